Background: an optimization exercise with open tools, aiming at small area, a short achievable clock period and few clock cycles. Do not read the settings as production practice. At most, simulation tests tie the RTL to the original design; equivalence was not proved. Runs are listed by start time; runs that overlapped did not see each other's results, and the first one shown may already differ from the original design. The series may have gaps, and a smaller design here may also do less where the tests do not look. For runs 2, 5 to 10, 16 and 21 to 23, only the layout was checked, not whether the RTL still works. Power is estimated from default activity; no workload was simulated.

==> design/flow/design.v <==
package sha2_pkg;
  localparam int REG_W   = 64;
  localparam int REG_CNT = 8;
  localparam int DEC_W   = 3;
  localparam int BLK_W   = REG_W * REG_CNT;
  localparam logic [63:0] SHA2_PAD_WORD = 64'h8000_0000_0000_0000;
  typedef enum logic [1:0] {
    IDLE = 2'd0,
    CHK  = 2'd1,
    SEND = 2'd2
  } state_t;
endpackage
module sha2_pad_chk #(
  parameter int reg_w   = sha2_pkg::REG_W,
  parameter int reg_cnt = sha2_pkg::REG_CNT,
  parameter int dec_w   = sha2_pkg::DEC_W
) (
  input  logic [reg_cnt*reg_w-1:0]  blk,
  input  logic [reg_w-dec_w-7:0]    bcnt,
  output logic                      ok,
  output logic [dec_w-1:0]          p
);
  localparam int LW = $clog2(reg_w);
  localparam int NW = reg_cnt - 1;
  logic [reg_w-1:0] len;
  logic [NW-1:0]    z, t;       
  logic [NW:0]      sz, st;     
  logic             pad_ok;
  always_comb begin
    len = blk[(reg_cnt-1)*reg_w +: reg_w];
    p   = len[LW +: dec_w];
    for (int i = 0; i < NW; i++) begin
      z[i] = (blk[i*reg_w +: reg_w-1] == '0);
      t[i] = blk[i*reg_w + reg_w-1];
    end
    sz[NW] = 1'b1;
    st[NW] = 1'b1;
    for (int i = NW-1; i >= 0; i--) begin
      sz[i] = sz[i+1] & z[i];
      st[i] = st[i+1] & !t[i];
    end
    pad_ok = 1'b0;
    for (int i = 0; i < NW; i++)
      if (p == dec_w'(i)) pad_ok = sz[i] & t[i] & st[i+1];
    ok = pad_ok && (len[LW-1:0] == '0) && (len[reg_w-1:LW+dec_w] == bcnt);
  end
endmodule
module sha2_blk_unpack #(
  parameter int reg_w   = sha2_pkg::REG_W,
  parameter int reg_cnt = sha2_pkg::REG_CNT,
  parameter int dec_w   = sha2_pkg::DEC_W
) (
  input  logic                     clk,
  input  logic                     rst,
  input  logic [reg_cnt*reg_w-1:0] blk,
  input  logic                     blk_vld,
  input  logic                     blk_last,
  output logic                     blk_rdy,
  output logic [reg_w-1:0]         pkt,
  output logic                     pkt_vld,
  input  logic                     pkt_rdy,
  output logic [dec_w-1:0]         idx,
  output logic                     msg_done,
  output logic                     len_err
);
  localparam int CW = reg_w - dec_w - 6;    
  logic [(reg_cnt-1)*reg_w-1:0] buf_q;      
  logic                         ld, ld_n;   
  logic                         ld_d;
  logic [dec_w-1:0]             lst;        
  logic                         fin;        
  logic [CW-1:0]                bcnt;
  logic                         pend, pend_err;
  logic                         chk_ok;
  logic [dec_w-1:0]             chk_p;
  logic at_end, take, acc, imm, more;
  logic ra, rb, rb_err;
  logic [reg_cnt-1:0] sel;                  
  sha2_pad_chk #(.reg_w(reg_w), .reg_cnt(reg_cnt), .dec_w(dec_w)) u_chk (
    .blk  (blk),
    .bcnt (bcnt),
    .ok   (chk_ok),
    .p    (chk_p)
  );
  assign at_end  = idx == lst;                       
  assign more    = pkt_vld && !at_end;
  assign take    = pkt_vld && pkt_rdy;
  assign blk_rdy = !rst && (!pkt_vld || (at_end && pkt_rdy));
  assign acc     = blk_vld && blk_rdy;
  assign imm     = blk_last && !(chk_ok && chk_p != '0);    
  assign ra      = take && at_end && fin;
  assign rb      = acc && imm;
  assign rb_err  = !chk_ok;
  always_comb begin
    for (int k = 0; k < reg_cnt; k++) sel[k] = (idx == dec_w'(k-1));
    sel[0] = !more;
  end
  logic [reg_w-1:0] pkt_d;
  always_comb begin
    pkt_d = '0;
    if (pkt_vld && !pkt_rdy) pkt_d = pkt;
    else if (!more) pkt_d = blk[0 +: reg_w];
    else
      for (int k = 1; k < reg_cnt; k++)
        pkt_d = pkt_d | ({reg_w{sel[k]}} & buf_q[(k-1)*reg_w +: reg_w]);
  end
  always_comb begin
    ld_d = 1'b1;
    if (rst) ld_d = 1'b1;
    else if (acc) ld_d = blk_last && (imm || chk_p == dec_w'(1));
    else if (take && !at_end) ld_d = idx == lst - dec_w'(1);
    else ld_d = !more;
  end
  always_ff @(posedge clk) begin
    pkt <= pkt_d;
    for (int k = 1; k < reg_cnt; k++)
      buf_q[(k-1)*reg_w +: reg_w] <= (({reg_w{ld}} & blk[k*reg_w +: reg_w]) |
                                      ({reg_w{ld_n}} & buf_q[(k-1)*reg_w +: reg_w]));
    ld   <= ld_d;
    ld_n <= !ld_d;
    if (acc) begin
      idx <= '0;
      lst <= blk_last ? chk_p - dec_w'(1) : dec_w'(reg_cnt-1);
      fin <= blk_last;
    end else if (take && !at_end) begin
      idx <= idx + 1'b1;
    end
    if (rst) begin
      pkt_vld  <= 1'b0;
      msg_done <= 1'b0;
      len_err  <= 1'b0;
      pend     <= 1'b0;
      pend_err <= 1'b0;
      bcnt     <= '0;
    end else begin
      if (acc) pkt_vld <= !imm;
      else if (take && at_end) pkt_vld <= 1'b0;
      if (acc) bcnt <= blk_last ? '0 : bcnt + 1'b1;
      msg_done <= pend ? !pend_err : (ra || (rb && !rb_err));
      len_err  <= pend ? pend_err  : (!ra && rb && rb_err);
      pend     <= rb && (pend || ra);
      pend_err <= rb_err;
    end
  end
endmodule
==> design/flow/run.sh <==
#!/bin/bash
# synth_recipe.tcl (not shown) runs the flow's synth.tcl, then flattens the netlist and writes it again
# the make line also repeats each setting of config.mk as NAME=value (left out here)
make -C /OpenROAD-flow-scripts/flow DESIGN_CONFIG=/design/flow/config.mk WORK_HOME=/design/flow/orfs CLKGATE_MAP_FILE= SYNTH_SCRIPT=/design/flow/synth_recipe.tcl finish
==> design/flow/config.mk <==
export PLATFORM = sky130hd
export DESIGN_NAME = sha2_blk_unpack
export DESIGN_NICKNAME = sha2_blk_unpack
export VERILOG_FILES = /design/flow/design.v
export SDC_FILE = /design/flow/constraint.sdc
export NUM_CORES = 4
export LEC_CHECK = 0
export CAP_MARGIN = 20
export CORE_MARGIN = 2
export CORE_UTILIZATION = 40
export PLACE_DENSITY = 0.6
export SLEW_MARGIN = 20
==> design/flow/constraint.sdc <==
create_clock -name core_clock -period 6.0 [get_ports {clk}]
set_input_delay 1.2000 -clock core_clock [delete_from_list [all_inputs] [get_ports {clk}]]
set_output_delay 1.2000 -clock core_clock [all_outputs]
set_load 0.01 [all_outputs]
==> metrics.yaml, run 1 <==
clk_latency_ns: 0.64
die_area_um2: 60930
grt_pass1_vias: 20990
path_cells: "clkdlybuf4s50_1 -> inv_1 -> o41a_1 -> nor2_1 -> clkdlybuf4s50_1"
dieWidth_um: 246.8
slew_violations: 0
status: "finished clean"
ctsHoldBuffers: 0
drt_iter0_drc: 3230
ff_latch_area_um2: 12320
tightest_slew_ns: 1.087
ys_seq_area_share_pct: 52.20
critPathMaxFanout: 4
portBuffers: 587
worstReg2RegStart: "idx[1]"
antenna_found_initial: 25
dieHeight_um: 246.8
maxCapViolCount: 0
netlist.area_leader.share_pct: 43.54
nFillCells: 5147
setup_tns_ns: 0
cts_resized: 0
crit_path_end_kind: "output port"
worstHoldStart: "buf_q[432]"
slew_headroom_pct: 26.84
drc_errors: 0
clock_path_buffers: 3
syn2layout_area_growth_pct: 36.38
avgRoutedWirePerCell_um: 33.56
yosys-top-cells-area: "dfxtp_1 44%, a22o_1 17%, edfxtp_1 8.7%, a222oi_1 3.6%, nor4_1 3.3%"
rsz0062_at_grt: "false"
fin_nets: 3210
setup_slack_ns: 1.826
gp_congestion: 1.004
pre_cts_ws_ns: 1.305
slowest_stage: "clkdlybuf4s50_1"
crit_start: "pkt_rdy"
hold_class: "reg2reg"
grt_max_degree: 196
boundaryPins: 588
hold_viol_final: 0
ys_seq_elements: 581
cts_tree: "done"
synth_area_per_cell_um2: 10.75
num_rows: 89
power_leakage_nw: 12.91
synthesis.area_um2: 23590
reg2reg_depth: 8
async_flop_share_pct: 0
critPathRequiredTime_ns: 4.80
critPathLaunchType: "input pin"
power_density_nw_per_um2: 362.2
max_freq_mhz: 239.6
drive_gt1_share_pct: 6.845
drt_pass1_iterations: 8
yosys-top-cells-count: "513 x dfxtp_1, 452 x a22o_1, 155 x clkbuf_1, 123 x nor4_1, 109 x a21oi_1"
syn-num-nets: 2723
h-tree-depth: 2
ir_drop_mv: 0.2752
vias: 22260
core_um2: 58690
crit_path_frequent_cell: "clkdlybuf4s50_1"
whs_path_depth: 1
period_needed_ns: 4.174
dpl.hpwl_um: 91350
multi_input_comb_area_um2: 10510
period_share_pct: 69.56
cts_made_buffers: 61
yosys_warnings: 2
arrival_ns: 2.97
max_stage_delay_ns: 0.54
skew_ns: 0.02215
routed_wl_um: 118400
via_per_inst: 6.311
start_util_pct: 40.19
yosysMostFrequentCell: "dfxtp_1"
synth_top_area_cell: "dfxtp_1"
synth-edff-count: 68
antenna_left: 0
path_clk_slew_ns: 0.06
clkSinkCount: 581
critical_path_class: "in2out"
grt_usage_pct: 37.37
synth.distinct_cells: 60
finalSetupViolCount: 0
cts-root-buf: "clkbuf_16"
grt_pass1_wl_um: 160600
ys.flop_type: "dfxtp_1"
post_cts_buffers: 0
overflow: 0
syn_inst: 2194
logic make-up (layout without fill, tap and decap cells):
family / after synthesis / after routing / synth area share (%)
other: 0 / 23 / 0
DFF: 581 / 581 / 52.20
muxes: 69 / 69 / 3.167
xor gates and xnor gates: 98 / 98 / 3.639
and+or+nand+nor: 429 / 429 / 9.723
AOI/OAI and AO/OA: 792 / 792 / 27.14
adders and majority gates: 12 / 12 / 0.6365
buffers and inverters: 213 / 751 / 3.496
cell type report:
type / instances / share of cell area [%]
inverters: 30 / 0.3501
multi-input cells: 1400 / 32.67
repair buffers: 607 / 18.89
well taps: 773 / 3.007
flip-flops and latches: 581 / 38.31
clock buffers: 93 / 5.624
clock inverters: 21 / 0.9724
diodes: 23 / 0.1789
worst max-delay path: cells and delay by family:
family          cells  cell delay, ns
simple gates        1            0.11
compound gates      1            0.49
buf+inv             3            1.17
final timing paths:
path | endpoint | slack, ns
worst min-delay path | buf_q[432] | 0.48
worst max-delay path | blk_rdy | 1.83
worst min register to register | buf_q[432] | 0.48
worst max register to register | pkt[1] | 2.29
cell usage in the layout, fill, tap and decap left out, types with 5 or more instances in the layout:
master and instances:
a21o_1 42, a21oi_1 109, a222oi_1 85, a22o_1 452, a22oi_1 43, and2_1 5
and3_1 7, and4_1 7, buf_4 16, bufinv_16 8, clkbuf_1 18, clkbuf_16 63
clkbuf_8 12, clkdlybuf4s50_1 587, clkinv_2 11, dfxtp_1 510, diode_2 23, edfxtp_1 68
ha_1 8, inv_1 28, mux2_2 45, mux2i_1 24, nand2_1 62, nand3_1 21
nand4_1 50, nor2_1 102, nor3_1 20, nor4_1 122, o21ai_0 33, xnor2_1 65
xor2_1 33
per-stage QoR:
step / instances / utilization [%] / hold WS (ns) / power, mW / cell area (um^2)
2_1_floorplan: 2194 / - / 0.4366 / 6.080 / 23590
3_3_place_gp: 3391 / 51.09 / 0.4513 / 7.553 / 29980
3_5_place_dp: 3391 / 51.10 / 0.4555 / 7.565 / 29990
4_1_cts: 3505 / 54.72 / 0.4768 / 11.58 / 32110
5_1_grt: 3525 / 54.80 / 0.4851 / 11.96 / 32160
6_report: 3528 / 54.82 / 0.4759 / 11.65 / 32170
report_power, final:
part	switching, mW	internal (mW)
clock	1.64	2.41
combinational	1.61	1.22
sequential	0.352	4.41
total	3.60	8.05
registers in the layout (all words and copies together), names as in the netlist, 3 cells and up:
register  flops
idx           3
bcnt         55
lst           3
buf_q       448
pkt          64
per-layer routing:
layer / part of all wire [%] / global-route usage (%)
met1: 42 / 51.43
met2: 44 / 55.77
met3: 10 / 8.639
met4: 4.3 / 16.55
met5: 0.034 / 0
Testbench counts, summed over its fixed seeds: cycles 5,519.
==> inputs of run 2 (changes only) <==
--- a/design/flow/design.v
+++ b/design/flow/design.v
@@ -75,2 +75,7 @@
   logic [dec_w-1:0]             chk_p;
+  logic [CW-1:0] bc_t;                      
+  always_comb begin
+    bc_t[0] = 1'b1;
+    for (int i = 1; i < CW; i++) bc_t[i] = bc_t[i-1] & bcnt[i-1];
+  end
   logic at_end, take, acc, imm, more;
@@ -137,3 +142,3 @@
       else if (take && at_end) pkt_vld <= 1'b0;
-      if (acc) bcnt <= blk_last ? '0 : bcnt + 1'b1;
+      bcnt <= (acc && blk_last) ? '0 : bcnt ^ (bc_t & {CW{acc}});
       msg_done <= pend ? !pend_err : (ra || (rb && !rb_err));
==> design/flow/flow/run.sh (new file) <==
#!/bin/bash
# The standard layout, with the port buffers made of the smallest buffer cell instead of
# the flow's default delay buffer. Each tool's output goes to its own log in the work folder.
set -euo pipefail
export BUFFER_PORTS_ARGS="-buffer_cell sky130_fd_sc_hd__buf_1"
bash standard.sh finish > standard_make.log 2>&1
==> design/flow/standard.sh (new file) <==
#!/bin/bash
# synth_recipe.tcl (not shown) runs the flow's synth.tcl, then flattens the netlist and writes it again
# the make line also repeats each setting of config.mk as NAME=value (left out here)
make -C /OpenROAD-flow-scripts/flow DESIGN_CONFIG=/design/flow/config.mk WORK_HOME=/design/flow/orfs CLKGATE_MAP_FILE= SYNTH_SCRIPT=/design/flow/synth_recipe.tcl "${@:-finish}"
removed: design/flow/run.sh
==> metrics.yaml, run 2 <==
grt_max_degree: 241  # +23%
cts_resized: 0  # unchanged
power_density_nw_per_um2: 384.7  # +6.2%
final_common_cell: "buf_1"
slowest_stage: "nor4_1"
start_util_pct: 40.42  # +0.22 points
avgRoutedWirePerCell_um: 29.73  # -11%
synth_area_per_cell_um2: 10.82  # +0.69%
total_power_mw: 10.86  # -6.8%
overflow: 0  # unchanged
yosys-top-cells-count: "513 x dfxtp_1, 454 x a22o_1, 168 x clkbuf_1, 128 x a222oi_1, 119 x nor4_1"
period_share_pct: 64.17  # -5.4 points
tightest_slew_ns: 1.369  # +0.2814 ns
syn2layout_area_growth_pct: 21.32
via_per_inst: 6.292  # -0.29%
crit_start: "blk[347]"
cts-root-buf: "clkbuf_16"
grt_usage_pct: 32.82  # -4.5 points
worstHoldStart: "buf_q[191]"
ys_seq_elements: 581  # unchanged
ff_latch_area_um2: 12320  # about the same
maxCapViolCount: 0  # unchanged
num_rows: 88  # -1.1%
hold_viol_final: 0  # unchanged
post_cts_buffers: 0  # unchanged
grt_pass1_wl_um: 143700  # -11%
nFillCells: 5416  # +5.2%
clkSinkCount: 581  # unchanged
portBuffers: 587  # unchanged
skew_ns: 0.02362  # +0.001473 ns
ys_seq_area_share_pct: 52.90  # +0.70 points
ir_drop_mv: 0.2252  # -18%
status: "finished clean"
multi_input_comb_area_um2: 10200  # -3.0%
period_needed_ns: 3.850  # -0.3238 ns
drc_errors: 0  # unchanged
largest-register: "buf_q"
max_stage_delay_ns: 0.77  # +0.23 ns
antenna_found_initial: 15  # -40%
h-tree-depth: 3  # +1
netlist.area_leader.share_pct: 44.13  # +0.59 points
reg_top3: "buf_q (448), pkt (64), bcnt (55)"
syn_inst: 2150  # -2.0%
slew_violations: 0  # unchanged
finalSetupViolCount: 0  # unchanged
async_flop_share_pct: 0  # unchanged
placed_cells: 3345  # -1.4%
critical_path_class: "in2reg"
vias: 21870  # -1.8%
yosys-top-cells-area: "dfxtp_1 44%, a22o_1 17%, edfxtp_1 8.8%, a222oi_1 5.5%, nor4_1 3.2%"
max_freq_mhz: 259.7  # +8.4%
cts_tree: "done"
path_cells: "buf_1 -> nor4_1 -> nand4_1 -> nor4_1 -> nand4_1 -> or4_1 -> a311o_1 -> a21bo_1"
largest_register_ffs: 448  # unchanged
synth_top_area_cell: "dfxtp_1"
layout_common_cells: "587 x buf_1, 511 x dfxtp_1, 454 x a22o_1"
rsz0062_at_grt: "false"
boundaryPins: 588  # unchanged
grt_pass1_vias: 20610  # -1.8%
gp_congestion: 0.9543  # -4.9%
antenna_left: 0  # unchanged
drive_gt1_share_pct: 5.739  # -1.1 points
slew_headroom_pct: 8.746  # -18 points
drt_pass1_iterations: 7  # -1
yosys_warnings: 2  # unchanged
clk_latency_ns: 0.61  # -0.03 ns
synthesis.area_um2: 23270  # -1.3%
power_leakage_nw: 11.51  # -11%
routed_wl_um: 103300  # -13%
critPathTopFamily: "simple AND/OR/NAND/NOR gates"
ys.flop_type: "dfxtp_1"
synth.distinct_cells: 59  # -1.7%
synth-edff-count: 68  # unchanged
dieHeight_um: 245.2  # -0.66%
fin_cells: 3476  # -1.5%
path_buf_inv: 1  # -2
setup_tns_ns: 0  # unchanged
post-route-util_pct: 49.03  # -5.8 points
hold_class: "reg2reg"
syn-num-nets: 2679  # -1.6%
arrival_ns: 4.35  # +1.38 ns
critPathRequiredTime_ns: 6.50  # +1.70 ns
dpl.hpwl_um: 78080  # -15%
crit_path_end_kind: "flop"
worstReg2RegStart: "idx[1]"
dieWidth_um: 245.2  # -0.66%
die_area_um2: 60130  # -1.3%
yosysMostFrequentCell: "dfxtp_1"
critPathMaxFanout: 3  # -1
cts_made_buffers: 66  # +8.2%
core_um2: 57590  # -1.9%
fin_nets: 3180  # -0.93%
ctsHoldBuffers: 0  # unchanged
drt_iter0_drc: 2623  # -19%
path_clk_slew_ns: 0.06  # about the same
clock_path_buffers: 3  # unchanged
critPathLaunchType: "input pin"
## run 2: cell types whose count changed after synthesis, moves of 10 or more
cell,change
mux2_2,-45
a222oi_1,+43
a22oi_1,-42
a21o_1,-41
mux2i_1,+41
nand2_1,+39
nor2_1,-39
o21ai_0,+39
a21oi_1,-35
clkbuf_1,+13
nor2b_1,+10
## run 2: where the power goes
part / switching (mW) / internal, mW / leakage (nW) / total, mW
Sequential: 0.275 / 4.40 / 5.02 / 4.67
Clock: 1.67 / 2.35 / 1.05 / 4.01
Combinational: 1.41 / 0.767 / 5.45 / 2.18
## run 2: path summary, 6_finish.rpt
kind                      to  slack (ns)  cells after the start
setup / recovery          ld        2.15                      8
hold / removal    buf_q[191]        0.48                      1
setup reg to reg     pkt[60]        2.53                      7
hold reg to reg   buf_q[191]        0.48                      1
## run 2: kinds of logic after synthesis
kind of cell	count (synthesis)	synth area share, %
adder cells (fa/ha/maj)	12	0.6451
buffers and inverters	219	3.548
AO/OA/AOI/OAI	761	26.91
flip-flops	581	52.90
XOR/XNOR	85	3.263
AND/OR/NAND/NOR	427	9.940
multiplexers	65	2.796
## run 2: layout make-up
| type | instances | share of cell area, % |
|---|---|---|
| Clock buffer | 102 | 7.081 |
| Multi-Input combinational cell | 1350 | 36.12 |
| Antenna cell | 10 | 0.08863 |
| Clock inverter | 16 | 0.5273 |
| Sequential cell | 581 | 43.63 |
| Inverter | 34 | 0.4564 |
| Tap cell | 765 | 3.390 |
| Timing Repair Buffer | 618 | 8.703 |
## run 2: through the flow
step                      worst slack [ns]  instance area, um^2  hold WS [ns]
after floorplan                      2.729                23270        0.4388
after global placement               1.588                26020        0.4546
after detailed placement             1.537                26040        0.4563
after CTS                            2.176                28180        0.4744
after global routing                 1.980                28220        0.4886
final                                2.150                28230        0.4754
## run 2: layer usage
| metal | vias up | routed length [um] | track usage [%] |
|---|---|---|---|
| met4 | 8 | 3616 | 11.46 |
| met5 | - | 51 | 0 |
| li1 | 9584 | - | - |
| met3 | 156 | 10290 | 6.309 |
| met1 | 10820 | 41780 | 44.48 |
| met2 | 1301 | 47600 | 52.19 |
==> inputs of run 3 (changes only) <==
--- a/design/flow/design.v
+++ b/design/flow/design.v
@@ -71,3 +71,4 @@
   logic                         fin;        
-  logic [CW-1:0]                bcnt;
+  logic [CW-1:0]                bcnt;       
+  logic [CW-1:0]                bc_t;       
   logic                         pend, pend_err;
@@ -75,10 +76,4 @@
   logic [dec_w-1:0]             chk_p;
-  logic [CW-1:0] bc_t;                      
-  always_comb begin
-    bc_t[0] = 1'b1;
-    for (int i = 1; i < CW; i++) bc_t[i] = bc_t[i-1] & bcnt[i-1];
-  end
-  logic at_end, take, acc, imm, more;
-  logic ra, rb, rb_err;
-  logic [reg_cnt-1:0] sel;                  
+  logic                         take, acc, imm, ra, rb;
+  logic [reg_cnt-1:0]           sel;        
   sha2_pad_chk #(.reg_w(reg_w), .reg_cnt(reg_cnt), .dec_w(dec_w)) u_chk (
@@ -89,14 +84,12 @@
   );
-  assign at_end  = idx == lst;                       
-  assign more    = pkt_vld && !at_end;
+  assign blk_rdy = !rst && pkt_rdy && ld;
+  assign acc     = blk_vld && blk_rdy;
   assign take    = pkt_vld && pkt_rdy;
-  assign blk_rdy = !rst && (!pkt_vld || (at_end && pkt_rdy));
-  assign acc     = blk_vld && blk_rdy;
   assign imm     = blk_last && !(chk_ok && chk_p != '0);    
-  assign ra      = take && at_end && fin;
-  assign rb      = acc && imm;
-  assign rb_err  = !chk_ok;
+  assign ra      = take && ld && fin;                       
+  assign rb      = acc && imm;                              
   always_comb begin
     for (int k = 0; k < reg_cnt; k++) sel[k] = (idx == dec_w'(k-1));
-    sel[0] = !more;
+    bc_t[0] = 1'b1;
+    for (int i = 1; i < CW; i++) bc_t[i] = bc_t[i-1] & bcnt[i-1];
   end
@@ -105,4 +98,4 @@
     pkt_d = '0;
-    if (pkt_vld && !pkt_rdy) pkt_d = pkt;
-    else if (!more) pkt_d = blk[0 +: reg_w];
+    if (!pkt_rdy) pkt_d = pkt;
+    else if (ld) pkt_d = blk[0 +: reg_w];
     else
@@ -112,7 +105,6 @@
   always_comb begin
-    ld_d = 1'b1;
     if (rst) ld_d = 1'b1;
     else if (acc) ld_d = blk_last && (imm || chk_p == dec_w'(1));
-    else if (take && !at_end) ld_d = idx == lst - dec_w'(1);
-    else ld_d = !more;
+    else if (take && !ld) ld_d = idx == lst - dec_w'(1);
+    else ld_d = ld;
   end
@@ -129,3 +121,3 @@
       fin <= blk_last;
-    end else if (take && !at_end) begin
+    end else if (take && !ld) begin
       idx <= idx + 1'b1;
@@ -141,8 +133,8 @@
       if (acc) pkt_vld <= !imm;
-      else if (take && at_end) pkt_vld <= 1'b0;
+      else if (take && ld) pkt_vld <= 1'b0;
       bcnt <= (acc && blk_last) ? '0 : bcnt ^ (bc_t & {CW{acc}});
-      msg_done <= pend ? !pend_err : (ra || (rb && !rb_err));
-      len_err  <= pend ? pend_err  : (!ra && rb && rb_err);
+      msg_done <= pend ? !pend_err : (ra || (rb && chk_ok));
+      len_err  <= pend ? pend_err  : (!ra && rb && !chk_ok);
       pend     <= rb && (pend || ra);
-      pend_err <= rb_err;
+      pend_err <= !chk_ok;
     end
--- a/design/flow/config.mk
+++ b/design/flow/config.mk
@@ -9,4 +9,5 @@
 export CORE_MARGIN = 2
-export CORE_UTILIZATION = 40
-export PLACE_DENSITY = 0.6
+export CORE_UTILIZATION = 60
+export PLACE_DENSITY = 0.7
+export SETUP_SLACK_MARGIN = 3.1
 export SLEW_MARGIN = 20
==> metrics.yaml, run 3 <==
drive_gt1_share_pct: 7.234  # +1.5 points
fin_hold_ws_ns: 0.4787  # +0.003353 ns
num_rows: 72  # -18%
final_common_cell: "buf_1"
syn-num-nets: 2754  # +2.8%
finalSetupViolCount: 0  # unchanged
dieWidth_um: 201.0  # -18%
layout_common_cells: "580 x buf_1, 507 x dfxtp_1, 449 x a22o_1"
antenna_left: 0  # unchanged
syn2layout_area_growth_pct: 20.93
routed_wl_um: 97840  # -5.3%
skew_ns: 0.01747  # -0.006151 ns
drc_errors: 0  # unchanged
overflow: 0  # unchanged
power_density_nw_per_um2: 329.5  # -14%
yosys-top-cells-area: "dfxtp_1 44%, a22o_1 17%, edfxtp_1 8.8%, a222oi_1 5.5%, nor4_1 3.1%"
grt_pass1_wl_um: 140000  # -2.5%
drt_pass1_iterations: 12  # +5
gp_congestion: 1.065  # +12%
yosys-top-cells-count: "513 x dfxtp_1, 449 x a22o_1, 169 x nand2_1, 168 x clkbuf_1, 128 x a222oi_1"
portBuffers: 587  # unchanged
rsz0062_at_grt: "true"
arrival_ns: 3.42  # -0.93 ns
status: "finished clean"
synth-edff-count: 68  # unchanged
maxCapViolCount: 0  # unchanged
dieHeight_um: 201.0  # -18%
crit_path_end_kind: "flop"
grt_max_degree: 199  # -17%
clkSinkCount: 581  # unchanged
reg2reg_depth: 7  # unchanged
core_um2: 38470  # -33%
hold_class: "reg2reg"
grt_pass1_vias: 21780  # +5.7%
drt_iter0_drc: 3818  # +46%
hold_viol_final: 0  # unchanged
vias: 23100  # +5.6%
max_freq_mhz: 341.7  # +32%
whs_path_depth: 1  # unchanged
critical_path_class: "in2reg"
clock_path_buffers: 3  # unchanged
synth.distinct_cells: 56  # -5.1%
async_flop_share_pct: 0  # unchanged
power_leakage_nw: 11.51  # about the same
ys.flop_type: "dfxtp_1"
critPathMaxFanout: 3  # unchanged
cts-root-buf: "clkbuf_16"
yosys_warnings: 2  # unchanged
antenna_found_initial: 15  # unchanged
yosysMostFrequentCell: "dfxtp_1"
synth_area_per_cell_um2: 10.46  # -3.4%
ir_drop_mv: 0.2590  # +15%
setup_tns_ns: 0  # unchanged
start_util_pct: 60.51  # +20 points
synthesis.area_um2: 23280  # about the same
ys_seq_area_share_pct: 52.89  # about the same
largest_register_ffs: 448  # unchanged
path_clk_slew_ns: 0.06  # about the same
syn_inst: 2225  # +3.5%
ys_seq_elements: 581  # unchanged
slew_headroom_pct: 27.91  # +19 points
boundaryPins: 588  # unchanged
tightest_slew_ns: 1.081  # -0.2874 ns
clk_latency_ns: 0.64  # +0.03 ns
h-tree-depth: 2  # -1
cts_made_buffers: 58  # -12%
critPathLaunchType: "input pin"
slew_violations: 0  # unchanged
largest-register: "buf_q"
avgRoutedWirePerCell_um: 29.83  # +0.33%
netlist.area_leader.share_pct: 44.12  # about the same
reg_top3: "buf_q (448), pkt (64), bcnt (55)"
cts_tree: "done"
synth_top_area_cell: "dfxtp_1"
critPathRequiredTime_ns: 6.49  # about the same
die_area_um2: 40380  # -33%
via_per_inst: 7.041  # +12%
grt_usage_pct: 46.30  # +13 points
period_share_pct: 48.77  # -15 points
fin_nets: 3232  # +1.6%
dpl.hpwl_um: 70860  # -9.2%
period_needed_ns: 2.926  # -0.9238 ns
run 3: cell type report:
| type | count | area (um^2) |
|---|---|---|
| Sequential cell | 581 | 12320 |
| Multi-Input combinational cell | 1350 | 10360 |
| Fill cell | 2841 | 10320 |
| Timing Repair Buffer | 610 | 2485 |
| Clock buffer | 80 | 1677 |
| Tap cell | 518 | 648.1 |
| Inverter | 102 | 382.9 |
| Clock inverter | 28 | 246.5 |
| Antenna cell | 11 | 27.53 |
run 3: layer usage:
metal | GRT usage [%] | part of all wire [%]
met1 | 57.31 | 35
met2 | 71.55 | 45
met3 | 12.50 | 12
met4 | 29.87 | 7.8
met5 | 0 | 0.038
run 3: timing repair:
| action | in CTS | in global routing |
|---|---|---|
| pin swaps | 5 | 15 |
| resized for setup | 32 | 47 |
| hold buffers | 0 | 0 |
| setup buffers | 7 | 1 |
| setup endpoints to repair | 235 | 28 |
run 3: cells by family (layout without fill, tap and decap cells):
logic type / Yosys count / in the layout / share of synthesized area (%)
other: 0 / 11 / 0
and+or+nand+nor: 491 / 491 / 10.66
buffers and inverters: 294 / 820 / 4.752
AOI/OAI and AO/OA: 764 / 764 / 27.92
adders and majority gates: 12 / 12 / 0.6450
xor gates and xnor gates: 83 / 83 / 3.123
DFF: 581 / 581 / 52.89
run 3: critical path, stage by stage:
cell and delay, ns:
clkbuf_2 0.18, nor4_4 0.38, nand4_1 0.28, nor4_4 0.44
a41oi_2 0.17, o31ai_2 0.28, a22oi_1 0.15, nor2b_2 0.21
a211oi_1 0.12
run 3: path summary, 6_finish.rpt:
kind | slack [ns] | startpoint | end
setup / recovery | 3.07 | blk[308] | pend
hold / removal | 0.48 | buf_q[319] | buf_q[319]
setup reg to reg | 3.12 | idx[1] | pkt[40]
hold reg to reg | 0.48 | buf_q[319] | buf_q[319]
run 3: per-stage QoR:
| stage | std cells | setup WS, ns | instance area [um^2] | power [mW] | util [%] |
|---|---|---|---|---|---|
| global placement | 3153 | 1.923 | 25700 | 5.549 | 66.80 |
| CTS | 3268 | 3.075 | 27850 | 9.190 | 72.39 |
| finish | 3280 | 3.074 | 28150 | 9.273 | 73.17 |
| detailed placement | 3153 | 1.865 | 25700 | 5.576 | 66.80 |
| floorplan | 2225 | 2.875 | 23350 | 5.057 | - |
| global route | 3278 | 3.026 | 28140 | 9.503 | 73.16 |
run 3: power breakdown:
group | internal [mW] | total, mW | switching, mW | leakage, nW
clock network | 2.12 | 3.69 | 1.57 | 0.956
logic | 0.426 | 1.08 | 0.655 | 5.59
registers | 4.28 | 4.50 | 0.225 | 4.96
total | 6.82 | 9.27 | 2.45 | 11.5
Testbench counts for the RTL of run 3, summed over its fixed seeds: cycles 5,519.
==> inputs of run 4 (changes only) <==
==> design/flow/flow/run.sh (replaced) <==
#!/bin/bash
# The standard layout, with the port buffers made of the smallest buffer cell instead of
# the flow's default delay buffer, and a clock tree of smaller buffers without dummy loads.
# Each tool's output goes to its own log in the work folder.
set -euo pipefail
export BUFFER_PORTS_ARGS="-buffer_cell sky130_fd_sc_hd__buf_1"
export CTS_ARGS="-sink_clustering_enable -repair_clock_nets -dont_use_dummy_load -buf_list {sky130_fd_sc_hd__clkbuf_4 sky130_fd_sc_hd__clkbuf_8}"
bash standard.sh finish > standard_make.log 2>&1
--- a/design/flow/config.mk
+++ b/design/flow/config.mk
@@ -11,3 +11,3 @@
 export PLACE_DENSITY = 0.7
-export SETUP_SLACK_MARGIN = 3.1
+export SETUP_SLACK_MARGIN = 3.4
 export SLEW_MARGIN = 20
==> metrics.yaml, run 4 <==
status: "finished clean"
yosys_warnings: 2  # unchanged
syn-num-nets: 2754  # unchanged
rsz0062_at_grt: "true"
synthesis.area_um2: 23280  # unchanged
vias: 23270  # +0.76%
final_common_cell: "buf_1"
ys_seq_area_share_pct: 52.89  # unchanged
critPathLaunchType: "input pin"
crit_start: "blk[333]"
fin_nets: 3304  # +2.2%
async_flop_share_pct: 0  # unchanged
grt_pass1_wl_um: 140500  # +0.34%
via_per_inst: 7.024  # -0.24%
layout_common_cells: "578 x buf_1, 498 x dfxtp_1, 449 x a22o_1"
maxCapViolCount: 0  # unchanged
cts_made_buffers: 91  # +57%
arrival_ns: 3.47  # +0.05 ns
skew_ns: 0.03492  # +0.01745 ns
h-tree-depth: 3  # +1
whs_path_depth: 1  # unchanged
worstReg2RegEnd: "bcnt[40]"
synth.distinct_cells: 56  # unchanged
yosys-top-cells-count: "513 x dfxtp_1, 449 x a22o_1, 169 x nand2_1, 168 x clkbuf_1, 128 x a222oi_1"
ys_seq_elements: 581  # unchanged
synth_xor_area_share_pct: 3.123  # unchanged
start_util_pct: 60.51  # unchanged
synth_top_area_cell: "dfxtp_1"
largest_register_ffs: 448  # unchanged
worstSetupEndpoint: "pend"
synth-adder-area-share_pct: 0.6451  # unchanged
yosysMostFrequentCell: "dfxtp_1"
clock_path_buffers: 3  # unchanged
die_area_um2: 40380  # unchanged
tightest_slew_ns: 1.077  # -0.004452 ns
synth_area_per_cell_um2: 10.46  # unchanged
synth_mux_area_share_pct: 0  # unchanged
drt_iter0_drc: 3770  # -1.3%
finalSetupViolCount: 0  # unchanged
clkSinkCount: 581  # unchanged
reg_top3: "buf_q (448), pkt (64), bcnt (55)"
synth_compound_area_share_pct: 27.92  # unchanged
routed_wl_um: 100000  # +2.2%
synth-edff-count: 68  # unchanged
boundaryPins: 588  # unchanged
critPathMaxFanout: 3  # unchanged
slew_headroom_pct: 28.21  # +0.30 points
worstReg2RegStart: "bcnt[13]"
dieHeight_um: 201.0  # unchanged
slowest_stage: "nor4_4"
path_cells: "buf_8 -> nor4_4 -> nand4_1 -> nor4_2 -> nand4_1 -> o31ai_2 -> a22oi_1 -> nor2b_2 -> a211oi_1"
crit_path_end_kind: "flop"
drc_errors: 0  # unchanged
reg2reg_depth: 7  # unchanged
period_share_pct: 48.99  # +0.22 points
ys.flop_type: "dfxtp_1"
grt_usage_pct: 46.82  # +0.53 points
power_leakage_nw: 11.63  # +1.1%
drive_gt1_share_pct: 10.06  # +2.8 points
r2r_slack_ns: 3.36  # +0.24 ns
syn2layout_area_growth_pct: 21.53
gp_congestion: 1.014  # -4.8%
max_stage_delay_ns: 0.54  # +0.10 ns
antenna_found_initial: 22  # +7
critPathRequiredTime_ns: 6.53  # +0.04 ns
post-route-util_pct: 73.54  # +0.37 points
netlist.area_leader.share_pct: 44.12  # unchanged
syn_inst: 2225  # unchanged
clk_latency_ns: 0.67  # +0.03 ns
dpl.hpwl_um: 70260  # -0.85%
hold_viol_final: 0  # unchanged
yosys-top-cells-area: "dfxtp_1 44%, a22o_1 17%, edfxtp_1 8.8%, a222oi_1 5.5%, nor4_1 3.1%"
cts_tree: "done"
portBuffers: 587  # unchanged
path_clk_slew_ns: 0.07  # about the same
core_um2: 38470  # unchanged
drt_pass1_iterations: 14  # +2
cts-root-buf: "clkbuf_8"
ir_drop_mv: 0.2005  # -23%
critical_path_class: "in2reg"
dieWidth_um: 201.0  # unchanged
setup_tns_ns: 0  # unchanged
synth_comb_area_leader: "compound AO/OA/AOI/OAI gates"
overflow: 0  # unchanged
power_density_nw_per_um2: 296.8  # -9.9%
fin_hold_ws_ns: 0.4806  # +0.001817 ns
synthSimpleGateAreaFrac_pct: 10.66  # unchanged
period_needed_ns: 2.939  # +0.01319 ns
slew_violations: 0  # unchanged
num_rows: 72  # unchanged
grt_pass1_vias: 21920  # +0.63%
antenna_left: 0  # unchanged
largest-register: "buf_q"
crit_path_frequent_cell: "nand4_1"
avgRoutedWirePerCell_um: 30.19  # +1.2%
hold_class: "reg2reg"
grt_max_degree: 257  # +29%
max_freq_mhz: 340.2  # -0.45%
==> run 4: per-stage QoR <==
stage          power [mW]  cells  setup slack (ns)  area [um^2]
2_1_floorplan       5.058   2225             2.875        23430
3_3_place_gp        5.544   3155             1.617        25750
3_5_place_dp        5.569   3155             1.904        25760
4_1_cts             8.301   3278             3.130        27860
5_1_grt             8.598   3308             3.116        28280
6_report            8.395   3313             3.061        28290
==> run 4: layer usage <==
metal  global-route usage (%)  vias to the layer above  part of all wire, %
met5                        0                        -                0.022
met2                    71.23                     1894                   44
li1                         -                     9831                    -
met1                    59.86                    11220                   36
met4                    29.37                        4                  6.8
met3                    11.70                      324                   13
==> run 4: repair_timing <==
action / in CTS / in global routing
hold endpoints to repair: 0 / 0
cloned: 4 / 1
pin swaps: 33 / 33
setup buffers: 28 / 11
hold buffers: 0 / 0
setup endpoints to repair: 112 / 67
resized for setup: 105 / 48
==> run 4: how the worst min path moves through the flow <==
stage,from,end,slack (ns)
after CTS,buf_q[135],buf_q[135],0.48
final,buf_q[135],buf_q[135],0.48
after detailed placement,buf_q[390],buf_q[390],0.46
after global routing,buf_q[446],buf_q[446],0.49
after global placement,buf_q[446],buf_q[446],0.46
after floorplan,buf_q[191],buf_q[191],0.44
==> run 4: layout make-up <==
type | instances | area [um^2]
flip-flops and latches | 581 | 12350
diodes | 22 | 55.05
inverters | 102 | 382.9
fillers | 2928 | 10180
well taps | 518 | 648.1
multi-input cells | 1350 | 10530
clock buffers | 91 | 1252
repair buffers | 649 | 3075
==> run 4: critical path, delay by kind of cell <==
| kind | cells | cell delay, ns |
|---|---|---|
| AND/OR/NAND/NOR | 5 | 1.57 |
| AO/OA/AOI/OAI | 3 | 0.58 |
| buffers and inverters | 1 | 0.10 |
==> run 4: cell families after synthesis <==
| kind of cell | after synthesis |
|---|---|
| adders and majority gates | 12 |
| AOI/OAI and AO/OA | 764 |
| buffers and inverters | 294 |
| DFF | 581 |
| xor gates and xnor gates | 83 |
| and+or+nand+nor | 491 |
==> run 4: power breakdown <==
part	switching, mW	internal (mW)
registers	0.216	4.28
logic	0.670	0.452
clock network	1.44	1.34
==> inputs of run 5 (changes only) <==
--- a/design/flow/design.v
+++ b/design/flow/design.v
@@ -96,9 +96,11 @@
   logic [reg_w-1:0] pkt_d;
+  logic             s_hold, s_blk;
+  logic [reg_cnt-1:1] s_buf;
   always_comb begin
-    pkt_d = '0;
-    if (!pkt_rdy) pkt_d = pkt;
-    else if (ld) pkt_d = blk[0 +: reg_w];
-    else
-      for (int k = 1; k < reg_cnt; k++)
-        pkt_d = pkt_d | ({reg_w{sel[k]}} & buf_q[(k-1)*reg_w +: reg_w]);
+    s_hold = !pkt_rdy;
+    s_blk  = pkt_rdy && ld;
+    for (int k = 1; k < reg_cnt; k++) s_buf[k] = pkt_rdy && !ld && sel[k];
+    pkt_d = ({reg_w{s_hold}} & pkt) | ({reg_w{s_blk}} & blk[0 +: reg_w]);
+    for (int k = 1; k < reg_cnt; k++)
+      pkt_d = pkt_d | ({reg_w{s_buf[k]}} & buf_q[(k-1)*reg_w +: reg_w]);
   end
--- a/design/flow/config.mk
+++ b/design/flow/config.mk
@@ -9,5 +9,5 @@
 export CORE_MARGIN = 2
-export CORE_UTILIZATION = 60
-export PLACE_DENSITY = 0.7
-export SETUP_SLACK_MARGIN = 3.4
+export CORE_UTILIZATION = 50
+export PLACE_DENSITY = 0.65
+export SETUP_SLACK_MARGIN = 3.1
 export SLEW_MARGIN = 20
==> metrics.yaml, run 5 <==
clkSinkCount: 581  # unchanged
ir_drop_mv: 0.1814  # -9.5%
grt_pass1_vias: 20540  # -6.3%
cts_made_buffers: 92  # +1.1%
period_needed_ns: 2.898  # -0.04104 ns
ys_seq_area_share_pct: 51.46  # -1.4 points
synth-edff-count: 4  # -94%
antenna_left: 0  # unchanged
netlist.area_leader.share_pct: 50.93  # +6.8 points
dieHeight_um: 217.0  # +8.0%
critical_path_class: "in2reg"
syn-num-nets: 2730  # -0.87%
slew_violations: 0  # unchanged
syn2layout_area_growth_pct: 19.50
rsz0062_at_grt: "true"
skew_ns: 0.04500  # +0.01008 ns
hold_class: "reg2reg"
layout_common_cells: "581 x buf_1, 575 x dfxtp_1, 514 x a22o_1"
synth.distinct_cells: 55  # -1.8%
fin_area_um2: 27100  # -4.2%
yosys-top-cells-area: "dfxtp_1 51%, a22o_1 20%, a22oi_1 4.2%, nor4_1 3.3%, xnor2_1 2.9%"
max_freq_mhz: 345.0  # +1.4%
fin_nets: 3266  # -1.2%
period_share_pct: 48.31  # -0.68 points
drt_pass1_iterations: 6  # -8
total_power_mw: 8.294  # -1.2%
critPathRequiredTime_ns: 6.54  # about the same
worstHoldStart: "buf_q[250]"
via_per_inst: 6.701  # -4.6%
crit_path_end_kind: "flop"
grt_usage_pct: 42.37  # -4.4 points
crit_start: "blk[304]"
core_um2: 45090  # +17%
synthesis.area_um2: 22680  # -2.6%
yosys-top-cells-count: "577 x dfxtp_1, 514 x a22o_1, 148 x clkbuf_1, 128 x a22oi_1, 119 x nor4_1"
antenna_found_initial: 10  # -55%
dieWidth_um: 217.0  # +8.0%
num_rows: 78  # +8.3%
clock_path_buffers: 3  # unchanged
dpl.hpwl_um: 78430  # +12%
h-tree-depth: 3  # unchanged
drc_errors: 0  # unchanged
boundaryPins: 588  # unchanged
ys_seq_elements: 581  # unchanged
reg_top3: "buf_q (448), pkt (64), bcnt (55)"
critPathMaxFanout: 7  # +4
path_clk_slew_ns: 0.06  # about the same
cts_tree: "done"
clk_latency_ns: 0.68  # about the same
avgRoutedWirePerCell_um: 31.19  # +3.3%
overflow: 0  # unchanged
start_util_pct: 50.30  # -10 points
grt_pass1_wl_um: 144600  # +2.9%
yosysMostFrequentCell: "dfxtp_1"
power_density_nw_per_um2: 306.0  # +3.1%
worstReg2RegStart: "idx[0]"
die_area_um2: 47080  # +17%
synth_area_per_cell_um2: 10.30  # -1.5%
yosys_warnings: 2  # unchanged
routed_wl_um: 104200  # +4.2%
synth_top_area_cell: "dfxtp_1"
largest_register_ffs: 448  # unchanged
setup_tns_ns: 0  # unchanged
maxCapViolCount: 0  # unchanged
finalSetupViolCount: 0  # unchanged
syn_inst: 2201  # -1.1%
largest-register: "buf_q"
tightest_slew_ns: 1.109  # +0.03163 ns
nFillCells: 4048  # +38%
portBuffers: 587  # unchanged
setup_slack_ns: 3.102  # +0.04104 ns
fin_cells: 3342  # +0.88%
drive_gt1_share_pct: 7.495  # -2.6 points
cts-root-buf: "clkbuf_8"
power_leakage_nw: 9.705  # -17%
slew_headroom_pct: 26.10  # -2.1 points
hold_viol_final: 0  # unchanged
async_flop_share_pct: 0  # unchanged
grt_max_degree: 237  # -7.8%
placed_cells: 3231  # +2.4%
final_common_cell: "buf_1"
arrival_ns: 3.44  # -0.03 ns
critPathLaunchType: "input pin"
vias: 22400  # -3.8%
postPlaceCellArea_um2: 25280  # -1.9%
drt_iter0_drc: 3157  # -16%
status: "finished clean"
pre_cts_ws_ns: 1.815  # -0.08878 ns
ys.flop_type: "dfxtp_1"
gp_congestion: 1.056  # +4.1%
-- run 5: kinds of logic (layout without fill, tap and decap cells) --
group	after synthesis	after routing	synth area share, %
xor+xnor	97	97	3.746
compound gates	809	809	29.23
flops	581	581	51.46
buf+inv	204	738	3.387
other cells	0	7	0
fa+ha+maj	12	12	0.6620
mux	1	1	0.04413
simple gates	497	497	11.47
-- run 5: timing repair --
item | CTS | global route
resized for setup | 38 | 34
pin swaps | 4 | 7
setup buffers | 4 | 6
setup endpoints to repair | 216 | 17
hold buffers | 0 | 0
cloned | 2 | 0
endpoints found under the hold margin | 0 | 0
-- run 5: where the power goes --
part	switching, mW	internal [mW]	leakage [nW]
clock	1.45	1.35	0.662
sequential	0.240	4.22	4.88
combinational	0.612	0.420	4.16
total	2.31	5.99	9.70
-- run 5: path summary, 6_finish.rpt --
path	endpoint	slack (ns)	cells after the start
max reg2reg	pkt[20]	3.12	8
min reg2reg	buf_q[250]	0.47	1
min	buf_q[250]	0.47	1
max	ld_n	3.10	8
-- run 5: final cells by class --
type	instances	area, um^2	share of cell area, %
flip-flops and latches	581	11680	43.09
multi-input cells	1416	10720	39.56
inverters	25	101.3	0.3739
well taps	600	750.7	2.770
clock buffers	92	1266	4.672
repair buffers	621	2566	9.468
diodes	7	17.52	0.06463
-- run 5: critical path: stages --
cell and delay, ns:
buf_1 0.11, nor4_2 0.36, nand4_1 0.29, nor4_4 0.51, a41oi_1 0.21, o31ai_2 0.26
a32oi_2 0.16, o311ai_0 0.33
-- run 5: layer usage --
layer | routed length [um] | up-vias | track usage, %
met4 | 4689 | 6 | 18.49
li1 | - | 9669 | -
met2 | 45640 | 1492 | 63.23
met1 | 42490 | 11000 | 58.27
met3 | 11370 | 231 | 10.37
met5 | 38 | - | 0
-- run 5: through the flow --
step	util, %	hold WS, ns
final	60.11	0.4700
after global routing	60.11	0.4738
after CTS	59.52	0.4716
after detailed placement	56.06	0.4540
after global placement	56.05	0.4516
after floorplan	-	0.4392
==> inputs of run 6 (changes only) <==
--- a/design/flow/flow/run.sh
+++ b/design/flow/flow/run.sh
@@ -6,3 +6,3 @@
 export BUFFER_PORTS_ARGS="-buffer_cell sky130_fd_sc_hd__buf_1"
-export CTS_ARGS="-sink_clustering_enable -repair_clock_nets -dont_use_dummy_load -buf_list {sky130_fd_sc_hd__clkbuf_4 sky130_fd_sc_hd__clkbuf_8}"
+export CTS_ARGS="-sink_clustering_enable -repair_clock_nets -dont_use_dummy_load -buf_list {sky130_fd_sc_hd__clkbuf_4} -sink_clustering_size 16"
 bash standard.sh finish > standard_make.log 2>&1
==> metrics.yaml, run 6 <==
arrival_ns: 3.89  # +0.45 ns
synth_area_per_cell_um2: 10.30  # unchanged
avgRoutedWirePerCell_um: 30.91  # -0.90%
drc_errors: 0  # unchanged
synth_top_area_cell: "dfxtp_1"
yosys-top-cells-area: "dfxtp_1 51%, a22o_1 20%, a22oi_1 4.2%, nor4_1 3.3%, xnor2_1 2.9%"
yosys_warnings: 2  # unchanged
reg2reg_depth: 8  # unchanged
grt_max_degree: 237  # unchanged
drive_gt1_share_pct: 8.092  # +0.60 points
setup_tns_ns: 0  # unchanged
ys_seq_elements: 581  # unchanged
finalSetupViolCount: 0  # unchanged
skew_ns: 0.04602  # +0.001016 ns
syn2layout_area_growth_pct: 17.36
cts_made_buffers: 153  # +66%
synth_compound_area_share_pct: 29.23  # unchanged
clk_latency_ns: 1.00  # +0.32 ns
critPathMaxFanout: 7  # unchanged
num_rows: 78  # unchanged
yosysMostFrequentCell: "dfxtp_1"
slew_violations: 0  # unchanged
max_stage_delay_ns: 0.62  # +0.11 ns
path_clk_slew_ns: 0.08  # +0.02 ns
worstHoldStart: "blk[347]"
period_needed_ns: 3.034  # +0.1355 ns
period_share_pct: 50.56  # +2.3 points
vias: 22730  # +1.5%
antenna_left: 0  # unchanged
portBuffers: 587  # unchanged
gp_congestion: 1.056  # unchanged
synth_mux_area_share_pct: 0.04413  # unchanged
critPathLaunchType: "input pin"
maxCapViolCount: 0  # unchanged
fin_nets: 3324  # +1.8%
rsz0062_at_grt: "true"
syn-num-nets: 2730  # unchanged
total_power_mw: 8.144  # -1.8%
r2r_slack_ns: 3.03  # -0.09 ns
path_buf_inv: 1  # unchanged
dpl.hpwl_um: 78430  # unchanged
critPathTopFamily: "simple AND/OR/NAND/NOR gates"
worstReg2RegStart: "ld"
netlist.area_leader.share_pct: 50.93  # unchanged
tightest_slew_ns: 1.187  # +0.07834 ns
ys_seq_area_share_pct: 51.46  # unchanged
synth.distinct_cells: 55  # unchanged
synth_comb_area_leader: "compound AO/OA/AOI/OAI gates"
final_common_cell: "buf_1"
path_cells: "buf_1 -> nor4_1 -> nand4_1 -> nor4_4 -> a41oi_1 -> o31ai_1 -> a32oi_2 -> o311a_1"
clock_path_buffers: 3  # unchanged
synthSimpleGateAreaFrac_pct: 11.47  # unchanged
layout_common_cells: "579 x buf_1, 571 x dfxtp_1, 514 x a22o_1"
die_area_um2: 47080  # unchanged
drt_iter0_drc: 3083  # -2.3%
dieHeight_um: 217.0  # unchanged
cts_tree: "done"
hold_viol_final: 0  # unchanged
clkSinkCount: 581  # unchanged
hold_class: "in2reg"
largest-register: "buf_q"
core_um2: 45090  # unchanged
power_leakage_nw: 9.703  # about the same
antenna_found_initial: 15  # +5
synth-adder-area-share_pct: 0.6620  # unchanged
h-tree-depth: 4  # +1
min_to: "buf_q[283]"
boundaryPins: 588  # unchanged
power_density_nw_per_um2: 306.0  # about the same
grt_usage_pct: 42.92  # +0.54 points
reg_top3: "buf_q (448), pkt (64), bcnt (55)"
async_flop_share_pct: 0  # unchanged
syn_inst: 2201  # unchanged
grt_pass1_vias: 20980  # +2.1%
via_per_inst: 6.682  # -0.29%
dieWidth_um: 217.0  # unchanged
grt_pass1_wl_um: 145900  # +0.85%
overflow: 0  # unchanged
status: "finished clean"
synth_xor_area_share_pct: 3.746  # unchanged
drt_pass1_iterations: 6  # unchanged
slew_headroom_pct: 20.87  # -5.2 points
synthesis.area_um2: 22680  # unchanged
ir_drop_mv: 0.1778  # -2.0%
max_freq_mhz: 329.6  # -4.5%
ys.flop_type: "dfxtp_1"
yosys-top-cells-count: "577 x dfxtp_1, 514 x a22o_1, 148 x clkbuf_1, 128 x a22oi_1, 119 x nor4_1"
synth-edff-count: 4  # unchanged
nFillCells: 4105  # +1.4%
critPathRequiredTime_ns: 6.86  # +0.32 ns
cts-root-buf: "clkbuf_4"
crit_path_end_kind: "flop"
largest_register_ffs: 448  # unchanged
slowest_stage: "nor4_1"
critical_path_class: "in2reg"
ctsHoldBuffers: 0  # unchanged
routed_wl_um: 105200  # +0.88%
whs_path_depth: 2  # +1
worstReg2RegEnd: "pkt[20]"
start_util_pct: 50.30  # unchanged
==> run 6: cell counts after synthesis <==
Identical to the previous run, type by type.
==> run 6: layer usage <==
layer,GRT usage (%),up-vias,routed length [um]
met4,17.53,12,4403
met3,12.13,246,11570
met1,58.62,11050,42950
met5,0,-,80
li1,-,9839,-
met2,63.84,1585,46150
==> run 6: repair_timing <==
item,4_1_cts,5_1_grt
pin swaps,0,1
setup buffers,5,3
resized for setup,13,8
cloned,0,1
endpoints found under the setup margin,175,21
==> run 6: cell families (layout without fill, tap and decap cells) <==
family | count (synthesis) | in the layout
compound gates | 809 | 809
flops | 581 | 581
simple gates | 497 | 497
buf+inv | 204 | 796
xor+xnor | 97 | 97
fa+ha+maj | 12 | 12
mux | 1 | 1
other cells | 0 | 9
==> run 6: cell type report <==
cell class	instances	area [um^2]	area share, %
clock buffers	153	1149	4.315
repair buffers	618	2539	9.537
flip-flops and latches	581	11680	43.89
diodes	9	22.52	0.08461
well taps	600	750.7	2.820
multi-input cells	1416	10380	39.00
inverters	25	93.84	0.3525
==> run 6: worst max-delay path by stage <==
| stage | start | to | slack, ns | cells past startpoint |
|---|---|---|---|---|
| 3_5_place_dp | pkt_rdy | bcnt[43] | 1.82 | 11 |
| 2_1_floorplan | pkt_rdy | bcnt[43] | 2.86 | 11 |
| 4_1_cts | pkt_rdy | blk_rdy | 3.01 | 4 |
| 6_report | blk[308] | ld | 2.97 | 8 |
| 3_3_place_gp | pkt_rdy | bcnt[44] | 1.87 | 11 |
| 5_1_grt | ld | blk_rdy | 3.01 | 3 |
==> run 6: per-stage QoR <==
| step | utilization (%) | hold WS (ns) | cell area (um^2) | worst slack (ns) | instances |
|---|---|---|---|---|---|
| floorplan | - | 0.4392 | 22730 | 2.860 | 2201 |
| global placement | 56.05 | 0.4516 | 25270 | 1.867 | 3231 |
| detailed placement | 56.06 | 0.4540 | 25280 | 1.815 | 3231 |
| CTS | 58.83 | 0.3785 | 26520 | 3.010 | 3389 |
| global route | 59.04 | 0.3821 | 26620 | 3.011 | 3402 |
| finish | 59.04 | 0.4393 | 26620 | 2.966 | 3402 |
==> run 6: power breakdown <==
group          switching, mW  internal (mW)
Combinational          0.604          0.415
Clock                   1.52           1.16
Sequential             0.235           4.22
==> inputs of run 7 (changes only) <==
--- a/design/flow/design.v
+++ b/design/flow/design.v
@@ -26,3 +26,2 @@
   logic [NW-1:0]    z, t;       
-  logic [NW:0]      sz, st;     
   logic             pad_ok;
@@ -35,11 +34,5 @@
     end
-    sz[NW] = 1'b1;
-    st[NW] = 1'b1;
-    for (int i = NW-1; i >= 0; i--) begin
-      sz[i] = sz[i+1] & z[i];
-      st[i] = st[i+1] & !t[i];
-    end
-    pad_ok = 1'b0;
+    pad_ok = (p != dec_w'(NW));
     for (int i = 0; i < NW; i++)
-      if (p == dec_w'(i)) pad_ok = sz[i] & t[i] & st[i+1];
+      if (!(p > dec_w'(i)) && !(z[i] && (t[i] == (p == dec_w'(i))))) pad_ok = 1'b0;
     ok = pad_ok && (len[LW-1:0] == '0) && (len[reg_w-1:LW+dec_w] == bcnt);
@@ -74,2 +67,3 @@
   logic                         pend, pend_err;
+  logic                         ra_q, rb_q, rb_ok;    
   logic                         chk_ok;
@@ -108,5 +102,5 @@
     if (rst) ld_d = 1'b1;
-    else if (acc) ld_d = blk_last && (imm || chk_p == dec_w'(1));
+    else if (acc) ld_d = blk_last && chk_p <= dec_w'(1);    
     else if (take && !ld) ld_d = idx == lst - dec_w'(1);
-    else ld_d = ld;
+    else ld_d = ld || !pkt_vld;
   end
@@ -132,2 +126,5 @@
       pend_err <= 1'b0;
+      ra_q     <= 1'b0;
+      rb_q     <= 1'b0;
+      rb_ok    <= 1'b0;
       bcnt     <= '0;
@@ -137,6 +134,9 @@
       bcnt <= (acc && blk_last) ? '0 : bcnt ^ (bc_t & {CW{acc}});
-      msg_done <= pend ? !pend_err : (ra || (rb && chk_ok));
-      len_err  <= pend ? pend_err  : (!ra && rb && !chk_ok);
-      pend     <= rb && (pend || ra);
-      pend_err <= !chk_ok;
+      ra_q     <= ra;
+      rb_q     <= rb;
+      rb_ok    <= chk_ok;
+      msg_done <= pend ? !pend_err : (ra_q || (rb_q && rb_ok));
+      len_err  <= pend ? pend_err  : (!ra_q && rb_q && !rb_ok);
+      pend     <= rb_q && (pend || ra_q);
+      pend_err <= !rb_ok;
     end
--- a/design/flow/flow/run.sh
+++ b/design/flow/flow/run.sh
@@ -6,3 +6,3 @@
 export BUFFER_PORTS_ARGS="-buffer_cell sky130_fd_sc_hd__buf_1"
-export CTS_ARGS="-sink_clustering_enable -repair_clock_nets -dont_use_dummy_load -buf_list {sky130_fd_sc_hd__clkbuf_4} -sink_clustering_size 16"
+export CTS_ARGS="-sink_clustering_enable -repair_clock_nets -dont_use_dummy_load -buf_list {sky130_fd_sc_hd__clkbuf_4 sky130_fd_sc_hd__clkbuf_8}"
 bash standard.sh finish > standard_make.log 2>&1
==> metrics.yaml, run 7 <==
status: "finished clean"
synth_area_per_cell_um2: 10.32  # +0.19%
cts_tree: "done"
synth-edff-count: 4  # unchanged
drt_pass1_iterations: 6  # unchanged
skew_ns: 0.04142  # -0.004602 ns
fin_nets: 3268  # -1.7%
clockPowerShare_pct: 35.4  # +2.6 points
overflow: 0  # unchanged
clkSinkCount: 584  # +0.52%
ys.flop_type: "dfxtp_1"
antenna_found_initial: 19  # +4
start_util_pct: 50.31  # about the same
arrival_ns: 3.61  # -0.28 ns
largest_register_ffs: 448  # unchanged
async_flop_share_pct: 0  # unchanged
die_area_um2: 47080  # about the same
worstReg2RegEnd: "pkt[44]"
p_int_mw: 5.907  # +2.0%
grt_usage_pct: 43.33  # +0.41 points
placed_cells: 3227  # -0.12%
grt_max_degree: 178  # -25%
seqPwrFrac_pct: 53.7  # -1.0 points
h-tree-depth: 3  # -1
dieWidth_um: 217.0  # about the same
r2r_slack_ns: 3.09  # +0.06 ns
drt_iter0_drc: 3268  # +6.0%
comb_power_share_pct: 10.8  # -1.7 points
ff_latch_area_um2: 11740  # +0.47%
post-route-util_pct: 60.31  # +1.3 points
ctsHoldBuffers: 0  # unchanged
power_leakage_nw: 9.846  # +1.5%
swShare_pct: 26.89  # -2.0 points
syn-num-nets: 2726  # -0.15%
max_freq_mhz: 327.6  # -0.61%
grt_pass1_wl_um: 147200  # +0.94%
netlist.area_leader.share_pct: 51.19  # +0.26 points
clk_latency_ns: 0.69  # -0.31 ns
nFillCells: 3992  # -2.8%
slew_violations: 0  # unchanged
multi_input_comb_area_um2: 10550  # +1.7%
portBuffers: 587  # unchanged
drc_errors: 0  # unchanged
syn2layout_area_growth_pct: 19.87
worstReg2RegStart: "ld"
synth_top_area_cell: "dfxtp_1"
finalSetupViolCount: 0  # unchanged
reg2reg_depth: 7  # -1
ys_seq_elements: 584  # +0.52%
synthesis.area_um2: 22680  # about the same
synth.distinct_cells: 44  # -20%
fin_hold_ws_ns: 0.4406  # +0.001248 ns
cts-root-buf: "clkbuf_8"
num_rows: 78  # unchanged
crit_path_end_kind: "flop"
critPathLaunchType: "input pin"
routed_wl_um: 106400  # +1.2%
via_per_inst: 6.725  # +0.66%
syn_inst: 2197  # -0.18%
yosys-top-cells-area: "dfxtp_1 51%, a22o_1 20%, a22oi_1 4.3%, nor4_1 3.3%, clkbuf_1 2.7%"
slew_headroom_pct: 22.48  # +1.6 points
antenna_left: 0  # unchanged
dpl.hpwl_um: 79720  # +1.6%
final_common_cell: "buf_1"
yosysMostFrequentCell: "dfxtp_1"
grt_pass1_vias: 20870  # -0.51%
worstSetupEndpoint: "rb_ok"
setup_tns_ns: 0  # unchanged
largest-register: "buf_q"
gp_congestion: 1.025  # -2.9%
path_clk_slew_ns: 0.07  # about the same
layout_common_cells: "583 x buf_1, 578 x dfxtp_1, 512 x a22o_1"
clock_path_buffers: 3  # unchanged
tightest_slew_ns: 1.163  # -0.02408 ns
power_density_nw_per_um2: 297.1  # -2.9%
maxCapViolCount: 0  # unchanged
yosys-top-cells-count: "580 x dfxtp_1, 512 x a22o_1, 163 x clkbuf_1, 131 x a22oi_1, 121 x nor4_1"
ys_seq_area_share_pct: 51.72  # +0.26 points
ir_drop_mv: 0.2323  # +31%
boundaryPins: 588  # unchanged
dieHeight_um: 217.0  # about the same
critical_path_class: "in2reg"
avgRoutedWirePerCell_um: 31.79  # +2.8%
period_needed_ns: 3.053  # +0.01867 ns
hold_viol_final: 0  # unchanged
drive_gt1_share_pct: 7.161  # -0.93 points
core_um2: 45090  # unchanged
fin_cells: 3347  # -1.6%
crit_start: "blk[144]"
rsz0062_at_grt: "true"
vias: 22510  # -0.97%
hold_class: "reg2reg"
p_switching_mw: 2.173  # -7.7%
period_share_pct: 50.88  # +0.31 points
cts_made_buffers: 95  # -38%
reg_top3: "buf_q (448), pkt (64), bcnt (55)"
critPathMaxFanout: 2  # -5
yosys_warnings: 2  # unchanged
critPathRequiredTime_ns: 6.56  # -0.30 ns
==> run 7: cell count changes after synthesis, sizes merged, moves of 8 or more <==
| cell | delta |
|---|---|
| xnor2 | -25 |
| xor2 | +33 |
| nand2b | -8 |
| buf | -13 |
| clkbuf | +15 |
| nor3 | -8 |
==> run 7: logic make-up after synthesis <==
group,Yosys count,share of synthesized area (%)
AND/OR/NAND/NOR,486,11.19
AO/OA/AOI/OAI,809,29.00
adder cells (fa/ha/maj),12,0.6619
flip-flops,584,51.72
buffers and inverters,201,3.376
XOR/XNOR,105,4.054
==> run 7: area by class of cell <==
type,count,area share [%]
well taps,600,2.761
diodes,10,0.09203
flip-flops and latches,584,43.17
repair buffers,626,10.09
multi-input cells,1412,38.80
clock buffers,95,4.809
inverters,20,0.2761
==> run 7: how the worst min path moves through the flow <==
stage                     startpoint  endpoint  slack, ns  cells past startpoint
after global routing           rb_ok  pend_err       0.46                      1
after floorplan                rb_ok  pend_err       0.39                      1
after detailed placement       rb_ok  pend_err       0.44                      1
after CTS                      rb_ok  pend_err       0.43                      1
after global placement         rb_ok  pend_err       0.45                      1
final                          rb_ok  pend_err       0.44                      1
==> run 7: per-stage QoR <==
stage	worst slack [ns]	total power [mW]	instance area [um^2]
6_report	2.948	8.080	27190
5_1_grt	3.051	8.300	27180
4_1_cts	2.941	8.025	26930
3_5_place_dp	1.739	5.220	25280
3_3_place_gp	1.785	5.206	25270
2_1_floorplan	3.092	4.740	22710
==> run 7: what timing repair did <==
item                                    in CTS  in global routing
gates resized for setup                     35                 26
pin swaps                                    1                  5
endpoints found under the setup margin     104                 46
hold endpoints to repair                     0                  0
setup buffers                                1                  8
gates cloned                                 5                  0
==> run 7: power groups by stage <==
stage	combinational [mW]	sequential [mW]	clock (mW)
2_1_floorplan	0.379	4.36	0
3_3_place_gp	0.798	4.41	0
3_5_place_dp	0.806	4.41	0
4_1_cts	0.836	4.34	2.85
5_1_grt	0.912	4.36	3.03
6_report	0.876	4.34	2.86
==> run 7: critical path, stage by stage <==
cell	delay (ns)
buf_1	0.09
nor4_1	0.79
nand4_1	0.30
nor4_1	0.23
nand4_1	0.25
a31oi_1	0.31
nand4_1	0.16
nor3_1	0.28
==> run 7: layer usage <==
layer / GRT usage [%] / part of all wire (%) / wire, um
met4: 21.37 / 5.6 / 5914
met3: 11.81 / 13 / 13310
met5: 0 / 0.13 / 133
met1: 57.16 / 39 / 41040
met2: 65.50 / 43 / 46000
==> inputs of run 8 (changes only) <==
--- a/design/flow/flow/run.sh
+++ b/design/flow/flow/run.sh
@@ -6,3 +6,3 @@
 export BUFFER_PORTS_ARGS="-buffer_cell sky130_fd_sc_hd__buf_1"
-export CTS_ARGS="-sink_clustering_enable -repair_clock_nets -dont_use_dummy_load -buf_list {sky130_fd_sc_hd__clkbuf_4 sky130_fd_sc_hd__clkbuf_8}"
+export CTS_ARGS="-sink_clustering_enable -repair_clock_nets -dont_use_dummy_load -buf_list {sky130_fd_sc_hd__clkbuf_4 sky130_fd_sc_hd__clkbuf_8} -sink_clustering_size 20"
 bash standard.sh finish > standard_make.log 2>&1
==> metrics.yaml, run 8 <==
synth_mux_area_share_pct: 0  # unchanged
async_flop_share_pct: 0  # unchanged
nFillCells: 3992  # unchanged
power_density_nw_per_um2: 297.1  # unchanged
synth-adder-area-share_pct: 0.6619  # unchanged
synth_area_per_cell_um2: 10.32  # unchanged
swShare_pct: 26.89  # unchanged
clock_path_buffers: 3  # unchanged
h-tree-depth: 3  # unchanged
postPlaceCellArea_um2: 25280  # unchanged
reg2reg_depth: 7  # unchanged
hold_viol_final: 0  # unchanged
portBuffers: 587  # unchanged
worstHoldStart: "rb_ok"
avgRoutedWirePerCell_um: 31.79  # unchanged
maxCapViolCount: 0  # unchanged
fin_area_um2: 27190  # unchanged
placed_cells: 3227  # unchanged
syn_inst: 2197  # unchanged
synth-edff-count: 4  # unchanged
cts-root-buf: "clkbuf_8"
die_area_um2: 47080  # unchanged
ff_latch_area_um2: 11740  # unchanged
grt_pass1_vias: 20870  # unchanged
overflow: 0  # unchanged
gp_congestion: 1.025  # unchanged
finalSetupViolCount: 0  # unchanged
netlist.area_leader.share_pct: 51.19  # unchanged
yosysMostFrequentCell: "dfxtp_1"
worstReg2RegStart: "ld"
yosys-top-cells-area: "dfxtp_1 51%, a22o_1 20%, a22oi_1 4.3%, nor4_1 3.3%, clkbuf_1 2.7%"
period_share_pct: 50.88  # unchanged
drc_errors: 0  # unchanged
min_to: "pend_err"
clkSinkCount: 584  # unchanged
cts_made_buffers: 95  # unchanged
core_um2: 45090  # unchanged
grt_pass1_wl_um: 147200  # unchanged
synth_top_area_cell: "dfxtp_1"
post-route-util_pct: 60.31  # unchanged
routed_wl_um: 106400  # unchanged
max_stage_delay_ns: 0.79  # about the same
yosys-top-cells-count: "580 x dfxtp_1, 512 x a22o_1, 163 x clkbuf_1, 131 x a22oi_1, 121 x nor4_1"
grt_usage_pct: 43.33  # unchanged
hold_class: "reg2reg"
p_int_mw: 5.907  # unchanged
synthSimpleGateAreaFrac_pct: 11.19  # unchanged
clockPowerShare_pct: 35.4  # about the same
arrival_ns: 3.61  # about the same
critPathMaxFanout: 2  # unchanged
skew_ns: 0.04142  # unchanged
ir_drop_mv: 0.2323  # unchanged
clk_latency_ns: 0.69  # about the same
critPathRequiredTime_ns: 6.56  # about the same
dieWidth_um: 217.0  # unchanged
ctsHoldBuffers: 0  # unchanged
boundaryPins: 588  # unchanged
whs_path_depth: 1  # unchanged
largest-register: "buf_q"
worstReg2RegEnd: "pkt[44]"
crit_path_end_kind: "flop"
ys_seq_elements: 584  # unchanged
comb_power_share_pct: 10.8  # about the same
antenna_left: 0  # unchanged
start_util_pct: 50.31  # unchanged
drt_pass1_iterations: 6  # unchanged
grt_max_degree: 178  # unchanged
drt_iter0_drc: 3268  # unchanged
crit_path_frequent_cell: "nand4_1"
yosys_warnings: 2  # unchanged
drive_gt1_share_pct: 7.161  # unchanged
path_cells: "buf_1 -> nor4_1 -> nand4_1 -> nor4_1 -> nand4_1 -> a31oi_1 -> nand4_1 -> nor3_1"
dieHeight_um: 217.0  # unchanged
slowest_stage: "nor4_1"
syn-num-nets: 2726  # unchanged
p_switching_mw: 2.173  # unchanged
slew_headroom_pct: 22.48  # unchanged
vias: 22510  # unchanged
fin_nets: 3268  # unchanged
layout_common_cells: "583 x buf_1, 578 x dfxtp_1, 512 x a22o_1"
power_leakage_nw: 9.846  # unchanged
largest_register_ffs: 448  # unchanged
seqPwrFrac_pct: 53.7  # about the same
period_needed_ns: 3.053  # unchanged
syn2layout_area_growth_pct: 19.87  # unchanged
critPathLaunchType: "input pin"
total_power_mw: 8.080  # unchanged
cts_tree: "done"
synth_comb_area_leader: "compound AO/OA/AOI/OAI gates"
fin_cells: 3347  # unchanged
synth.distinct_cells: 44  # unchanged
num_rows: 78  # unchanged
critical_path_class: "in2reg"
synth_xor_area_share_pct: 4.054  # unchanged
final_common_cell: "buf_1"
status: "finished clean"
multi_input_comb_area_um2: 10550  # unchanged
synth_compound_area_share_pct: 29.00  # unchanged
slew_violations: 0  # unchanged
antenna_found_initial: 19  # unchanged
reg_top3: "buf_q (448), pkt (64), bcnt (55)"
ys.flop_type: "dfxtp_1"
via_per_inst: 6.725  # unchanged
max_freq_mhz: 327.6  # unchanged
r2r_slack_ns: 3.09  # about the same
rsz0062_at_grt: "true"
setup_tns_ns: 0  # unchanged
dpl.hpwl_um: 79720  # unchanged
path_clk_slew_ns: 0.07  # about the same
ys_seq_area_share_pct: 51.72  # unchanged
synthesis.area_um2: 22680  # unchanged
tightest_slew_ns: 1.163  # unchanged
==> run 8: cell counts after synthesis <==
No cell type changed its count.
==> run 8: worst max path at each step <==
stage                    end     start
floorplan           bcnt[46]   pkt_rdy
global placement     blk_rdy   pkt_rdy
detailed placement     rb_ok  blk[302]
CTS                  blk_rdy   pkt_rdy
global route         pkt[44]        ld
finish                 rb_ok  blk[144]
==> run 8: power groups by stage <==
stage	sequential, mW	clock (mW)	combinational [mW]
5_1_grt	4.36	3.03	0.912
2_1_floorplan	4.36	0	0.379
6_report	4.34	2.86	0.876
3_5_place_dp	4.41	0	0.806
4_1_cts	4.34	2.85	0.836
3_3_place_gp	4.41	0	0.798
==> run 8: timing repair <==
action,CTS,global route
pin swaps,1,5
cloned,5,0
setup endpoints to repair,104,46
gates resized for setup,35,26
setup buffers,1,8
==> run 8: cells by family after synthesis <==
kind of cell / after synthesis
AO/OA/AOI/OAI: 809
XOR/XNOR: 105
adder cells (fa/ha/maj): 12
buffers and inverters: 201
flip-flops: 584
AND/OR/NAND/NOR: 486
==> run 8: layout make-up <==
cell class              count  area share (%)
multi-input cells        1412           38.80
well taps                 600           2.761
inverters                  20          0.2761
clock buffers              95           4.809
diodes                     10         0.09203
repair buffers            626           10.09
flip-flops and latches    584           43.17
==> run 8: routing by layer <==
layer	track usage, %	vias to the layer above	wire length (um)
li1	-	9665	-
met1	57.16	10880	41040
met2	65.50	1663	46000
met3	11.81	278	13310
met4	21.37	22	5914
met5	0	-	133
==> run 8: critical path: cells and delay by family <==
| kind | cells | cell delay (ns) |
|---|---|---|
| AND/OR/NAND/NOR | 6 | 2.01 |
| AO/OA/AOI/OAI | 1 | 0.31 |
| buffers and inverters | 1 | 0.09 |
==> run 8: metrics by stage <==
| stage | hold slack (ns) | setup slack (ns) |
|---|---|---|
| global placement | 0.4476 | 1.785 |
| floorplan | 0.3931 | 3.092 |
| global route | 0.4569 | 3.051 |
| detailed placement | 0.4424 | 1.739 |
| CTS | 0.4293 | 2.941 |
| finish | 0.4406 | 2.948 |
==> inputs of run 9 (changes only) <==
--- a/design/flow/flow/run.sh
+++ b/design/flow/flow/run.sh
@@ -6,3 +6,3 @@
 export BUFFER_PORTS_ARGS="-buffer_cell sky130_fd_sc_hd__buf_1"
-export CTS_ARGS="-sink_clustering_enable -repair_clock_nets -dont_use_dummy_load -buf_list {sky130_fd_sc_hd__clkbuf_4 sky130_fd_sc_hd__clkbuf_8} -sink_clustering_size 20"
+export CTS_ARGS="-sink_clustering_enable -repair_clock_nets -dont_use_dummy_load -buf_list {sky130_fd_sc_hd__clkbuf_4 sky130_fd_sc_hd__clkbuf_8} -sink_clustering_size 16 -sink_clustering_max_diameter 60"
 bash standard.sh finish > standard_make.log 2>&1
--- a/design/flow/config.mk
+++ b/design/flow/config.mk
@@ -11,3 +11,3 @@
 export PLACE_DENSITY = 0.65
-export SETUP_SLACK_MARGIN = 3.1
+export SETUP_SLACK_MARGIN = 3.05
 export SLEW_MARGIN = 20
==> metrics.yaml, run 9 <==
status: "finished clean"
yosys-top-cells-area: "dfxtp_1 51%, a22o_1 20%, a22oi_1 4.3%, nor4_1 3.3%, clkbuf_1 2.7%"
yosysMostFrequentCell: "dfxtp_1"
num_rows: 78  # unchanged
vias: 22240  # -1.2%
syn2layout_area_growth_pct: 16.79
h-tree-depth: 2  # -1
worstReg2RegStart: "ld"
swShare_pct: 27.48  # +0.59 points
placed_cells: 3227  # unchanged
start_util_pct: 50.31  # unchanged
via_per_inst: 6.730  # about the same
grt_max_degree: 234  # +31%
finalSetupViolCount: 0  # unchanged
met3_usage_pct: 8.456  # -3.4 points
layout_common_cells: "584 x buf_1, 578 x dfxtp_1, 512 x a22o_1"
fin_cells: 3304  # -1.3%
largest-register: "buf_q"
drt_iter0_drc: 2835  # -13%
ir_drop_mv: 0.1902  # -18%
synth_area_per_cell_um2: 10.32  # unchanged
critPathRequiredTime_ns: 6.55  # about the same
portBuffers: 587  # unchanged
clockPowerShare_pct: 27.7  # -7.7 points
p_switching_mw: 1.969  # -9.4%
synth_top_area_cell: "dfxtp_1"
dieWidth_um: 217.0  # unchanged
drive_gt1_share_pct: 4.868  # -2.3 points
overflow: 0  # unchanged
grt_pass1_wl_um: 142300  # -3.4%
period_needed_ns: 3.049  # -0.003170 ns
dieHeight_um: 217.0  # unchanged
use_met1_pct: 58.82  # +1.7 points
ys_seq_elements: 584  # unchanged
gp_congestion: 1.007  # -1.8%
critPathLaunchType: "input pin"
seqPwrFrac_pct: 60.3  # +6.6 points
cts_made_buffers: 46  # -52%
largest_register_ffs: 448  # unchanged
hold_viol_final: 0  # unchanged
crit_start: "blk[338]"
power_density_nw_per_um2: 270.5  # -9.0%
synth.distinct_cells: 44  # unchanged
p_int_mw: 5.197  # -12%
slew_headroom_pct: 16.00  # -6.5 points
arrival_ns: 3.60  # about the same
worstReg2RegEnd: "pkt[39]"
tightest_slew_ns: 1.260  # +0.09720 ns
fin_hold_ws_ns: 0.3985  # -0.04211 ns
pre_cts_ws_ns: 1.690  # -0.04883 ns
r2r_slack_ns: 3.07  # -0.02 ns
reg_top3: "buf_q (448), pkt (64), bcnt (55)"
antenna_left: 0  # unchanged
grt_pass1_vias: 19940  # -4.5%
grt_usage_pct: 41.73  # -1.6 points
async_flop_share_pct: 0  # unchanged
cts-root-buf: "clkbuf_8"
syn-num-nets: 2726  # unchanged
ctsHoldBuffers: 0  # unchanged
period_share_pct: 50.82  # -0.053 points
yosys_warnings: 2  # unchanged
nFillCells: 4126  # +3.4%
met2_usage_pct: 60.63  # -4.9 points
yosys-top-cells-count: "580 x dfxtp_1, 512 x a22o_1, 163 x clkbuf_1, 131 x a22oi_1, 121 x nor4_1"
top_usage_layer: "met2"
ys_seq_area_share_pct: 51.72  # unchanged
path_clk_slew_ns: 0.11  # +0.04 ns
dpl.hpwl_um: 76730  # -3.7%
die_area_um2: 47080  # unchanged
ys.flop_type: "dfxtp_1"
avgRoutedWirePerCell_um: 31.16  # -2.0%
drt_pass1_iterations: 6  # unchanged
core_um2: 45090  # unchanged
critPathMaxFanout: 2  # unchanged
drc_errors: 0  # unchanged
synthesis.area_um2: 22680  # unchanged
clk_latency_ns: 0.67  # -0.02 ns
max_freq_mhz: 327.9  # +0.10%
power_leakage_nw: 9.510  # -3.4%
hold_class: "reg2reg"
comb_power_share_pct: 12.0  # +1.2 points
worstSetupEndpoint: "rb_ok"
critical_path_class: "in2reg"
clkSinkCount: 584  # unchanged
setup_tns_ns: 0  # unchanged
final_common_cell: "buf_1"
syn_inst: 2197  # unchanged
netlist.area_leader.share_pct: 51.19  # unchanged
setup_slack_ns: 2.951  # +0.003170 ns
cts_tree: "done"
boundaryPins: 588  # unchanged
maxCapViolCount: 0  # unchanged
routed_wl_um: 103000  # -3.2%
clock_path_buffers: 3  # unchanged
rsz0062_at_grt: "true"
crit_path_end_kind: "flop"
synth-edff-count: 4  # unchanged
antenna_found_initial: 15  # -4
slew_violations: 0  # unchanged
skew_ns: 0.03210  # -0.009313 ns
reg2reg_depth: 8  # +1
fin_nets: 3222  # -1.4%
[run 9: cell counts after synthesis]
Identical to the previous run, type by type.
[run 9: repair_timing]
item	4_1_cts	5_1_grt
setup buffers	8	2
pin swaps	3	1
resized for setup	33	15
setup endpoints to repair	95	20
hold endpoints to repair	0	0
cloned	6	2
[run 9: final cells by class]
class                   count  area, um^2  area share (%)
clock buffers              46       633.1           2.390
diodes                     13       32.53          0.1228
well taps                 600       750.7           2.834
inverters                  20       75.07          0.2834
multi-input cells        1413       10470           39.51
flip-flops and latches    584       11740           44.31
repair buffers            628        2794           10.55
[run 9: worst min-delay path by stage]
stage / from / end / cells after the start
floorplan: rb_ok / pend_err / 1
global placement: rb_ok / pend_err / 1
detailed placement: rb_ok / pend_err / 1
CTS: rb_ok / pend_err / 1
global route: rb_ok / pend_err / 1
finish: rb_ok / pend_err / 1
[run 9: cell families (layout without fill, tap and decap cells)]
logic type / count (synthesis) / after routing / share of synthesized area [%]
AO/OA/AOI/OAI: 809 / 809 / 29.00
XOR/XNOR: 105 / 105 / 4.054
adder cells (fa/ha/maj): 12 / 12 / 0.6619
buffers and inverters: 201 / 694 / 3.376
flip-flops: 584 / 584 / 51.72
other: 0 / 13 / 0
AND/OR/NAND/NOR: 486 / 487 / 11.19
[run 9: power by group through the flow]
| stage | Sequential (mW) | Clock [mW] | Combinational [mW] |
|---|---|---|---|
| 6_report | 4.32 | 1.98 | 0.863 |
| 4_1_cts | 4.31 | 1.97 | 0.834 |
| 2_1_floorplan | 4.36 | 0 | 0.378 |
| 3_3_place_gp | 4.40 | 0 | 0.785 |
| 5_1_grt | 4.34 | 2.11 | 0.901 |
| 3_5_place_dp | 4.40 | 0 | 0.793 |
[run 9: metrics by stage]
step	util, %	total power [mW]	area [um^2]
after CTS	58.37	7.119	26320
after global placement	56.00	5.185	25250
after detailed placement	56.04	5.197	25270
after floorplan	-	4.740	22700
final	58.75	7.166	26490
after global routing	58.73	7.356	26480
[run 9: critical path, cell delays in order]
cell and delay, ns:
buf_1 0.14, nor4_1 0.82, nand4_1 0.18, nor4_1 0.35, nand2_1 0.13, a221oi_1 0.36, nand4_1 0.18, nor3_1 0.25
[run 9: layer usage]
| layer | wire length, um | share of wire (%) |
|---|---|---|
| met1 | 42320 | 41 |
| met2 | 43940 | 43 |
| met3 | 11280 | 11 |
| met4 | 5368 | 5.2 |
| met5 | 55 | 0.053 |
==> inputs of run 10 (changes only) <==
--- a/design/flow/config.mk
+++ b/design/flow/config.mk
@@ -11,3 +11,3 @@
 export PLACE_DENSITY = 0.65
-export SETUP_SLACK_MARGIN = 3.05
+export SETUP_SLACK_MARGIN = 2.95
 export SLEW_MARGIN = 20
==> metrics.yaml, run 10 <==
status: "finished clean"
yosys-top-cells-count: "580 x dfxtp_1, 512 x a22o_1, 163 x clkbuf_1, 131 x a22oi_1, 121 x nor4_1"
path_clk_slew_ns: 0.09  # -0.02 ns
crit_path_end_kind: "flop"
via_per_inst: 6.700  # -0.45%
fin_cells: 3304  # unchanged
yosysMostFrequentCell: "dfxtp_1"
ys_seq_area_share_pct: 51.72  # unchanged
clk_latency_ns: 0.69  # +0.02 ns
ir_drop_mv: 0.1822  # -4.2%
drt_iter0_drc: 3053  # +7.7%
portBuffers: 587  # unchanged
final_common_cell: "buf_1"
grt_usage_pct: 42.83  # +1.1 points
reg_top3: "buf_q (448), pkt (64), bcnt (55)"
syn_inst: 2197  # unchanged
die_area_um2: 47080  # unchanged
gp_congestion: 1.012  # +0.57%
layout_common_cells: "585 x buf_1, 578 x dfxtp_1, 512 x a22o_1"
overflow: 0  # unchanged
max_freq_mhz: 316.1  # -3.6%
synthesis.area_um2: 22680  # unchanged
synth_area_per_cell_um2: 10.32  # unchanged
ys_seq_elements: 584  # unchanged
maxCapViolCount: 0  # unchanged
grt_pass1_vias: 20790  # +4.3%
worstHoldStart: "buf_q[94]"
avgRoutedWirePerCell_um: 31.86  # +2.2%
drive_gt1_share_pct: 4.425  # -0.44 points
start_util_pct: 50.31  # unchanged
syn2layout_area_growth_pct: 16.42
yosys_warnings: 2  # unchanged
yosys-top-cells-area: "dfxtp_1 51%, a22o_1 20%, a22oi_1 4.3%, nor4_1 3.3%, clkbuf_1 2.7%"
routed_wl_um: 105300  # +2.2%
period_needed_ns: 3.163  # +0.1139 ns
vias: 22140  # -0.45%
nFillCells: 4091  # -0.85%
setup_tns_ns: 0  # unchanged
async_flop_share_pct: 0  # unchanged
synth-edff-count: 4  # unchanged
largest-register: "buf_q"
antenna_found_initial: 18  # +3
synth_top_area_cell: "dfxtp_1"
hold_viol_final: 0  # unchanged
finalSetupViolCount: 0  # unchanged
boundaryPins: 588  # unchanged
hold_class: "reg2reg"
arrival_ns: 3.74  # +0.14 ns
rsz0062_at_grt: "false"
critPathRequiredTime_ns: 6.57  # +0.02 ns
placed_cells: 3230  # +0.093%
netlist.area_leader.share_pct: 51.19  # unchanged
dpl.hpwl_um: 78510  # +2.3%
drc_errors: 0  # unchanged
slew_headroom_pct: 17.67  # +1.7 points
period_share_pct: 52.72  # +1.9 points
total_power_mw: 7.230  # +0.89%
dieWidth_um: 217.0  # unchanged
power_leakage_nw: 9.480  # -0.31%
skew_ns: 0.05894  # +0.02684 ns
cts_made_buffers: 48  # +4.3%
drt_pass1_iterations: 5  # -1
power_density_nw_per_um2: 273.8  # +1.2%
fin_hold_ws_ns: 0.4704  # +0.07191 ns
dieHeight_um: 217.0  # unchanged
grt_pass1_wl_um: 146200  # +2.8%
grt_max_degree: 150  # -36%
largest_register_ffs: 448  # unchanged
critPathLaunchType: "input pin"
core_um2: 45090  # unchanged
ys.flop_type: "dfxtp_1"
clkSinkCount: 584  # unchanged
syn-num-nets: 2726  # unchanged
cts-root-buf: "clkbuf_8"
h-tree-depth: 2  # unchanged
cts_tree: "done"
crit_start: "blk[13]"
critPathMaxFanout: 2  # unchanged
worstReg2RegStart: "idx[0]"
critical_path_class: "in2reg"
slew_violations: 0  # unchanged
ctsHoldBuffers: 0  # unchanged
num_rows: 78  # unchanged
antenna_left: 0  # unchanged
synth.distinct_cells: 44  # unchanged
tightest_slew_ns: 1.224  # -0.03638 ns
fin_nets: 3220  # -0.062%
clock_path_buffers: 3  # unchanged
## run 10: cell counts after synthesis
No cell type changed its count.
## run 10: worst paths after layout
check,endpoint,slack [ns],depth (start not counted)
min,pkt[30],0.47,2
max reg2reg,pkt[49],3.26,8
max,rb_ok,2.84,7
min reg2reg,pkt[30],0.47,2
## run 10: layout make-up
| type | instances | area [um^2] | share of cell area [%] |
|---|---|---|---|
| antenna | 15 | 37.54 | 0.1421 |
| clock buffer | 48 | 660.6 | 2.502 |
| inverter | 20 | 75.07 | 0.2843 |
| multi-input combinational | 1412 | 10370 | 39.26 |
| sequential | 584 | 11740 | 44.45 |
| tap | 600 | 750.7 | 2.843 |
| timing repair buffer | 625 | 2776 | 10.51 |
## run 10: timing repair
item	4_1_cts	5_1_grt
resized for setup	18	12
cloned	7	1
setup buffers	3	0
setup endpoints to repair	137	9
pin swaps	1	1
## run 10: metal layers
layer | vias to the layer above | global-route usage, % | share of wire [%]
met2 | 1590 | 63.04 | 43
li1 | 9573 | - | -
met4 | 8 | 24.06 | 6.3
met1 | 10680 | 56.39 | 39
met5 | - | 0 | 0.041
met3 | 289 | 12.27 | 12
## run 10: critical path, cell delays in order
cell	delay [ns]
buf_1	0.09
nor4_1	1.03
nand4_1	0.34
or4_1	0.59
nand3_1	0.16
nand4_1	0.13
nor3_1	0.20
## run 10: power breakdown
group / internal (mW) / switching [mW] / leakage, nW
combinational: 0.360 / 0.509 / 4.23
clock: 0.716 / 1.31 / 0.345
sequential: 4.15 / 0.182 / 4.91
total: 5.22 / 2.01 / 9.48
## run 10: cell families (layout without fill, tap and decap cells)
| group | Yosys count | after routing | synth area share [%] |
|---|---|---|---|
| compound gates | 809 | 809 | 29.00 |
| other cells | 0 | 15 | 0 |
| simple gates | 486 | 486 | 11.19 |
| buf+inv | 201 | 693 | 3.376 |
| xor+xnor | 105 | 105 | 4.054 |
| fa+ha+maj | 12 | 12 | 0.6619 |
| flops | 584 | 584 | 51.72 |
## run 10: through the flow
stage | area, um^2 | setup slack (ns) | utilization [%]
floorplan | 22680 | 3.003 | -
global placement | 25300 | 1.684 | 56.11
detailed placement | 25300 | 1.680 | 56.11
CTS | 26270 | 2.941 | 58.27
global route | 26390 | 2.961 | 58.53
finish | 26410 | 2.837 | 58.57
==> inputs of run 11 (changes only) <==
--- a/design/flow/design.v
+++ b/design/flow/design.v
@@ -71,3 +71,2 @@
   logic                         take, acc, imm, ra, rb;
-  logic [reg_cnt-1:0]           sel;        
   sha2_pad_chk #(.reg_w(reg_w), .reg_cnt(reg_cnt), .dec_w(dec_w)) u_chk (
@@ -84,4 +83,5 @@
   assign rb      = acc && imm;                              
+  logic [reg_cnt-1:1] nx, nx_d;              
+  always_ff @(posedge clk) nx <= nx_d;
   always_comb begin
-    for (int k = 0; k < reg_cnt; k++) sel[k] = (idx == dec_w'(k-1));
     bc_t[0] = 1'b1;
@@ -95,3 +95,3 @@
     s_blk  = pkt_rdy && ld;
-    for (int k = 1; k < reg_cnt; k++) s_buf[k] = pkt_rdy && !ld && sel[k];
+    for (int k = 1; k < reg_cnt; k++) s_buf[k] = pkt_rdy && nx[k];
     pkt_d = ({reg_w{s_hold}} & pkt) | ({reg_w{s_blk}} & blk[0 +: reg_w]);
@@ -105,2 +105,9 @@
     else ld_d = ld || !pkt_vld;
+  end
+  logic [dec_w-1:0] idx_d;
+  always_comb begin
+    idx_d = idx;
+    if (acc) idx_d = '0;
+    else if (take && !ld) idx_d = idx + 1'b1;
+    for (int k = 1; k < reg_cnt; k++) nx_d[k] = !ld_d && idx_d == dec_w'(k-1);
   end
--- a/design/flow/config.mk
+++ b/design/flow/config.mk
@@ -11,3 +11,3 @@
 export PLACE_DENSITY = 0.65
-export SETUP_SLACK_MARGIN = 2.95
+export SETUP_SLACK_MARGIN = 3.1
 export SLEW_MARGIN = 20
==> metrics.yaml, run 11 <==
start_util_pct: 50.88  # +0.58 points
tightest_slew_ns: 1.164  # -0.05979 ns
syn_inst: 2132  # -3.0%
crit_path_end_kind: "flop"
slew_headroom_pct: 22.41  # +4.7 points
ys_seq_elements: 591  # +1.2%
via_per_inst: 6.700  # about the same
grt_usage_pct: 41.70  # -1.1 points
ctsHoldBuffers: 0  # unchanged
path_cells: "buf_1 -> nor4_1 -> nand4_1 -> nor4_4 -> a31oi_1 -> nor4_4 -> a41o_1 -> a32o_1"
setup_tns_ns: 0  # unchanged
finalSetupViolCount: 0  # unchanged
gp_congestion: 1.001  # -1.1%
final_common_cell: "dfxtp_1"
ys_seq_area_share_pct: 52.53  # +0.81 points
vias: 21450  # -3.1%
ys.flop_type: "dfxtp_1"
slowest_stage: "nor4_1"
netlist.area_leader.share_pct: 52.00  # +0.81 points
slew_violations: 0  # unchanged
avgRoutedWirePerCell_um: 31.95  # +0.26%
clock_path_buffers: 3  # unchanged
drive_gt1_share_pct: 5.332  # +0.91 points
critical_path_class: "in2reg"
h-tree-depth: 2  # unchanged
cts-root-buf: "clkbuf_8"
period_share_pct: 51.71  # -1.0 points
cts_made_buffers: 46  # -4.2%
grt_pass1_vias: 20170  # -3.0%
dieHeight_um: 216.6  # -0.18%
clk_latency_ns: 0.67  # -0.02 ns
syn-num-nets: 2657  # -2.5%
grt_max_degree: 144  # -4.0%
max_freq_mhz: 322.3  # +2.0%
synth.distinct_cells: 59  # +34%
yosysMostFrequentCell: "dfxtp_1"
yosys-top-cells-count: "587 x dfxtp_1, 447 x a22o_1, 164 x nand2_1, 159 x clkbuf_1, 130 x a22oi_1"
synth_top_area_cell: "dfxtp_1"
synth_area_per_cell_um2: 10.60  # +2.7%
critPathMaxFanout: 3  # +1
path_clk_slew_ns: 0.10  # about the same
critPathRequiredTime_ns: 6.59  # +0.02 ns
yosys-top-cells-area: "dfxtp_1 52%, a22o_1 17%, a22oi_1 4.3%, nor4_1 3.4%, a222oi_1 2.8%"
total_power_mw: 7.210  # -0.27%
dieWidth_um: 216.6  # -0.18%
ir_drop_mv: 0.1982  # +8.7%
core_um2: 44410  # -1.5%
antenna_left: 0  # unchanged
synth-edff-count: 4  # unchanged
status: "finished clean"
overflow: 0  # unchanged
reg_top3: "buf_q (448), pkt (64), bcnt (55)"
cts_tree: "done"
max_stage_delay_ns: 0.79  # -0.24 ns
largest-register: "buf_q"
hold_class: "reg2reg"
layout_common_cells: "585 x dfxtp_1, 583 x buf_1, 447 x a22o_1"
critPathLaunchType: "input pin"
drt_pass1_iterations: 10  # +5
synthesis.area_um2: 22600  # -0.37%
die_area_um2: 46920  # -0.36%
power_density_nw_per_um2: 277.3  # +1.3%
rsz0062_at_grt: "false"
antenna_found_initial: 8  # -10
largest_register_ffs: 448  # unchanged
boundaryPins: 588  # unchanged
grt_pass1_wl_um: 141800  # -3.0%
drc_errors: 0  # unchanged
crit_path_frequent_cell: "nor4_4"
syn2layout_area_growth_pct: 15.05
dpl.hpwl_um: 77850  # -0.83%
arrival_ns: 3.70  # -0.04 ns
yosys_warnings: 2  # unchanged
maxCapViolCount: 0  # unchanged
fin_nets: 3134  # -2.7%
async_flop_share_pct: 0  # unchanged
drt_iter0_drc: 2987  # -2.2%
routed_wl_um: 102300  # -2.8%
r2r_slack_ns: 3.24  # -0.02 ns
skew_ns: 0.04762  # -0.01132 ns
period_needed_ns: 3.102  # -0.06078 ns
clkSinkCount: 591  # +1.2%
power_leakage_nw: 9.809  # +3.5%
portBuffers: 587  # unchanged
hold_viol_final: 0  # unchanged
num_rows: 77  # -1.3%
==> run 11: what timing repair did <==
item	4_1_cts	5_1_grt
gates resized for setup	25	26
endpoints found under the setup margin	274	25
setup buffers	2	0
hold endpoints to repair	0	0
pin swaps	1	10
gates cloned	0	0
==> run 11: path summary, 6_finish.rpt <==
kind | start | endpoint | depth (start not counted)
worst max register to register | ld | buf_q[343] | 3
worst min register to register | pend_err | msg_done | 1
worst min-delay path | pend_err | msg_done | 1
worst max-delay path | blk[176] | pkt_vld | 8
==> run 11: per-stage QoR <==
step | utilization [%] | std cells | area, um^2 | worst slack [ns] | hold slack (ns)
floorplan | - | 2132 | 22620 | 3.080 | 0.3931
global placement | 56.33 | 3151 | 25020 | 1.625 | 0.4440
detailed placement | 56.36 | 3151 | 25030 | 1.896 | 0.4461
CTS | 58.17 | 3199 | 25840 | 3.014 | 0.4602
global route | 58.53 | 3199 | 25990 | 3.018 | 0.4850
finish | 58.54 | 3202 | 26000 | 2.898 | 0.4566
==> run 11: area by class of cell <==
class / instances / area (um^2)
diodes: 3 / 7.507
multi-input cells: 1343 / 10230
well taps: 592 / 740.7
inverters: 17 / 63.81
clock buffers: 46 / 633.1
repair buffers: 610 / 2445
flip-flops and latches: 591 / 11880
fillers: 3962 / 18410
==> run 11: logic make-up (layout without fill, tap and decap cells) <==
family	after synthesis	count (layout)	synth area share, %
simple gates	480	480	11.05
xor+xnor	105	105	4.069
buf+inv	198	673	3.549
mux	1	1	0.04429
fa+ha+maj	8	8	0.4429
flops	591	591	52.53
other cells	0	3	0
compound gates	749	749	28.31
==> run 11: layer usage <==
layer	vias up	track usage, %	routed length (um)
li1	9350	-	-
met1	10490	50.89	38390
met2	1342	68.44	47590
met3	264	9.895	10040
met4	8	21.87	6215
met5	-	0	56
==> run 11: critical path, delay by kind of cell <==
family	cells	cell delay (ns)
AND/OR/NAND/NOR	4	1.85
buffers and inverters	1	0.11
AO/OA/AOI/OAI	3	0.54
==> run 11: power by group <==
group | leakage [nW] | internal, mW | switching, mW
clock | 0.331 | 0.688 | 1.30
sequential | 4.96 | 4.19 | 0.179
combinational | 4.52 | 0.346 | 0.500
total | 9.81 | 5.23 | 1.98
Testbench counts for the RTL of run 11, summed over its fixed seeds: cycles 5,527.
==> inputs of run 12 (changes only) <==
--- a/design/flow/config.mk
+++ b/design/flow/config.mk
@@ -11,3 +11,3 @@
 export PLACE_DENSITY = 0.65
-export SETUP_SLACK_MARGIN = 3.1
+export SETUP_SLACK_MARGIN = 3.35
 export SLEW_MARGIN = 20
==> metrics.yaml, run 12 <==
core_um2: 44410  # unchanged
h-tree-depth: 2  # unchanged
grt_pass1_vias: 20610  # +2.2%
period_needed_ns: 2.951  # -0.1519 ns
skew_ns: 0.05160  # +0.003983 ns
crit_path_end_kind: "flop"
drt_iter0_drc: 2924  # -2.1%
yosysMostFrequentCell: "dfxtp_1"
slew_violations: 0  # unchanged
clock_path_buffers: 3  # unchanged
antenna_found_initial: 11  # +3
synth_area_per_cell_um2: 10.60  # unchanged
max_stage_delay_ns: 0.64  # -0.15 ns
syn_inst: 2132  # unchanged
start_util_pct: 50.88  # unchanged
path_clk_slew_ns: 0.08  # -0.02 ns
die_area_um2: 46920  # unchanged
cts_made_buffers: 46  # unchanged
rsz0062_at_grt: "true"
reg_top3: "buf_q (448), pkt (64), bcnt (55)"
grt_max_degree: 207  # +44%
vias: 21770  # +1.5%
yosys-top-cells-area: "dfxtp_1 52%, a22o_1 17%, a22oi_1 4.3%, nor4_1 3.4%, a222oi_1 2.8%"
ys_seq_elements: 591  # unchanged
ctsHoldBuffers: 0  # unchanged
drt_pass1_iterations: 9  # -1
cts-root-buf: "clkbuf_8"
critPathLaunchType: "input pin"
syn2layout_area_growth_pct: 17.62
tightest_slew_ns: 1.036  # -0.1282 ns
power_leakage_nw: 10.01  # +2.1%
total_power_mw: 7.266  # +0.77%
dpl.hpwl_um: 77860  # about the same
portBuffers: 587  # unchanged
routed_wl_um: 103800  # +1.5%
fin_nets: 3142  # +0.26%
critPathRequiredTime_ns: 6.57  # -0.02 ns
gp_congestion: 1.044  # +4.3%
maxCapViolCount: 0  # unchanged
layout_common_cells: "585 x dfxtp_1, 564 x buf_1, 447 x a22o_1"
slew_headroom_pct: 30.96  # +8.5 points
largest-register: "buf_q"
largest_register_ffs: 448  # unchanged
fin_area_um2: 26580  # +2.2%
hold_class: "reg2reg"
hold_viol_final: 0  # unchanged
finalSetupViolCount: 0  # unchanged
max_freq_mhz: 338.9  # +5.1%
num_rows: 77  # unchanged
dieWidth_um: 216.6  # unchanged
clkSinkCount: 591  # unchanged
period_share_pct: 49.18  # -2.5 points
grt_usage_pct: 42.11  # +0.41 points
synthesis.area_um2: 22600  # unchanged
yosys-top-cells-count: "587 x dfxtp_1, 447 x a22o_1, 164 x nand2_1, 159 x clkbuf_1, 130 x a22oi_1"
synth_top_area_cell: "dfxtp_1"
async_flop_share_pct: 0  # unchanged
syn-num-nets: 2657  # unchanged
arrival_ns: 3.52  # -0.18 ns
ir_drop_mv: 0.2260  # +14%
drive_gt1_share_pct: 7.763  # +2.4 points
nFillCells: 3954  # -0.20%
netlist.area_leader.share_pct: 52.00  # unchanged
slowest_stage: "a2111oi_0"
cts_tree: "done"
path_cells: "buf_1 -> inv_1 -> a2111oi_0 -> nand4_1 -> nor4_2 -> a41o_1 -> a32o_1"
avgRoutedWirePerCell_um: 32.30  # +1.1%
drc_errors: 0  # unchanged
critPathMaxFanout: 3  # unchanged
synth-edff-count: 4  # unchanged
ys_seq_area_share_pct: 52.53  # unchanged
yosys_warnings: 2  # unchanged
power_density_nw_per_um2: 273.4  # -1.4%
dieHeight_um: 216.6  # unchanged
clk_latency_ns: 0.67  # about the same
setup_slack_ns: 3.049  # +0.1519 ns
status: "finished clean"
fin_hold_ws_ns: 0.4765  # +0.01991 ns
overflow: 0  # unchanged
final_common_cell: "dfxtp_1"
postPlaceCellArea_um2: 25070  # +0.14%
pre_cts_ws_ns: 1.819  # -0.07706 ns
boundaryPins: 588  # unchanged
antenna_left: 0  # unchanged
setup_tns_ns: 0  # unchanged
critical_path_class: "in2reg"
via_per_inst: 6.774  # +1.1%
grt_pass1_wl_um: 143700  # +1.4%
synth.distinct_cells: 59  # unchanged
ys.flop_type: "dfxtp_1"
-- run 12: cell types whose count changed in the layout (fill, tap and decap cells not counted), moves of 4 or more --
cell / delta
diode_2: +4
buf_6: +11
buf_4: +5
nor4_2: +13
nor4_1: -27
clkbuf_2: +4
nor4_4: +14
buf_1: -19
-- run 12: repair_timing --
item,CTS,global route
setup buffers,10,0
gates resized for setup,76,86
endpoints found under the setup margin,312,78
pin swaps,23,26
-- run 12: power by group --
group | internal [mW] | total, mW | switching, mW | leakage (nW)
registers | 4.19 | 4.38 | 0.181 | 4.96
logic | 0.364 | 0.883 | 0.519 | 4.72
clock network | 0.689 | 2.01 | 1.32 | 0.331
total | 5.25 | 7.27 | 2.02 | 10.0
-- run 12: critical path, delay by kind of cell --
kind	cells	cell delay (ns)
AO/OA/AOI/OAI	3	1.05
AND/OR/NAND/NOR	2	0.82
buffers and inverters	2	0.44
-- run 12: final timing paths --
kind | start | endpoint | slack, ns | cells after the start
setup / recovery | blk[487] | pkt_vld | 3.05 | 7
hold / removal | buf_q[262] | buf_q[262] | 0.48 | 1
setup reg to reg | bcnt[50] | pkt_vld | 3.48 | 7
hold reg to reg | buf_q[262] | buf_q[262] | 0.48 | 1
-- run 12: final cells by class --
class / instances / area, um^2 / share of cell area [%]
multi-input cells: 1343 / 10580 / 39.82
clock buffers: 46 / 633.1 / 2.382
well taps: 592 / 740.7 / 2.787
repair buffers: 618 / 2663 / 10.02
flip-flops and latches: 591 / 11880 / 44.69
inverters: 17 / 63.81 / 0.2401
diodes: 7 / 17.52 / 0.06590
-- run 12: cells by family after synthesis --
family	count (synthesis)	synth area share, %
AND/OR/NAND/NOR	480	11.05
flip-flops	591	52.53
buffers and inverters	198	3.549
XOR/XNOR	105	4.069
AO/OA/AOI/OAI	749	28.31
multiplexers	1	0.04429
adder cells (fa/ha/maj)	8	0.4429
-- run 12: routing by layer --
layer  part of all wire, %  vias to the layer above  wire length, um  global-route usage, %
met5                 0.051                        -               53                      0
met4                   5.9                       10             6094                  22.69
met1                    37                    10720            38460                  51.74
met2                    46                     1444            48220                  68.18
li1                      -                     9345                -                      -
met3                    11                      257            10980                  10.32
-- run 12: metrics by stage --
step | utilization, % | cells
CTS | 59.03 | 3207
global placement | 56.44 | 3151
finish | 59.85 | 3214
global route | 59.82 | 3209
floorplan | - | 2132
detailed placement | 56.44 | 3151
==> inputs of run 13 (changes only) <==
==> design/flow/flow/run.sh (replaced) <==
#!/bin/bash
# The standard layout with three changes to how it is made:
#  - the port buffers are the smallest buffer cell instead of the flow's default delay buffer;
#  - the clock tree uses smaller buffers in larger clusters, without dummy loads;
#  - the pins of the one input-to-output path (rst, pkt_rdy -> blk_rdy) are placed side by side.
# Each tool's output goes to its own log in the work folder.
set -euo pipefail
export BUFFER_PORTS_ARGS="-buffer_cell sky130_fd_sc_hd__buf_1"
export CTS_ARGS="-sink_clustering_enable -repair_clock_nets -dont_use_dummy_load -buf_list {sky130_fd_sc_hd__clkbuf_4 sky130_fd_sc_hd__clkbuf_8} -sink_clustering_size 16 -sink_clustering_max_diameter 60"
export PRE_IO_PLACEMENT_TCL="$(pwd)/flow/io_pins.tcl"
bash standard.sh finish > standard_make.log 2>&1
==> design/flow/flow/io_pins.tcl (new file) <==
# Keep the pins of the combinational path rst/pkt_rdy -> blk_rdy next to each other.
set_io_pin_constraint -group -order -pin_names {pkt_rdy rst blk_rdy}
--- a/design/flow/config.mk
+++ b/design/flow/config.mk
@@ -11,3 +11,3 @@
 export PLACE_DENSITY = 0.65
-export SETUP_SLACK_MARGIN = 3.35
+export SETUP_SLACK_MARGIN = 3.3
 export SLEW_MARGIN = 20
==> metrics.yaml, run 13 <==
cts_tree: "done"
reg_top3: "buf_q (448), pkt (64), bcnt (55)"
critical_path_class: "in2reg"
largest-register: "buf_q"
h-tree-depth: 2  # unchanged
cts-root-buf: "clkbuf_8"
grt_usage_pct: 41.74  # -0.37 points
grt_pass1_vias: 20440  # -0.86%
synth_top_area_cell: "dfxtp_1"
setup_slack_ns: 3.167  # +0.1175 ns
num_rows: 77  # unchanged
p_switching_mw: 1.993  # -1.3%
async_flop_share_pct: 0  # unchanged
syn2layout_area_growth_pct: 16.31
layout_common_cells: "585 x dfxtp_1, 572 x buf_1, 447 x a22o_1"
crit_path_end_kind: "flop"
drt_pass1_iterations: 10  # +1
syn-num-nets: 2657  # unchanged
antenna_found_initial: 8  # -3
skew_ns: 0.04631  # -0.005300 ns
swShare_pct: 27.56  # -0.23 points
synth_area_per_cell_um2: 10.60  # unchanged
critPathMaxFanout: 3  # unchanged
grt_max_degree: 222  # +7.2%
post-route-util_pct: 59.18  # -0.67 points
period_share_pct: 47.22  # -2.0 points
ir_drop_mv: 0.1726  # -24%
arrival_ns: 3.43  # -0.09 ns
grt_pass1_wl_um: 142600  # -0.77%
maxCapViolCount: 0  # unchanged
slew_headroom_pct: 20.83  # -10 points
final_common_cell: "dfxtp_1"
seqPwrFrac_pct: 60.5  # +0.3 points
ys_seq_area_share_pct: 52.53  # unchanged
ys.flop_type: "dfxtp_1"
power_leakage_nw: 9.920  # -0.94%
gp_congestion: 1.020  # -2.4%
clk_latency_ns: 0.66  # about the same
clkSinkCount: 591  # unchanged
ys_seq_elements: 591  # unchanged
drt_iter0_drc: 2958  # +1.2%
p_int_mw: 5.238  # -0.17%
clockPowerShare_pct: 27.6  # about the same
synth-edff-count: 4  # unchanged
fin_nets: 3135  # -0.22%
drive_gt1_share_pct: 6.557  # -1.2 points
status: "finished clean"
pre_cts_ws_ns: 1.724  # -0.09461 ns
largest_register_ffs: 448  # unchanged
dieWidth_um: 216.6  # unchanged
vias: 21670  # -0.49%
dpl.hpwl_um: 76880  # -1.2%
drc_errors: 0  # unchanged
dieHeight_um: 216.6  # unchanged
avgRoutedWirePerCell_um: 32.02  # -0.85%
comb_power_share_pct: 11.9  # -0.3 points
portBuffers: 587  # unchanged
hold_viol_final: 0  # unchanged
finalSetupViolCount: 0  # unchanged
yosys_warnings: 2  # unchanged
yosysMostFrequentCell: "dfxtp_1"
antenna_left: 0  # unchanged
max_freq_mhz: 353.0  # +4.1%
start_util_pct: 50.88  # unchanged
syn_inst: 2132  # unchanged
hold_class: "reg2reg"
via_per_inst: 6.767  # -0.11%
slew_violations: 0  # unchanged
overflow: 0  # unchanged
cts_made_buffers: 46  # unchanged
critPathLaunchType: "input pin"
yosys-top-cells-area: "dfxtp_1 52%, a22o_1 17%, a22oi_1 4.3%, nor4_1 3.4%, a222oi_1 2.8%"
period_needed_ns: 2.833  # -0.1175 ns
tightest_slew_ns: 1.187  # +0.1518 ns
rsz0062_at_grt: "true"
routed_wl_um: 102500  # -1.2%
core_um2: 44410  # unchanged
synth.distinct_cells: 59  # unchanged
synthesis.area_um2: 22600  # unchanged
path_clk_slew_ns: 0.11  # +0.03 ns
clock_path_buffers: 3  # unchanged
setup_tns_ns: 0  # unchanged
yosys-top-cells-count: "587 x dfxtp_1, 447 x a22o_1, 164 x nand2_1, 159 x clkbuf_1, 130 x a22oi_1"
die_area_um2: 46920  # unchanged
netlist.area_leader.share_pct: 52.00  # unchanged
ctsHoldBuffers: 0  # unchanged
boundaryPins: 588  # unchanged
power_density_nw_per_um2: 275.1  # +0.63%
critPathRequiredTime_ns: 6.60  # +0.03 ns
==> run 13: power by group through the flow <==
stage | logic, mW | clock network [mW] | registers [mW]
5_1_grt | 0.901 | 2.12 | 4.40
2_1_floorplan | 0.376 | 0 | 4.41
4_1_cts | 0.828 | 2.00 | 4.37
3_3_place_gp | 0.793 | 0 | 4.45
3_5_place_dp | 0.801 | 0 | 4.46
6_report | 0.863 | 1.99 | 4.37
==> run 13: cell families (layout without fill, tap and decap cells) <==
family | Yosys count | after routing | synth area share [%]
xor+xnor | 105 | 105 | 4.069
simple gates | 480 | 480 | 11.05
mux | 1 | 1 | 0.04429
flops | 591 | 591 | 52.53
buf+inv | 198 | 674 | 3.549
compound gates | 749 | 749 | 28.31
fa+ha+maj | 8 | 8 | 0.4429
other cells | 0 | 2 | 0
==> run 13: routing by layer <==
metal	track usage [%]	part of all wire, %
met5	0	0.085
met1	51.33	38
met4	20.71	5.4
met3	9.923	10
met2	68.58	47
==> run 13: final timing paths <==
path / from / depth (start not counted) / end / slack [ns]
max: blk[38] / 8 / pkt_vld / 3.17
min: buf_q[332] / 2 / pkt[12] / 0.47
max reg2reg: ld / 3 / buf_q[242] / 3.40
min reg2reg: buf_q[332] / 2 / pkt[12] / 0.47
==> run 13: final cells by class <==
cell class | instances | area, um^2
fillers | 3983 | 18130
multi-input cells | 1343 | 10420
diodes | 2 | 5.005
repair buffers | 611 | 2542
flip-flops and latches | 591 | 11880
inverters | 17 | 63.81
well taps | 592 | 740.7
clock buffers | 46 | 633.1
==> run 13: critical path, cell delays in order <==
cell,delay (ns)
buf_1,0.10
nor4_2,0.46
nand4_1,0.25
or4_4,0.59
and3_1,0.22
nor4_4,0.29
a41o_1,0.21
a32o_1,0.11
==> run 13: per-stage QoR <==
stage,hold slack (ns),instance area (um^2),power [mW],instances
2_1_floorplan,0.3931,22650,4.787,2132
3_3_place_gp,0.4511,25030,5.245,3147
3_5_place_dp,0.4541,25040,5.258,3147
4_1_cts,0.4725,26030,7.190,3199
5_1_grt,0.4864,26280,7.422,3202
6_report,0.4685,26280,7.230,3202
==> run 13: timing repair <==
item	4_1_cts	5_1_grt
pin swaps	7	16
hold endpoints to repair	0	0
endpoints found under the setup margin	114	14
setup buffers	6	1
resized for setup	54	55
==> inputs of run 14 (changes only) <==
--- a/design/flow/config.mk
+++ b/design/flow/config.mk
@@ -11,3 +11,3 @@
 export PLACE_DENSITY = 0.65
-export SETUP_SLACK_MARGIN = 3.3
+export SETUP_SLACK_MARGIN = 3.5
 export SLEW_MARGIN = 20
==> metrics.yaml, run 14 <==
status: "finished clean"
tightest_slew_ns: 1.136  # -0.05138 ns
dieWidth_um: 216.6  # unchanged
skew_ns: 0.03105  # -0.01525 ns
period_needed_ns: 2.880  # +0.04716 ns
slowest_stage: "nor4_4"
antenna_found_initial: 9  # +1
boundaryPins: 588  # unchanged
finalSetupViolCount: 0  # unchanged
grt_max_degree: 215  # -3.2%
crit_path_frequent_cell: "nor4_4"
setup_tns_ns: 0  # unchanged
num_rows: 77  # unchanged
arrival_ns: 3.49  # +0.06 ns
nFillCells: 3947  # -0.90%
power_density_nw_per_um2: 273.3  # -0.64%
drt_pass1_iterations: 7  # -3
synth_top_area_cell: "dfxtp_1"
slew_headroom_pct: 24.26  # +3.4 points
drc_errors: 0  # unchanged
avgRoutedWirePerCell_um: 31.90  # -0.39%
ir_drop_mv: 0.1892  # +9.6%
antenna_left: 0  # unchanged
critPathMaxFanout: 3  # unchanged
path_depth: 8  # unchanged
synthesis.area_um2: 22600  # unchanged
min_to: "buf_q[189]"
worstReg2RegStart: "ld"
portBuffers: 587  # unchanged
core_um2: 44410  # unchanged
yosys-top-cells-area: "dfxtp_1 52%, a22o_1 17%, a22oi_1 4.3%, nor4_1 3.4%, a222oi_1 2.8%"
routed_wl_um: 102500  # about the same
path_buf_inv: 1  # unchanged
max_stage_delay_ns: 0.59  # about the same
grt_pass1_wl_um: 141900  # -0.53%
hold_viol_final: 0  # unchanged
ys_seq_elements: 591  # unchanged
yosysMostFrequentCell: "dfxtp_1"
yosys-top-cells-count: "587 x dfxtp_1, 447 x a22o_1, 164 x nand2_1, 159 x clkbuf_1, 130 x a22oi_1"
critPathTopFamily: "simple AND/OR/NAND/NOR gates"
syn2layout_area_growth_pct: 17.00
grt_usage_pct: 41.55  # -0.19 points
synth.distinct_cells: 59  # unchanged
clkSinkCount: 591  # unchanged
dpl.hpwl_um: 76280  # -0.79%
ys.flop_type: "dfxtp_1"
critPathRequiredTime_ns: 6.61  # about the same
fin_nets: 3145  # +0.32%
die_area_um2: 46920  # unchanged
period_share_pct: 48.01  # +0.79 points
drive_gt1_share_pct: 8.060  # +1.5 points
vias: 21720  # +0.26%
syn-num-nets: 2657  # unchanged
syn_inst: 2132  # unchanged
worstHoldStart: "buf_q[189]"
overflow: 0  # unchanged
synth_area_per_cell_um2: 10.60  # unchanged
max_freq_mhz: 347.2  # -1.6%
ff_latch_area_um2: 11890  # about the same
h-tree-depth: 2  # unchanged
largest_register_ffs: 448  # unchanged
largest-register: "buf_q"
cts_made_buffers: 45  # -2.2%
crit_path_end_kind: "flop"
via_per_inst: 6.761  # about the same
multi_input_comb_area_um2: 10440  # +0.22%
maxCapViolCount: 0  # unchanged
reg_top3: "buf_q (448), pkt (64), bcnt (55)"
r2r_slack_ns: 3.56  # +0.16 ns
power_leakage_nw: 10.05  # +1.3%
clock_path_buffers: 3  # unchanged
clk_latency_ns: 0.68  # +0.02 ns
dieHeight_um: 216.6  # unchanged
rsz0062_at_grt: "true"
cts-root-buf: "clkbuf_8"
slew_violations: 0  # unchanged
path_clk_slew_ns: 0.11  # about the same
netlist.area_leader.share_pct: 52.00  # unchanged
critical_path_class: "in2reg"
path_cells: "buf_1 -> nor4_4 -> nand4_1 -> or4_4 -> and3_4 -> nor4_4 -> a41o_1 -> a32o_1"
grt_pass1_vias: 20370  # -0.32%
worstReg2RegEnd: "buf_q[294]"
hold_class: "reg2reg"
drt_iter0_drc: 3083  # +4.2%
gp_congestion: 1.042  # +2.2%
cts_tree: "done"
reg2reg_depth: 4  # +1
yosys_warnings: 2  # unchanged
ys_seq_area_share_pct: 52.53  # unchanged
start_util_pct: 50.88  # unchanged
fin_hold_ws_ns: 0.4799  # +0.01138 ns
async_flop_share_pct: 0  # unchanged
layout_common_cells: "577 x dfxtp_1, 551 x buf_1, 447 x a22o_1"
final_common_cell: "dfxtp_1"
critPathLaunchType: "input pin"
synth-edff-count: 4  # unchanged
whs_path_depth: 1  # -1
==> run 14: timing repair <==
item | 4_1_cts | 5_1_grt
pin swaps | 23 | 9
resized for setup | 112 | 39
gates cloned | 0 | 1
endpoints found under the setup margin | 341 | 225
hold buffers | 0 | 0
setup buffers | 5 | 10
==> run 14: worst max path at each step <==
stage | startpoint | end | slack, ns
3_3_place_gp | blk[10] | pkt_vld | 1.48
3_5_place_dp | pkt_rdy | bcnt[18] | 1.61
2_1_floorplan | rst | bcnt[40] | 3.08
4_1_cts | pkt_rdy | blk_rdy | 3.20
5_1_grt | blk[251] | pkt_vld | 3.17
6_report | blk[5] | pkt_vld | 3.12
==> run 14: per-stage QoR <==
stage                     instances  power [mW]  setup slack, ns  instance area (um^2)  utilization (%)
final                          3213       7.227            3.120                 26440            59.53
after global routing           3211       7.428            3.169                 26440            59.52
after floorplan                2132       4.788            3.081                 22680                -
after detailed placement       3148       5.255            1.610                 25060            56.42
after CTS                      3198       7.178            3.204                 26230            59.05
after global placement         3148       5.241            1.477                 25050            56.41
==> run 14: cells by family after synthesis <==
group           Yosys count  share of synthesized area [%]
fa+ha+maj                 8                         0.4429
flops                   591                          52.53
simple gates            480                          11.05
compound gates          749                          28.31
mux                       1                        0.04429
xor+xnor                105                          4.069
buf+inv                 198                          3.549
==> run 14: final cells by class <==
type                            instances  share of cell area (%)
Sequential cell                       591                   44.96
Multi-Input combinational cell       1344                   39.49
Timing Repair Buffer                  621                   10.12
Tap cell                              592                   2.801
Clock buffer                           45                   2.342
Inverter                               17                  0.2461
Antenna cell                            3                 0.02839
==> run 14: per-layer routing <==
| metal | global-route usage, % | wire length, um | vias up |
|---|---|---|---|
| met5 | 0 | 83 | - |
| met4 | 21.58 | 6074 | 14 |
| met3 | 9.937 | 10720 | 257 |
| met2 | 67.57 | 47750 | 1455 |
| met1 | 51.26 | 37860 | 10640 |
| li1 | - | - | 9362 |
==> run 14: power by group <==
part           leakage [nW]  total, mW  internal [mW]  switching, mW
logic                  4.76      0.877          0.364          0.513
registers              4.96       4.37           4.19          0.176
clock network         0.324       1.98          0.675           1.30
total                  10.0       7.23           5.23           1.99
==> inputs of run 15 (changes only) <==
--- a/design/flow/config.mk
+++ b/design/flow/config.mk
@@ -9,5 +9,5 @@
 export CORE_MARGIN = 2
-export CORE_UTILIZATION = 50
-export PLACE_DENSITY = 0.65
-export SETUP_SLACK_MARGIN = 3.5
+export CORE_UTILIZATION = 58
+export PLACE_DENSITY = 0.72
+export SETUP_SLACK_MARGIN = 3.3
 export SLEW_MARGIN = 20
==> metrics.yaml, run 15 <==
portBuffers: 587  # unchanged
h-tree-depth: 2  # unchanged
die_area_um2: 40560  # -14%
max_freq_mhz: 346.0  # -0.35%
via_per_inst: 7.091  # +4.9%
layout_common_cells: "585 x dfxtp_1, 573 x buf_1, 447 x a22o_1"
hold_class: "reg2reg"
crit_path_end_kind: "flop"
vias: 22190  # +2.1%
finalSetupViolCount: 0  # unchanged
core_um2: 38560  # -13%
gp_congestion: 1.077  # +3.3%
worstHoldStart: "buf_q[143]"
rsz0062_at_grt: "true"
period_share_pct: 48.17  # +0.17 points
dpl.hpwl_um: 74160  # -2.8%
comb_power_share_pct: 12.0  # about the same
synth.distinct_cells: 59  # unchanged
power_density_nw_per_um2: 274.7  # +0.49%
cts_made_buffers: 44  # -2.2%
grt_max_degree: 227  # +5.6%
ys_seq_elements: 591  # unchanged
yosys-top-cells-count: "587 x dfxtp_1, 447 x a22o_1, 164 x nand2_1, 159 x clkbuf_1, 130 x a22oi_1"
hold_viol_final: 0  # unchanged
multi_input_comb_area_um2: 10380  # -0.65%
drt_iter0_drc: 3174  # +3.0%
grt_usage_pct: 46.74  # +5.2 points
critPathMaxFanout: 3  # unchanged
antenna_found_initial: 6  # -3
slew_violations: 0  # unchanged
avgRoutedWirePerCell_um: 31.71  # -0.58%
clk_latency_ns: 0.67  # about the same
start_util_pct: 58.61  # +7.7 points
clock_path_buffers: 3  # unchanged
cts_tree: "done"
tightest_slew_ns: 1.227  # +0.09118 ns
min_to: "buf_q[143]"
netlist.area_leader.share_pct: 52.00  # unchanged
antenna_left: 0  # unchanged
fin_nets: 3132  # -0.41%
routed_wl_um: 99230  # -3.2%
grt_pass1_wl_um: 139300  # -1.8%
ys.flop_type: "dfxtp_1"
cts-root-buf: "clkbuf_8"
critical_path_class: "in2reg"
drive_gt1_share_pct: 6.257  # -1.8 points
async_flop_share_pct: 0  # unchanged
clkSinkCount: 591  # unchanged
setup_tns_ns: 0  # unchanged
drc_errors: 0  # unchanged
path_clk_slew_ns: 0.10  # about the same
total_power_mw: 7.172  # -0.76%
reg2reg_depth: 7  # +3
synth-edff-count: 4  # unchanged
power_leakage_nw: 9.874  # -1.7%
largest_register_ffs: 448  # unchanged
whs_path_depth: 1  # unchanged
ir_drop_mv: 0.1773  # -6.3%
clockPowerShare_pct: 27.0  # -0.4 points
grt_pass1_vias: 20610  # +1.2%
overflow: 0  # unchanged
worstReg2RegEnd: "bcnt[40]"
p_switching_mw: 1.964  # -1.5%
critPathRequiredTime_ns: 6.58  # -0.03 ns
ys_seq_area_share_pct: 52.53  # unchanged
synthesis.area_um2: 22600  # unchanged
swShare_pct: 27.38  # -0.19 points
period_needed_ns: 2.890  # +0.01008 ns
syn_inst: 2132  # unchanged
reg_top3: "buf_q (448), pkt (64), bcnt (55)"
maxCapViolCount: 0  # unchanged
syn-num-nets: 2657  # unchanged
post-route-util_pct: 67.72  # +8.2 points
syn2layout_area_growth_pct: 15.54
slew_headroom_pct: 18.18  # -6.1 points
ff_latch_area_um2: 11880  # about the same
num_rows: 72  # -6.5%
yosys_warnings: 2  # unchanged
final_common_cell: "dfxtp_1"
worstReg2RegStart: "ld"
p_int_mw: 5.208  # -0.50%
r2r_slack_ns: 3.46  # -0.10 ns
synth_area_per_cell_um2: 10.60  # unchanged
dieHeight_um: 201.4  # -7.0%
status: "finished clean"
yosysMostFrequentCell: "dfxtp_1"
synth_top_area_cell: "dfxtp_1"
nFillCells: 3153  # -20%
arrival_ns: 3.47  # -0.02 ns
boundaryPins: 588  # unchanged
critPathLaunchType: "input pin"
largest-register: "buf_q"
seqPwrFrac_pct: 61.0  # +0.5 points
drt_pass1_iterations: 10  # +3
dieWidth_um: 201.4  # -7.0%
yosys-top-cells-area: "dfxtp_1 52%, a22o_1 17%, a22oi_1 4.3%, nor4_1 3.4%, a222oi_1 2.8%"
skew_ns: 0.04800  # +0.01695 ns
==> run 15: cell counts after synthesis <==
No cell type changed its count.
==> run 15: cells by family (layout without fill, tap and decap cells) <==
kind of cell / Yosys count / count (layout) / synth area share (%)
adders and majority gates: 8 / 8 / 0.4429
buffers and inverters: 198 / 671 / 3.549
AOI/OAI and AO/OA: 749 / 749 / 28.31
and+or+nand+nor: 480 / 480 / 11.05
muxes: 1 / 1 / 0.04429
DFF: 591 / 591 / 52.53
other: 0 / 6 / 0
xor gates and xnor gates: 105 / 105 / 4.069
==> run 15: power groups by stage <==
stage,clock (mW),combinational (mW),sequential [mW]
global route,2.06,0.887,4.40
global placement,0,0.780,4.45
finish,1.93,0.859,4.38
CTS,1.92,0.825,4.37
detailed placement,0,0.792,4.46
floorplan,0,0.376,4.41
==> run 15: worst max-delay path by stage <==
| stage | startpoint | to | slack (ns) |
|---|---|---|---|
| after floorplan | rst | bcnt[40] | 3.08 |
| after global placement | blk[10] | pkt_vld | 1.85 |
| after detailed placement | blk[10] | pkt_vld | 1.84 |
| after CTS | pkt_rdy | blk_rdy | 3.19 |
| after global routing | blk[3] | rb_ok | 3.13 |
| final | blk[73] | pkt_vld | 3.11 |
==> run 15: cell type report <==
cell class              count  share of cell area, %
clock buffers              44                  2.319
multi-input cells        1343                  39.73
well taps                 518                  2.482
inverters                  17                 0.2444
flip-flops and latches    591                  45.49
repair buffers            610                  9.670
diodes                      6                0.05750
==> run 15: through the flow <==
| step | instances | setup WS [ns] | area [um^2] | hold slack [ns] |
|---|---|---|---|---|
| 2_1_floorplan | 2132 | 3.080 | 22650 | 0.3931 |
| 3_3_place_gp | 3074 | 1.854 | 24930 | 0.4522 |
| 3_5_place_dp | 3074 | 1.844 | 24940 | 0.4530 |
| 4_1_cts | 3122 | 3.186 | 26000 | 0.4791 |
| 5_1_grt | 3127 | 3.125 | 26110 | 0.4902 |
| 6_report | 3129 | 3.110 | 26110 | 0.4784 |
==> run 15: layer usage <==
| metal | share of wire [%] | up-vias | GRT usage, % |
|---|---|---|---|
| li1 | - | 9342 | - |
| met1 | 36 | 10660 | 57.63 |
| met2 | 45 | 1774 | 73.82 |
| met3 | 12 | 407 | 10.88 |
| met4 | 7.9 | 2 | 29.88 |
| met5 | 0.011 | - | 0 |
==> run 15: timing repair <==
action | CTS | global route
resized for setup | 78 | 27
hold buffers | 0 | 0
pin swaps | 22 | 12
setup buffers | 4 | 1
endpoints found under the setup margin | 412 | 267
==> run 15: critical path: stages <==
cell	delay (ns)
buf_1	0.10
nor4_2	0.46
buf_4	0.25
nand4_1	0.31
nor4_2	0.37
nand3_1	0.15
a32oi_2	0.27
a41o_1	0.22
a32o_1	0.14
==> inputs of run 16 (changes only) <==
--- a/design/flow/design.v
+++ b/design/flow/design.v
@@ -68,2 +68,3 @@
   logic                         ra_q, rb_q, rb_ok;    
+  logic                         vq, okq;    
   logic                         chk_ok;
@@ -78,2 +79,3 @@
   assign blk_rdy = !rst && pkt_rdy && ld;
+  assign pkt_vld = vq && okq;
   assign acc     = blk_vld && blk_rdy;
@@ -120,2 +122,4 @@
     ld_n <= !ld_d;
+    if (acc) okq <= !blk_last || chk_ok;
+    rb_ok <= chk_ok;
     if (acc) begin
@@ -128,3 +132,3 @@
     if (rst) begin
-      pkt_vld  <= 1'b0;
+      vq       <= 1'b0;
       msg_done <= 1'b0;
@@ -135,7 +139,6 @@
       rb_q     <= 1'b0;
-      rb_ok    <= 1'b0;
       bcnt     <= '0;
     end else begin
-      if (acc) pkt_vld <= !imm;
-      else if (take && ld) pkt_vld <= 1'b0;
+      if (acc) vq <= !(blk_last && chk_p == '0);
+      else if (take && ld) vq <= 1'b0;
       bcnt <= (acc && blk_last) ? '0 : bcnt ^ (bc_t & {CW{acc}});
@@ -143,3 +146,2 @@
       rb_q     <= rb;
-      rb_ok    <= chk_ok;
       msg_done <= pend ? !pend_err : (ra_q || (rb_q && rb_ok));
--- a/design/flow/config.mk
+++ b/design/flow/config.mk
@@ -9,4 +9,4 @@
 export CORE_MARGIN = 2
-export CORE_UTILIZATION = 58
-export PLACE_DENSITY = 0.72
+export CORE_UTILIZATION = 50
+export PLACE_DENSITY = 0.65
 export SETUP_SLACK_MARGIN = 3.3
==> metrics.yaml, run 16 <==
syn_inst: 2150  # +0.84%
finalSetupViolCount: 0  # unchanged
die_area_um2: 47090  # +16%
setup_tns_ns: 0  # unchanged
via_per_inst: 6.708  # -5.4%
antenna_left: 0  # unchanged
h-tree-depth: 2  # unchanged
avgRoutedWirePerCell_um: 30.76  # -3.0%
yosys-top-cells-count: "587 x dfxtp_1, 448 x a22o_1, 164 x nand2_1, 150 x clkbuf_1, 128 x a22oi_1"
grt_max_degree: 241  # +6.2%
status: "finished clean"
dieWidth_um: 217  # +7.7%
layout_common_cells: "584 x dfxtp_1, 567 x buf_1, 448 x a22o_1"
hold_viol_final: 0  # unchanged
ctsHoldBuffers: 0  # unchanged
clock_path_buffers: 3  # unchanged
async_flop_share_pct: 0  # unchanged
routed_wl_um: 99840  # +0.61%
maxCapViolCount: 0  # unchanged
gp_congestion: 1.023  # -5.0%
ys_seq_area_share_pct: 52.47  # -0.065 points
critPathLaunchType: "input pin"
path_clk_slew_ns: 0.10  # about the same
clk_latency_ns: 0.69  # +0.02 ns
period_needed_ns: 2.914  # +0.02365 ns
largest-register: "buf_q"
syn2layout_area_growth_pct: 18.09
ys.flop_type: "dfxtp_1"
cts_tree: "done"
post-route-util_pct: 59.41  # -8.3 points
rsz0062_at_grt: "true"
start_util_pct: 50.31  # -8.3 points
fin_nets: 3162  # +0.96%
ys_seq_elements: 592  # +0.17%
dpl.hpwl_um: 74410  # +0.34%
ir_drop_mv: 0.2053  # +16%
ff_latch_area_um2: 11910  # +0.26%
synth.distinct_cells: 56  # -5.1%
yosysMostFrequentCell: "dfxtp_1"
dieHeight_um: 217  # +7.7%
netlist.area_leader.share_pct: 51.80  # -0.20 points
multi_input_comb_area_um2: 10790  # +4.0%
portBuffers: 587  # unchanged
synthesis.area_um2: 22680  # +0.38%
reg_top3: "buf_q (448), pkt (64), bcnt (55)"
grt_pass1_wl_um: 139100  # -0.20%
slew_headroom_pct: 8.876  # -9.3 points
synth_area_per_cell_um2: 10.55  # -0.46%
core_um2: 45090  # +17%
yosys_warnings: 2  # unchanged
nFillCells: 4061  # +29%
drc_errors: 0  # unchanged
final_common_cell: "dfxtp_1"
tightest_slew_ns: 1.367  # +0.1396 ns
max_freq_mhz: 343.2  # -0.81%
grt_pass1_vias: 20280  # -1.6%
largest_register_ffs: 448  # unchanged
antenna_found_initial: 15  # +9
boundaryPins: 588  # unchanged
grt_usage_pct: 40.47  # -6.3 points
cts-root-buf: "clkbuf_8"
slew_violations: 0  # unchanged
period_share_pct: 48.57  # +0.39 points
cts_made_buffers: 46  # +4.5%
power_density_nw_per_um2: 269.4  # -1.9%
power_leakage_nw: 10.07  # +2.0%
vias: 21780  # -1.9%
critPathRequiredTime_ns: 6.52  # -0.06 ns
arrival_ns: 3.43  # -0.04 ns
synth-edff-count: 5  # +1
critical_path_class: "in2reg"
num_rows: 78  # +8.3%
crit_path_end_kind: "flop"
drive_gt1_share_pct: 7.818  # +1.6 points
skew_ns: 0.04911  # +0.001111 ns
synth_top_area_cell: "dfxtp_1"
hold_class: "reg2reg"
clkSinkCount: 592  # +0.17%
syn-num-nets: 2675  # +0.68%
drt_iter0_drc: 3351  # +5.6%
critPathMaxFanout: 3  # unchanged
drt_pass1_iterations: 11  # +1
overflow: 0  # unchanged
yosys-top-cells-area: "dfxtp_1 52%, a22o_1 17%, a22oi_1 4.2%, nor4_1 3.4%, a222oi_1 2.8%"
-- run 16: cell types whose count changed in the layout (fill, tap and decap cells not counted), moves of 6 or more --
cell     before  now
xor2_1       56   42
buf_1       573  567
nor2_1       66   47
nor4_2       27   16
o21ai_0       6   14
a21oi_1       8   22
nand4_1      45   39
buf_4        15   21
nor4_4       14   29
inv_1        16   22
or3_4         0    6
-- run 16: path summary, 6_finish.rpt --
path	start	end	slack [ns]	depth (start not counted)
setup reg to reg	bcnt[33]	bcnt[48]	3.44	6
hold reg to reg	buf_q[63]	pkt[63]	0.47	2
hold / removal	buf_q[63]	pkt[63]	0.47	2
setup / recovery	blk[120]	rb_q	3.09	7
-- run 16: cell type report --
class | count | share of cell area [%]
inverters | 24 | 0.3456
diodes | 11 | 0.1028
flip-flops and latches | 592 | 44.46
well taps | 600 | 2.803
clock buffers | 46 | 2.363
multi-input cells | 1357 | 40.29
repair buffers | 616 | 9.636
-- run 16: what timing repair did --
item / in CTS / in global routing
setup buffers: 9 / 9
gates resized for setup: 94 / 37
pin swaps: 24 / 18
endpoints found under the setup margin: 221 / 113
hold endpoints to repair: 0 / 0
-- run 16: per-layer routing --
layer  vias up  routed length (um)  part of all wire, %  global-route usage (%)
li1       9440                   -                    -                       -
met1     10630               39130                   39                   55.43
met2      1482               43830                   44                   60.43
met3       216               11910                   12                   9.336
met4        12                4887                  4.9                   19.13
met5         -                  78                0.078                       0
-- run 16: worst max-delay path, cell delays in order --
cell and delay (ns):
buf_2 0.15, nor4_4 0.28, nand4_1 0.32, nor4_1 0.32
a31oi_1 0.21, or4_4 0.60, o41a_1 0.34
-- run 16: power breakdown --
group	internal, mW	total, mW	switching [mW]
combinational	0.360	0.846	0.486
clock	0.688	1.99	1.30
sequential	4.20	4.38	0.178
total	5.25	7.22	1.97
-- run 16: per-stage QoR --
stage	worst slack [ns]	power, mW	instance area (um^2)	instances	hold slack, ns
CTS	3.132	7.168	26500	3226	0.4601
global placement	1.812	5.218	25260	3171	0.4514
floorplan	2.972	4.791	22910	2150	0.3931
detailed placement	1.802	5.232	25260	3171	0.4534
global route	3.108	7.410	26780	3242	0.4852
finish	3.086	7.215	26790	3246	0.4681
-- run 16: logic make-up (layout without fill, tap and decap cells) --
logic type	Yosys count	in the layout	synth area share, %
adders and majority gates	8	8	0.4413
other	0	11	0
and+or+nand+nor	486	486	11.33
buffers and inverters	201	686	3.469
xor gates and xnor gates	99	99	3.822
DFF	592	592	52.47
muxes	1	1	0.04413
AOI/OAI and AO/OA	763	763	28.42
==> inputs of run 17 (changes only) <==
--- a/design/flow/design.v
+++ b/design/flow/design.v
@@ -68,3 +68,2 @@
   logic                         ra_q, rb_q, rb_ok;    
-  logic                         vq, okq;    
   logic                         chk_ok;
@@ -79,3 +78,2 @@
   assign blk_rdy = !rst && pkt_rdy && ld;
-  assign pkt_vld = vq && okq;
   assign acc     = blk_vld && blk_rdy;
@@ -122,4 +120,2 @@
     ld_n <= !ld_d;
-    if (acc) okq <= !blk_last || chk_ok;
-    rb_ok <= chk_ok;
     if (acc) begin
@@ -132,3 +128,3 @@
     if (rst) begin
-      vq       <= 1'b0;
+      pkt_vld  <= 1'b0;
       msg_done <= 1'b0;
@@ -139,6 +135,7 @@
       rb_q     <= 1'b0;
+      rb_ok    <= 1'b0;
       bcnt     <= '0;
     end else begin
-      if (acc) vq <= !(blk_last && chk_p == '0);
-      else if (take && ld) vq <= 1'b0;
+      if (acc) pkt_vld <= !imm;
+      else if (take && ld) pkt_vld <= 1'b0;
       bcnt <= (acc && blk_last) ? '0 : bcnt ^ (bc_t & {CW{acc}});
@@ -146,2 +143,3 @@
       rb_q     <= rb;
+      rb_ok    <= chk_ok;
       msg_done <= pend ? !pend_err : (ra_q || (rb_q && rb_ok));
--- a/design/flow/config.mk
+++ b/design/flow/config.mk
@@ -11,3 +11,3 @@
 export PLACE_DENSITY = 0.65
-export SETUP_SLACK_MARGIN = 3.3
+export SETUP_SLACK_MARGIN = 3.2
 export SLEW_MARGIN = 20
==> metrics.yaml, run 17 <==
yosys-top-cells-area: "dfxtp_1 52%, a22o_1 17%, a22oi_1 4.3%, nor4_1 3.4%, a222oi_1 2.8%"
placed_cells: 3150  # -0.66%
dieWidth_um: 216.6  # -0.18%
vias: 21630  # -0.67%
yosys-top-cells-count: "587 x dfxtp_1, 447 x a22o_1, 164 x nand2_1, 159 x clkbuf_1, 130 x a22oi_1"
synth_top_area_cell: "dfxtp_1"
yosys_warnings: 2  # unchanged
boundaryPins: 588  # unchanged
die_area_um2: 46920  # -0.37%
clock_path_buffers: 3  # unchanged
maxCapViolCount: 0  # unchanged
netlist.area_leader.share_pct: 52.00  # +0.20 points
synth_area_per_cell_um2: 10.60  # +0.47%
critPathRequiredTime_ns: 6.56  # +0.04 ns
fin_cells: 3208  # -1.2%
ir_drop_mv: 0.2032  # -1.0%
power_leakage_nw: 9.870  # -2.0%
cts_made_buffers: 47  # +2.2%
start_util_pct: 50.88  # +0.57 points
arrival_ns: 3.62  # +0.19 ns
synth-edff-count: 4  # -1
grt_pass1_vias: 20100  # -0.85%
ctsHoldBuffers: 0  # unchanged
critPathLaunchType: "input pin"
syn-num-nets: 2657  # -0.67%
ys.flop_type: "dfxtp_1"
reg_top3: "buf_q (448), pkt (64), bcnt (55)"
antenna_found_initial: 9  # -6
h-tree-depth: 2  # unchanged
hold_viol_final: 0  # unchanged
drc_errors: 0  # unchanged
max_freq_mhz: 327.5  # -4.6%
path_clk_slew_ns: 0.10  # about the same
nFillCells: 3960  # -2.5%
crit_path_end_kind: "flop"
overflow: 0  # unchanged
rsz0062_at_grt: "true"
yosysMostFrequentCell: "dfxtp_1"
skew_ns: 0.06708  # +0.01796 ns
syn2layout_area_growth_pct: 15.28
drt_pass1_iterations: 8  # -3
fin_area_um2: 26050  # -2.7%
grt_pass1_wl_um: 141600  # +1.8%
hold_class: "reg2reg"
core_um2: 44410  # -1.5%
grt_usage_pct: 41.50  # +1.0 points
portBuffers: 587  # unchanged
fin_hold_ws_ns: 0.4587  # -0.009409 ns
postPlaceCellArea_um2: 25020  # -0.97%
cts-root-buf: "clkbuf_8"
gp_congestion: 1.015  # -0.83%
critPathMaxFanout: 3  # unchanged
ys_seq_elements: 591  # -0.17%
critical_path_class: "in2reg"
largest_register_ffs: 448  # unchanged
largest-register: "buf_q"
ys_seq_area_share_pct: 52.53  # +0.065 points
slew_violations: 0  # unchanged
synthesis.area_um2: 22600  # -0.38%
syn_inst: 2132  # -0.84%
status: "finished clean"
routed_wl_um: 102400  # +2.6%
fin_nets: 3140  # -0.70%
synth.distinct_cells: 59  # +5.4%
grt_max_degree: 221  # -8.3%
finalSetupViolCount: 0  # unchanged
slew_headroom_pct: 24.12  # +15 points
drive_gt1_share_pct: 5.626  # -2.2 points
clkSinkCount: 591  # -0.17%
num_rows: 77  # -1.3%
layout_common_cells: "585 x dfxtp_1, 578 x buf_1, 447 x a22o_1"
async_flop_share_pct: 0  # unchanged
tightest_slew_ns: 1.138  # -0.2286 ns
dpl.hpwl_um: 76570  # +2.9%
via_per_inst: 6.742  # +0.51%
setup_tns_ns: 0  # unchanged
final_common_cell: "dfxtp_1"
cts_tree: "done"
avgRoutedWirePerCell_um: 31.93  # +3.8%
antenna_left: 0  # unchanged
dieHeight_um: 216.6  # -0.18%
period_share_pct: 50.89  # +2.3 points
clk_latency_ns: 0.65  # -0.04 ns
period_needed_ns: 3.053  # +0.1393 ns
power_density_nw_per_um2: 277.6  # +3.0%
total_power_mw: 7.231  # +0.22%
drt_iter0_drc: 3057  # -8.8%
run 17: changes by cell type after synthesis, sizes merged, moves of 7 or more:
cell    delta
nor2      +19
xor2      +14
o21ai     -12
a21oi     -10
clkbuf     +9
or3        -9
nor3       -8
xnor2      -8
inv        -7
run 17: path summary, 6_finish.rpt:
check | startpoint | endpoint | slack, ns | depth (start not counted)
worst min-delay path | buf_q[329] | pkt[9] | 0.46 | 2
worst min register to register | buf_q[329] | pkt[9] | 0.46 | 2
worst max register to register | ld | buf_q[102] | 3.31 | 3
worst max-delay path | blk[36] | pkt_vld | 2.95 | 8
run 17: where the power goes:
part,leakage [nW],internal (mW),switching [mW]
clock network,0.338,0.702,1.30
logic,4.57,0.351,0.502
registers,4.96,4.19,0.179
run 17: metrics by stage:
step	utilization [%]	worst slack, ns
final	58.66	2.947
after global routing	58.64	3.022
after floorplan	-	3.080
after detailed placement	56.33	1.638
after CTS	58.49	3.108
after global placement	56.30	1.571
run 17: critical path, stage by stage:
cell	delay, ns
buf_1	0.14
nor4_1	0.61
nand4_1	0.27
or4_4	0.60
and3_4	0.17
nor4_4	0.28
a41o_1	0.23
a32o_1	0.11
run 17: per-layer routing:
metal  global-route usage (%)  vias to the layer above  part of all wire [%]
li1                         -                     9371                     -
met1                    52.24                    10540                    38
met2                    68.46                     1466                    47
met3                    8.435                      239                    10
met4                    19.25                       10                   5.3
met5                        0                        -                 0.069
run 17: layout make-up:
cell class | count | area, um^2 | share of cell area [%]
flip-flops and latches | 591 | 11880 | 45.60
multi-input cells | 1344 | 10210 | 39.20
repair buffers | 614 | 2501 | 9.601
well taps | 592 | 740.7 | 2.843
clock buffers | 47 | 646.9 | 2.483
inverters | 17 | 65.06 | 0.2497
diodes | 3 | 7.507 | 0.02882
run 17: kinds of logic after synthesis:
group	synth area share [%]
AOI/OAI and AO/OA	28.31
DFF	52.53
and+or+nand+nor	11.05
buffers and inverters	3.549
xor gates and xnor gates	4.069
adders and majority gates	0.4429
muxes	0.04429
run 17: timing repair:
item	4_1_cts	5_1_grt
endpoints found under the setup margin	295	25
pin swaps	5	9
setup buffers	6	1
resized for setup	45	21
gates cloned	0	1
Testbench counts for the RTL of run 17, summed over its fixed seeds: cycles 5,527.
==> inputs of run 18 (changes only) <==
--- a/design/flow/flow/run.sh
+++ b/design/flow/flow/run.sh
@@ -8,3 +8,3 @@
 export BUFFER_PORTS_ARGS="-buffer_cell sky130_fd_sc_hd__buf_1"
-export CTS_ARGS="-sink_clustering_enable -repair_clock_nets -dont_use_dummy_load -buf_list {sky130_fd_sc_hd__clkbuf_4 sky130_fd_sc_hd__clkbuf_8} -sink_clustering_size 16 -sink_clustering_max_diameter 60"
+export CTS_ARGS="-sink_clustering_enable -repair_clock_nets -dont_use_dummy_load -buf_list {sky130_fd_sc_hd__clkbuf_4 sky130_fd_sc_hd__clkbuf_8} -sink_clustering_size 16 -sink_clustering_max_diameter 100"
 export PRE_IO_PLACEMENT_TCL="$(pwd)/flow/io_pins.tcl"
--- a/design/flow/config.mk
+++ b/design/flow/config.mk
@@ -11,3 +11,3 @@
 export PLACE_DENSITY = 0.65
-export SETUP_SLACK_MARGIN = 3.2
+export SETUP_SLACK_MARGIN = 3.3
 export SLEW_MARGIN = 20
==> metrics.yaml, run 18 <==
status: "finished clean"
core_um2: 44410  # unchanged
cts_made_buffers: 42  # -11%
gp_congestion: 1.020  # +0.46%
clk_latency_ns: 0.68  # +0.03 ns
netlist.area_leader.share_pct: 52.00  # unchanged
synthesis.area_um2: 22600  # unchanged
wl_met1_um: 38600  # +0.46%
drt_pass1_iterations: 10  # +2
met3WireLength_um: 10770  # +0.47%
overflow: 0  # unchanged
r2r_slack_ns: 3.52  # +0.21 ns
ys_seq_elements: 591  # unchanged
yosysMostFrequentCell: "dfxtp_1"
ys_seq_area_share_pct: 52.53  # unchanged
reg_top3: "buf_q (448), pkt (64), bcnt (55)"
min_to: "pkt[58]"
synth-edff-count: 4  # unchanged
final_common_cell: "dfxtp_1"
critPathRequiredTime_ns: 6.59  # +0.03 ns
num_rows: 77  # unchanged
arrival_ns: 3.41  # -0.21 ns
setup_tns_ns: 0  # unchanged
h-tree-depth: 2  # unchanged
fin_area_um2: 26400  # +1.3%
tightest_slew_ns: 1.192  # +0.05368 ns
start_util_pct: 50.88  # unchanged
critical_path_class: "in2reg"
reg2reg_depth: 4  # +1
met2WireLength_um: 48370  # +1.1%
worstReg2RegStart: "ld"
path_clk_slew_ns: 0.11  # about the same
worstHoldStart: "buf_q[378]"
fin_nets: 3138  # -0.064%
dieHeight_um: 216.6  # unchanged
skew_ns: 0.06401  # -0.003068 ns
layout_common_cells: "585 x dfxtp_1, 570 x buf_1, 447 x a22o_1"
hold_viol_final: 0  # unchanged
boundaryPins: 588  # unchanged
critPathLaunchType: "input pin"
routed_wl_um: 103300  # +0.82%
ir_drop_mv: 0.1856  # -8.6%
grt_usage_pct: 41.70  # +0.20 points
yosys_warnings: 2  # unchanged
p_switching_mw: 1.985  # about the same
cts_tree: "done"
rsz0062_at_grt: "true"
seqPwrFrac_pct: 61.0  # +0.5 points
synth.distinct_cells: 59  # unchanged
drt_iter0_drc: 3081  # +0.79%
synth_area_per_cell_um2: 10.60  # unchanged
syn_inst: 2132  # unchanged
power_density_nw_per_um2: 271.6  # -2.1%
period_share_pct: 47.16  # -3.7 points
yosys-top-cells-count: "587 x dfxtp_1, 447 x a22o_1, 164 x nand2_1, 159 x clkbuf_1, 130 x a22oi_1"
via_per_inst: 6.749  # about the same
antenna_left: 0  # unchanged
async_flop_share_pct: 0  # unchanged
die_area_um2: 46920  # unchanged
comb_power_share_pct: 12.2  # +0.4 points
clockPowerShare_pct: 26.8  # -0.9 points
clkSinkCount: 591  # unchanged
ys.flop_type: "dfxtp_1"
grt_max_degree: 222  # +0.45%
routed.top_layer: "met5"
synth_top_area_cell: "dfxtp_1"
slew_violations: 0  # unchanged
critPathMaxFanout: 2  # -1
drc_errors: 0  # unchanged
antenna_found_initial: 7  # -2
dpl.hpwl_um: 76880  # +0.41%
cts-root-buf: "clkbuf_8"
largest-register: "buf_q"
dieWidth_um: 216.6  # unchanged
maxCapViolCount: 0  # unchanged
clock_path_buffers: 3  # unchanged
period_needed_ns: 2.829  # -0.2240 ns
yosys-top-cells-area: "dfxtp_1 52%, a22o_1 17%, a22oi_1 4.3%, nor4_1 3.4%, a222oi_1 2.8%"
avgRoutedWirePerCell_um: 32.19  # +0.82%
slew_headroom_pct: 20.54  # -3.6 points
swShare_pct: 27.68  # +0.25 points
grt_pass1_vias: 20510  # +2.0%
portBuffers: 587  # unchanged
largest_register_ffs: 448  # unchanged
postPlaceCellArea_um2: 25040  # about the same
finalSetupViolCount: 0  # unchanged
max_freq_mhz: 353.4  # +7.9%
syn2layout_area_growth_pct: 16.83
power_leakage_nw: 9.956  # +0.87%
vias: 21650  # +0.097%
syn-num-nets: 2657  # unchanged
p_int_mw: 5.187  # -1.2%
worstReg2RegEnd: "buf_q[104]"
grt_pass1_wl_um: 142500  # +0.65%
hold_class: "reg2reg"
crit_path_end_kind: "flop"
drive_gt1_share_pct: 6.894  # +1.3 points
whs_path_depth: 2  # unchanged
[run 18: area by class of cell]
class,instances,area (um^2)
Fill cell,3950,18010
Sequential cell,591,11880
Inverter,17,63.81
Multi-Input combinational cell,1343,10500
Clock buffer,42,578.1
Tap cell,592,740.7
Antenna cell,5,12.51
Timing Repair Buffer,618,2633
[run 18: power by group through the flow]
stage	registers [mW]	clock network, mW	logic (mW)
6_report	4.37	1.92	0.877
2_1_floorplan	4.41	0	0.376
3_5_place_dp	4.46	0	0.801
3_3_place_gp	4.45	0	0.793
5_1_grt	4.40	2.05	0.913
4_1_cts	4.37	1.92	0.833
[run 18: worst max-delay path by stage]
| stage | startpoint | endpoint | depth (start not counted) |
|---|---|---|---|
| after floorplan | rst | bcnt[40] | 11 |
| after global routing | blk[300] | pkt_vld | 8 |
| after CTS | pkt_rdy | blk_rdy | 4 |
| after global placement | blk[138] | pkt_vld | 8 |
| final | blk[361] | pkt_vld | 8 |
| after detailed placement | blk[138] | pkt_vld | 8 |
[run 18: what timing repair did]
item / 4_1_cts / 5_1_grt
endpoints found under the setup margin: 113 / 187
pin swaps: 9 / 22
setup buffers: 8 / 5
gates resized for setup: 62 / 64
gates cloned: 0 / 1
hold buffers: 0 / 0
[run 18: worst max-delay path, stage by stage]
cell and delay [ns]:
buf_1 0.09, nor4_2 0.68, nand4_1 0.21, nor4_2 0.53
a21oi_1 0.14, a21oi_1 0.23, a41o_1 0.21, a32o_1 0.11
[run 18: cell families after synthesis]
family	Yosys count	share of synthesized area [%]
AO/OA/AOI/OAI	749	28.31
XOR/XNOR	105	4.069
adder cells (fa/ha/maj)	8	0.4429
buffers and inverters	198	3.549
flip-flops	591	52.53
multiplexers	1	0.04429
AND/OR/NAND/NOR	480	11.05
[run 18: stage by stage]
stage          std cells  power (mW)  hold WS [ns]  util, %  worst slack (ns)
2_1_floorplan       2132       4.787        0.3931        -             3.080
3_3_place_gp        3147       5.245        0.4511    56.36             1.813
3_5_place_dp        3147       5.258        0.4541    56.37             1.724
4_1_cts             3197       7.118        0.4531    58.65             3.247
5_1_grt             3205       7.355        0.4695    59.43             3.149
6_report            3208       7.172        0.4513    59.45             3.171
[run 18: per-layer routing]
metal	track usage, %	up-vias
met5	0	-
met4	20.68	8
met3	10.25	240
met2	68.63	1375
met1	50.98	10670
li1	-	9357
==> inputs of run 19 (changes only) <==
--- a/design/flow/design.v
+++ b/design/flow/design.v
@@ -66,4 +66,3 @@
   logic [CW-1:0]                bc_t;       
-  logic                         pend, pend_err;
-  logic                         ra_q, rb_q, rb_ok;    
+  logic                         rb_q, rb_ok;    
   logic                         chk_ok;
@@ -120,2 +119,3 @@
     ld_n <= !ld_d;
+    rb_ok <= chk_ok;
     if (acc) begin
@@ -131,7 +131,3 @@
       len_err  <= 1'b0;
-      pend     <= 1'b0;
-      pend_err <= 1'b0;
-      ra_q     <= 1'b0;
       rb_q     <= 1'b0;
-      rb_ok    <= 1'b0;
       bcnt     <= '0;
@@ -141,9 +137,5 @@
       bcnt <= (acc && blk_last) ? '0 : bcnt ^ (bc_t & {CW{acc}});
-      ra_q     <= ra;
       rb_q     <= rb;
-      rb_ok    <= chk_ok;
-      msg_done <= pend ? !pend_err : (ra_q || (rb_q && rb_ok));
-      len_err  <= pend ? pend_err  : (!ra_q && rb_q && !rb_ok);
-      pend     <= rb_q && (pend || ra_q);
-      pend_err <= !rb_ok;
+      msg_done <= ra || (rb_q && rb_ok);
+      len_err  <= rb_q && !rb_ok;
     end
--- a/design/flow/flow/run.sh
+++ b/design/flow/flow/run.sh
@@ -8,3 +8,3 @@
 export BUFFER_PORTS_ARGS="-buffer_cell sky130_fd_sc_hd__buf_1"
-export CTS_ARGS="-sink_clustering_enable -repair_clock_nets -dont_use_dummy_load -buf_list {sky130_fd_sc_hd__clkbuf_4 sky130_fd_sc_hd__clkbuf_8} -sink_clustering_size 16 -sink_clustering_max_diameter 100"
+export CTS_ARGS="-sink_clustering_enable -repair_clock_nets -dont_use_dummy_load -buf_list {sky130_fd_sc_hd__clkbuf_4 sky130_fd_sc_hd__clkbuf_8} -sink_clustering_size 16 -sink_clustering_max_diameter 60"
 export PRE_IO_PLACEMENT_TCL="$(pwd)/flow/io_pins.tcl"
==> metrics.yaml, run 19 <==
finalSetupViolCount: 0  # unchanged
yosys_warnings: 2  # unchanged
grt_usage_pct: 39.93  # -1.8 points
r2r_slack_ns: 3.53  # about the same
whs_path_depth: 1  # -1
min_to: "buf_q[91]"
crit_path_end_kind: "flop"
nFillCells: 3946  # -0.10%
worstHoldStart: "buf_q[91]"
avgRoutedWirePerCell_um: 30.19  # -6.2%
vias: 21500  # -0.67%
reg2reg_depth: 7  # +3
skew_ns: 0.05503  # -0.008980 ns
overflow: 0  # unchanged
power_density_nw_per_um2: 272.9  # +0.46%
ys_seq_elements: 588  # -0.51%
drc_errors: 0  # unchanged
boundaryPins: 588  # unchanged
synth_top_area_cell: "dfxtp_1"
drt_iter0_drc: 3035  # -1.5%
critPathLaunchType: "input pin"
power_leakage_nw: 9.748  # -2.1%
rsz0062_at_grt: "true"
ys_seq_area_share_pct: 52.67  # +0.14 points
num_rows: 77  # unchanged
grt_pass1_vias: 19930  # -2.8%
path_clk_slew_ns: 0.11  # about the same
clk_latency_ns: 0.68  # about the same
dpl.hpwl_um: 72630  # -5.5%
setup_slack_ns: 3.171  # -0.0001200 ns
max_freq_mhz: 353.4  # about the same
synth.distinct_cells: 48  # -19%
hold_class: "reg2reg"
slowest_stage: "nand4_1"
ctsHoldBuffers: 0  # unchanged
ys.flop_type: "dfxtp_1"
dieWidth_um: 215.8  # -0.38%
largest_register_ffs: 448  # unchanged
antenna_found_initial: 17  # +10
synthesis.area_um2: 22420  # -0.78%
routed_wl_um: 97250  # -5.8%
fin_hold_ws_ns: 0.4777  # +0.02633 ns
critPathRequiredTime_ns: 6.62  # +0.03 ns
reg_top3: "buf_q (448), pkt (64), bcnt (55)"
synth_area_per_cell_um2: 10.55  # -0.50%
start_util_pct: 50.71  # -0.17 points
gp_congestion: 0.9867  # -3.2%
clkSinkCount: 588  # -0.51%
cts_made_buffers: 45  # +7.1%
largest-register: "buf_q"
hold_viol_final: 0  # unchanged
yosysMostFrequentCell: "dfxtp_1"
syn-num-nets: 2651  # -0.23%
path_cells: "buf_1 -> nor4_4 -> nand4_1 -> nor4_4 -> a21oi_2 -> a2111oi_4 -> nand2_1 -> o21ai_1"
maxCapViolCount: 0  # unchanged
status: "finished clean"
grt_pass1_wl_um: 136800  # -4.0%
slew_headroom_pct: 26.43  # +5.9 points
via_per_inst: 6.676  # -1.1%
ff_latch_area_um2: 11820  # -0.51%
critical_path_class: "in2reg"
antenna_left: 0  # unchanged
tightest_slew_ns: 1.104  # -0.08836 ns
period_needed_ns: 2.829  # +0.0001200 ns
die_area_um2: 46560  # -0.76%
fin_nets: 3144  # +0.19%
netlist.area_leader.share_pct: 52.14  # +0.14 points
yosys-top-cells-count: "584 x dfxtp_1, 450 x a22o_1, 166 x nand2_1, 151 x clkbuf_1, 129 x a22oi_1"
crit_path_frequent_cell: "nor4_4"
crit_start: "blk[315]"
max_stage_delay_ns: 0.45  # -0.23 ns
cts-root-buf: "clkbuf_8"
worstReg2RegStart: "bcnt[29]"
clock_path_buffers: 3  # unchanged
drt_pass1_iterations: 9  # -1
slew_violations: 0  # unchanged
h-tree-depth: 2  # unchanged
portBuffers: 587  # unchanged
layout_common_cells: "582 x dfxtp_1, 579 x buf_1, 450 x a22o_1"
ir_drop_mv: 0.1845  # -0.58%
arrival_ns: 3.45  # +0.04 ns
yosys-top-cells-area: "dfxtp_1 52%, a22o_1 18%, a22oi_1 4.3%, nor4_1 3.5%, a222oi_1 2.9%"
final_common_cell: "dfxtp_1"
core_um2: 44220  # -0.43%
multi_input_comb_area_um2: 10290  # -1.9%
drive_gt1_share_pct: 5.923  # -0.97 points
dieHeight_um: 215.8  # -0.38%
synth-edff-count: 4  # unchanged
setup_tns_ns: 0  # unchanged
syn2layout_area_growth_pct: 16.74  # about the same
period_share_pct: 47.16  # about the same
syn_inst: 2126  # -0.28%
grt_max_degree: 195  # -12%
critPathMaxFanout: 2  # unchanged
cts_tree: "done"
worstReg2RegEnd: "bcnt[39]"
async_flop_share_pct: 0  # unchanged
pre_cts_ws_ns: 1.496  # -0.2281 ns
[run 19: changes by cell type in the layout (fill, tap and decap cells not counted), moves of 5 or more]
cell,before,now
buf_1,570,579
buf_4,20,30
clkbuf_2,8,1
diode_2,5,12
inv_1,16,21
nand2b_1,1,9
nand4_1,45,51
nor2_1,66,59
nor4_1,79,87
nor4_4,23,12
xnor2_1,49,62
xor2_1,56,46
[run 19: how the worst max path moves through the flow]
stage / to
after floorplan: bcnt[50]
after global placement: rb_q
after global routing: pkt_vld
final: pkt_vld
after detailed placement: pkt_vld
after CTS: rb_q
[run 19: critical path, delay by kind of cell]
family | cells | cell delay, ns
and+or+nand+nor | 4 | 1.46
buffers and inverters | 1 | 0.11
AOI/OAI and AO/OA | 3 | 0.66
[run 19: metal layers]
metal | share of wire [%] | GRT usage, % | up-vias
met5 | 0.057 | 0 | -
met4 | 4.8 | 17.24 | 8
met3 | 11 | 8.203 | 209
met2 | 44 | 60.31 | 1424
met1 | 40 | 55.39 | 10500
li1 | - | - | 9363
[run 19: where the power goes]
part | switching, mW | total (mW) | internal [mW]
Clock | 1.30 | 1.98 | 0.674
Combinational | 0.469 | 0.823 | 0.354
Sequential | 0.171 | 4.34 | 4.17
Total | 1.94 | 7.14 | 5.20
[run 19: area by class of cell]
| class | instances | share of cell area (%) |
|---|---|---|
| antenna | 12 | 0.1147 |
| clock buffer | 45 | 2.366 |
| inverter | 22 | 0.3155 |
| multi-input combinational | 1340 | 39.33 |
| sequential | 588 | 45.15 |
| tap | 592 | 2.830 |
| timing repair buffer | 622 | 9.899 |
[run 19: cells by family (layout without fill, tap and decap cells)]
| group | after synthesis | after routing | synth area share [%] |
|---|---|---|---|
| AO/OA/AOI/OAI | 738 | 738 | 28.18 |
| multiplexers | 1 | 1 | 0.04464 |
| flip-flops | 588 | 588 | 52.67 |
| buffers and inverters | 198 | 689 | 3.353 |
| other | 0 | 12 | 0 |
| AND/OR/NAND/NOR | 485 | 485 | 11.09 |
| XOR/XNOR | 108 | 108 | 4.218 |
| adder cells (fa/ha/maj) | 8 | 8 | 0.4464 |
[run 19: repair_timing]
action,4_1_cts,5_1_grt
pin swaps,11,17
endpoints found under the setup margin,293,76
setup buffers,16,2
gates resized for setup,50,35
[run 19: stage by stage]
| step | util, % | total power, mW | cells | instance area (um^2) |
|---|---|---|---|---|
| 6_report | 59.20 | 7.143 | 3221 | 26180 |
| 5_1_grt | 59.19 | 7.331 | 3219 | 26170 |
| 4_1_cts | 58.69 | 7.104 | 3207 | 25950 |
| 3_5_place_dp | 56.35 | 5.191 | 3146 | 24920 |
| 3_3_place_gp | 56.35 | 5.178 | 3146 | 24920 |
| 2_1_floorplan | - | 4.761 | 2126 | 22490 |
Testbench counts for the RTL of run 19, summed over its fixed seeds: cycles 5,521.
==> inputs of run 20 (changes only) <==
--- a/design/flow/config.mk
+++ b/design/flow/config.mk
@@ -11,3 +11,3 @@
 export PLACE_DENSITY = 0.65
-export SETUP_SLACK_MARGIN = 3.3
+export SETUP_SLACK_MARGIN = 3.4
 export SLEW_MARGIN = 20
==> metrics.yaml, run 20 <==
min_to: "pkt[0]"
grt_pass1_vias: 20180  # +1.2%
reg_top3: "buf_q (448), pkt (64), bcnt (55)"
clockPowerShare_pct: 27.6  # about the same
netlist.area_leader.share_pct: 52.14  # unchanged
ys_seq_area_share_pct: 52.67  # unchanged
grt_usage_pct: 40.41  # +0.48 points
largest-register: "buf_q"
die_area_um2: 46560  # unchanged
period_share_pct: 46.04  # -1.1 points
period_needed_ns: 2.762  # -0.06703 ns
drt_iter0_drc: 3491  # +15%
vias: 21580  # +0.34%
synth_top_area_cell: "dfxtp_1"
ir_drop_mv: 0.1634  # -11%
syn_inst: 2126  # unchanged
cts_made_buffers: 45  # unchanged
overflow: 0  # unchanged
worstReg2RegEnd: "buf_q[239]"
hold_class: "reg2reg"
arrival_ns: 3.33  # -0.12 ns
dpl.hpwl_um: 74540  # +2.6%
yosys-top-cells-area: "dfxtp_1 52%, a22o_1 18%, a22oi_1 4.3%, nor4_1 3.5%, a222oi_1 2.9%"
worstHoldStart: "buf_q[0]"
gp_congestion: 1.009  # +2.3%
syn-num-nets: 2651  # unchanged
setup_tns_ns: 0  # unchanged
antenna_left: 0  # unchanged
num_rows: 77  # unchanged
power_leakage_nw: 9.833  # +0.88%
routed_wl_um: 98090  # +0.86%
ys_seq_elements: 588  # unchanged
avgRoutedWirePerCell_um: 30.28  # +0.27%
layout_common_cells: "582 x dfxtp_1, 572 x buf_1, 450 x a22o_1"
worstReg2RegStart: "ld"
yosys_warnings: 2  # unchanged
reg2reg_depth: 4  # -3
finalSetupViolCount: 0  # unchanged
largest_register_ffs: 448  # unchanged
placed_cells: 3150  # +0.13%
fin_nets: 3154  # +0.32%
clock_path_buffers: 3  # unchanged
dieWidth_um: 215.8  # unchanged
drc_errors: 0  # unchanged
cts-root-buf: "clkbuf_8"
drt_pass1_iterations: 8  # -1
grt_max_degree: 171  # -12%
rsz0062_at_grt: "true"
power_density_nw_per_um2: 271.4  # -0.52%
boundaryPins: 588  # unchanged
slew_violations: 0  # unchanged
start_util_pct: 50.71  # unchanged
fin_hold_ws_ns: 0.4661  # -0.01157 ns
critPathLaunchType: "input pin"
synthesis.area_um2: 22420  # unchanged
cts_tree: "done"
async_flop_share_pct: 0  # unchanged
synth.distinct_cells: 48  # unchanged
via_per_inst: 6.660  # -0.24%
crit_path_end_kind: "flop"
fin_cells: 3240  # +0.59%
core_um2: 44220  # unchanged
syn2layout_area_growth_pct: 17.40
clkSinkCount: 588  # unchanged
critPathMaxFanout: 2  # unchanged
ys.flop_type: "dfxtp_1"
path_clk_slew_ns: 0.11  # about the same
portBuffers: 587  # unchanged
max_freq_mhz: 362.0  # +2.4%
r2r_slack_ns: 3.48  # -0.05 ns
h-tree-depth: 2  # unchanged
yosysMostFrequentCell: "dfxtp_1"
clk_latency_ns: 0.66  # -0.02 ns
skew_ns: 0.03201  # -0.02302 ns
p_switching_mw: 1.942  # about the same
hold_viol_final: 0  # unchanged
critical_path_class: "in2reg"
comb_power_share_pct: 11.6  # about the same
total_power_mw: 7.146  # about the same
antenna_found_initial: 25  # +8
seqPwrFrac_pct: 60.8  # about the same
synth_area_per_cell_um2: 10.55  # unchanged
yosys-top-cells-count: "584 x dfxtp_1, 450 x a22o_1, 166 x nand2_1, 151 x clkbuf_1, 129 x a22oi_1"
maxCapViolCount: 0  # unchanged
p_int_mw: 5.204  # about the same
dieHeight_um: 215.8  # unchanged
status: "finished clean"
tightest_slew_ns: 1.108  # +0.004636 ns
grt_pass1_wl_um: 138700  # +1.4%
whs_path_depth: 2  # +1
final_common_cell: "dfxtp_1"
synth-edff-count: 4  # unchanged
slew_headroom_pct: 26.12  # -0.31 points
critPathRequiredTime_ns: 6.57  # -0.05 ns
swShare_pct: 27.18  # about the same
drive_gt1_share_pct: 6.662  # +0.74 points
[run 20: cell types whose count changed in the layout (fill, tap and decap cells not counted), moves of 2 or more]
cell | before | now
a22oi_2 | 4 | 2
nor4_4 | 12 | 14
buf_4 | 30 | 36
buf_6 | 4 | 11
a22oi_1 | 125 | 127
buf_1 | 579 | 572
buf_2 | 1 | 5
buf_12 | 4 | 2
a21oi_1 | 6 | 4
a21oi_2 | 2 | 4
nor4_2 | 27 | 25
buf_8 | 2 | 4
diode_2 | 12 | 21
[run 20: cell type report]
class,instances,area [um^2]
Antenna cell,21,52.55
Multi-Input combinational cell,1340,10330
Timing Repair Buffer,632,2685
Fill cell,3886,17890
Clock buffer,45,619.3
Tap cell,592,740.7
Inverter,22,82.58
Sequential cell,588,11820
[run 20: what timing repair did]
action	in CTS	in global routing
pin swaps	23	15
setup endpoints to repair	208	140
hold buffers	0	0
setup buffers	16	8
gates resized for setup	75	30
[run 20: power by group through the flow]
stage | clock, mW | sequential (mW) | combinational, mW
detailed placement | 0 | 4.42 | 0.776
finish | 1.97 | 4.35 | 0.830
CTS | 1.96 | 4.34 | 0.804
floorplan | 0 | 4.39 | 0.371
global placement | 0 | 4.42 | 0.767
global route | 2.09 | 4.37 | 0.869
[run 20: logic make-up (layout without fill, tap and decap cells)]
group                      Yosys count  count (layout)  share of synthesized area [%]
AOI/OAI and AO/OA                  738             738                          28.18
xor gates and xnor gates           108             108                          4.218
adders and majority gates            8               8                         0.4464
buffers and inverters              198             699                          3.353
DFF                                588             588                          52.67
muxes                                1               1                        0.04464
other                                0              21                              0
and+or+nand+nor                    485             485                          11.09
[run 20: how the worst max path moves through the flow]
stage | slack (ns) | from | cells past startpoint | endpoint
2_1_floorplan | 3.07 | rst | 8 | bcnt[50]
3_3_place_gp | 1.37 | blk[323] | 8 | rb_q
3_5_place_dp | 1.74 | blk[323] | 8 | rb_q
4_1_cts | 3.29 | pkt_rdy | 4 | blk_rdy
5_1_grt | 3.20 | blk[293] | 8 | rb_q
6_report | 3.24 | blk[175] | 7 | rb_q
[run 20: layer usage]
metal	vias to the layer above	track usage (%)	wire, um
met5	-	0	95
met4	14	17.95	4387
met3	213	8.809	10530
met2	1425	60.57	43210
met1	10550	55.89	39870
li1	9380	-	-
[run 20: critical path: stages]
cell	delay, ns
buf_1	0.11
or4_1	0.67
nor4_1	0.48
a31oi_1	0.23
a2111oi_4	0.37
nand3_1	0.12
nor2b_1	0.14
[run 20: stage by stage]
| step | worst slack [ns] | instance area [um^2] | util (%) |
|---|---|---|---|
| 2_1_floorplan | 3.069 | 22560 | - |
| 3_3_place_gp | 1.372 | 25000 | 56.54 |
| 3_5_place_dp | 1.742 | 25010 | 56.56 |
| 4_1_cts | 3.288 | 26100 | 59.03 |
| 5_1_grt | 3.199 | 26310 | 59.49 |
| 6_report | 3.238 | 26330 | 59.53 |
==> inputs of run 21 (changes only) <==
--- a/design/flow/design.v
+++ b/design/flow/design.v
@@ -66,2 +66,3 @@
   logic [CW-1:0]                bc_t;       
+  logic                         vq, okq;    
   logic                         rb_q, rb_ok;    
@@ -77,2 +78,3 @@
   assign blk_rdy = !rst && pkt_rdy && ld;
+  assign pkt_vld = vq && okq;
   assign acc     = blk_vld && blk_rdy;
@@ -120,2 +122,3 @@
     rb_ok <= chk_ok;
+    if (acc) okq <= !blk_last || chk_ok;
     if (acc) begin
@@ -128,3 +131,3 @@
     if (rst) begin
-      pkt_vld  <= 1'b0;
+      vq       <= 1'b0;
       msg_done <= 1'b0;
@@ -134,4 +137,4 @@
     end else begin
-      if (acc) pkt_vld <= !imm;
-      else if (take && ld) pkt_vld <= 1'b0;
+      if (acc) vq <= !(blk_last && chk_p == '0);
+      else if (take && ld) vq <= 1'b0;
       bcnt <= (acc && blk_last) ? '0 : bcnt ^ (bc_t & {CW{acc}});
==> metrics.yaml, run 21 <==
clk_latency_ns: 0.69  # +0.03 ns
grt_max_degree: 231  # +35%
drive_gt1_share_pct: 6.654  # -0.0075 points
dieHeight_um: 216.2  # +0.20%
skew_ns: 0.08541  # +0.05341 ns
tightest_slew_ns: 1.206  # +0.09766 ns
die_area_um2: 46750  # +0.40%
async_flop_share_pct: 0  # unchanged
critPathLaunchType: "input pin"
synth_area_per_cell_um2: 10.51  # -0.34%
critPathRequiredTime_ns: 6.53  # -0.04 ns
met3WireLength_um: 11590  # +10%
critical_path_class: "in2reg"
hold_viol_final: 0  # unchanged
largest-register: "buf_q"
num_rows: 77  # unchanged
grt_pass1_vias: 20360  # +0.88%
ctsHoldBuffers: 0  # unchanged
final_common_cell: "dfxtp_1"
yosys-top-cells-area: "dfxtp_1 52%, a22o_1 17%, a22oi_1 4.5%, nor4_1 3.4%, nand2_1 2.8%"
slew_headroom_pct: 19.61  # -6.5 points
period_share_pct: 48.19  # +2.1 points
clock_path_buffers: 3  # unchanged
nFillCells: 3947  # +1.6%
antenna_found_initial: 15  # -40%
finalSetupViolCount: 0  # unchanged
via_per_inst: 6.741  # +1.2%
wl_met1_um: 39410  # -1.1%
maxCapViolCount: 0  # unchanged
portBuffers: 587  # unchanged
synth.distinct_cells: 51  # +6.3%
yosysMostFrequentCell: "dfxtp_1"
h-tree-depth: 2  # unchanged
netlist.area_leader.share_pct: 51.92  # -0.21 points
cts-root-buf: "clkbuf_8"
drt_pass1_iterations: 10  # +2
core_um2: 44320  # +0.22%
power_density_nw_per_um2: 272.2  # +0.28%
yosys_warnings: 2  # unchanged
routed_wl_um: 98290  # +0.20%
gp_congestion: 1.039  # +2.9%
syn-num-nets: 2667  # +0.60%
fin_nets: 3172  # +0.57%
path_clk_slew_ns: 0.10  # about the same
cts_made_buffers: 47  # +4.4%
syn2layout_area_growth_pct: 17.27
crit_path_end_kind: "flop"
synth-edff-count: 5  # +1
yosys-top-cells-count: "584 x dfxtp_1, 448 x a22o_1, 169 x nand2_1, 145 x clkbuf_1, 134 x a22oi_1"
pre_cts_ws_ns: 1.757  # +0.01507 ns
drc_errors: 0  # unchanged
status: "finished clean"
antenna_left: 0  # unchanged
setup_tns_ns: 0  # unchanged
slew_violations: 0  # unchanged
period_needed_ns: 2.891  # +0.1289 ns
boundaryPins: 588  # unchanged
synth_top_area_cell: "dfxtp_1"
power_leakage_nw: 9.941  # +1.1%
ys_seq_area_share_pct: 52.59  # -0.083 points
synthesis.area_um2: 22520  # +0.41%
routed.top_layer: "met5"
post-route-util_pct: 59.58  # about the same
overflow: 0  # unchanged
reg2reg_depth: 10  # +6
total_power_mw: 7.188  # +0.58%
critPathMaxFanout: 3  # +1
avgRoutedWirePerCell_um: 30.24  # -0.11%
syn_inst: 2142  # +0.75%
ys.flop_type: "dfxtp_1"
hold_class: "reg2reg"
start_util_pct: 50.81  # +0.099 points
drt_iter0_drc: 3263  # -6.5%
whs_path_depth: 2  # unchanged
grt_pass1_wl_um: 138200  # -0.38%
max_freq_mhz: 345.9  # -4.5%
layout_common_cells: "582 x dfxtp_1, 577 x buf_1, 448 x a22o_1"
setup_slack_ns: 3.109  # -0.1289 ns
vias: 21910  # +1.5%
dieWidth_um: 216.2  # +0.20%
reg_top3: "buf_q (448), pkt (64), bcnt (55)"
ir_drop_mv: 0.1907  # +17%
grt_usage_pct: 40.14  # -0.27 points
rsz0062_at_grt: "true"
arrival_ns: 3.42  # +0.09 ns
met2WireLength_um: 42330  # -2.0%
largest_register_ffs: 448  # unchanged
cts_tree: "done"
ys_seq_elements: 589  # +0.17%
dpl.hpwl_um: 74080  # -0.61%
clkSinkCount: 589  # +0.17%
-- run 21: cell types whose count changed after synthesis, sizes merged, moves of 5 or more --
cell	before	now
and3	7	16
nand2b	9	2
a21oi	8	13
a22oi	129	134
clkbuf	151	146
inv	22	17
-- run 21: area by class of cell --
| cell class | instances | area, um^2 | area share [%] |
|---|---|---|---|
| antenna | 13 | 32.53 | 0.1232 |
| inverter | 17 | 63.81 | 0.2417 |
| clock buffer | 47 | 646.9 | 2.450 |
| timing repair buffer | 629 | 2666 | 10.10 |
| tap | 592 | 740.7 | 2.805 |
| multi-input combinational | 1363 | 10410 | 39.41 |
| sequential | 589 | 11850 | 44.87 |
-- run 21: critical path, cell delays in order --
cell and delay, ns:
buf_12 0.10, and4b_2 0.29, buf_8 0.12, nand4_1 0.15, or4_4 0.55, nor4_4 0.27, nand4_2 0.19, buf_6 0.16
buf_4 0.14, o31ai_4 0.17, a21oi_2 0.08
-- run 21: what timing repair did --
| item | in CTS | in global routing |
|---|---|---|
| cloned | 3 | 0 |
| setup buffers | 12 | 10 |
| pin swaps | 11 | 21 |
| resized for setup | 54 | 44 |
| endpoints found under the setup margin | 108 | 56 |
-- run 21: cell families (layout without fill, tap and decap cells) --
| group | count (synthesis) | after routing | synth area share (%) |
|---|---|---|---|
| flops | 589 | 589 | 52.59 |
| xor+xnor | 111 | 111 | 4.318 |
| other cells | 0 | 13 | 0 |
| mux | 2 | 2 | 0.08891 |
| buf+inv | 192 | 693 | 3.228 |
| simple gates | 499 | 501 | 11.33 |
| fa+ha+maj | 8 | 8 | 0.4446 |
| compound gates | 741 | 741 | 28.00 |
-- run 21: layer usage --
layer / vias up / global-route usage (%)
met3: 242 / 10.34
met4: 6 / 18.38
met5: - / 0
met2: 1506 / 59.35
met1: 10730 / 55.03
li1: 9429 / -
-- run 21: worst paths after layout --
path	start	endpoint	slack, ns
setup / recovery	rst	bcnt[53]	3.11
hold / removal	buf_q[325]	pkt[5]	0.47
setup reg to reg	ld	bcnt[53]	3.20
hold reg to reg	buf_q[325]	pkt[5]	0.47
-- run 21: power breakdown --
part	leakage, nW	internal [mW]	switching [mW]
Sequential	4.95	4.18	0.162
Combinational	4.66	0.356	0.481
Clock	0.338	0.702	1.30
-- run 21: per-stage QoR --
step           instance area, um^2  hold slack (ns)  std cells
2_1_floorplan                22600           0.3961       2142
3_3_place_gp                 25060           0.4473       3165
3_5_place_dp                 25060           0.4526       3165
4_1_cts                      26120           0.4759       3227
5_1_grt                      26400           0.4901       3246
6_report                     26410           0.4719       3250
==> inputs of run 22 (changes only) <==
--- a/design/flow/design.v
+++ b/design/flow/design.v
@@ -87,4 +87,6 @@
   always_comb begin
-    bc_t[0] = 1'b1;
-    for (int i = 1; i < CW; i++) bc_t[i] = bc_t[i-1] & bcnt[i-1];
+    for (int i = 0; i < CW; i++) begin
+      bc_t[i] = 1'b1;
+      for (int j = 0; j < i; j++) bc_t[i] = bc_t[i] & bcnt[j];
+    end
   end
==> metrics.yaml, run 22 <==
slew_headroom_pct: 29.81  # +10 points
rsz0062_at_grt: "true"
critical_path_class: "in2out"
worstReg2RegStart: "bcnt[28]"
tightest_slew_ns: 1.053  # -0.1530 ns
dieWidth_um: 216.3  # about the same
arrival_ns: 1.68  # -1.74 ns
ys.flop_type: "dfxtp_1"
antenna_found_initial: 8  # -7
path_buf_inv: 2  # -2
slew_violations: 0  # unchanged
path_cells: "buf_12 -> and2_4 -> nor2b_4 -> buf_6"
synth_top_area_cell: "dfxtp_1"
worstHoldStart: "buf_q[355]"
status: "finished clean"
drt_pass1_iterations: 10  # unchanged
crit_path_end_kind: "output port"
yosys-top-cells-count: "584 x dfxtp_1, 448 x a22o_1, 169 x nand2_1, 162 x clkbuf_1, 130 x a22oi_1"
period_needed_ns: 2.880  # -0.01158 ns
core_um2: 44320  # unchanged
crit_start: "pkt_rdy"
grt_pass1_vias: 20040  # -1.6%
netlist.area_leader.share_pct: 51.87  # -0.058 points
drt_iter0_drc: 3696  # +13%
ys_seq_elements: 589  # unchanged
grt_max_degree: 217  # -6.1%
synth_area_per_cell_um2: 10.53  # +0.20%
postPlaceCellArea_um2: 25110  # +0.20%
cts-root-buf: "clkbuf_8"
fin_nets: 3165  # -0.22%
start_util_pct: 50.86  # +0.056 points
h-tree-depth: 2  # unchanged
vias: 21900  # -0.037%
drive_gt1_share_pct: 7.354  # +0.70 points
largest-register: "buf_q"
critPathRequiredTime_ns: 4.80  # -1.73 ns
critPathMaxFanout: 2  # -1
routed_wl_um: 99600  # +1.3%
fin_area_um2: 26460  # +0.21%
portBuffers: 587  # unchanged
grt_usage_pct: 40.35  # +0.21 points
clk_latency_ns: 0.69  # about the same
dieHeight_um: 216.3  # about the same
final_common_cell: "buf_1"
max_freq_mhz: 347.3  # +0.40%
num_rows: 77  # unchanged
critPathLaunchType: "input pin"
skew_ns: 0.07865  # -0.006760 ns
layout_common_cells: "582 x buf_1, 580 x dfxtp_1, 448 x a22o_1"
yosys-top-cells-area: "dfxtp_1 52%, a22o_1 17%, a22oi_1 4.3%, nor4_1 3.4%, a222oi_1 2.8%"
synthesis.area_um2: 22540  # +0.11%
largest_register_ffs: 448  # unchanged
power_density_nw_per_um2: 271.4  # -0.29%
yosysMostFrequentCell: "dfxtp_1"
syn-num-nets: 2665  # -0.075%
hold_viol_final: 0  # unchanged
via_per_inst: 6.768  # +0.40%
synth.distinct_cells: 50  # -2.0%
finalSetupViolCount: 0  # unchanged
die_area_um2: 46800  # +0.11%
syn2layout_area_growth_pct: 17.39
synth-edff-count: 5  # unchanged
yosys_warnings: 2  # unchanged
nFillCells: 3948  # +0.025%
cts_made_buffers: 46  # -2.1%
clock_path_buffers: 3  # unchanged
ys_seq_area_share_pct: 52.53  # -0.058 points
slowest_stage: "and2_4"
maxCapViolCount: 0  # unchanged
clkSinkCount: 589  # unchanged
fin_cells: 3236  # -0.43%
ir_drop_mv: 0.2033  # +6.6%
fin_hold_ws_ns: 0.4764  # +0.004516 ns
power_leakage_nw: 9.896  # -0.46%
setup_slack_ns: 3.120  # +0.01158 ns
antenna_left: 0  # unchanged
period_share_pct: 48.00  # -0.19 points
pre_cts_ws_ns: 1.883  # +0.1255 ns
critPathTopFamily: "simple AND/OR/NAND/NOR gates"
cts_tree: "done"
path_clk_slew_ns: 0.10  # about the same
dpl.hpwl_um: 74600  # +0.70%
hold_class: "reg2reg"
max_stage_delay_ns: 0.15  # -0.40 ns
async_flop_share_pct: 0  # unchanged
grt_pass1_wl_um: 138700  # +0.34%
overflow: 0  # unchanged
boundaryPins: 588  # unchanged
gp_congestion: 1.018  # -2.0%
syn_inst: 2140  # -0.093%
reg_top3: "buf_q (448), pkt (64), bcnt (55)"
drc_errors: 0  # unchanged
avgRoutedWirePerCell_um: 30.78  # +1.8%
setup_tns_ns: 0  # unchanged
placed_cells: 3159  # -0.19%
-- run 22: kinds of logic after synthesis --
logic type,after synthesis,share of synthesized area [%]
flops,589,52.53
buf+inv,195,3.275
compound gates,738,27.94
mux,1,0.04441
simple gates,496,11.38
fa+ha+maj,8,0.4441
xor+xnor,113,4.391
-- run 22: stage by stage --
stage | total power, mW | util [%]
3_3_place_gp | 5.202 | 56.67
2_1_floorplan | 4.772 | -
4_1_cts | 7.123 | 58.84
6_report | 7.182 | 59.71
3_5_place_dp | 5.217 | 56.67
5_1_grt | 7.371 | 59.71
-- run 22: routing by layer --
layer | routed length [um] | track usage (%) | vias to the layer above
met2 | 43840 | 60.75 | 1559
met5 | 27 | 0 | -
met3 | 11180 | 7.944 | 209
met1 | 40620 | 57.27 | 10730
met4 | 3933 | 15.09 | 4
li1 | - | - | 9394
-- run 22: power breakdown --
group / internal [mW] / switching (mW)
combinational: 0.355 / 0.490
clock: 0.688 / 1.30
sequential: 4.18 / 0.171
-- run 22: path summary, 6_finish.rpt --
kind	end	slack, ns	cells after the start
setup / recovery	blk_rdy	3.12	4
hold / removal	pkt[35]	0.48	2
setup reg to reg	bcnt[53]	3.58	7
hold reg to reg	pkt[35]	0.48	2
-- run 22: what timing repair did --
item | CTS | global route
setup endpoints to repair | 108 | 53
resized for setup | 49 | 51
setup buffers | 8 | 15
cloned | 2 | 0
hold buffers | 0 | 0
pin swaps | 6 | 16
endpoints found under the hold margin | 0 | 0
-- run 22: worst register-to-register path: cells and delay by family (launching register included) --
family | cells | cell delay [ns]
simple gates | 5 | 1.55
compound gates | 2 | 0.25
flops | 1 | 0.48
-- run 22: cell type report --
cell class	count	area [um^2]	area share, %
antenna	6	15.01	0.05674
clock buffer	46	633.1	2.393
inverter	18	67.56	0.2553
multi-input combinational	1357	10530	39.81
sequential	589	11850	44.79
tap	592	740.7	2.799
timing repair buffer	628	2620	9.901
==> inputs of run 23 (changes only) <==
--- a/design/flow/design.v
+++ b/design/flow/design.v
@@ -79,3 +79,3 @@
   assign pkt_vld = vq && okq;
-  assign acc     = blk_vld && blk_rdy;
+  assign acc     = blk_vld && pkt_rdy && ld;
   assign take    = pkt_vld && pkt_rdy;
==> metrics.yaml, run 23 <==
met3_usage_pct: 10.43  # +2.5 points
crit_path_end_kind: "flop"
clock_path_buffers: 3  # unchanged
portBuffers: 587  # unchanged
cts_made_buffers: 46  # unchanged
yosys-top-cells-area: "dfxtp_1 52%, a22o_1 17%, a22oi_1 4.1%, nor4_1 3.4%, a222oi_1 2.8%"
ir_drop_mv: 0.2250  # +11%
synth_area_per_cell_um2: 10.48  # -0.53%
hold_viol_final: 0  # unchanged
dieHeight_um: 216.3  # about the same
synth-edff-count: 5  # unchanged
routed_wl_um: 103900  # +4.3%
layout_common_cells: "582 x dfxtp_1, 577 x buf_1, 449 x a22o_1"
arrival_ns: 3.38  # +1.70 ns
path_buf_inv: 1  # -1
overflow: 0  # unchanged
synthesis.area_um2: 22540  # about the same
grt_max_degree: 252  # +16%
async_flop_share_pct: 0  # unchanged
drive_gt1_share_pct: 5.916  # -1.4 points
num_rows: 77  # unchanged
power_leakage_nw: 9.854  # -0.42%
drc_errors: 0  # unchanged
setup_slack_ns: 3.148  # +0.02724 ns
slew_headroom_pct: 32.85  # +3.0 points
avgRoutedWirePerCell_um: 31.96  # +3.8%
hold_class: "reg2reg"
clkSinkCount: 589  # unchanged
boundaryPins: 588  # unchanged
ys_seq_area_share_pct: 52.54  # about the same
slew_violations: 0  # unchanged
path_cells: "buf_1 -> nor4_1 -> nand4_1 -> or4_1 -> nand2_1 -> nand3b_1 -> o21ai_1"
antenna_found_initial: 14  # +6
top_usage_layer: "met2"
setup_tns_ns: 0  # unchanged
postPlaceCellArea_um2: 25000  # -0.44%
use_met1_pct: 51.14  # -6.1 points
drt_iter0_drc: 3066  # -17%
grt_pass1_vias: 20890  # +4.3%
final_common_cell: "dfxtp_1"
period_needed_ns: 2.852  # -0.02724 ns
h-tree-depth: 2  # unchanged
tightest_slew_ns: 0.9980  # -0.05485 ns
ys_seq_elements: 589  # unchanged
finalSetupViolCount: 0  # unchanged
start_util_pct: 50.86  # about the same
met2_usage_pct: 69.52  # +8.8 points
synth.distinct_cells: 58  # +16%
period_share_pct: 47.54  # -0.45 points
via_per_inst: 6.778  # +0.15%
fin_cells: 3252  # +0.49%
cts-root-buf: "clkbuf_8"
path_clk_slew_ns: 0.10  # about the same
core_um2: 44320  # unchanged
synth_top_area_cell: "dfxtp_1"
critPathRequiredTime_ns: 6.53  # +1.73 ns
slowest_stage: "nor4_1"
skew_ns: 0.04931  # -0.02935 ns
netlist.area_leader.share_pct: 51.87  # about the same
max_freq_mhz: 350.6  # +0.95%
die_area_um2: 46790  # about the same
critPathLaunchType: "input pin"
ys.flop_type: "dfxtp_1"
syn-num-nets: 2676  # +0.41%
yosys_warnings: 2  # unchanged
antenna_left: 0  # unchanged
critPathTopFamily: "simple AND/OR/NAND/NOR gates"
cts_tree: "done"
fin_nets: 3181  # +0.51%
dpl.hpwl_um: 77330  # +3.7%
clk_latency_ns: 0.68  # about the same
power_density_nw_per_um2: 282.3  # +4.0%
critPathMaxFanout: 2  # unchanged
yosysMostFrequentCell: "dfxtp_1"
yosys-top-cells-count: "584 x dfxtp_1, 449 x a22o_1, 167 x nand2_1, 147 x clkbuf_1, 124 x a22oi_1"
vias: 22040  # +0.64%
dieWidth_um: 216.3  # about the same
grt_pass1_wl_um: 144500  # +4.2%
critical_path_class: "in2reg"
maxCapViolCount: 0  # unchanged
rsz0062_at_grt: "true"
ctsHoldBuffers: 0  # unchanged
status: "finished clean"
drt_pass1_iterations: 11  # +1
pre_cts_ws_ns: 1.831  # -0.05222 ns
largest-register: "buf_q"
placed_cells: 3170  # +0.35%
gp_congestion: 1.023  # +0.42%
grt_usage_pct: 42.49  # +2.1 points
fin_area_um2: 26220  # -0.90%
max_stage_delay_ns: 0.71  # +0.56 ns
syn_inst: 2151  # +0.51%
largest_register_ffs: 448  # unchanged
reg_top3: "buf_q (448), pkt (64), bcnt (55)"
syn2layout_area_growth_pct: 16.35
[run 23: cell types whose count changed after synthesis, moves of 3 or more]
cell      delta
o21ai_0      +7
buf_1       +11
nand2b_1     +3
xor2_1       -4
and2_1      -10
clkbuf_1    -15
inv_1       +12
a21oi_1      +9
or3_1        +3
and4_1       -3
xnor2_1      -8
a22oi_1      -6
[run 23: cells by family (layout without fill, tap and decap cells)]
family          count (synthesis)  after routing  share of synthesized area [%]
compound gates                757            757                          28.42
simple gates                  491            492                          11.18
buf+inv                       205            707                          3.492
other cells                     0              6                              0
flops                         589            589                          52.54
xor+xnor                      101            101                          3.925
fa+ha+maj                       8              8                         0.4441
[run 23: metrics by stage]
| stage | hold WS [ns] | power [mW] | utilization (%) |
|---|---|---|---|
| after floorplan | 0.3964 | 4.910 | - |
| after global placement | 0.4478 | 5.409 | 56.40 |
| after detailed placement | 0.4526 | 5.425 | 56.42 |
| after CTS | 0.4789 | 7.347 | 58.60 |
| after global routing | 0.4883 | 7.596 | 59.15 |
| final | 0.4791 | 7.402 | 59.17 |
[run 23: per-layer routing]
| layer | share of wire, % | vias up |
|---|---|---|
| li1 | - | 9444 |
| met2 | 46 | 1496 |
| met5 | 0.11 | - |
| met3 | 11 | 318 |
| met4 | 6.8 | 14 |
| met1 | 36 | 10770 |
[run 23: cell type report]
cell class              count  area, um^2
flip-flops and latches    589       11850
clock buffers              46       633.1
multi-input cells        1358       10150
fillers                  4008       18090
inverters                  30       133.9
well taps                 592       740.7
repair buffers            631        2704
diodes                      6       15.01
[run 23: power breakdown]
group / switching (mW) / leakage (nW) / internal [mW]
clock network: 1.30 / 0.331 / 0.688
logic: 0.569 / 4.58 / 0.395
registers: 0.217 / 4.94 / 4.23
total: 2.09 / 9.85 / 5.31
[run 23: timing repair]
item                                    4_1_cts  5_1_grt
pin swaps                                    12        9
endpoints found under the setup margin      417      274
setup buffers                                15       12
cloned                                        1        2
resized for setup                            48       28
[run 23: path summary, 6_finish.rpt]
kind                            startpoint  slack, ns    endpoint  cells after the start
worst max-delay path               blk[38]       3.15         okq                      7
worst min-delay path            buf_q[164]       0.48  buf_q[164]                      1
worst max register to register          ld       3.36     pkt[45]                      7
worst min register to register  buf_q[164]       0.48  buf_q[164]                      1
==> inputs of run 24 (changes only) <==
--- a/design/flow/design.v
+++ b/design/flow/design.v
@@ -66,3 +66,2 @@
   logic [CW-1:0]                bc_t;       
-  logic                         vq, okq;    
   logic                         rb_q, rb_ok;    
@@ -78,4 +77,3 @@
   assign blk_rdy = !rst && pkt_rdy && ld;
-  assign pkt_vld = vq && okq;
-  assign acc     = blk_vld && pkt_rdy && ld;
+  assign acc     = blk_vld && blk_rdy;
   assign take    = pkt_vld && pkt_rdy;
@@ -87,6 +85,4 @@
   always_comb begin
-    for (int i = 0; i < CW; i++) begin
-      bc_t[i] = 1'b1;
-      for (int j = 0; j < i; j++) bc_t[i] = bc_t[i] & bcnt[j];
-    end
+    bc_t[0] = 1'b1;
+    for (int i = 1; i < CW; i++) bc_t[i] = bc_t[i-1] & bcnt[i-1];
   end
@@ -124,3 +120,2 @@
     rb_ok <= chk_ok;
-    if (acc) okq <= !blk_last || chk_ok;
     if (acc) begin
@@ -133,3 +128,3 @@
     if (rst) begin
-      vq       <= 1'b0;
+      pkt_vld  <= 1'b0;
       msg_done <= 1'b0;
@@ -139,4 +134,4 @@
     end else begin
-      if (acc) vq <= !(blk_last && chk_p == '0);
-      else if (take && ld) vq <= 1'b0;
+      if (acc) pkt_vld <= !imm;
+      else if (take && ld) pkt_vld <= 1'b0;
       bcnt <= (acc && blk_last) ? '0 : bcnt ^ (bc_t & {CW{acc}});
--- a/design/flow/config.mk
+++ b/design/flow/config.mk
@@ -11,3 +11,3 @@
 export PLACE_DENSITY = 0.65
-export SETUP_SLACK_MARGIN = 3.4
+export SETUP_SLACK_MARGIN = 3.5
 export SLEW_MARGIN = 20
==> metrics.yaml, run 24 <==
drt_pass1_iterations: 9  # -2
clk_latency_ns: 0.69  # about the same
max_stage_delay_ns: 0.11  # -0.60 ns
setup_tns_ns: 0  # unchanged
synthesis.area_um2: 22420  # -0.51%
status: "finished clean"
cts_made_buffers: 47  # +2.2%
overflow: 0  # unchanged
synth_area_per_cell_um2: 10.55  # +0.66%
async_flop_share_pct: 0  # unchanged
antenna_found_initial: 21  # +7
syn-num-nets: 2651  # -0.93%
syn2layout_area_growth_pct: 20.09
ys_seq_area_share_pct: 52.67  # +0.13 points
hold_viol_final: 0  # unchanged
largest_register_ffs: 448  # unchanged
die_area_um2: 46560  # -0.49%
period_needed_ns: 2.710  # -0.1427 ns
synth.distinct_cells: 48  # -17%
core_um2: 44220  # -0.22%
start_util_pct: 50.71  # -0.15 points
portBuffers: 587  # unchanged
fin_nets: 3164  # -0.53%
slew_violations: 0  # unchanged
dpl.hpwl_um: 73720  # -4.7%
drc_errors: 0  # unchanged
final_common_cell: "dfxtp_1"
critPathMaxFanout: 6  # +4
via_per_inst: 6.732  # -0.68%
path_buf_inv: 2  # +1
syn_inst: 2126  # -1.2%
critical_path_class: "in2out"
skew_ns: 0.04773  # -0.001572 ns
whs_path_depth: 2  # +1
tightest_slew_ns: 1.058  # +0.06018 ns
grt_pass1_vias: 20270  # -3.0%
maxCapViolCount: 0  # unchanged
r2r_slack_ns: 3.58  # +0.22 ns
worstReg2RegEnd: "bcnt[47]"
reg2reg_depth: 8  # +1
ir_drop_mv: 0.1850  # -18%
ys.flop_type: "dfxtp_1"
drt_iter0_drc: 3306  # +7.8%
routed_wl_um: 101400  # -2.4%
slowest_stage: "buf_8"
grt_max_degree: 171  # -32%
layout_common_cells: "575 x dfxtp_1, 558 x buf_1, 450 x a22o_1"
synth-edff-count: 4  # -1
yosysMostFrequentCell: "dfxtp_1"
drive_gt1_share_pct: 9.329  # +3.4 points
reg_top3: "buf_q (448), pkt (64), bcnt (55)"
path_cells: "buf_8 -> nor2_4 -> buf_6"
h-tree-depth: 2  # unchanged
boundaryPins: 588  # unchanged
setup_slack_ns: 3.290  # +0.1427 ns
finalSetupViolCount: 0  # unchanged
grt_pass1_wl_um: 139700  # -3.3%
num_rows: 77  # unchanged
power_density_nw_per_um2: 267.4  # -5.3%
rsz0062_at_grt: "true"
arrival_ns: 1.51  # -1.87 ns
netlist.area_leader.share_pct: 52.14  # +0.26 points
cts_tree: "done"
gp_congestion: 1.010  # -1.3%
dieHeight_um: 215.8  # -0.25%
yosys_warnings: 2  # unchanged
worstReg2RegStart: "bcnt[29]"
min_to: "pkt[29]"
power_leakage_nw: 10.10  # +2.5%
worstHoldStart: "buf_q[349]"
synth_top_area_cell: "dfxtp_1"
pre_cts_ws_ns: 1.881  # +0.04998 ns
yosys-top-cells-count: "584 x dfxtp_1, 450 x a22o_1, 166 x nand2_1, 151 x clkbuf_1, 129 x a22oi_1"
clkSinkCount: 588  # -0.17%
critPathRequiredTime_ns: 4.80  # -1.73 ns
period_share_pct: 45.16  # -2.4 points
critPathLaunchType: "input pin"
grt_usage_pct: 40.78  # -1.7 points
critPathTopFamily: "buffers and inverters"
clock_path_buffers: 3  # unchanged
largest-register: "buf_q"
vias: 21830  # -0.95%
slew_headroom_pct: 29.45  # -3.4 points
cts-root-buf: "clkbuf_8"
crit_path_end_kind: "output port"
avgRoutedWirePerCell_um: 31.27  # -2.2%
yosys-top-cells-area: "dfxtp_1 52%, a22o_1 18%, a22oi_1 4.3%, nor4_1 3.5%, a222oi_1 2.9%"
max_freq_mhz: 369.0  # +5.3%
total_power_mw: 7.200  # -2.7%
dieWidth_um: 215.8  # -0.25%
antenna_left: 0  # unchanged
ys_seq_elements: 588  # -0.17%
path_clk_slew_ns: 0.10  # about the same
hold_class: "reg2reg"
[run 24: cell types whose count changed after synthesis, sizes merged, moves of 5 or more]
| cell | before | now |
|---|---|---|
| o21ai | 16 | 5 |
| a22oi | 124 | 129 |
| inv | 30 | 22 |
| a21oi | 20 | 8 |
| nor2 | 69 | 62 |
[run 24: how the worst max path moves through the flow]
stage,startpoint,endpoint,slack [ns],cells past startpoint
after detailed placement,blk[305],rb_q,1.88,8
after CTS,pkt_rdy,blk_rdy,3.29,4
after floorplan,rst,bcnt[50],3.07,8
after global placement,blk[302],rb_q,1.84,8
after global routing,rst,blk_rdy,3.28,3
final,rst,blk_rdy,3.29,3
[run 24: area by class of cell]
cell class	count	area [um^2]
Fill cell	3894	17290
Antenna cell	14	35.03
Sequential cell	588	11830
Clock buffer	47	646.9
Inverter	22	82.58
Tap cell	592	740.7
Multi-Input combinational cell	1344	10700
Timing Repair Buffer	636	2892
[run 24: logic make-up (layout without fill, tap and decap cells)]
kind of cell | count (synthesis) | in the layout | share of synthesized area, %
adders and majority gates | 8 | 8 | 0.4464
DFF | 588 | 588 | 52.67
xor gates and xnor gates | 108 | 108 | 4.218
muxes | 1 | 1 | 0.04464
and+or+nand+nor | 485 | 489 | 11.09
AOI/OAI and AO/OA | 738 | 738 | 28.18
buffers and inverters | 198 | 705 | 3.353
other | 0 | 14 | 0
[run 24: tightest hold or removal path: cells and delay by family (launching register included)]
family / cells / cell delay [ns]
DFF: 1 / 0.33
AOI/OAI and AO/OA: 1 / 0.07
and+or+nand+nor: 1 / 0.06
[run 24: per-layer routing]
| metal | global-route usage [%] | up-vias | wire, um |
|---|---|---|---|
| met3 | 8.499 | 235 | 11490 |
| met2 | 62.50 | 1470 | 45210 |
| met5 | 0 | - | 103 |
| met1 | 55.79 | 10730 | 39800 |
| met4 | 17.40 | 14 | 4797 |
| li1 | - | 9386 | - |
[run 24: report_power, final]
part	internal [mW]	switching, mW
combinational	0.369	0.488
sequential	4.17	0.179
clock	0.702	1.29
total	5.25	1.95
[run 24: what timing repair did]
action | 4_1_cts | 5_1_grt
gates cloned | 4 | 4
setup endpoints to repair | 248 | 54
hold buffers | 0 | 0
gates resized for setup | 109 | 75
pin swaps | 28 | 23
setup buffers | 15 | 10
[run 24: stage by stage]
step           instances  cell area, um^2  utilization (%)  hold slack, ns
6_report            3243            26930            60.89          0.4461
2_1_floorplan       2126            22590                -          0.3964
5_1_grt             3237            26910            60.86          0.4553
3_3_place_gp        3149            25050            56.64          0.4510
4_1_cts             3215            26490            59.90          0.4570
3_5_place_dp        3149            25050            56.64          0.4452
Testbench counts for the RTL of run 24, summed over its fixed seeds: cycles 5,521.

==> afterwards: timing with drivers on the ports <==
The results above use ideal ports. As a check the final layouts listed here were re-extracted and re-timed, cells and wires unchanged.
Step 1 sets driving cells, clkbuf_16 on the clock port and buf_2 on the other inputs (assumed; they add their load-dependent delay and slew).
Step 2 moves the port delays by t, midway between the first and last clock arrival at a register: inputs arrive t later, outputs are due t later. That takes back most of the time a late clock gives input paths.
Slacks: ideal / step 1 / step 2; pairs: ideal / step 1.
run	shift t [ns]	setup WS [ns]	latest minus earliest clock arrival (ns)
run 1	0.690	1.826 / 1.746 / 1.193	0.024 / 0.025
run 2	0.662	2.150 / 2.192 / 1.530	0.028 / 0.028
run 3	0.683	3.074 / 3.065 / 2.392	0.025 / 0.026
run 4	0.710	3.061 / 3.077 / 2.367	0.043 / 0.043
run 5	0.722	3.102 / 2.827 / 2.230	0.054 / 0.055
run 6	1.048	2.966 / 2.828 / 1.959	0.058 / 0.058
run 7	0.730	2.948 / 2.834 / 2.255	0.047 / 0.047
run 8	0.730	2.948 / 2.834 / 2.255	0.047 / 0.047
run 9	0.713	2.951 / 2.809 / 2.249	0.034 / 0.034
run 10	0.719	2.837 / 2.769 / 2.158	0.067 / 0.066
run 11	0.707	2.898 / 2.921 / 2.215	0.056 / 0.055
run 12	0.706	3.049 / 3.087 / 2.381	0.056 / 0.056
run 13	0.705	3.167 / 3.178 / 2.502	0.057 / 0.056
run 14	0.716	3.120 / 3.153 / 2.437	0.046 / 0.046
run 15	0.710	3.110 / 3.135 / 2.437	0.049 / 0.048
run 16	0.720	3.086 / 3.123 / 2.404	0.060 / 0.059
run 17	0.691	2.947 / 2.968 / 2.278	0.097 / 0.097
run 18	0.702	3.171 / 3.196 / 2.505	0.071 / 0.071
run 19	0.720	3.171 / 3.162 / 2.443	0.063 / 0.063
run 20	0.708	3.238 / 3.184 / 2.569	0.034 / 0.034
run 21	0.708	3.109 / 3.070 / 2.407	0.093 / 0.093
run 22	0.708	3.120 / 3.067 / 2.648	0.088 / 0.088
run 23	0.716	3.148 / 3.099 / 2.469	0.049 / 0.050
run 24	0.714	3.290 / 3.232 / 2.628	0.069 / 0.068
After both steps setup and hold are still met in every run listed. For run 6, which loses most, drivers alone change the setup slack by -0.138 ns; drivers and shift together by -1.007 ns.
